This is an optimization exercise on Yosys and OpenROAD, whose aim is small area and a short achievable clock period, not a production implementation. RTL that was checked went through simulation tests only; none was proved equivalent to the original. The runs stand in the order in which they began. Some may have run side by side, so a run need not build on the results above it, and the first need not be the original design. Not every run is shown, and edits may drop behaviour that the tests do not exercise. No functional check of the RTL was part of runs 2 to 10, 13 and 14.

--- config.mk ---
export PLATFORM = sky130hd
export DESIGN_NAME = nmr_acq_capture
export DESIGN_NICKNAME = nmr_acq_capture
export VERILOG_FILES = /design/flow/design.v
export SDC_FILE = /design/flow/constraint.sdc
export NUM_CORES = 4
export LEC_CHECK = 0
export CAP_MARGIN = 20
export CORE_MARGIN = 2
export CORE_UTILIZATION = 40
export SLEW_MARGIN = 20
--- constraint.sdc ---
create_clock -name core_clock -period 7.0 [get_ports {CLK}]
set_input_delay 1.4000 -clock core_clock [delete_from_list [all_inputs] [get_ports {CLK}]]
set_output_delay 1.4000 -clock core_clock [all_outputs]
set_load 0.01 [all_outputs]
--- run.sh ---
#!/bin/bash
# synth_recipe.tcl (not shown) runs the flow's synth.tcl, then flattens the netlist and writes it again
# the make line also repeats each setting of config.mk as NAME=value (left out here)
make -C /OpenROAD-flow-scripts/flow DESIGN_CONFIG=/design/flow/config.mk WORK_HOME=/design/flow/orfs CLKGATE_MAP_FILE= SYNTH_SCRIPT=/design/flow/synth_recipe.tcl finish
--- design.v ---
package nmr_acq_pkg;
  localparam int SAMPLE_SLOT_W = 16;
  typedef enum logic [4:0] {
    ST_IDLE   = 5'b00001,
    ST_ARMED  = 5'b00010,
    ST_CAPT   = 5'b00100,
    ST_FLUSH  = 5'b01000,
    ST_WAITLO = 5'b10000
  } acq_state_t;
endpackage
module nmr_sync_fifo #(
  parameter int DATA_W = 32,
  parameter int AW     = 6
) (
  input  logic              CLK,
  input  logic              RESET,
  input  logic              wr_en,
  input  logic [DATA_W-1:0] wr_data,
  input  logic              rd_en,
  output logic [DATA_W-1:0] rd_data,
  output logic              rd_valid,
  output logic [AW:0]       count
);
  localparam logic [AW:0] FULL_CNT = {1'b1, {AW{1'b0}}};
  logic [DATA_W-1:0] mem [2**AW];
  logic [AW-1:0]     wr_ptr;
  logic [AW-1:0]     rd_ptr;
  logic              do_rd;
  logic              do_wr;
  assign rd_valid = (count != '0);
  assign do_rd    = rd_en & rd_valid;
  assign do_wr    = wr_en & ((count != FULL_CNT) | do_rd);
  assign rd_data  = rd_valid ? mem[rd_ptr] : '0;
  always_ff @(posedge CLK) begin
    if (do_wr) mem[wr_ptr] <= wr_data;
  end
  always_ff @(posedge CLK or posedge RESET) begin
    if (RESET) begin
      wr_ptr <= '0;
      rd_ptr <= '0;
      count  <= '0;
    end else begin
      if (do_wr) wr_ptr <= wr_ptr + 1'b1;
      if (do_rd) rd_ptr <= rd_ptr + 1'b1;
      case ({do_wr, do_rd})
        2'b10:   count <= count + 1'b1;
        2'b01:   count <= count - 1'b1;
        default: count <= count;
      endcase
    end
  end
endmodule
module nmr_acq_capture #(
  parameter int ADC_WIDTH     = 16,
  parameter int DATABUS_WIDTH = 32,
  parameter int FIFO_AW       = 6
) (
  input  logic                     CLK,
  input  logic                     RESET,
  input  logic                     ADC_CLK,
  input  logic [ADC_WIDTH-1:0]     ADC_DATA,
  input  logic                     FSMSTAT,
  input  logic                     ACQ_WND,
  input  logic [DATABUS_WIDTH-1:0] SAMPLES_PER_ECHO,
  output logic [DATABUS_WIDTH-1:0] M_DATA,
  output logic                     M_VALID,
  input  logic                     M_READY,
  output logic [DATABUS_WIDTH-1:0] ECHO_CNT,
  output logic [DATABUS_WIDTH-1:0] WORD_CNT,
  output logic                     OVERFLOW,
  output logic                     BUSY
);
  localparam logic [FIFO_AW:0] FIFO_FULL = {1'b1, {FIFO_AW{1'b0}}};
  nmr_acq_pkg::acq_state_t               state_q, state_d;
  logic                     adc_d;
  logic                     stb;
  logic [nmr_acq_pkg::SAMPLE_SLOT_W-1:0] adc_ext;
  logic [nmr_acq_pkg::SAMPLE_SLOT_W-1:0] low_q;
  logic                     pending_q;
  logic [DATABUS_WIDTH-1:0] rem_q;
  logic                     unlim_q;
  logic                     push_vld_q;
  logic [DATABUS_WIDTH-1:0] push_data_q;
  logic [DATABUS_WIDTH-1:0] echo_q;
  logic [DATABUS_WIDTH-1:0] word_q;
  logic                     ovf_q;
  logic [FIFO_AW:0]         fifo_cnt;
  logic                     pop;
  logic                     push_ok;
  logic                     start_scan;
  logic                     arm_capt;
  logic                     take_smp;
  logic                     do_flush;
  assign stb = ADC_CLK & ~adc_d;
  always_comb begin
    adc_ext                = '0;
    adc_ext[ADC_WIDTH-1:0] = ADC_DATA;
  end
  assign pop     = M_VALID & M_READY;
  assign push_ok = push_vld_q & ((fifo_cnt != FIFO_FULL) | pop);
  always_ff @(posedge CLK or posedge RESET) begin
    if (RESET) state_q <= nmr_acq_pkg::ST_IDLE;
    else       state_q <= state_d;
  end
  always_comb begin
    state_d    = state_q;
    start_scan = 1'b0;
    arm_capt   = 1'b0;
    take_smp   = 1'b0;
    do_flush   = 1'b0;
    case (state_q)
      nmr_acq_pkg::ST_IDLE: begin
        if (FSMSTAT) begin
          state_d    = nmr_acq_pkg::ST_ARMED;
          start_scan = 1'b1;
        end
      end
      nmr_acq_pkg::ST_ARMED: begin
        if (ACQ_WND) begin
          state_d  = nmr_acq_pkg::ST_CAPT;
          arm_capt = 1'b1;
        end else if (!FSMSTAT) begin
          state_d = nmr_acq_pkg::ST_IDLE;
        end
      end
      nmr_acq_pkg::ST_CAPT: begin
        if (!ACQ_WND || !FSMSTAT) begin
          state_d = nmr_acq_pkg::ST_FLUSH;
        end else if (stb) begin
          take_smp = 1'b1;
          if (!unlim_q && rem_q == DATABUS_WIDTH'(1)) state_d = nmr_acq_pkg::ST_FLUSH;
        end
      end
      nmr_acq_pkg::ST_FLUSH: begin
        do_flush = 1'b1;
        state_d  = ACQ_WND ? nmr_acq_pkg::ST_WAITLO : nmr_acq_pkg::ST_ARMED;
      end
      nmr_acq_pkg::ST_WAITLO: begin
        if (!ACQ_WND)      state_d = nmr_acq_pkg::ST_ARMED;
        else if (!FSMSTAT) state_d = nmr_acq_pkg::ST_IDLE;
      end
      default: state_d = nmr_acq_pkg::ST_IDLE;
    endcase
  end
  always_ff @(posedge CLK or posedge RESET) begin
    if (RESET) begin
      adc_d       <= 1'b0;
      low_q       <= '0;
      pending_q   <= 1'b0;
      rem_q       <= '0;
      unlim_q     <= 1'b0;
      push_vld_q  <= 1'b0;
      push_data_q <= '0;
      echo_q      <= '0;
      word_q      <= '0;
      ovf_q       <= 1'b0;
    end else begin
      adc_d      <= ADC_CLK;
      push_vld_q <= 1'b0;
      if (start_scan) begin
        echo_q <= '0;
        word_q <= '0;
        ovf_q  <= 1'b0;
      end else begin
        if (push_ok)                 word_q <= word_q + 1'b1;
        if (push_vld_q && !push_ok)  ovf_q  <= 1'b1;
        if (do_flush)                echo_q <= echo_q + 1'b1;
      end
      if (arm_capt) begin
        rem_q   <= SAMPLES_PER_ECHO;
        unlim_q <= (SAMPLES_PER_ECHO == '0);
      end
      if (take_smp) begin
        if (!unlim_q) rem_q <= rem_q - 1'b1;
        if (pending_q) begin
          push_vld_q  <= 1'b1;
          push_data_q <= {adc_ext, low_q};
          pending_q   <= 1'b0;
        end else begin
          low_q     <= adc_ext;
          pending_q <= 1'b1;
        end
      end
      if (do_flush && pending_q) begin
        push_vld_q  <= 1'b1;
        push_data_q <= {{nmr_acq_pkg::SAMPLE_SLOT_W{1'b0}}, low_q};
        pending_q   <= 1'b0;
      end
    end
  end
  nmr_sync_fifo #(
    .DATA_W (DATABUS_WIDTH),
    .AW     (FIFO_AW)
  ) u_fifo (
    .CLK      (CLK),
    .RESET    (RESET),
    .wr_en    (push_vld_q),
    .wr_data  (push_data_q),
    .rd_en    (M_READY),
    .rd_data  (M_DATA),
    .rd_valid (M_VALID),
    .count    (fifo_cnt)
  );
  assign ECHO_CNT = echo_q;
  assign WORD_CNT = word_q;
  assign OVERFLOW = ovf_q;
  assign BUSY     = (state_q != nmr_acq_pkg::ST_IDLE);
endmodule
==> results of run 1 <==
## placed cells by master, fill, tap and decap left out, types with 54 or more instances in the layout
| master | instances |
|---|---|
| a211oi_1 | 88 |
| a21oi_1 | 102 |
| a22o_1 | 60 |
| a22oi_1 | 79 |
| buf_4 | 165 |
| clkbuf_1 | 54 |
| clkbuf_16 | 220 |
| clkdlybuf4s50_1 | 152 |
| clkinv_1 | 57 |
| dfrtp_1 | 136 |
| edfxtp_1 | 2048 |
| mux2i_1 | 258 |
| mux4_2 | 395 |
| nand2_1 | 115 |
| nor2_1 | 126 |
| nor2_4 | 66 |
| o22ai_1 | 76 |
## how the worst max path moves through the flow
stage | startpoint | to | cells after the start
finish | u_fifo.rd_ptr[0] | M_DATA[10] | 7
global route | u_fifo.rd_ptr[0] | M_DATA[10] | 7
CTS | u_fifo.rd_ptr[0] | M_DATA[10] | 7
detailed placement | u_fifo.rd_ptr[0] | M_DATA[10] | 7
global placement | u_fifo.rd_ptr[0] | M_DATA[10] | 7
floorplan | RESET | adc_d | 1
## cells by family (layout without fill, tap and decap cells)
family,count (synthesis),in the layout
buffers and inverters,267,761
flip-flops,2221,2221
AND/OR/NAND/NOR,511,511
adder cells (fa/ha/maj),12,12
other,0,4
multiplexers,691,691
XOR/XNOR,69,69
AO/OA/AOI/OAI,570,570
## worst register-to-register path: stages, from the launching register on
cell and delay, ns:
dfrtp_1 0.40, nor2b_1 0.19, a31oi_2 0.55, nor2b_1 0.32
nand3b_1 0.69, nor2_4 1.13, buf_4 0.40
## sequential cells by signal, summed over array words and instances, names as in the netlist
name	flops
u_fifo.mem	2048
echo_q	32
push_data_q	32
rem_q	32
word_q	32
low_q	16
u_fifo.count	7
u_fifo.rd_ptr	6
u_fifo.wr_ptr	6
state_q	5
adc_d	1
ovf_q	1
pending_q	1
push_vld_q	1
unlim_q	1
## stage by stage
stage	instances	setup slack [ns]	utilization [%]
after floorplan	4341	0.913	-
after global placement	7268	1.27	43.1
after detailed placement	7268	1.30	43.1
after CTS	7672	0.370	46.4
after global routing	7675	0.295	46.4
final	7677	0.497	46.4
## area by class of cell
cell class / count / area (sq um) / area share (%)
clock inverters: 128 / 1290 / 1.30
well taps: 2838 / 3550 / 3.57
inverters: 23 / 91.3 / 0.0918
flip-flops and latches: 2221 / 65900 / 66.2
clock buffers: 276 / 5740 / 5.76
repair buffers: 334 / 3110 / 3.12
multi-input cells: 1853 / 19800 / 19.9
diodes: 4 / 10.0 / 0.0101
## layer usage
layer,wire length (um),vias up,GRT usage [%]
li1,-,18600,-
met1,98000,24000,29.5
met2,108000,1737,32.5
met3,15700,310,3.59
met4,4540,18,4.61
met5,119,-,0
==> run summary, run 1 <==
* DRC violations left at 0
* Core area at 214000 sq um
* Synth Flop Type: edfxtp_1
* Top cells by area, synth: edfxtp_1 71%, mux4_2 10%, dfrtp_1 5.0%, mux2i_1 3.0%, nor2_1 0.84%
* Final Critical Period at 6.50 ns
* Syn_nets at 4407
* Global placer's final weighted congestion at 0.809
* Max cap viols at 0
* Starting DRT DRC Count at 4990
* Num rows at 170
* Post-DP HPWL at 131 mm
* First-pass iteration count of the detailed router at 5
* Worst-path clk slew at 0.06 ns
* CP Capture Type: output port
* Final Hold Fails at 0
* Slew at the pin closest to its max-slew limit at 1.14 ns
* Routed len/inst at 29.5 um
* First-pass GRT wire length at 324 mm
* Root buffer cell: clkbuf_16
* R2R cell count at 6
* Antenna violations before repair at 13
* CP max stage cell: dfrtp_4
* Final #Nets at 4718
* Hold Buf Count CTS at 0
* Kind of cell adding the most delay to the critical path: buffers and inverters
* Multiplexer share of the synthesized area at 13.8%
* Worst-skew pair later-pin latency at 0.86 ns
* Leading cell type by number of instances after synthesis: edfxtp_1
* Vias per cell at 5.82
* Worst Path Arrival at 5.10 ns
* Largest net degree at the start of global routing at 79
* Main combinational cell family by area after synthesis: multiplexers
* Worst hold start: unlim_q
* Average size of a mapped cell at 19.9 sq um
* Hold Crit Class: register to register
* Adder-Cell Fraction of Synth Area at 0.183%
* Max incr delay on CP at 0.94 ns
* Cell Area, Synth at 86300 sq um
* Post-route cell area at 99500 sq um
* Synth cell types at 75
* R2r setup slk at 2.97 ns
* Share of cells above drive strength 1 at 21.8%
* Critical path buffers and inverters at 3
* TritonCTS Buffers at 219
* Final wirelength at 226 mm
* Layout Skew at 0.0536 ns
* Worst hold stages at 2
* Fin crit share at 92.9%
* Initial Utilization at 40.2%
* Async S/R FF share, synth at 7.79%
* Reg-to-Reg End: u_fifo.mem[9][30]
* Setup_tns at 0 ns
* Largest area contributor in the netlist: edfxtp_1
* Startpoint Class: register
* Resize count post-CTS at 0
* DP Area at 92400 sq um
* Clk sinks at 2221
* Top cells by count, synth: 2048 x edfxtp_1, 395 x mux4_2, 258 x mux2i_1, 193 x nor2_1, 172 x dfrtp_1
* CTS tree: built
* DRT antenna net count at 0
* # Post-CTS Setup Buffers at 0
* Total track usage at 20.4%
* I/O pin cnt at 153
* Crit path kind: register to output port
* Status: finished clean
* Die H at 468 um
* Compound-Gate Fraction of Synth Area at 4.74%
* Peak Freq at 0.154 GHz
* Simple-Gate Fraction of Synth Area at 2.89%
* Yosys warns at 2
* Longest Clk Path Bufs at 3
* Post-synth EDFFs at 2048
* Max H-tree Level at 4
* Gr ovfl total at 0
* Setup violations, final at 0
* CP Max Fanout at 33
* Crit-path cells: buf_12 > buf_4 > mux4_2 > a211oi_1 > a21oi_1 > a22o_1 > clkdlybuf4s50_1
* Cells after synthesis at 4341
* R2r startpoint: u_fifo.count[6]
* Hold-critical path endpoint: unlim_q
* Syn-to-layout area delta at 15.3%
* Chip width at 468 um
* Die area at 219000 sq um
* XOR/XNOR Fraction of Synth Area at 0.701%
* Max Slew Vio Count at 0
* Seq/Total Area, Yosys at 76.3%
* RSZ-0062 raised after global routing: no
* Slew HR at 23.9%
* Seq cells post-synth at 2221
* Vias post-DR at 44700
* Fillcell total at 17700
* Worst Path Required at 5.60 ns
* Synth top area share at 71.3%
* Hold_ws at 0.488 ns
* # port buffers at 152
* Vias in the first global route at 44800
Power of run 1 is not shown: the default activity estimate is doubtful for this run.
==> run 2, diff against run 1 <==
==> design.v (replaced) <==
package nmr_acq_pkg;
  localparam int SAMPLE_SLOT_W = 16;
endpackage
module nmr_sync_fifo (
  input  logic        CLK,
  input  logic [63:0] lo_we,
  input  logic [63:0] hi_we,
  input  logic [15:0] lo_data,
  input  logic [15:0] hi_data,
  input  logic [63:0] rd_sel,
  output logic [31:0] rd_data
);
  logic [15:0] mem_lo [64];
  logic [15:0] mem_hi [64];
  always_ff @(posedge CLK) begin
    for (int i = 0; i < 64; i++) begin
      if (lo_we[i]) mem_lo[i] <= lo_data;
      if (hi_we[i]) mem_hi[i] <= hi_data;
    end
  end
  always_comb begin
    rd_data = '0;
    for (int i = 0; i < 64; i++)
      rd_data = rd_data | ({mem_hi[i], mem_lo[i]} & {32{rd_sel[i]}});
  end
endmodule
module nmr_acq_capture (
  input  logic        CLK,
  input  logic        RESET,
  input  logic        ADC_CLK,
  input  logic [15:0] ADC_DATA,
  input  logic        FSMSTAT,
  input  logic        ACQ_WND,
  input  logic [31:0] SAMPLES_PER_ECHO,
  output logic [31:0] M_DATA,
  output logic        M_VALID,
  input  logic        M_READY,
  output logic [31:0] ECHO_CNT,
  output logic [31:0] WORD_CNT,
  output logic        OVERFLOW,
  output logic        BUSY
);
  logic        busy_q, armed_q, capt_q, flush_q, waitlo_q;
  logic        adc_d;
  logic        pending_q;
  logic [31:0] rem_q;
  logic        unlim_q;
  logic        push_vld_q;
  logic [31:0] echo_q;
  logic [31:0] word_q;
  logic        ovf_q;
  logic [6:0]  cnt_q;
  logic        valid_q;    
  logic        ge2_q;      
  logic        full_q;     
  logic [5:0]  wr_q, rd_q;
  logic [31:0] head_q;
  logic        idle, start_scan, arm_capt, capt_go, stb, take, last, flush_push;
  logic        pop, push_acc, head_ld, rd_adv;
  logic [63:0] wr_oh, rd_oh, lo_we, hi_we;
  logic [15:0] hi_data;
  logic [31:0] rd_data;
  assign idle       = ~busy_q;
  assign stb        = ADC_CLK & ~adc_d;
  assign start_scan = idle & FSMSTAT;
  assign arm_capt   = armed_q & ACQ_WND;
  assign capt_go    = capt_q & ACQ_WND & FSMSTAT;
  assign take       = capt_go & stb;
  assign last       = take & ~unlim_q & (rem_q == 32'd1);
  assign flush_push = flush_q & pending_q;
  always_ff @(posedge CLK or posedge RESET) begin
    if (RESET) begin
      busy_q   <= 1'b0;
      armed_q  <= 1'b0;
      capt_q   <= 1'b0;
      flush_q  <= 1'b0;
      waitlo_q <= 1'b0;
    end else begin
      busy_q   <= ~((idle & ~FSMSTAT) |
                    (armed_q & ~ACQ_WND & ~FSMSTAT) |
                    (waitlo_q & ACQ_WND & ~FSMSTAT));
      armed_q  <= start_scan |
                  (armed_q & ~ACQ_WND & FSMSTAT) |
                  (flush_q & ~ACQ_WND) |
                  (waitlo_q & ~ACQ_WND);
      capt_q   <= arm_capt | (capt_go & ~last);
      flush_q  <= (capt_q & ~capt_go) | last;
      waitlo_q <= (flush_q & ACQ_WND) | (waitlo_q & ACQ_WND & FSMSTAT);
    end
  end
  always_ff @(posedge CLK) begin
    adc_d <= ADC_CLK;
    if (arm_capt) begin
      rem_q   <= SAMPLES_PER_ECHO;
      unlim_q <= (SAMPLES_PER_ECHO == 32'd0);
    end else if (take) begin
      rem_q   <= rem_q - 32'd1;
    end
  end
  always_ff @(posedge CLK or posedge RESET) begin
    if (RESET) begin
      pending_q  <= 1'b0;
      push_vld_q <= 1'b0;
      echo_q     <= '0;
      word_q     <= '0;
      ovf_q      <= 1'b0;
    end else begin
      push_vld_q <= (take & pending_q) | flush_push;
      if (take)            pending_q <= ~pending_q;
      else if (flush_push) pending_q <= 1'b0;
      if (start_scan) begin
        echo_q <= '0;
        word_q <= '0;
        ovf_q  <= 1'b0;
      end else begin
        if (push_acc)               word_q <= word_q + 32'd1;
        if (push_vld_q & ~push_acc) ovf_q  <= 1'b1;
        if (flush_q)                echo_q <= echo_q + 32'd1;
      end
    end
  end
  assign pop      = valid_q & M_READY;
  assign push_acc = push_vld_q & (~full_q | pop);
  assign head_ld  = ~valid_q | pop;
  assign rd_adv   = head_ld & (ge2_q | push_acc);
  always_comb begin
    for (int i = 0; i < 64; i++) begin
      wr_oh[i] = (wr_q == 6'(i));
      rd_oh[i] = (rd_q == 6'(i));
    end
  end
  assign lo_we   = wr_oh & {64{take & ~pending_q}};
  assign hi_we   = wr_oh & {64{(take & pending_q) | flush_push}};
  assign hi_data = ADC_DATA & {16{~flush_q}};
  nmr_sync_fifo u_fifo (
    .CLK     (CLK),
    .lo_we   (lo_we),
    .hi_we   (hi_we),
    .lo_data (ADC_DATA),
    .hi_data (hi_data),
    .rd_sel  (rd_oh),
    .rd_data (rd_data)
  );
  always_ff @(posedge CLK) begin
    if (head_ld) head_q <= rd_data;
  end
  logic [6:0] cnt_d;
  always_comb begin
    cnt_d = cnt_q;
    case ({push_acc, pop})
      2'b10:   cnt_d = cnt_q + 7'd1;
      2'b01:   cnt_d = cnt_q - 7'd1;
      default: cnt_d = cnt_q;
    endcase
  end
  always_ff @(posedge CLK or posedge RESET) begin
    if (RESET) begin
      wr_q    <= '0;
      rd_q    <= '0;
      cnt_q   <= '0;
      valid_q <= 1'b0;
      ge2_q   <= 1'b0;
      full_q  <= 1'b0;
    end else begin
      if (push_acc) wr_q <= wr_q + 6'd1;
      if (rd_adv)   rd_q <= rd_q + 6'd1;
      cnt_q   <= cnt_d;
      valid_q <= (cnt_d != 7'd0);
      ge2_q   <= (cnt_d >= 7'd2);
      full_q  <= (cnt_d == 7'd64);
    end
  end
  assign M_DATA   = head_q;
  assign M_VALID  = valid_q;
  assign ECHO_CNT = echo_q;
  assign WORD_CNT = word_q;
  assign OVERFLOW = ovf_q;
  assign BUSY     = busy_q;
endmodule
==> run 2 against run 1 <==
  * Still clean on timing, DRC and antenna
  * Die area shrank 5.3%
  * Global-route usage rose by 12 points
  * Worst hold slack better by 0.020 ns
  * Clock skew fell by 0.014 ns
  * Sequential cell count is 13 lower
  * Worst setup slack better by 1.6 ns
  * Largest cell class unchanged
==> run summary, run 2 <==
* Die H at 456 um
* Resize count post-CTS at 0
* Top cells by count, synth: 2113 x edfxtp_1, 960 x a22oi_1, 374 x nand2_1, 272 x nor2_1, 198 x clkbuf_1
* First-pass GRT wire length at 454 mm
* Chip width at 456 um
* Vias per cell at 6.68
* Critical path buffers and inverters at 1
* Post-layout util at 47.2%
* Synth Flop Type: edfxtp_1
* Syn-to-layout area delta at 17.2%
* Seq cells post-synth at 2208
* CP Max Fanout at 16
* Hold_ws at 0.509 ns
* Vias post-DR at 54000
* DRT antenna net count at 0
* Status: finished clean
* Layout Skew at 0.0398 ns
* Instance count on the critical path at 7
* Slew at the pin closest to its max-slew limit at 1.28 ns
* Worst-path clk slew at 0.06 ns
* Cells after synthesis at 4839
* # Post-CTS Setup Buffers at 0
* Final Hold Fails at 0
* Hold Crit Class: register to register
* Largest area contributor in the netlist: edfxtp_1
* Max H-tree Level at 4
* Crit path kind: register to register
* Worst hold stages at 1
* CTS tree: built
* TritonCTS Buffers at 220
* R2R cell count at 7
* R2r startpoint: rd_q[2]
* Post-DP HPWL at 218 mm
* Slew HR at 12.4%
* Starting DRT DRC Count at 11300
* Setup_tns at 0 ns
* Core area at 203000 sq um
* Global placer's final weighted congestion at 1.04
* Worst hold start: cnt_q[0]
* Top cells by area, synth: edfxtp_1 78%, a22oi_1 8.8%, dfrtp_1 2.9%, nand2_1 1.7%, nor2_1 1.3%
* Largest registers: u_fifo.mem_hi x1024, u_fifo.mem_lo x1024
* Setup violations, final at 0
* Leading cell type by number of instances after synthesis: edfxtp_1
* CP Capture Type: register
* I/O pin cnt at 153
* Antenna violations before repair at 28
* DRC violations left at 0
* Final Critical Period at 4.89 ns
* Yosys warns at 4
* Post-synth EDFFs at 2113
* Num rows at 165
* Startpoint Class: register
* Max incr delay on CP at 0.95 ns
* Commonest non-fill, non-tap cell in the layout: edfxtp_1
* Worst Path Arrival at 5.36 ns
* Average size of a mapped cell at 16.9 sq um
* Largest net degree at the start of global routing at 66
* Die area at 208000 sq um
* Synth cell types at 67
* Final wirelength at 346 mm
* Syn_nets at 4912
* Max Slew Vio Count at 0
* Kind of cell adding the most delay to the critical path: simple AND/OR/NAND/NOR gates
* Reg-to-Reg End: head_q[12]
* Fin crit share at 69.9%
* Longest Clk Path Bufs at 3
* Crit-path most repeated cell: nand4_1
* Worst Path Required at 7.46 ns
* Hold Buf Count CTS at 0
* Most frequent cells in the layout: 2113 x edfxtp_1, 960 x a22oi_1, 373 x nand2_1
* R2r setup slk at 2.11 ns
* Share of cells above drive strength 1 at 15.0%
* RSZ-0062 raised after global routing: no
* Synth top area share at 77.7%
* # port buffers at 152
* First-pass iteration count of the detailed router at 9
* Clk sinks at 2208
* Crit-path cells: or2_2 > nor2_4 > buf_4 > a32oi_1 > nand4_1 > nor3_1 > nand4_1
* Seq/Total Area, Yosys at 80.6%
* Gr ovfl total at 0
* CP max stage cell: nor3_1
* Async S/R FF share, synth at 4.26%
* Cell Area, Synth at 81700 sq um
* Max cap viols at 0
* Total track usage at 32.5%
* Final #Nets at 5287
* Hold-critical path endpoint: cnt_q[0]
* Root buffer cell: clkbuf_16
* Peak Freq at 0.204 GHz
* Vias in the first global route at 50200
* Initial Utilization at 40.3%
* Worst-skew pair later-pin latency at 0.90 ns
* Routed len/inst at 42.8 um
-- run 2: cell count changes after synthesis, sizes merged, moves of 80 or more --
cell and change:
mux2i -247, buf -80, mux4 -394, nand2 +255
a22oi +881, a21oi -82, clkbuf +84, a211oi -87
nand4 +112
-- run 2: layer usage --
layer | vias to the layer above | track usage, % | share of wire [%]
li1 | 20300 | - | -
met1 | 27000 | 40.8 | 34
met2 | 5567 | 46.3 | 42
met3 | 1091 | 12.7 | 16
met4 | 24 | 21.9 | 8.1
met5 | - | 0.413 | 0.068
-- run 2: layout make-up --
type,instances,area (sq um)
clock inverters,138,1370
flip-flops and latches,2208,65800
clock buffers,273,5740
repair buffers,401,3440
multi-input cells,2353,15800
inverters,30,115
well taps,2672,3340
fillers,17100,107000
diodes,9,22.5
-- run 2: worst register-to-register path: stages, from the launching register on --
cell,delay [ns]
dfrtp_1,0.78
or2_2,0.72
nor2_4,0.09
buf_4,0.25
a32oi_1,0.83
nand4_1,0.28
nor3_1,0.95
nand4_1,0.58
-- run 2: per-stage QoR --
step | worst slack, ns | cell area (sq um) | instances
finish | 2.11 | 95700 | 8084
global route | 2.22 | 95700 | 8077
CTS | 2.43 | 95600 | 8073
detailed placement | 1.50 | 88500 | 7662
global placement | 1.11 | 88200 | 7658
floorplan | 2.99 | 81700 | 4839
-- run 2: worst max path at each step --
stage,start,end,slack (ns)
after floorplan,M_READY,full_q,2.99
after global placement,FSMSTAT,u_fifo.mem_hi[49][5],1.11
after detailed placement,FSMSTAT,u_fifo.mem_lo[18][14],1.50
after CTS,FSMSTAT,u_fifo.mem_lo[18][1],2.43
after global routing,FSMSTAT,u_fifo.mem_lo[30][1],2.22
final,rd_q[2],head_q[12],2.11
-- run 2: kinds of logic after synthesis --
kind of cell    count (synthesis)  synth area share (%)
compound gates               1111                  10.1
simple gates                 1124                  6.61
mux                            14                 0.190
buf+inv                       278                  1.28
xor+xnor                       85                 0.912
flops                        2208                  80.6
fa+ha+maj                      19                 0.300
Power of run 2 is not shown: the default activity estimate is doubtful for this run.
==> run 3, diff against run 2 <==
--- a/config.mk
+++ b/config.mk
@@ -9,3 +9,4 @@
 export CORE_MARGIN = 2
 export CORE_UTILIZATION = 40
+export SETUP_SLACK_MARGIN = 4.4
 export SLEW_MARGIN = 20
==> run 3 against run 2 <==
  * Synthesized cell count is the same
  * Final area grew 10%
  * Worst setup slack gained 1.5 ns
  * First-iteration DRC count grew 12%
  * Synthesized area is the same
  * Non-clock buffer count grew 523
  * Die area is the same
  * Sequential share of layout area shrank 6.5 points
  * Largest cell class unchanged
  * Highest routed layer unchanged
  * Routed wire length grew 12%
==> run summary, run 3 <==
* Cell Area, Synth at 81700 sq um
* Peak Freq at 0.296 GHz
* Leading cell type by number of instances after synthesis: edfxtp_1
* # port buffers at 152
* Synth cell types at 67
* Die area at 208000 sq um
* Global placer's final weighted congestion at 0.995
* Final wirelength at 388 mm
* Hold Crit Class: register to register
* DRC violations left at 0
* Final Hold Fails at 0
* Startpoint Class: register
* Async S/R FF share, synth at 4.26%
* Post-synth EDFFs at 2113
* First-pass iteration count of the detailed router at 10
* Clk sinks at 2208
* Max cap viols at 0
* Slew HR at 16.1%
* Commonest non-fill, non-tap cell in the layout: edfxtp_1
* Setup_tns at 0 ns
* Chip width at 456 um
* Most frequent cells in the layout: 2113 x edfxtp_1, 728 x a22oi_1, 449 x buf_4
* Routed len/inst at 45.1 um
* Largest net degree at the start of global routing at 85
* Worst Path Arrival at 3.99 ns
* Fin crit share at 48.2%
* Starting DRT DRC Count at 12700
* Syn_nets at 4912
* Seq/Total Area, Yosys at 80.6%
* Status: finished clean
* Layout Skew at 0.0405 ns
* Hold_ws at 0.509 ns
* Total track usage at 36.2%
* Cells after synthesis at 4839
* Vias per cell at 6.78
* Die H at 456 um
* Seq cells post-synth at 2208
* Root buffer cell: clkbuf_16
* First-pass GRT wire length at 497 mm
* Average size of a mapped cell at 16.9 sq um
* Final Critical Period at 3.38 ns
* CP Max Fanout at 15
* Post-DP HPWL at 233 mm
* Gr ovfl total at 0
* Slew at the pin closest to its max-slew limit at 1.24 ns
* Final #Nets at 5813
* Initial Utilization at 40.3%
* CP Capture Type: register
* Worst Path Required at 7.62 ns
* Antenna violations before repair at 29
* Yosys warns at 4
* Share of cells above drive strength 1 at 32.1%
* Setup violations, final at 0
* Syn-to-layout area delta at 29.4%
* I/O pin cnt at 153
* Worst-path clk slew at 0.07 ns
* Longest Clk Path Bufs at 3
* Max H-tree Level at 4
* Top cells by count, synth: 2113 x edfxtp_1, 960 x a22oi_1, 374 x nand2_1, 272 x nor2_1, 198 x clkbuf_1
* TritonCTS Buffers at 219
* DRT antenna net count at 0
* Vias in the first global route at 52300
* Largest registers: u_fifo.mem_hi x1024, u_fifo.mem_lo x1024
* CTS tree: built
* Largest area contributor in the netlist: edfxtp_1
* Synth top area share at 77.7%
* Vias post-DR at 58400
* Top cells by area, synth: edfxtp_1 78%, a22oi_1 8.8%, dfrtp_1 2.9%, nand2_1 1.7%, nor2_1 1.3%
* Num rows at 165
* Max Slew Vio Count at 0
* Core area at 203000 sq um
* Worst-skew pair later-pin latency at 0.90 ns
* RSZ-0062 raised after global routing: yes
* Synth Flop Type: edfxtp_1
* Crit path kind: register to register
-- run 3: cell counts after synthesis --
Identical to the previous run, type by type.
-- run 3: logic make-up (layout without fill, tap and decap cells) --
logic type                 after synthesis  count (layout)  share of synthesized area (%)
and+or+nand+nor                       1124            1128                           6.61
adders and majority gates               19              19                          0.300
AOI/OAI and AO/OA                     1111            1111                           10.1
xor gates and xnor gates                85              85                          0.912
buffers and inverters                  278            1355                           1.28
other                                    0              12                              0
muxes                                   14              14                          0.190
DFF                                   2208            2208                           80.6
-- run 3: critical path: stages (launching register included) --
cell and delay (ns):
dfrtp_2 0.47, buf_12 0.19, nand3b_1 0.26, buf_6 0.17, nor2_4 0.04, buf_12 0.15
a22oi_2 0.51, nand4_1 0.19, or4_4 0.63, or4_4 0.46
-- run 3: routing by layer --
layer | up-vias | global-route usage, % | routed length [um]
li1 | 21400 | - | -
met1 | 29700 | 47.1 | 135000
met2 | 5969 | 50.0 | 157000
met3 | 1182 | 17.9 | 71200
met4 | 41 | 17.3 | 23600
met5 | - | 2.09 | 1230
-- run 3: final cells by class --
cell class	count	area [sq um]
fill	16000	96900
clock inverter	132	1110
inverter	30	130
sequential	2208	65900
timing repair buffer	924	10200
clock buffer	269	5800
tap	2672	3340
antenna	12	30.0
multi-input combinational	2357	19100
-- run 3: per-stage QoR --
step	area (sq um)	utilization (%)	setup slack (ns)	std cells
2_1_floorplan	82900	-	3.44	4839
3_3_place_gp	88400	43.6	1.94	7589
3_5_place_dp	88400	43.7	1.92	7592
4_1_cts	104000	51.3	3.77	8489
5_1_grt	106000	52.2	3.66	8594
6_report	106000	52.2	3.62	8604
-- run 3: path summary, 6_finish.rpt --
kind	from	to	slack, ns	cells after the start
worst max-delay path	rd_q[3]	head_q[31]	3.62	9
worst min-delay path	cnt_q[0]	cnt_q[0]	0.51	1
worst max register to register	rd_q[3]	head_q[31]	3.62	9
worst min register to register	cnt_q[0]	cnt_q[0]	0.51	1
max in group asynchronous	RESET	flush_q	5.05	3
min in group asynchronous	RESET	echo_q[31]	0.82	2
-- run 3: timing repair --
action                                  in CTS  in global routing
hold buffers                                 0                  0
setup buffers                              481                102
pin swaps                                  331                158
endpoints found under the setup margin    2489                683
cloned                                      15                  1
resized for setup                         1097                202
endpoints found under the hold margin        0                  0
Power of run 3 is not shown: the default activity estimate is doubtful for this run.
==> run 4, diff against run 3 <==
--- a/design.v
+++ b/design.v
@@ -54,9 +54,10 @@
   logic        ge2_q;      
   logic        full_q;     
-  logic [5:0]  wr_q, rd_q;
+  logic [5:0]  wr_q;
+  logic [63:0] rd_oh;      
   logic [31:0] head_q;
   logic        idle, start_scan, arm_capt, capt_go, stb, take, last, flush_push;
   logic        pop, push_acc, head_ld, rd_adv;
-  logic [63:0] wr_oh, rd_oh, lo_we, hi_we;
+  logic [63:0] wr_oh, lo_we, hi_we;
   logic [15:0] hi_data;
   logic [31:0] rd_data;
@@ -125,8 +126,5 @@
   assign rd_adv   = head_ld & (ge2_q | push_acc);
   always_comb begin
-    for (int i = 0; i < 64; i++) begin
-      wr_oh[i] = (wr_q == 6'(i));
-      rd_oh[i] = (rd_q == 6'(i));
-    end
+    for (int i = 0; i < 64; i++) wr_oh[i] = (wr_q == 6'(i));
   end
   assign lo_we   = wr_oh & {64{take & ~pending_q}};
@@ -157,5 +155,5 @@
     if (RESET) begin
       wr_q    <= '0;
-      rd_q    <= '0;
+      rd_oh   <= 64'd1;
       cnt_q   <= '0;
       valid_q <= 1'b0;
@@ -164,5 +162,5 @@
     end else begin
       if (push_acc) wr_q <= wr_q + 6'd1;
-      if (rd_adv)   rd_q <= rd_q + 6'd1;
+      if (rd_adv)   rd_oh <= {rd_oh[62:0], rd_oh[63]};
       cnt_q   <= cnt_d;
       valid_q <= (cnt_d != 7'd0);
--- a/config.mk
+++ b/config.mk
@@ -9,4 +9,4 @@
 export CORE_MARGIN = 2
 export CORE_UTILIZATION = 40
-export SETUP_SLACK_MARGIN = 4.4
+export SETUP_SLACK_MARGIN = 4.0
 export SLEW_MARGIN = 20
==> run 4 against run 3 <==
  * Largest cell class unchanged
  * Worst hold slack better by 0.0072 ns
  * Critical path depth fell by 4
  * Highest routed layer unchanged
  * Sequential share of layout area rose by 4.4 points
  * Critical endpoint is now head_q[28]
==> run summary, run 4 <==
* Startpoint Class: register
* Vias post-DR at 54500
* I/O pin cnt at 153
* Total track usage at 31.2%
* Worst-path clk slew at 0.06 ns
* Setup violations, final at 0
* Post-route cell area at 101000 sq um
* Leading cell type by number of instances after synthesis: edfxtp_1
* Worst hold stages at 1
* Largest registers: u_fifo.mem_hi x1024, u_fifo.mem_lo x1024, rd_oh x64
* Worst Path Required at 7.61 ns
* Final #Nets at 5070
* Place WS at 2.16 ns
* Max incr delay on CP at 0.68 ns
* Status: finished clean
* Routed len/inst at 42.7 um
* Top cells by count, synth: 2113 x edfxtp_1, 512 x a221oi_1, 512 x a22o_1, 289 x clkbuf_1, 218 x nor2_1
* Hold_ws at 0.517 ns
* Reg-to-Reg End: head_q[28]
* Synth top area share at 76.4%
* Worst Path Arrival at 3.78 ns
* Hold Crit Class: register to register
* Num rows at 167
* Initial Utilization at 40.2%
* Layout Skew at 0.0526 ns
* Average size of a mapped cell at 18.4 sq um
* Global placer's final weighted congestion at 0.982
* Clk sinks at 2266
* R2R cell count at 5
* Syn-to-layout area delta at 21.5%
* Vias per cell at 6.89
* Longest Clk Path Bufs at 3
* Max H-tree Level at 4
* Critical path buffers and inverters at 1
* Cells after synthesis at 4511
* Top cells by area, synth: edfxtp_1 76%, a221oi_1 5.4%, a22o_1 5.4%, dfrtp_1 4.5%, clkbuf_1 1.3%
* Worst setup margin at 3.84 ns
* CP Max Fanout at 20
* Final wirelength at 338 mm
* Max Slew Vio Count at 0
* Commonest non-fill, non-tap cell in the layout: edfxtp_1
* Post-synth EDFFs at 2113
* Die H at 460 um
* R2r setup slk at 3.84 ns
* Seq/Total Area, Yosys at 81.0%
* Antenna violations before repair at 32
* Gr ovfl total at 0
* DRT antenna net count at 0
* CTS tree: built
* Critical Path Sink: head_q[28]
* Worst Setup SP: rd_oh[27]
* Chip width at 460 um
* Slew HR at 16.8%
* DRC violations left at 0
* Synth Flop Type: edfxtp_1
* Vias in the first global route at 49500
* Share of cells above drive strength 1 at 23.2%
* First-pass GRT wire length at 444 mm
* Setup_tns at 0 ns
* Synth cell types at 61
* TritonCTS Buffers at 217
* Core area at 207000 sq um
* Post-DP HPWL at 205 mm
* Crit path kind: register to register
* Yosys warns at 4
* DP Area at 89200 sq um
* Crit-path cells: buf_6 > a22o_1 > a221oi_1 > nand4_1 > or4_4
* Fin crit share at 45.2%
* Final Critical Period at 3.16 ns
* Max cap viols at 0
* Async S/R FF share, synth at 6.71%
* Kind of cell adding the most delay to the critical path: simple AND/OR/NAND/NOR gates
* Instance count on the critical path at 5
* Most frequent cells in the layout: 2113 x edfxtp_1, 511 x a22o_1, 424 x a221oi_1
* Root buffer cell: clkbuf_16
* Worst-skew pair later-pin latency at 0.90 ns
* R2r startpoint: rd_oh[27]
* Cell Area, Synth at 83100 sq um
* CP Capture Type: register
* Largest area contributor in the netlist: edfxtp_1
* # port buffers at 152
* CP max stage cell: or4_4
* Slew at the pin closest to its max-slew limit at 1.25 ns
* First-pass iteration count of the detailed router at 7
* Syn_nets at 4580
* Starting DRT DRC Count at 11000
* RSZ-0062 raised after global routing: yes
* Largest net degree at the start of global routing at 153
* Final Hold Fails at 0
* Peak Freq at 0.316 GHz
* Die area at 211000 sq um
* Seq cells post-synth at 2266
## run 4: repair_timing
| action | CTS | global route |
|---|---|---|
| pin swaps | 125 | 27 |
| hold buffers | 0 | 0 |
| setup buffers | 238 | 26 |
| resized for setup | 333 | 47 |
| cloned | 1 | 0 |
| setup endpoints to repair | 2270 | 358 |
## run 4: worst min-delay path by stage
stage               startpoint         to
detailed placement       ovf_q      ovf_q
floorplan             cnt_q[2]   cnt_q[2]
global route         rd_oh[58]  rd_oh[58]
global placement         ovf_q      ovf_q
CTS                  rd_oh[58]  rd_oh[58]
finish               rd_oh[58]  rd_oh[58]
## run 4: per-stage QoR
| step | util (%) | cells |
|---|---|---|
| 6_report | 48.8 | 7910 |
| 3_3_place_gp | 43.1 | 7216 |
| 4_1_cts | 48.5 | 7861 |
| 5_1_grt | 48.8 | 7890 |
| 3_5_place_dp | 43.1 | 7218 |
| 2_1_floorplan | - | 4511 |
## run 4: metal layers
metal  track usage, %  vias up  wire, um
li1                 -    20000         -
met1             40.6    27900    117000
met2             44.3     5553    140000
met3             14.1     1016     59000
met4             15.2       26     20500
met5                0        -       161
## run 4: logic make-up (layout without fill, tap and decap cells)
family | after synthesis | after routing | synth area share [%]
flops | 2266 | 2266 | 81.0
compound gates | 1111 | 1111 | 11.4
simple gates | 646 | 646 | 4.11
buf+inv | 320 | 995 | 1.47
xor+xnor | 86 | 86 | 0.907
mux | 67 | 67 | 0.905
fa+ha+maj | 15 | 15 | 0.235
other cells | 0 | 20 | 0
## run 4: layout make-up
| type | instances | area, sq um |
|---|---|---|
| Inverter | 20 | 85.1 |
| Antenna cell | 20 | 50.0 |
| Timing Repair inverter | 1 | 7.51 |
| Fill cell | 16700 | 106000 |
| Tap cell | 2704 | 3380 |
| Clock inverter | 140 | 1480 |
| Sequential cell | 2266 | 67400 |
| Timing Repair Buffer | 570 | 6380 |
| Multi-Input combinational cell | 1925 | 16600 |
| Clock buffer | 264 | 5640 |
Power of run 4 is not shown: the default activity estimate is doubtful for this run.
==> run 5, diff against run 4 <==
--- a/config.mk
+++ b/config.mk
@@ -9,4 +9,6 @@
 export CORE_MARGIN = 2
 export CORE_UTILIZATION = 40
+export CTS_CLUSTER_DIAMETER = 100
+export CTS_CLUSTER_SIZE = 30
 export SETUP_SLACK_MARGIN = 4.0
 export SLEW_MARGIN = 20
==> run 5 against run 4 <==
  * Final area fell by 4.3%
  * Die area did not move
  * Count of clock-buffer cells in the layout fell by 144
  * Routed wire length fell by 1.1%
  * Via count is 2.1% lower
  * Cell count is 3.4% lower
  * Fmax barely moved
  * First-iteration DRC count grew 4.8%
  * Non-clock buffer count is 9 higher
  * Core utilization is 2.1 points lower
==> run summary, run 5 <==
* Max Slew Vio Count at 0
* Syn-to-layout area delta at 16.3%
* Worst-path clk slew at 0.12 ns
* CP Max Fanout at 18
* Area taken by multi-input logic gates at 16500 sq um
* Max H-tree Level at 3
* Synth top area share at 76.4%
* Routed wl met3 at 57.9 mm
* Chip width at 460 um
* Synth cell types at 61
* Final Critical Period at 3.16 ns
* First-pass iteration count of the detailed router at 6
* I/O pin cnt at 153
* Hold_ws at 0.530 ns
* RSZ-0062 raised after global routing: yes
* Fillcell total at 17100
* Fin crit share at 45.2%
* Setup_tns at 0 ns
* Post-DP HPWL at 205 mm
* Post-synth EDFFs at 2113
* Antenna violations before repair at 28
* CP Capture Type: register
* Worst hold start: ovf_q
* Num rows at 167
* Core area at 207000 sq um
* Leading cell type by number of instances after synthesis: edfxtp_1
* Register Area at 67400 sq um
* Syn_nets at 4580
* Largest net degree at the start of global routing at 153
* Final wirelength at 334 mm
* Largest registers: u_fifo.mem_hi x1024, u_fifo.mem_lo x1024, rd_oh x64
* Worst Path Arrival at 3.69 ns
* Async S/R FF share, synth at 6.71%
* TritonCTS Buffers at 89
* Largest area contributor in the netlist: edfxtp_1
* Commonest non-fill, non-tap cell in the layout: edfxtp_1
* Top sig layer: met5
* Total track usage at 30.9%
* Hold Crit Class: register to register
* Yosys warns at 4
* Initial Utilization at 40.2%
* Max cap viols at 0
* Worst-skew pair later-pin latency at 0.80 ns
* Crit-path cells: buf_4 > a221oi_2 > nand4_1 > or4_1
* Worst Path Required at 7.53 ns
* Longest Clk Path Bufs at 3
* Status: finished clean
* Top cells by area, synth: edfxtp_1 76%, a221oi_1 5.4%, a22o_1 5.4%, dfrtp_1 4.5%, clkbuf_1 1.3%
* Post-layout util at 46.7%
* First-pass GRT wire length at 439 mm
* Share of cells above drive strength 1 at 20.1%
* Root buffer cell: clkbuf_16
* Synth Flop Type: edfxtp_1
* Gr ovfl total at 0
* Vias post-DR at 53400
* Die H at 460 um
* M1 WL at 116 mm
* CTS tree: built
* Die area at 211000 sq um
* Setup violations, final at 0
* Final Hold Fails at 0
* Hold Buf Count CTS at 0
* Cells after synthesis at 4511
* Layout Skew at 0.0543 ns
* DRC violations left at 0
* # port buffers at 152
* Clk sinks at 2266
* Average size of a mapped cell at 18.4 sq um
* Global placer's final weighted congestion at 0.982
* Starting DRT DRC Count at 11500
* Vias in the first global route at 48000
* Slew at the pin closest to its max-slew limit at 1.17 ns
* Crit path kind: register to register
* Startpoint Class: register
* DRT antenna net count at 0
* CP max stage cell: a221oi_2
* Met2 wire len at 140 mm
* Seq cells post-synth at 2266
* Routed len/inst at 43.7 um
* Cell Area, Synth at 83100 sq um
* Vias per cell at 6.99
* Top cells by count, synth: 2113 x edfxtp_1, 512 x a221oi_1, 512 x a22o_1, 289 x clkbuf_1, 218 x nor2_1
* Seq/Total Area, Yosys at 81.0%
* Final #Nets at 4951
* R2r startpoint: rd_oh[26]
* Peak Freq at 0.316 GHz
* Worst Setup SP: rd_oh[26]
* Slew HR at 22.2%
* Most frequent cells in the layout: 2113 x edfxtp_1, 512 x a22o_1, 426 x a221oi_1
* Max incr delay on CP at 0.74 ns
run 5: cell counts after synthesis:
Identical to the previous run, type by type.
run 5: final timing paths:
path / depth (start not counted) / end / slack (ns)
max reg2reg: 4 / head_q[11] / 3.84
min reg2reg: 2 / ovf_q / 0.53
min in group asynchronous: 3 / echo_q[31] / 1.17
max: 4 / head_q[11] / 3.84
min: 2 / ovf_q / 0.53
max in group asynchronous: 3 / rd_oh[45] / 4.94
run 5: cell families after synthesis:
family	synth area share (%)
AO/OA/AOI/OAI	11.4
adder cells (fa/ha/maj)	0.235
buffers and inverters	1.47
AND/OR/NAND/NOR	4.11
multiplexers	0.905
XOR/XNOR	0.907
flip-flops	81.0
run 5: area by class of cell:
type | count | area share (%)
timing repair buffer | 579 | 6.71
clock inverter | 18 | 0.241
multi-input combinational | 1925 | 17.1
clock buffer | 120 | 2.51
sequential | 2266 | 69.8
inverter | 20 | 0.0881
antenna | 10 | 0.0259
timing repair inverter | 1 | 0.00777
tap | 2704 | 3.50
run 5: metrics by stage:
| stage | cell area (sq um) | cells | worst slack, ns |
|---|---|---|---|
| CTS | 96100 | 7611 | 3.99 |
| global placement | 89200 | 7216 | 2.17 |
| finish | 96600 | 7643 | 3.84 |
| floorplan | 84200 | 4511 | 3.49 |
| global route | 96600 | 7633 | 3.92 |
| detailed placement | 89200 | 7218 | 2.16 |
run 5: per-layer routing:
layer  up-vias  global-route usage [%]
met3       863                    12.3
met1     27500                    41.0
met4        22                    14.2
met2      5476                    44.3
met5         -                       0
li1      19600                       -
run 5: repair_timing:
item                       4_1_cts  5_1_grt
pin swaps                      128       28
setup endpoints to repair     2269      531
setup buffers                  254       18
resized for setup              257       46
gates cloned                     1        0
run 5: critical path: cells and delay by family (launching register included):
kind / cells / cell delay [ns]
buf+inv: 1 / 0.39
compound gates: 1 / 0.74
simple gates: 2 / 1.05
flops: 1 / 0.69
Power of run 5 is not shown: the default activity estimate is doubtful for this run.
==> run 6, diff against run 5 <==
--- a/config.mk
+++ b/config.mk
@@ -9,6 +9,6 @@
 export CORE_MARGIN = 2
 export CORE_UTILIZATION = 40
-export CTS_CLUSTER_DIAMETER = 100
-export CTS_CLUSTER_SIZE = 30
+export CTS_CLUSTER_DIAMETER = 80
+export CTS_CLUSTER_SIZE = 24
 export SETUP_SLACK_MARGIN = 4.0
 export SLEW_MARGIN = 20
==> run 6 against run 5 <==
  * Worst hold slack worse by 0.0066 ns
  * Final area up 0.81%
  * Via count down 0.23%
  * Global-route usage up 0.062 points
  * Sequential cell count unchanged
  * Core utilization up 0.38 points
  * Worst setup slack better by 0.015 ns
  * Count of clock-buffer cells in the layout up 35
  * Cell count up 0.47%
  * Critical path type unchanged
==> run summary, run 6 <==
* Routed len/inst at 43.6 um
* R2r setup slk at 3.85 ns
* # port buffers at 152
* Max Slew Vio Count at 0
* Startpoint Class: register
* Die area at 211000 sq um
* CP Max Fanout at 34
* Fin crit share at 45.0%
* First-pass iteration count of the detailed router at 8
* Synth Flop Type: edfxtp_1
* Starting DRT DRC Count at 11200
* Final Hold Fails at 0
* Register Area at 67400 sq um
* Final Critical Period at 3.15 ns
* Commonest non-fill, non-tap cell in the layout: edfxtp_1
* Slew at the pin closest to its max-slew limit at 1.29 ns
* Antenna violations before repair at 27
* Global placer's final weighted congestion at 0.982
* Largest area contributor in the netlist: edfxtp_1
* Yosys warns at 4
* Initial Utilization at 40.2%
* Largest net degree at the start of global routing at 153
* Main combinational cell family by area after synthesis: compound AO/OA/AOI/OAI gates
* First-pass GRT wire length at 440 mm
* Layout Skew at 0.0572 ns
* Total track usage at 30.9%
* Compound-Gate Fraction of Synth Area at 11.4%
* DP Area at 89200 sq um
* RSZ-0062 raised after global routing: yes
* Setup violations, final at 0
* Adder-Cell Fraction of Synth Area at 0.235%
* Slew HR at 13.9%
* XOR/XNOR Fraction of Synth Area at 0.907%
* Hold Crit Class: register to register
* Share of cells above drive strength 1 at 20.6%
* Status: finished clean
* Average size of a mapped cell at 18.4 sq um
* Vias per cell at 6.94
* DRC violations left at 0
* Cell Area, Synth at 83100 sq um
* DRT antenna net count at 0
* Hold_ws at 0.523 ns
* Num rows at 167
* Worst Path Arrival at 3.68 ns
* Max H-tree Level at 3
* Simple-Gate Fraction of Synth Area at 4.11%
* CP Capture Type: register
* Reg-to-Reg End: head_q[2]
* Largest registers: u_fifo.mem_hi x1024, u_fifo.mem_lo x1024, rd_oh x64
* Final #Nets at 4965
* Post-synth EDFFs at 2113
* R2R cell count at 5
* Synth cell types at 61
* Max cap viols at 0
* Synth top area share at 76.4%
* Area taken by multi-input logic gates at 16600 sq um
* Vias post-DR at 53300
* Worst Path Required at 7.54 ns
* R2r startpoint: rd_oh[3]
* Fillcell total at 17100
* Peak Freq at 0.318 GHz
* Post-DP HPWL at 205 mm
* Clk sinks at 2266
* Hold-critical path endpoint: ovf_q
* I/O pin cnt at 153
* Hold Buf Count CTS at 0
* CTS tree: built
* Leading cell type by number of instances after synthesis: edfxtp_1
* Seq cells post-synth at 2266
* Post-route cell area at 97400 sq um
* Core area at 207000 sq um
* TritonCTS Buffers at 112
* Cells after synthesis at 4511
* Top cells by count, synth: 2113 x edfxtp_1, 512 x a221oi_1, 512 x a22o_1, 289 x clkbuf_1, 218 x nor2_1
* Syn-to-layout area delta at 17.2%
* Vias in the first global route at 48300
* Top cells by area, synth: edfxtp_1 76%, a221oi_1 5.4%, a22o_1 5.4%, dfrtp_1 4.5%, clkbuf_1 1.3%
* Seq/Total Area, Yosys at 81.0%
* Worst-skew pair later-pin latency at 0.82 ns
* Gr ovfl total at 0
* Chip width at 460 um
* Final wirelength at 334 mm
* Syn_nets at 4580
* Setup_tns at 0 ns
* Worst hold stages at 2
* Crit path kind: register to register
* Worst hold start: ovf_q
* Longest Clk Path Bufs at 3
* Multiplexer share of the synthesized area at 0.905%
* Root buffer cell: clkbuf_16
* Worst-path clk slew at 0.10 ns
* Die H at 460 um
* Async S/R FF share, synth at 6.71%
* Most frequent cells in the layout: 2113 x edfxtp_1, 511 x a22o_1, 424 x a221oi_1
==> run 6: worst max-delay path by stage <==
stage | from | end | slack (ns) | depth (start not counted)
final | rd_oh[3] | head_q[2] | 3.85 | 5
after global routing | rd_oh[3] | head_q[2] | 3.98 | 5
after CTS | rd_oh[40] | head_q[28] | 3.99 | 5
after detailed placement | ACQ_WND | u_fifo.mem_hi[16][5] | 2.16 | 7
after global placement | ACQ_WND | u_fifo.mem_hi[33][11] | 2.17 | 7
after floorplan | M_READY | ge2_q | 3.49 | 11
==> run 6: critical path, stage by stage (launching register included) <==
cell and delay, ns:
dfrtp_2 0.40, buf_4 0.41, a22o_1 0.36, a221oi_4 0.44, nand4_1 0.50, or4_4 0.71
==> run 6: metrics by stage <==
stage	std cells	util [%]	setup slack [ns]
3_3_place_gp	7216	43.1	2.17
2_1_floorplan	4511	-	3.49
6_report	7679	47.1	3.85
4_1_cts	7645	46.8	3.99
3_5_place_dp	7218	43.1	2.16
5_1_grt	7668	47.1	3.98
==> run 6: cells by family (layout without fill, tap and decap cells) <==
logic type	Yosys count	count (layout)
AOI/OAI and AO/OA	1111	1111
xor gates and xnor gates	86	86
adders and majority gates	15	15
buffers and inverters	320	772
DFF	2266	2266
muxes	67	67
other	0	12
and+or+nand+nor	646	646
==> run 6: area by class of cell <==
type                       count  share of cell area [%]
clock buffer                 155                    3.20
timing repair buffer         570                    6.55
antenna                       12                  0.0308
tap                         2704                    3.47
inverter                      20                  0.0874
timing repair inverter         1                 0.00771
sequential                  2266                    69.2
multi-input combinational   1925                    17.1
clock inverter                26                   0.371
==> run 6: timing repair <==
action | in CTS | in global routing
gates resized for setup | 263 | 51
pin swaps | 129 | 26
cloned | 1 | 0
setup endpoints to repair | 2269 | 248
setup buffers | 245 | 20
==> run 6: metal layers <==
metal	routed length, um	part of all wire (%)	vias to the layer above	track usage [%]
li1	-	-	19700	-
met1	116000	35	27300	40.8
met2	139000	42	5397	44.3
met3	58800	18	914	12.8
met4	20400	6.1	20	14.4
met5	137	0.041	-	0.0230
Power of run 6 is not shown: the default activity estimate is doubtful for this run.
==> run 7, diff against run 6 <==
--- a/design.v
+++ b/design.v
@@ -9,5 +9,6 @@
   input  logic [15:0] hi_data,
   input  logic [63:0] rd_sel,
-  output logic [31:0] rd_data
+  output logic [31:0] rd_data_a,
+  output logic [31:0] rd_data_b
 );
   logic [15:0] mem_lo [64];
@@ -20,7 +21,10 @@
   end
   always_comb begin
-    rd_data = '0;
-    for (int i = 0; i < 64; i++)
-      rd_data = rd_data | ({mem_hi[i], mem_lo[i]} & {32{rd_sel[i]}});
+    rd_data_a = '0;
+    rd_data_b = '0;
+    for (int i = 0; i < 32; i++) begin
+      rd_data_a = rd_data_a | ({mem_hi[i],    mem_lo[i]}    & {32{rd_sel[i]}});
+      rd_data_b = rd_data_b | ({mem_hi[i+32], mem_lo[i+32]} & {32{rd_sel[i+32]}});
+    end
   end
 endmodule
@@ -56,10 +60,10 @@
   logic [5:0]  wr_q;
   logic [63:0] rd_oh;      
-  logic [31:0] head_q;
+  logic [31:0] head_a_q, head_b_q;
   logic        idle, start_scan, arm_capt, capt_go, stb, take, last, flush_push;
   logic        pop, push_acc, head_ld, rd_adv;
   logic [63:0] wr_oh, lo_we, hi_we;
   logic [15:0] hi_data;
-  logic [31:0] rd_data;
+  logic [31:0] rd_data_a, rd_data_b;
   assign idle       = ~busy_q;
   assign stb        = ADC_CLK & ~adc_d;
@@ -128,6 +132,6 @@
     for (int i = 0; i < 64; i++) wr_oh[i] = (wr_q == 6'(i));
   end
-  assign lo_we   = wr_oh & {64{take & ~pending_q}};
-  assign hi_we   = wr_oh & {64{(take & pending_q) | flush_push}};
+  assign lo_we   = wr_oh & {64{~pending_q & ~push_vld_q}};
+  assign hi_we   = wr_oh & {64{pending_q}};
   assign hi_data = ADC_DATA & {16{~flush_q}};
   nmr_sync_fifo u_fifo (
@@ -138,8 +142,12 @@
     .hi_data (hi_data),
     .rd_sel  (rd_oh),
-    .rd_data (rd_data)
+    .rd_data_a (rd_data_a),
+    .rd_data_b (rd_data_b)
   );
   always_ff @(posedge CLK) begin
-    if (head_ld) head_q <= rd_data;
+    if (head_ld) begin
+      head_a_q <= rd_data_a;
+      head_b_q <= rd_data_b;
+    end
   end
   logic [6:0] cnt_d;
@@ -169,5 +177,5 @@
     end
   end
-  assign M_DATA   = head_q;
+  assign M_DATA   = head_a_q | head_b_q;
   assign M_VALID  = valid_q;
   assign ECHO_CNT = echo_q;
==> flow/run.sh (new file) <==
#!/bin/bash
# Own flow: the standard layout (standard.sh, unchanged synthesis), with
# the port buffers made of buf_4 cells instead of the library's default pick,
# and the resizer free to change a cell's footprint when it sizes it.
set -euo pipefail
bash standard.sh \
  BUFFER_PORTS_ARGS="-buffer_cell sky130_fd_sc_hd__buf_4" \
  MATCH_CELL_FOOTPRINT=0 \
  finish > standard.log 2>&1
==> standard.sh (new file) <==
#!/bin/bash
# synth_recipe.tcl (not shown) runs the flow's synth.tcl, then flattens the netlist and writes it again
# the make line also repeats each setting of config.mk as NAME=value (left out here)
make -C /OpenROAD-flow-scripts/flow DESIGN_CONFIG=/design/flow/config.mk WORK_HOME=/design/flow/orfs CLKGATE_MAP_FILE= SYNTH_SCRIPT=/design/flow/synth_recipe.tcl "${@:-finish}"
removed: run.sh
==> run 7 against run 6 <==
  * Still clean
  * Count of clock-buffer cells in the layout rose by 3
  * First-iteration DRC count is 28% lower
  * Cell count rose by 1.1%
  * Worst setup slack got worse by 0.015 ns
  * Worst hold slack worse by 0.018 ns
  * Synthesized area increased by 1.2%
  * Synthesized cell count rose by 5.1%
  * Non-clock buffer count fell by 236
  * Global-route usage fell by 6.2 points
==> run summary, run 7 <==
* Max Slew Vio Count at 0
* Longest Clk Path Bufs at 3
* Fillcell total at 17900
* Hold_ws at 0.505 ns
* Worst-path clk slew at 0.10 ns
* Num rows at 168
* Leading cell type by number of instances after synthesis: edfxtp_1
* Final #Nets at 4955
* GR met3 Demand/Resource at 4.23%
* Initial Utilization at 40.2%
* Antenna violations before repair at 5
* Seq/Total Area, Yosys at 81.2%
* Fin crit share at 45.2%
* Most frequent cells in the layout: 2145 x edfxtp_1, 1024 x a22oi_1, 301 x buf_4
* Met1 global-route usage at 34.4%
* Setup_tns at 0 ns
* Syn_nets at 4810
* TritonCTS Buffers at 111
* Met2 Use GR at 39.5%
* DRC violations left at 0
* Cell Area, Synth at 84100 sq um
* Synth cell types at 62
* Layout Skew at 0.0439 ns
* Largest area contributor in the netlist: edfxtp_1
* Share of cells above drive strength 1 at 16.4%
* Worst Setup SP: head_a_q[1]
* CP Capture Type: output port
* First-pass GRT wire length at 374 mm
* Die area at 214000 sq um
* Hold Crit Class: register to register
* Global placer's final weighted congestion at 0.816
* Die H at 462 um
* Cell count after placement at 7566
* RSZ-0062 raised after global routing: yes
* Finished Layout Cells at 7760
* Chip width at 462 um
* Vias post-DR at 49600
* I/O pin cnt at 153
* CP Max Fanout at 1
* Max cap viols at 0
* Startpoint Class: register
* Gr ovfl total at 0
* R2r startpoint: wr_q[1]
* Top cells by count, synth: 2145 x edfxtp_1, 1024 x a22oi_1, 296 x clkbuf_1, 279 x nand4_1, 194 x nor2_1
* Seq cells post-synth at 2298
* Top cells by area, synth: edfxtp_1 77%, a22oi_1 9.1%, dfrtp_1 4.5%, nand4_1 2.1%, clkbuf_1 1.3%
* Status: finished clean
* Cells after synthesis at 4741
* Average size of a mapped cell at 17.7 sq um
* Top Usage Layer GRT: met2
* DRT antenna net count at 0
* Max H-tree Level at 3
* Largest net degree at the start of global routing at 115
* # port buffers at 152
* Post-synth EDFFs at 2145
* First-pass iteration count of the detailed router at 6
* Register Area at 68300 sq um
* Syn-to-layout area delta at 11.1%
* Slew at the pin closest to its max-slew limit at 1.06 ns
* Vias per cell at 6.39
* Clk sinks at 2298
* Slew HR at 29.0%
* Total track usage at 24.8%
* Vias in the first global route at 46400
* Worst-skew pair later-pin latency at 0.79 ns
* CTS tree: built
* Core area at 209000 sq um
* Largest registers: u_fifo.mem_hi x1024, u_fifo.mem_lo x1024, rd_oh x64
* Peak Freq at 0.316 GHz
* Final Hold Fails at 0
* Worst hold start: capt_q
* Synth top area share at 76.6%
* Synth Flop Type: edfxtp_1
* Final Critical Period at 3.16 ns
* Area taken by multi-input logic gates at 15500 sq um
* Routed len/inst at 35.3 um
* Starting DRT DRC Count at 8050
* Worst Path Required at 5.60 ns
* Worst Path Arrival at 1.76 ns
* Final wirelength at 274 mm
* Commonest non-fill, non-tap cell in the layout: edfxtp_1
* Root buffer cell: clkbuf_16
* Hold Buf Count CTS at 0
* Post-DP HPWL at 142 mm
* Async S/R FF share, synth at 6.61%
* Setup violations, final at 0
* Yosys warns at 4
* Crit path kind: register to output port
-- run 7: cell types whose count changed in the layout (fill, tap and decap cells not counted), sizes merged, moves of 24 or more --
cell	previous run	this run
nand4	153	279
a221oi	512	1
or4	37	70
nor2	218	194
buf	435	334
clkdlybuf4s50	34	0
a22oi	0	1024
dlygate4sd2	91	0
or2	8	34
a22o	512	0
edfxtp	2113	2145
-- run 7: layout make-up --
cell class	instances	share of cell area, %
sequential	2298	73.2
timing repair buffer	334	2.91
antenna	2	0.00536
clock buffer	158	3.23
multi-input combinational	2121	16.6
inverter	20	0.0951
tap	2805	3.76
clock inverter	22	0.271
-- run 7: critical path: stages (launching register included) --
cell      delay, ns
edfxtp_1       0.51
or2_4          0.33
buf_6          0.13
-- run 7: layer usage --
| layer | vias up | share of wire (%) |
|---|---|---|
| met5 | - | 0.0047 |
| met4 | 2 | 3.8 |
| met3 | 507 | 11 |
| met2 | 3367 | 47 |
| met1 | 26100 | 39 |
| li1 | 19700 | - |
-- run 7: final timing paths --
kind	to	cells past startpoint	slack, ns
min in group asynchronous	echo_q[17]	2	0.84
worst min-delay path	flush_q	1	0.51
max in group asynchronous	rd_oh[9]	3	4.88
worst max register to register	u_fifo.mem_hi[13][2]	4	4.05
worst max-delay path	M_DATA[1]	2	3.84
worst min register to register	flush_q	1	0.51
-- run 7: what timing repair did --
item                                    in CTS  in global routing
setup buffers                                4                  5
pin swaps                                   23                 16
endpoints found under the setup margin      45                 45
resized for setup                           59                 14
-- run 7: cells by family (layout without fill, tap and decap cells) --
kind of cell	count (synthesis)	in the layout	synth area share [%]
AO/OA/AOI/OAI	1127	1127	9.83
XOR/XNOR	81	81	0.844
AND/OR/NAND/NOR	831	831	5.56
flip-flops	2298	2298	81.2
multiplexers	67	67	0.895
other	0	2	0
adder cells (fa/ha/maj)	15	15	0.232
buffers and inverters	322	534	1.47
-- run 7: through the flow --
step                      util (%)  setup slack [ns]  area (sq um)
final                         44.7              3.84         93400
after global routing          44.7              3.82         93400
after CTS                     44.6              3.79         93200
after detailed placement      42.9              3.07         89700
after global placement        42.9              3.15         89600
after floorplan                  -              3.52         84200
Power of run 7 is not shown: the default activity estimate is doubtful for this run.
==> run 8, diff against run 7 <==
==> run.sh (new file) <==
#!/bin/bash
# synth_recipe.tcl (not shown) runs the flow's synth.tcl, then flattens the netlist and writes it again
# the make line also repeats each setting of config.mk as NAME=value (left out here)
make -C /OpenROAD-flow-scripts/flow DESIGN_CONFIG=/design/flow/config.mk WORK_HOME=/design/flow/orfs CLKGATE_MAP_FILE= SYNTH_SCRIPT=/design/flow/synth_recipe.tcl finish
removed: flow/run.sh
removed: standard.sh
==> run 8 against run 7 <==
  * Fmax is 0.47% lower
  * Global-route usage is 0.51 points higher
  * Core utilization is 0.20 points higher
  * Register-to-register slack hardly changed
  * Cell count is 0.35% higher
  * Synthesized cell count stayed put
  * Routed wire length is 1.9% higher
  * Clock skew is 0.0067 ns higher
  * Worst hold slack better by 0.0048 ns
  * First-iteration DRC count is 6.7% higher
  * Sequential share of layout area is 0.30 points lower
  * Die area stayed put
==> run summary, run 8 <==
* Async S/R FF share, synth at 6.61%
* Largest registers: u_fifo.mem_hi x1024, u_fifo.mem_lo x1024, rd_oh x64
* Gr ovfl total at 0
* Synth cell types at 62
* Clk sinks at 2298
* Crit-path cells: or2_4 > buf_6
* Largest area contributor in the netlist: edfxtp_1
* Top sig layer: met4
* Die H at 462 um
* Met2 wire len at 129 mm
* Most frequent cells in the layout: 2145 x edfxtp_1, 1024 x a22oi_1, 279 x nand4_1
* Worst Path Arrival at 1.78 ns
* Peak Freq at 0.315 GHz
* Syn-to-layout area delta at 11.6%
* Cells after synthesis at 4741
* Max H-tree Level at 3
* Largest net degree at the start of global routing at 141
* Antenna violations before repair at 6
* Routed len/inst at 35.9 um
* M1 WL at 105 mm
* Crit path kind: register to output port
* Syn_nets at 4810
* DRT antenna net count at 0
* Area taken by multi-input logic gates at 15500 sq um
* Leading cell type by number of instances after synthesis: edfxtp_1
* Post-synth EDFFs at 2145
* RSZ-0062 raised after global routing: yes
* Synth Flop Type: edfxtp_1
* Chip width at 462 um
* TritonCTS Buffers at 110
* Hold_ws at 0.510 ns
* Setup violations, final at 0
* CTS tree: built
* First-pass iteration count of the detailed router at 6
* Worst Path Required at 5.60 ns
* Routed wl met3 at 34.1 mm
* Share of cells above drive strength 1 at 15.2%
* Fillcell total at 17900
* Status: finished clean
* Initial Utilization at 40.2%
* Starting DRT DRC Count at 8587
* I/O pin cnt at 153
* Hold Buf Count CTS at 0
* Die area at 214000 sq um
* Longest Clk Path Bufs at 3
* CP Capture Type: output port
* Max Slew Vio Count at 0
* # port buffers at 152
* Max cap viols at 0
* Seq/Total Area, Yosys at 81.2%
* Vias per cell at 6.44
* Layout Skew at 0.0506 ns
* Max incr delay on CP at 0.54 ns
* Average size of a mapped cell at 17.7 sq um
* Final Hold Fails at 0
* Num rows at 168
* Final #Nets at 4980
* Fin crit share at 45.4%
* Slew HR at 22.7%
* Worst-skew pair later-pin latency at 0.81 ns
* Worst-path clk slew at 0.09 ns
* Hold Crit Class: register to register
* Commonest non-fill, non-tap cell in the layout: edfxtp_1
* Final Critical Period at 3.18 ns
* CP Max Fanout at 1
* Vias post-DR at 50100
* Startpoint Class: register
* Vias in the first global route at 46900
* Synth top area share at 76.6%
* Slew at the pin closest to its max-slew limit at 1.16 ns
* Setup_tns at 0 ns
* Total track usage at 25.3%
* Post-DP HPWL at 142 mm
* DRC violations left at 0
* Register Area at 68400 sq um
* Cell Area, Synth at 84100 sq um
* Seq cells post-synth at 2298
* Top cells by count, synth: 2145 x edfxtp_1, 1024 x a22oi_1, 296 x clkbuf_1, 279 x nand4_1, 194 x nor2_1
* Global placer's final weighted congestion at 0.814
* Core area at 209000 sq um
* Top cells by area, synth: edfxtp_1 77%, a22oi_1 9.1%, dfrtp_1 4.5%, nand4_1 2.1%, clkbuf_1 1.3%
* Final wirelength at 279 mm
* Yosys warns at 4
* First-pass GRT wire length at 380 mm
* CP max stage cell: edfxtp_1
* Root buffer cell: clkbuf_16
==> run 8: cell counts after synthesis <==
Identical to the previous run, type by type.
==> run 8: stage by stage <==
step	cell area [sq um]	worst slack, ns	utilization, %	cells
floorplan	84200	3.50	-	4741
global placement	90000	2.77	43.0	7559
detailed placement	90100	2.68	43.1	7562
CTS	93700	3.74	44.8	7771
global route	93800	3.80	44.8	7783
finish	93800	3.82	44.9	7787
==> run 8: logic make-up (layout without fill, tap and decap cells) <==
logic type	count (synthesis)	in the layout	synth area share (%)
buf+inv	322	556	1.47
compound gates	1127	1127	9.83
mux	67	67	0.895
xor+xnor	81	81	0.844
other cells	0	7	0
simple gates	831	831	5.56
flops	2298	2298	81.2
fa+ha+maj	15	15	0.232
==> run 8: final timing paths <==
path	start	end	slack, ns	cells after the start
setup reg to reg	wr_q[0]	u_fifo.mem_lo[60][8]	4.05	4
min in group asynchronous	RESET	echo_q[12]	1.03	2
setup / recovery	head_a_q[17]	M_DATA[17]	3.82	2
hold / removal	capt_q	flush_q	0.51	1
hold reg to reg	capt_q	flush_q	0.51	1
max in group asynchronous	RESET	rd_oh[18]	4.71	3
==> run 8: metal layers <==
metal  vias up  global-route usage (%)
met1     26200                    34.9
met4         0                    8.91
met3       553                    5.64
met5         -                       0
met2      3613                    39.4
li1      19700                       -
==> run 8: final cells by class <==
cell class,count,area share (%)
clock buffers,156,3.22
multi-input cells,2121,16.6
clock inverters,20,0.228
repair buffers,360,3.25
flip-flops and latches,2298,72.9
well taps,2805,3.74
inverters,20,0.0947
diodes,7,0.0187
==> run 8: critical path, delay by kind of cell (launching register included) <==
family | cells | cell delay (ns)
simple gates | 1 | 0.31
flops | 1 | 0.54
buf+inv | 1 | 0.12
==> run 8: repair_timing <==
item	in CTS	in global routing
gates resized for setup	288	18
setup buffers	33	9
endpoints found under the setup margin	105	101
pin swaps	31	25
Power of run 8 is not shown: the default activity estimate is doubtful for this run.
==> run 9, diff against run 8 <==
--- a/design.v
+++ b/design.v
@@ -60,5 +60,5 @@
   logic [5:0]  wr_q;
   logic [63:0] rd_oh;      
-  logic [31:0] head_a_q, head_b_q;
+  logic [31:0] head_an_q, head_bn_q;
   logic        idle, start_scan, arm_capt, capt_go, stb, take, last, flush_push;
   logic        pop, push_acc, head_ld, rd_adv;
@@ -96,10 +96,6 @@
   always_ff @(posedge CLK) begin
     adc_d <= ADC_CLK;
-    if (arm_capt) begin
-      rem_q   <= SAMPLES_PER_ECHO;
-      unlim_q <= (SAMPLES_PER_ECHO == 32'd0);
-    end else if (take) begin
-      rem_q   <= rem_q - 32'd1;
-    end
+    rem_q <= arm_capt ? SAMPLES_PER_ECHO : rem_q - {31'd0, take};
+    if (arm_capt) unlim_q <= (SAMPLES_PER_ECHO == 32'd0);
   end
   always_ff @(posedge CLK or posedge RESET) begin
@@ -114,13 +110,8 @@
       if (take)            pending_q <= ~pending_q;
       else if (flush_push) pending_q <= 1'b0;
-      if (start_scan) begin
-        echo_q <= '0;
-        word_q <= '0;
-        ovf_q  <= 1'b0;
-      end else begin
-        if (push_acc)               word_q <= word_q + 32'd1;
-        if (push_vld_q & ~push_acc) ovf_q  <= 1'b1;
-        if (flush_q)                echo_q <= echo_q + 32'd1;
-      end
+      echo_q <= start_scan ? '0 : echo_q + {31'd0, flush_q};
+      word_q <= start_scan ? '0 : word_q + {31'd0, push_acc};
+      if (start_scan)                  ovf_q <= 1'b0;
+      else if (push_vld_q & ~push_acc) ovf_q <= 1'b1;
     end
   end
@@ -145,8 +136,11 @@
     .rd_data_b (rd_data_b)
   );
-  always_ff @(posedge CLK) begin
-    if (head_ld) begin
-      head_a_q <= rd_data_a;
-      head_b_q <= rd_data_b;
+  always_ff @(posedge CLK or posedge RESET) begin
+    if (RESET) begin
+      head_an_q <= '1;
+      head_bn_q <= '1;
+    end else if (head_ld) begin
+      head_an_q <= ~rd_data_a;
+      head_bn_q <= ~rd_data_b;
     end
   end
@@ -177,5 +171,5 @@
     end
   end
-  assign M_DATA   = head_a_q | head_b_q;
+  assign M_DATA   = ~(head_an_q & head_bn_q);
   assign M_VALID  = valid_q;
   assign ECHO_CNT = echo_q;
==> flow/run.sh (new file) <==
#!/bin/bash
# Own flow: the standard layout (standard.sh, unchanged synthesis), with
# the port buffers made of buf_4 cells instead of the library's default pick,
# and the resizer free to change a cell's footprint when it sizes it.
set -euo pipefail
bash standard.sh \
  BUFFER_PORTS_ARGS="-buffer_cell sky130_fd_sc_hd__buf_4" \
  MATCH_CELL_FOOTPRINT=0 \
  finish > standard.log 2>&1
==> standard.sh (new file) <==
#!/bin/bash
# synth_recipe.tcl (not shown) runs the flow's synth.tcl, then flattens the netlist and writes it again
# the make line also repeats each setting of config.mk as NAME=value (left out here)
make -C /OpenROAD-flow-scripts/flow DESIGN_CONFIG=/design/flow/config.mk WORK_HOME=/design/flow/orfs CLKGATE_MAP_FILE= SYNTH_SCRIPT=/design/flow/synth_recipe.tcl "${@:-finish}"
--- a/config.mk
+++ b/config.mk
@@ -11,4 +11,4 @@
 export CTS_CLUSTER_DIAMETER = 80
 export CTS_CLUSTER_SIZE = 24
-export SETUP_SLACK_MARGIN = 4.0
+export SETUP_SLACK_MARGIN = 4.3
 export SLEW_MARGIN = 20
removed: run.sh
==> run 9 against run 8 <==
  * Sequential share of layout area decreased by 2.2 points
  * Synthesized cell count rose by 1.7%
  * Cell count is 3.1% higher
  * Sequential cell count did not move
  * Final area is 2.3% higher
  * Routed wire length up 1.9%
  * Worst setup slack got worse by 0.016 ns
  * Register-to-register slack improved by 0.17 ns
  * Critical endpoint is now M_DATA[31]
==> run summary, run 9 <==
* Post-synth EDFFs at 2049
* Hold Buf Count CTS at 0
* Top cells by count, synth: 2049 x edfxtp_1, 826 x a22oi_1, 294 x clkbuf_1, 203 x nor2_1, 182 x nand4_1
* Max Slew Vio Count at 0
* Synth Flop Type: edfxtp_1
* Final Hold Fails at 0
* Largest registers: u_fifo.mem_hi x1024, u_fifo.mem_lo x1024, rd_oh x64
* Final #Nets at 5193
* Core area at 209000 sq um
* Vias per cell at 6.37
* DRT antenna net count at 0
* Most frequent cells in the layout: 2049 x edfxtp_1, 826 x a22oi_1, 337 x buf_4
* RSZ-0062 raised after global routing: yes
* Routed len/inst at 35.4 um
* Met2 Use GR at 42.4%
* CP max stage cell: dfstp_2
* Chip width at 462 um
* Vias in the first global route at 48700
* Top Usage Layer GRT: met2
* Die H at 462 um
* First-pass iteration count of the detailed router at 8
* Root buffer cell: clkbuf_16
* First-pass GRT wire length at 390 mm
* Average size of a mapped cell at 17.4 sq um
* Total track usage at 26.2%
* Cell Area, Synth at 83900 sq um
* Max incr delay on CP at 0.69 ns
* Critical path buffers and inverters at 1
* Kind of cell adding the most delay to the critical path: flip-flops
* Peak Freq at 0.313 GHz
* CP Capture Type: output port
* Final wirelength at 285 mm
* TritonCTS Buffers at 111
* Die area at 213000 sq um
* Fillcell total at 17900
* Longest Clk Path Bufs at 3
* Met1 global-route usage at 35.2%
* Top cells by area, synth: edfxtp_1 73%, a22oi_1 7.4%, dfrtp_1 4.5%, dfstp_2 2.0%, nand4_1 1.4%
* Place WS at 2.87 ns
* Async S/R FF share, synth at 9.40%
* Fin crit share at 45.6%
* Vias post-DR at 51200
* Share of cells above drive strength 1 at 21.0%
* Worst-skew pair later-pin latency at 0.80 ns
* I/O pin cnt at 153
* Status: finished clean
* Setup_tns at 0 ns
* Slew at the pin closest to its max-slew limit at 1.05 ns
* Largest area contributor in the netlist: edfxtp_1
* Max cap viols at 0
* Setup violations, final at 0
* Starting DRT DRC Count at 8368
* Instance count on the critical path at 2
* CP Max Fanout at 2
* GR met3 Demand/Resource at 4.85%
* Cells after synthesis at 4823
* Clk sinks at 2298
* R2R cell count at 6
* Worst-path clk slew at 0.10 ns
* Crit path kind: register to output port
* CTS tree: built
* # port buffers at 152
* Largest net degree at the start of global routing at 124
* Crit-path cells: nand2_4 > buf_6
* Seq/Total Area, Yosys at 80.7%
* Max H-tree Level at 3
* Commonest non-fill, non-tap cell in the layout: edfxtp_1
* Yosys warns at 4
* Synth cell types at 63
* Worst Path Arrival at 1.79 ns
* Hold Crit Class: register to register
* Syn-to-layout area delta at 14.4%
* Syn_nets at 4894
* Global placer's final weighted congestion at 0.821
* Worst setup margin at 3.81 ns
* Slew HR at 30.1%
* Gr ovfl total at 0
* Leading cell type by number of instances after synthesis: edfxtp_1
* Startpoint Class: register
* Worst Path Required at 5.60 ns
* Synth top area share at 73.3%
* DRC violations left at 0
* Layout Skew at 0.0416 ns
* Antenna violations before repair at 3
* Num rows at 168
* Post-DP HPWL at 147 mm
* Seq cells post-synth at 2298
* Final Critical Period at 3.19 ns
* Hold_ws at 0.530 ns
* Worst hold stages at 1
* Initial Utilization at 40.2%
[run 9: final cells by class]
cell class | instances | area (sq um) | area share [%]
diodes | 3 | 7.51 | 0.00782
clock buffers | 184 | 3130 | 3.26
clock inverters | 27 | 345 | 0.360
inverters | 23 | 105 | 0.110
multi-input cells | 2190 | 16200 | 16.9
flip-flops and latches | 2298 | 67800 | 70.6
well taps | 2805 | 3510 | 3.66
repair buffers | 498 | 4850 | 5.06
[run 9: path summary, 6_finish.rpt]
check	slack [ns]	endpoint	start
max	3.81	M_DATA[31]	head_bn_q[31]
min	0.53	rd_oh[41]	rd_oh[41]
max reg2reg	4.22	head_an_q[2]	rd_oh[26]
min reg2reg	0.53	rd_oh[41]	rd_oh[41]
max in group asynchronous	5.02	rd_oh[35]	RESET
min in group asynchronous	0.67	word_q[21]	RESET
[run 9: timing repair]
item                                    in CTS  in global routing
resized for setup                          214                 25
setup buffers                              123                 54
pin swaps                                   65                 54
endpoints found under the setup margin     822                472
cloned                                       0                  0
[run 9: cells by family after synthesis]
logic type / count (synthesis) / synth area share, %
compound gates: 1170 / 10.5
xor+xnor: 86 / 0.898
fa+ha+maj: 17 / 0.262
buf+inv: 335 / 1.53
flops: 2298 / 80.7
mux: 66 / 0.884
simple gates: 851 / 5.27
[run 9: stage by stage]
step                area, sq um  util (%)  instances
finish                    96000      45.9       8028
global route              96000      45.9       8025
CTS                       95200      45.5       7970
detailed placement        89600      42.9       7636
global placement          89600      42.9       7636
floorplan                 84100         -       4823
[run 9: per-layer routing]
layer  vias to the layer above  share of wire, %
met4                         0               4.2
met1                     26900                37
met3                       565                11
li1                      20300                 -
met5                         -                 0
met2                      3473                48
Power of run 9 is not shown: the default activity estimate is doubtful for this run.
==> run 10, diff against run 9 <==
--- a/config.mk
+++ b/config.mk
@@ -11,4 +11,4 @@
 export CTS_CLUSTER_DIAMETER = 80
 export CTS_CLUSTER_SIZE = 24
-export SETUP_SLACK_MARGIN = 4.3
+export SETUP_SLACK_MARGIN = 4.0
 export SLEW_MARGIN = 20
==> run 10 against run 9 <==
  * Still clean
  * Count of clock-buffer cells in the layout grew 8
  * Sequential share of layout area is 1.8 points higher
  * Cell count fell by 2.1%
  * Non-clock buffer count down 161
  * Critical path type unchanged
==> run summary, run 10 <==
* CTS tree: built
* Leading cell type by number of instances after synthesis: edfxtp_1
* Hold Crit Class: register to register
* Max H-tree Level at 3
* Async S/R FF share, synth at 9.40%
* Met1 global-route usage at 35.3%
* Adder-Cell Fraction of Synth Area at 0.262%
* Final Hold Fails at 0
* RSZ-0062 raised after global routing: yes
* Compound-Gate Fraction of Synth Area at 10.5%
* Largest net degree at the start of global routing at 101
* Largest area contributor in the netlist: edfxtp_1
* Fin crit share at 44.5%
* CP Max Fanout at 2
* Chip width at 462 um
* Final wirelength at 282 mm
* Worst-path clk slew at 0.10 ns
* Post-synth EDFFs at 2049
* Slew at the pin closest to its max-slew limit at 1.12 ns
* Synth Flop Type: edfxtp_1
* Clk sinks at 2298
* Yosys warns at 4
* Share of cells above drive strength 1 at 17.3%
* R2r setup slk at 4.01 ns
* Hold_ws at 0.508 ns
* Commonest non-fill, non-tap cell in the layout: edfxtp_1
* Crit-path cells: nand2_4 > buf_6
* Vias per cell at 6.40
* Syn-to-layout area delta at 11.5%
* Max incr delay on CP at 0.66 ns
* Syn_nets at 4894
* Longest Clk Path Bufs at 3
* Core area at 209000 sq um
* Root buffer cell: clkbuf_16
* Status: finished clean
* Crit path kind: register to output port
* Antenna violations before repair at 2
* Seq/Total Area, Yosys at 80.7%
* Layout Skew at 0.0531 ns
* Vias post-DR at 50300
* GR met3 Demand/Resource at 4.41%
* Hold Buf Count CTS at 0
* Initial Utilization at 40.2%
* Worst-skew pair later-pin latency at 0.80 ns
* # port buffers at 152
* Num rows at 168
* Max cap viols at 0
* Gr ovfl total at 0
* Top cells by area, synth: edfxtp_1 73%, a22oi_1 7.4%, dfrtp_1 4.5%, dfstp_2 2.0%, nand4_1 1.4%
* Setup_tns at 0 ns
* DRC violations left at 0
* XOR/XNOR Fraction of Synth Area at 0.898%
* Post-DP HPWL at 145 mm
* Die area at 213000 sq um
* Slew HR at 25.2%
* Peak Freq at 0.321 GHz
* TritonCTS Buffers at 108
* Average size of a mapped cell at 17.4 sq um
* Starting DRT DRC Count at 8418
* Largest registers: u_fifo.mem_hi x1024, u_fifo.mem_lo x1024, rd_oh x64
* Vias in the first global route at 47400
* Top Usage Layer GRT: met2
* Worst Path Required at 5.60 ns
* Max Slew Vio Count at 0
* Setup violations, final at 0
* CP Capture Type: output port
* Met2 Use GR at 41.9%
* Multiplexer share of the synthesized area at 0.884%
* Synth top area share at 73.3%
* Global placer's final weighted congestion at 0.813
* Top cells by count, synth: 2049 x edfxtp_1, 826 x a22oi_1, 294 x clkbuf_1, 203 x nor2_1, 182 x nand4_1
* Total track usage at 25.9%
* Die H at 462 um
* Simple-Gate Fraction of Synth Area at 5.27%
* CP max stage cell: dfstp_2
* Startpoint Class: register
* Main combinational cell family by area after synthesis: compound AO/OA/AOI/OAI gates
* Worst Path Arrival at 1.72 ns
* Final Critical Period at 3.12 ns
* Final #Nets at 5029
* Most frequent cells in the layout: 2049 x edfxtp_1, 826 x a22oi_1, 289 x buf_4
* First-pass GRT wire length at 385 mm
* I/O pin cnt at 153
* Cell Area, Synth at 83900 sq um
* DRT antenna net count at 0
* First-pass iteration count of the detailed router at 9
* Cells after synthesis at 4823
* Seq cells post-synth at 2298
* Routed len/inst at 35.9 um
* Synth cell types at 63
==> run 10: cell counts after synthesis <==
Identical to the previous run, type by type.
==> run 10: cell families (layout without fill, tap and decap cells) <==
group | after synthesis | count (layout)
compound gates | 1170 | 1170
xor+xnor | 86 | 86
fa+ha+maj | 17 | 17
buf+inv | 335 | 565
flops | 2298 | 2298
mux | 66 | 66
other cells | 0 | 1
simple gates | 851 | 851
==> run 10: final timing paths <==
kind                                   start                    end  cells past startpoint
max in group asynchronous              RESET              rd_oh[37]                      4
worst min-delay path                  capt_q                flush_q                      1
worst max-delay path            head_an_q[1]              M_DATA[1]                      2
worst min register to register        capt_q                flush_q                      1
min in group asynchronous              RESET                 busy_q                      3
worst max register to register       wr_q[0]  u_fifo.mem_hi[14][12]                      4
==> run 10: worst max-delay path, delay by kind of cell (launching register included) <==
family / cells / cell delay, ns
simple gates: 1 / 0.12
flops: 1 / 0.66
buf+inv: 1 / 0.14
==> run 10: per-stage QoR <==
step / worst slack, ns / util, % / std cells / area (sq um)
6_report: 3.88 / 44.8 / 7859 / 93600
3_3_place_gp: 2.90 / 42.8 / 7626 / 89500
5_1_grt: 3.86 / 44.8 / 7859 / 93600
4_1_cts: 3.86 / 44.6 / 7836 / 93200
2_1_floorplan: 2.84 / - / 4823 / 84000
3_5_place_dp: 2.87 / 42.8 / 7626 / 89500
==> run 10: layout make-up <==
class / count / area [sq um]
Sequential cell: 2298 / 67800
Fill cell: 18000 / 115000
Multi-Input combinational cell: 2190 / 16000
Tap cell: 2805 / 3510
Clock buffer: 192 / 3170
Inverter: 23 / 103
Timing Repair Buffer: 337 / 2840
Antenna cell: 1 / 2.50
Clock inverter: 13 / 150
==> run 10: timing repair <==
item                                    in CTS  in global routing
gates resized for setup                     83                 14
pin swaps                                   22                 32
endpoints found under the setup margin      71                202
setup buffers                                5                 21
==> run 10: per-layer routing <==
layer	wire length, um	up-vias	share of wire (%)
met2	134000	3444	47
met3	32200	510	11
met5	7	-	0.0025
met4	10900	2	3.9
li1	-	19900	-
met1	105000	26400	37
Power of run 10 is not shown: the default activity estimate is doubtful for this run.
==> run 11, diff against run 10 <==
--- a/design.v
+++ b/design.v
@@ -138,6 +138,6 @@
   always_ff @(posedge CLK or posedge RESET) begin
     if (RESET) begin
-      head_an_q <= '1;
-      head_bn_q <= '1;
+      head_an_q <= '0;
+      head_bn_q <= '0;
     end else if (head_ld) begin
       head_an_q <= ~rd_data_a;
==> run 11 against run 10 <==
  * Still clean
  * Count of clock-buffer cells in the layout fell by 3
  * Die area barely moved
  * Clock skew down 0.0096 ns
  * Non-clock buffer count is 7 higher
  * Cell count up 0.13%
  * Synthesized cell count is the same
  * Register-to-register slack worse by 0.02 ns
  * Worst hold slack better by 0.0084 ns
==> run summary, run 11 <==
* Routed len/inst at 35.7 um
* Top cells by area, synth: edfxtp_1 73%, a22oi_1 7.4%, dfrtp_1 6.4%, nand4_1 1.4%, clkbuf_1 1.3%
* Synth cell types at 63
* Compound-Gate Fraction of Synth Area at 10.5%
* Multiplexer share of the synthesized area at 0.885%
* Worst Setup SP: pending_q
* Yosys warns at 4
* Worst hold start: head_an_q[9]
* Setup violations, final at 0
* First-pass GRT wire length at 383 mm
* Top cells by count, synth: 2049 x edfxtp_1, 826 x a22oi_1, 294 x clkbuf_1, 215 x dfrtp_1, 203 x nor2_1
* Synth Flop Type: edfxtp_1
* # port buffers at 152
* TritonCTS Buffers at 110
* Seq cells post-synth at 2298
* Total track usage at 25.8%
* Cell count after placement at 7641
* DRT antenna net count at 0
* Die H at 462 um
* Finished Layout Cells at 7869
* Final wirelength at 281 mm
* Commonest non-fill, non-tap cell in the layout: edfxtp_1
* Die area at 213000 sq um
* Vias post-DR at 50600
* Syn-to-layout area delta at 11.3%
* Hold Buf Count CTS at 0
* Leading cell type by number of instances after synthesis: edfxtp_1
* Largest net degree at the start of global routing at 122
* Main combinational cell family by area after synthesis: compound AO/OA/AOI/OAI gates
* DRC violations left at 0
* Slew HR at 25.0%
* Max Slew Vio Count at 0
* XOR/XNOR Fraction of Synth Area at 0.899%
* CP Capture Type: register
* R2R cell count at 2
* Worst Path Arrival at 3.39 ns
* Max H-tree Level at 3
* Num rows at 168
* Antenna violations before repair at 1
* Simple-Gate Fraction of Synth Area at 5.27%
* Worst-skew pair later-pin latency at 0.79 ns
* Clk sinks at 2298
* Final #Nets at 5038
* Status: finished clean
* Hold Crit Class: register to register
* Share of cells above drive strength 1 at 16.2%
* Vias per cell at 6.43
* Gr ovfl total at 0
* Peak Freq at 0.333 GHz
* Async S/R FF share, synth at 9.40%
* Post-synth EDFFs at 2049
* Crit path kind: register to register
* Worst-path clk slew at 0.10 ns
* Layout Skew at 0.0435 ns
* Max incr delay on CP at 1.09 ns
* Max cap viols at 0
* Fin crit share at 43.0%
* Vias in the first global route at 47500
* Worst Path Required at 7.39 ns
* RSZ-0062 raised after global routing: yes
* Most frequent cells in the layout: 2049 x edfxtp_1, 826 x a22oi_1, 327 x buf_4
* Cell Area, Synth at 83800 sq um
* Worst hold stages at 1
* Startpoint Class: register
* Setup_tns at 0 ns
* Adder-Cell Fraction of Synth Area at 0.263%
* Largest area contributor in the netlist: edfxtp_1
* CP Max Fanout at 16
* Average size of a mapped cell at 17.4 sq um
* Global placer's final weighted congestion at 0.809
* Synth top area share at 73.4%
* Starting DRT DRC Count at 8193
* R2r startpoint: pending_q
* Seq/Total Area, Yosys at 80.7%
* CTS tree: built
* CP max stage cell: nor2_4
* Chip width at 462 um
* Core area at 209000 sq um
* Cells after synthesis at 4823
* Crit-path cells: nand2_1 > nor2_4
* First-pass iteration count of the detailed router at 9
* Largest registers: u_fifo.mem_hi x1024, u_fifo.mem_lo x1024, rd_oh x64
* Longest Clk Path Bufs at 3
* Post-DP HPWL at 147 mm
* Initial Utilization at 40.1%
* I/O pin cnt at 153
* Slew at the pin closest to its max-slew limit at 1.12 ns
* Syn_nets at 4894
* Root buffer cell: clkbuf_16
* Final Critical Period at 3.01 ns
* Post-layout util at 44.7%
* Final Hold Fails at 0
## run 11: cell types whose count changed in the layout (fill, tap and decap cells not counted), moves of 3 or more
cell,change
buf_4,+38
buf_6,-29
clkbuf_8,-3
clkinvlp_4,+5
dfrtp_1,+50
dfrtp_2,+15
dfstp_2,-64
inv_16,+3
inv_8,-3
nand2_1,+14
nand2_2,-10
nand2_4,-4
nor2_2,+13
nor2_4,-13
## run 11: path summary, 6_finish.rpt
check / end / slack, ns
worst min-delay path: head_an_q[9] / 0.52
min in group asynchronous: word_q[13] / 0.73
worst min register to register: head_an_q[9] / 0.52
max in group asynchronous: head_an_q[8] / 4.82
worst max-delay path: u_fifo.mem_hi[5][10] / 3.99
worst max register to register: u_fifo.mem_hi[5][10] / 3.99
## run 11: metal layers
metal | track usage [%] | part of all wire [%] | vias to the layer above
li1 | - | - | 19900
met1 | 34.7 | 37 | 26600
met2 | 41.7 | 47 | 3488
met3 | 5.07 | 12 | 542
met4 | 9.28 | 4.0 | 0
met5 | 0.113 | 0 | -
## run 11: cell families after synthesis
family                   count (synthesis)
flip-flops                            2298
AO/OA/AOI/OAI                         1170
AND/OR/NAND/NOR                        851
buffers and inverters                  335
XOR/XNOR                                86
multiplexers                            66
adder cells (fa/ha/maj)                 17
## run 11: worst max-delay path, delay by kind of cell, from the launching register on
family           cells  cell delay [ns]
AND/OR/NAND/NOR      2             1.88
flip-flops           1             0.72
## run 11: per-stage QoR
stage	cell area (sq um)	worst slack, ns	hold slack, ns
after global placement	89500	2.89	0.486
after floorplan	83900	2.79	0.450
after CTS	93100	3.97	0.518
after global routing	93300	3.91	0.538
after detailed placement	89500	2.80	0.490
final	93300	3.99	0.516
## run 11: cell type report
type	instances	area, sq um
Clock buffer	189	3150
Tap cell	2805	3510
Antenna cell	3	7.51
Inverter	23	103
Sequential cell	2298	67700
Timing Repair Buffer	344	2760
Multi-Input combinational cell	2190	15900
Fill cell	18000	116000
Clock inverter	17	185
## run 11: repair_timing
item	CTS	global route
pin swaps	10	6
gates cloned	0	0
resized for setup	46	17
setup endpoints to repair	135	114
setup buffers	8	10
Power of run 11 is not shown: the default activity estimate is doubtful for this run.
==> run 12, diff against run 11 <==
--- a/config.mk
+++ b/config.mk
@@ -11,4 +11,4 @@
 export CTS_CLUSTER_DIAMETER = 80
 export CTS_CLUSTER_SIZE = 24
-export SETUP_SLACK_MARGIN = 4.0
+export SETUP_SLACK_MARGIN = 4.2
 export SLEW_MARGIN = 20
==> run 12 against run 11 <==
  * Core utilization is 0.77 points higher
  * Global-route usage is 0.19 points higher
  * Sequential share of layout area is 1.2 points lower
  * Count of clock-buffer cells in the layout stayed put
  * Critical path type is now register to output port
  * Clock skew is 0.0058 ns higher
  * Still clean
  * Sequential cell count stayed put
  * Die area stayed put
  * Routed wire length is 0.79% higher
  * Non-clock buffer count is 112 higher
  * Highest routed layer unchanged
  * Synthesized cell count stayed put
==> run summary, run 12 <==
* Worst-skew pair later-pin latency at 0.80 ns
* Total track usage at 26.0%
* Synth Flop Type: edfxtp_1
* Commonest non-fill, non-tap cell in the layout: edfxtp_1
* Max cap viols at 0
* Initial Utilization at 40.1%
* Largest registers: u_fifo.mem_hi x1024, u_fifo.mem_lo x1024, rd_oh x64
* Num rows at 168
* Post-DP HPWL at 147 mm
* Vias post-DR at 51100
* Crit-path cells: nand2_4 > buf_6
* Hold Buf Count CTS at 0
* Async S/R FF share, synth at 9.40%
* CP Capture Type: output port
* Setup_tns at 0 ns
* Largest net degree at the start of global routing at 122
* CTS tree: built
* Post-layout util at 45.4%
* Slew HR at 25.8%
* Root buffer cell: clkbuf_16
* Worst-path clk slew at 0.10 ns
* Syn_nets at 4894
* Final Critical Period at 2.99 ns
* Worst Path Arrival at 1.59 ns
* Vias in the first global route at 48100
* Cell count after placement at 7641
* Finished Layout Cells at 7980
* Vias per cell at 6.40
* First-pass GRT wire length at 386 mm
* Fillcell total at 17800
* R2R cell count at 2
* Die area at 213000 sq um
* I/O pin cnt at 153
* Top cells by count, synth: 2049 x edfxtp_1, 826 x a22oi_1, 294 x clkbuf_1, 215 x dfrtp_1, 203 x nor2_1
* Die H at 462 um
* Cell Area, Synth at 83800 sq um
* Register Area at 67700 sq um
* RSZ-0062 raised after global routing: yes
* Area taken by multi-input logic gates at 16100 sq um
* Crit path kind: register to output port
* Status: finished clean
* Hold Crit Class: register to register
* CP Max Fanout at 2
* Fin crit share at 42.7%
* Cells after synthesis at 4823
* Critical path buffers and inverters at 1
* Max Slew Vio Count at 0
* Synth cell types at 63
* Max incr delay on CP at 0.49 ns
* Antenna violations before repair at 2
* Share of cells above drive strength 1 at 19.3%
* Most frequent cells in the layout: 2049 x edfxtp_1, 826 x a22oi_1, 361 x buf_4
* Longest Clk Path Bufs at 3
* Gr ovfl total at 0
* CP max stage cell: dfrtp_2
* Average size of a mapped cell at 17.4 sq um
* Kind of cell adding the most delay to the critical path: flip-flops
* Final #Nets at 5150
* Peak Freq at 0.335 GHz
* TritonCTS Buffers at 110
* DRT antenna net count at 0
* Seq/Total Area, Yosys at 80.7%
* Largest area contributor in the netlist: edfxtp_1
* Routed len/inst at 35.5 um
* Final wirelength at 283 mm
* Clk sinks at 2298
* Yosys warns at 4
* Startpoint Class: register
* Seq cells post-synth at 2298
* Worst Path Required at 5.60 ns
* Setup violations, final at 0
* Max H-tree Level at 3
* Layout Skew at 0.0492 ns
* Synth top area share at 73.4%
* Syn-to-layout area delta at 13.2%
* Post-synth EDFFs at 2049
* Leading cell type by number of instances after synthesis: edfxtp_1
* Starting DRT DRC Count at 8333
* Instance count on the critical path at 2
* DRC violations left at 0
* Chip width at 462 um
* # port buffers at 152
* First-pass iteration count of the detailed router at 6
* Worst hold stages at 1
* Core area at 209000 sq um
* Global placer's final weighted congestion at 0.809
* Final Hold Fails at 0
* Slew at the pin closest to its max-slew limit at 1.11 ns
* Top cells by area, synth: edfxtp_1 73%, a22oi_1 7.4%, dfrtp_1 6.4%, nand4_1 1.4%, clkbuf_1 1.3%
run 12: changes by cell type in the layout (fill, tap and decap cells not counted), sizes merged:
cell | before | now
buf | 344 | 456
diode | 3 | 2
run 12: worst reg2reg max path: stages (launching register included):
cell and delay, ns:
dfrtp_1 0.74, nand2_1 0.81, nor2_4 0.91
run 12: cell type report:
class                           instances  share of cell area [%]
Sequential cell                      2298                    71.4
Multi-Input combinational cell       2190                    17.0
Timing Repair Buffer                  456                    4.33
Tap cell                             2805                    3.70
Clock buffer                          189                    3.32
Clock inverter                         17                   0.195
Inverter                               23                   0.111
Antenna cell                            2                 0.00527
run 12: kinds of logic (layout without fill, tap and decap cells):
| family | after synthesis | after routing | share of synthesized area, % |
|---|---|---|---|
| AND/OR/NAND/NOR | 851 | 851 | 5.27 |
| flip-flops | 2298 | 2298 | 80.7 |
| multiplexers | 66 | 66 | 0.885 |
| adder cells (fa/ha/maj) | 17 | 17 | 0.263 |
| AO/OA/AOI/OAI | 1170 | 1170 | 10.5 |
| other | 0 | 2 | 0 |
| XOR/XNOR | 86 | 86 | 0.899 |
| buffers and inverters | 335 | 685 | 1.53 |
run 12: what timing repair did:
action                                  CTS  global route
setup buffers                           105            26
endpoints found under the setup margin  773           169
pin swaps                                54            32
resized for setup                       168            32
run 12: metrics by stage:
stage | hold slack, ns | area, sq um | setup WS, ns
final | 0.525 | 94900 | 4.01
after global routing | 0.538 | 94900 | 4.03
after CTS | 0.520 | 94500 | 4.00
after detailed placement | 0.490 | 89500 | 2.80
after global placement | 0.486 | 89500 | 2.89
after floorplan | 0.450 | 83900 | 2.79
run 12: path summary, 6_finish.rpt:
path / end / from / slack (ns)
max in group asynchronous: head_an_q[2] / RESET / 4.83
max: M_DATA[31] / head_bn_q[31] / 4.01
min: rd_oh[32] / rd_oh[32] / 0.53
max reg2reg: u_fifo.mem_hi[20][2] / pending_q / 4.14
min reg2reg: rd_oh[32] / rd_oh[32] / 0.53
min in group asynchronous: armed_q / RESET / 0.73
run 12: routing by layer:
metal  global-route usage [%]  up-vias  wire (um)  share of wire (%)
met1                     34.8    26900     105000                 37
met5                        0        -          0                  0
met4                     9.35        0      11400                4.0
li1                         -    20200          -                  -
met3                     5.27      564      32400                 11
met2                     42.1     3439     134000                 47
Power of run 12 is not shown: the default activity estimate is doubtful for this run.
==> run 13, diff against run 12 <==
--- a/design.v
+++ b/design.v
@@ -74,4 +74,8 @@
   assign last       = take & ~unlim_q & (rem_q == 32'd1);
   assign flush_push = flush_q & pending_q;
+  logic [31:0] rem_flip, echo_flip, word_flip;
+  assign rem_flip  = rem_q  ^ (rem_q  - 32'd1);
+  assign echo_flip = echo_q ^ (echo_q + 32'd1);
+  assign word_flip = word_q ^ (word_q + 32'd1);
   always_ff @(posedge CLK or posedge RESET) begin
     if (RESET) begin
@@ -96,5 +100,5 @@
   always_ff @(posedge CLK) begin
     adc_d <= ADC_CLK;
-    rem_q <= arm_capt ? SAMPLES_PER_ECHO : rem_q - {31'd0, take};
+    rem_q <= arm_capt ? SAMPLES_PER_ECHO : rem_q ^ (rem_flip & {32{take}});
     if (arm_capt) unlim_q <= (SAMPLES_PER_ECHO == 32'd0);
   end
@@ -110,6 +114,6 @@
       if (take)            pending_q <= ~pending_q;
       else if (flush_push) pending_q <= 1'b0;
-      echo_q <= start_scan ? '0 : echo_q + {31'd0, flush_q};
-      word_q <= start_scan ? '0 : word_q + {31'd0, push_acc};
+      echo_q <= start_scan ? '0 : echo_q ^ (echo_flip & {32{flush_q}});
+      word_q <= start_scan ? '0 : word_q ^ (word_flip & {32{push_acc}});
       if (start_scan)                  ovf_q <= 1'b0;
       else if (push_vld_q & ~push_acc) ovf_q <= 1'b1;
@@ -145,13 +149,13 @@
     end
   end
-  logic [6:0] cnt_d;
-  always_comb begin
-    cnt_d = cnt_q;
-    case ({push_acc, pop})
-      2'b10:   cnt_d = cnt_q + 7'd1;
-      2'b01:   cnt_d = cnt_q - 7'd1;
-      default: cnt_d = cnt_q;
-    endcase
-  end
+  logic       inc, dec;
+  logic [6:0] cnt_p1, cnt_m1;
+  logic       ge3, eq63;
+  assign inc    = push_acc & ~pop;
+  assign dec    = pop & ~push_acc;
+  assign cnt_p1 = cnt_q + 7'd1;
+  assign cnt_m1 = cnt_q - 7'd1;
+  assign ge3    = (cnt_q >= 7'd3);
+  assign eq63   = (cnt_q == 7'd63);
   always_ff @(posedge CLK or posedge RESET) begin
     if (RESET) begin
@@ -165,8 +169,8 @@
       if (push_acc) wr_q <= wr_q + 6'd1;
       if (rd_adv)   rd_oh <= {rd_oh[62:0], rd_oh[63]};
-      cnt_q   <= cnt_d;
-      valid_q <= (cnt_d != 7'd0);
-      ge2_q   <= (cnt_d >= 7'd2);
-      full_q  <= (cnt_d == 7'd64);
+      cnt_q   <= cnt_q ^ ((cnt_q ^ cnt_p1) & {7{inc}}) ^ ((cnt_q ^ cnt_m1) & {7{dec}});
+      valid_q <= inc | (dec ? ge2_q : valid_q);
+      ge2_q   <= inc ? valid_q : (dec ? ge3 : ge2_q);
+      full_q  <= inc ? eq63 : (dec ? 1'b0 : full_q);
     end
   end
--- a/config.mk
+++ b/config.mk
@@ -11,4 +11,4 @@
 export CTS_CLUSTER_DIAMETER = 80
 export CTS_CLUSTER_SIZE = 24
-export SETUP_SLACK_MARGIN = 4.2
+export SETUP_SLACK_MARGIN = 4.4
 export SLEW_MARGIN = 20
==> run 13 against run 12 <==
  * Still clean on timing, DRC and antenna
  * Routed wire length up 0.77%
  * Sequential share of layout area down 0.27 points
  * Synthesized area up 0.30%
  * Count of clock-buffer cells in the layout down 7
  * Global-route usage down 0.19 points
  * Synthesized cell count down 0.33%
  * Die area up 0.30%
  * Non-clock buffer count up 44
  * Cell count up 0.20%
  * Final area up 0.84%
  * Highest routed layer is now met5
==> run summary, run 13 <==
* Antenna violations before repair at 6
* I/O pin cnt at 153
* Chip width at 462 um
* Worst Path Required at 5.60 ns
* Initial Utilization at 40.2%
* Post-route cell area at 95700 sq um
* Fillcell total at 17700
* Largest area contributor in the netlist: edfxtp_1
* Met1 global-route usage at 34.7%
* Post-synth EDFFs at 2080
* Cells after synthesis at 4807
* Top cells by count, synth: 2080 x edfxtp_1, 854 x a22oi_1, 292 x clkbuf_1, 215 x dfrtp_1, 207 x nand4_1
* Share of cells above drive strength 1 at 19.9%
* Final Critical Period at 2.99 ns
* Slew HR at 16.8%
* Fin crit share at 42.7%
* Post-DP HPWL at 147 mm
* Startpoint Class: register
* Seq/Total Area, Yosys at 80.8%
* Longest Clk Path Bufs at 3
* Vias per cell at 6.44
* Max cap viols at 0
* Seq cells post-synth at 2298
* Status: finished clean
* Worst Path Arrival at 1.59 ns
* Synth Flop Type: edfxtp_1
* Yosys warns at 4
* Synth top area share at 74.3%
* Largest net degree at the start of global routing at 105
* CP Capture Type: output port
* Worst-path clk slew at 0.09 ns
* Leading cell type by number of instances after synthesis: edfxtp_1
* Root buffer cell: clkbuf_16
* Synth cell types at 62
* Final Hold Fails at 0
* First-pass iteration count of the detailed router at 8
* Hold Buf Count CTS at 0
* Post-layout util at 45.8%
* Async S/R FF share, synth at 9.40%
* Gr ovfl total at 0
* Average size of a mapped cell at 17.5 sq um
* Total track usage at 25.8%
* Top Usage Layer GRT: met2
* Syn_nets at 4873
* Commonest non-fill, non-tap cell in the layout: edfxtp_1
* Layout Skew at 0.0447 ns
* Peak Freq at 0.335 GHz
* Syn-to-layout area delta at 13.8%
* DRC violations left at 0
* Cell Area, Synth at 84100 sq um
* Setup_tns at 0 ns
* Hold Crit Class: register to register
* Max Slew Vio Count at 0
* Global placer's final weighted congestion at 0.838
* Core area at 209000 sq um
* DRT antenna net count at 0
* Num rows at 168
* RSZ-0062 raised after global routing: yes
* CTS tree: built
* Max H-tree Level at 3
* Vias in the first global route at 48300
* Final #Nets at 5168
* Most frequent cells in the layout: 2080 x edfxtp_1, 854 x a22oi_1, 332 x buf_4
* Setup violations, final at 0
* Die H at 462 um
* Crit path kind: register to output port
* # port buffers at 152
* Routed len/inst at 35.7 um
* Worst-skew pair later-pin latency at 0.78 ns
* Starting DRT DRC Count at 8820
* CP Max Fanout at 2
* Final wirelength at 286 mm
* DP Area at 89700 sq um
* Vias post-DR at 51500
* Largest registers: u_fifo.mem_hi x1024, u_fifo.mem_lo x1024, rd_oh x64
* Met2 Use GR at 41.6%
* Slew at the pin closest to its max-slew limit at 1.25 ns
* GR met3 Demand/Resource at 4.37%
* Top cells by area, synth: edfxtp_1 74%, a22oi_1 7.6%, dfrtp_1 6.4%, nand4_1 1.5%, clkbuf_1 1.3%
* TritonCTS Buffers at 108
* Clk sinks at 2298
* First-pass GRT wire length at 388 mm
* Die area at 214000 sq um
==> run 13: final timing paths <==
path / start / end / slack [ns] / cells after the start
max: head_an_q[13] / M_DATA[13] / 4.01 / 2
min reg2reg: cnt_q[5] / cnt_q[5] / 0.50 / 1
max in group asynchronous: RESET / head_an_q[15] / 4.81 / 4
min: cnt_q[5] / cnt_q[5] / 0.50 / 1
max reg2reg: wr_q[2] / u_fifo.mem_lo[54][14] / 4.25 / 4
min in group asynchronous: RESET / echo_q[11] / 0.58 / 2
==> run 13: cell type report <==
class / instances / area, sq um / area share (%)
well taps: 2805 / 3510 / 3.67
diodes: 4 / 10.0 / 0.0105
inverters: 16 / 67.6 / 0.0706
clock buffers: 182 / 2990 / 3.13
multi-input cells: 2178 / 15900 / 16.7
repair buffers: 500 / 4990 / 5.21
flip-flops and latches: 2298 / 68100 / 71.1
clock inverters: 13 / 146 / 0.153
==> run 13: layer usage <==
metal | routed length (um) | vias to the layer above
met5 | 51 | -
met4 | 13400 | 8
met3 | 32900 | 646
met2 | 135000 | 3734
met1 | 105000 | 26900
li1 | - | 20200
==> run 13: critical path, cell delays in order (launching register included) <==
cell     delay, ns
dfrtp_2       0.52
nand2_4       0.14
buf_6         0.15
==> run 13: stage by stage <==
stage | setup slack (ns) | hold slack [ns] | cells
5_1_grt | 4.02 | 0.507 | 7992
2_1_floorplan | 2.79 | 0.455 | 4807
6_report | 4.01 | 0.505 | 7996
3_3_place_gp | 3.29 | 0.488 | 7614
4_1_cts | 3.99 | 0.501 | 7957
3_5_place_dp | 3.22 | 0.484 | 7616
==> run 13: repair_timing <==
item | 4_1_cts | 5_1_grt
gates cloned | 1 | 0
setup buffers | 145 | 35
gates resized for setup | 219 | 21
endpoints found under the setup margin | 1733 | 536
pin swaps | 79 | 16
==> run 13: cell families (layout without fill, tap and decap cells) <==
group                    after synthesis  after routing  share of synthesized area (%)
buffers and inverters                332            711                           1.50
AND/OR/NAND/NOR                      840            841                           5.26
multiplexers                          68             68                          0.906
other                                  0              4                              0
flip-flops                          2298           2298                           80.8
AO/OA/AOI/OAI                       1164           1164                           10.4
adder cells (fa/ha/maj)               12             12                          0.179
XOR/XNOR                              93             93                          0.969
Power of run 13 is not shown: the default activity estimate is doubtful for this run.
==> run 14, diff against run 13 <==
--- a/config.mk
+++ b/config.mk
@@ -11,4 +11,4 @@
 export CTS_CLUSTER_DIAMETER = 80
 export CTS_CLUSTER_SIZE = 24
-export SETUP_SLACK_MARGIN = 4.4
+export SETUP_SLACK_MARGIN = 4.2
 export SLEW_MARGIN = 20
==> run 14 against run 13 <==
  * Routed wire length fell by 0.63%
  * Fmax fell by 0.28%
  * Sequential cell count stayed put
  * Synthesized area did not move
  * Synthesized cell count is the same
  * Worst hold slack lost 0.0022 ns
  * Non-clock buffer count decreased by 45
  * Via count fell by 0.68%
  * Sequential share of layout area is 0.73 points higher
  * Worst setup slack got worse by 0.0085 ns
  * Final area fell by 1.0%
==> run summary, run 14 <==
* Status: finished clean
* GR met3 Demand/Resource at 4.61%
* Vias in the first global route at 48600
* Setup violations, final at 0
* Layout Skew at 0.0431 ns
* Max Slew Vio Count at 0
* Clk sinks at 2298
* Leading cell type by number of instances after synthesis: edfxtp_1
* Largest net degree at the start of global routing at 114
* Final #Nets at 5122
* Post-synth EDFFs at 2080
* Vias per cell at 6.43
* Root buffer cell: clkbuf_16
* Core area at 209000 sq um
* Gr ovfl total at 0
* Crit-path cells: nand2_4 > buf_6
* DRC violations left at 0
* Worst Path Arrival at 1.60 ns
* I/O pin cnt at 153
* Slew HR at 27.0%
* CTS tree: built
* First-pass GRT wire length at 388 mm
* Final Hold Fails at 0
* Cells after synthesis at 4807
* Cell Area, Synth at 84100 sq um
* Syn_nets at 4873
* Antenna violations before repair at 10
* CP Max Fanout at 2
* Top cells by area, synth: edfxtp_1 74%, a22oi_1 7.6%, dfrtp_1 6.4%, nand4_1 1.5%, clkbuf_1 1.3%
* Final Critical Period at 3.00 ns
* Seq/Total Area, Yosys at 80.8%
* First-pass iteration count of the detailed router at 6
* Max cap viols at 0
* Average size of a mapped cell at 17.5 sq um
* Met2 Use GR at 41.6%
* Starting DRT DRC Count at 8452
* Max H-tree Level at 3
* TritonCTS Buffers at 108
* Post-DP HPWL at 149 mm
* Global placer's final weighted congestion at 0.813
* Routed len/inst at 35.7 um
* Peak Freq at 0.334 GHz
* Final wirelength at 284 mm
* Chip width at 462 um
* Top Usage Layer GRT: met2
* RSZ-0062 raised after global routing: yes
* Die area at 214000 sq um
* Longest Clk Path Bufs at 3
* Largest registers: u_fifo.mem_hi x1024, u_fifo.mem_lo x1024, rd_oh x64
* Hold Crit Class: register to register
* Met1 global-route usage at 34.4%
* # port buffers at 152
* Slew at the pin closest to its max-slew limit at 1.09 ns
* Worst-skew pair later-pin latency at 0.80 ns
* Fin crit share at 42.8%
* Async S/R FF share, synth at 9.40%
* Startpoint Class: register
* Crit path kind: register to output port
* Setup_tns at 0 ns
* Top cells by count, synth: 2080 x edfxtp_1, 854 x a22oi_1, 292 x clkbuf_1, 215 x dfrtp_1, 207 x nand4_1
* Largest area contributor in the netlist: edfxtp_1
* Most frequent cells in the layout: 2080 x edfxtp_1, 854 x a22oi_1, 367 x buf_4
* CP Capture Type: output port
* Share of cells above drive strength 1 at 18.8%
* CP max stage cell: dfrtp_2
* Syn-to-layout area delta at 12.7%
* Yosys warns at 4
* Max incr delay on CP at 0.50 ns
* DRT antenna net count at 0
* Vias post-DR at 51100
* Synth cell types at 62
* Num rows at 168
* Worst Path Required at 5.60 ns
* Worst-path clk slew at 0.10 ns
* Synth top area share at 74.3%
* Synth Flop Type: edfxtp_1
* Initial Utilization at 40.2%
* Seq cells post-synth at 2298
* Commonest non-fill, non-tap cell in the layout: edfxtp_1
* Total track usage at 25.7%
* Hold Buf Count CTS at 0
* Die H at 462 um
==> run 14: cell counts after synthesis <==
Identical to the previous run, type by type.
==> run 14: worst max-delay path: cells and delay by family, from the launching register on <==
family	cells	cell delay, ns
flip-flops	1	0.50
buffers and inverters	1	0.15
AND/OR/NAND/NOR	1	0.15
==> run 14: timing repair <==
| action | 4_1_cts | 5_1_grt |
|---|---|---|
| resized for setup | 149 | 11 |
| pin swaps | 52 | 19 |
| setup buffers | 102 | 15 |
| setup endpoints to repair | 772 | 379 |
| cloned | 0 | 0 |
==> run 14: worst paths after layout <==
| kind | from | to | slack (ns) | cells past startpoint |
|---|---|---|---|---|
| hold reg to reg | cnt_q[5] | cnt_q[5] | 0.50 | 1 |
| setup / recovery | head_an_q[31] | M_DATA[31] | 4.00 | 2 |
| min in group asynchronous | RESET | echo_q[8] | 0.58 | 2 |
| hold / removal | cnt_q[5] | cnt_q[5] | 0.50 | 1 |
| max in group asynchronous | RESET | head_bn_q[7] | 5.19 | 3 |
| setup reg to reg | wr_q[0] | u_fifo.mem_hi[50][9] | 4.16 | 5 |
==> run 14: stage by stage <==
| step | instances | utilization, % | hold WS, ns | worst slack, ns | area [sq um] |
|---|---|---|---|---|---|
| floorplan | 4807 | - | 0.455 | 2.79 | 84100 |
| global placement | 7631 | 42.9 | 0.489 | 3.28 | 89700 |
| detailed placement | 7633 | 42.9 | 0.487 | 3.25 | 89700 |
| CTS | 7930 | 45.2 | 0.503 | 3.89 | 94500 |
| global route | 7946 | 45.3 | 0.541 | 3.99 | 94700 |
| finish | 7949 | 45.3 | 0.503 | 4.00 | 94700 |
==> run 14: kinds of logic after synthesis <==
family | synth area share [%]
AO/OA/AOI/OAI | 10.4
flip-flops | 80.8
multiplexers | 0.906
buffers and inverters | 1.50
XOR/XNOR | 0.969
adder cells (fa/ha/maj) | 0.179
AND/OR/NAND/NOR | 5.26
==> run 14: area by class of cell <==
type                            instances  area, sq um
Antenna cell                            3         7.51
Fill cell                           17800       114000
Multi-Input combinational cell       2177        15800
Tap cell                             2805         3510
Inverter                               16         63.8
Clock inverter                         14          140
Sequential cell                      2298        68100
Clock buffer                          181         3070
Timing Repair Buffer                  455         4120
==> run 14: per-layer routing <==
layer / part of all wire (%) / wire length (um)
met5: 0.018 / 52
met4: 4.7 / 13400
met3: 11 / 31900
met2: 47 / 134000
met1: 37 / 104000
Power of run 14 is not shown: the default activity estimate is doubtful for this run.
==> run 15, diff against run 14 <==
--- a/design.v
+++ b/design.v
@@ -74,8 +74,4 @@
   assign last       = take & ~unlim_q & (rem_q == 32'd1);
   assign flush_push = flush_q & pending_q;
-  logic [31:0] rem_flip, echo_flip, word_flip;
-  assign rem_flip  = rem_q  ^ (rem_q  - 32'd1);
-  assign echo_flip = echo_q ^ (echo_q + 32'd1);
-  assign word_flip = word_q ^ (word_q + 32'd1);
   always_ff @(posedge CLK or posedge RESET) begin
     if (RESET) begin
@@ -100,5 +96,5 @@
   always_ff @(posedge CLK) begin
     adc_d <= ADC_CLK;
-    rem_q <= arm_capt ? SAMPLES_PER_ECHO : rem_q ^ (rem_flip & {32{take}});
+    rem_q <= arm_capt ? SAMPLES_PER_ECHO : rem_q - {31'd0, take};
     if (arm_capt) unlim_q <= (SAMPLES_PER_ECHO == 32'd0);
   end
@@ -114,6 +110,6 @@
       if (take)            pending_q <= ~pending_q;
       else if (flush_push) pending_q <= 1'b0;
-      echo_q <= start_scan ? '0 : echo_q ^ (echo_flip & {32{flush_q}});
-      word_q <= start_scan ? '0 : word_q ^ (word_flip & {32{push_acc}});
+      echo_q <= start_scan ? '0 : echo_q + {31'd0, flush_q};
+      word_q <= start_scan ? '0 : word_q + {31'd0, push_acc};
       if (start_scan)                  ovf_q <= 1'b0;
       else if (push_vld_q & ~push_acc) ovf_q <= 1'b1;
@@ -149,13 +145,13 @@
     end
   end
-  logic       inc, dec;
-  logic [6:0] cnt_p1, cnt_m1;
-  logic       ge3, eq63;
-  assign inc    = push_acc & ~pop;
-  assign dec    = pop & ~push_acc;
-  assign cnt_p1 = cnt_q + 7'd1;
-  assign cnt_m1 = cnt_q - 7'd1;
-  assign ge3    = (cnt_q >= 7'd3);
-  assign eq63   = (cnt_q == 7'd63);
+  logic [6:0] cnt_d;
+  always_comb begin
+    cnt_d = cnt_q;
+    case ({push_acc, pop})
+      2'b10:   cnt_d = cnt_q + 7'd1;
+      2'b01:   cnt_d = cnt_q - 7'd1;
+      default: cnt_d = cnt_q;
+    endcase
+  end
   always_ff @(posedge CLK or posedge RESET) begin
     if (RESET) begin
@@ -169,8 +165,8 @@
       if (push_acc) wr_q <= wr_q + 6'd1;
       if (rd_adv)   rd_oh <= {rd_oh[62:0], rd_oh[63]};
-      cnt_q   <= cnt_q ^ ((cnt_q ^ cnt_p1) & {7{inc}}) ^ ((cnt_q ^ cnt_m1) & {7{dec}});
-      valid_q <= inc | (dec ? ge2_q : valid_q);
-      ge2_q   <= inc ? valid_q : (dec ? ge3 : ge2_q);
-      full_q  <= inc ? eq63 : (dec ? 1'b0 : full_q);
+      cnt_q   <= cnt_d;
+      valid_q <= (cnt_d != 7'd0);
+      ge2_q   <= (cnt_d >= 7'd2);
+      full_q  <= (cnt_d == 7'd64);
     end
   end
--- a/config.mk
+++ b/config.mk
@@ -9,4 +9,5 @@
 export CORE_MARGIN = 2
 export CORE_UTILIZATION = 40
+export CTS_BUF_LIST = sky130_fd_sc_hd__clkbuf_8 sky130_fd_sc_hd__clkbuf_16
 export CTS_CLUSTER_DIAMETER = 80
 export CTS_CLUSTER_SIZE = 24
==> run 15 against run 14 <==
  * Fmax increased by 0.95%
  * Register-to-register slack about the same
  * Synthesized area decreased by 0.30%
  * Sequential share of layout area decreased by 0.47 points
  * Routed wire length decreased by 0.11%
  * Worst setup slack improved by 0.028 ns
==> run summary, run 15 <==
* Status: finished clean
* Yosys warns at 4
* Average size of a mapped cell at 17.4 sq um
* Syn_nets at 4894
* Worst Path Arrival at 1.57 ns
* Final #Nets at 5150
* Largest net degree at the start of global routing at 122
* Synth cell types at 63
* Fillcell total at 17800
* Finished Layout Cells at 7983
* Max cap viols at 0
* Share of cells above drive strength 1 at 19.3%
* Worst hold stages at 1
* Max H-tree Level at 3
* Vias per cell at 6.41
* # port buffers at 152
* Crit path kind: register to output port
* Layout Skew at 0.0478 ns
* Worst Setup SP: head_bn_q[31]
* Root buffer cell: clkbuf_16
* Worst Path Required at 5.60 ns
* Syn-to-layout area delta at 13.2%
* TritonCTS Buffers at 110
* Final wirelength at 284 mm
* R2r startpoint: pending_q
* Cell Area, Synth at 83800 sq um
* Hold Crit Class: register to register
* Die area at 213000 sq um
* Chip width at 462 um
* Antenna violations before repair at 2
* CP Max Fanout at 2
* Top cells by area, synth: edfxtp_1 73%, a22oi_1 7.4%, dfrtp_1 6.4%, nand4_1 1.4%, clkbuf_1 1.3%
* Startpoint Class: register
* First-pass iteration count of the detailed router at 14
* Worst-path clk slew at 0.10 ns
* Crit-path cells: nand2_4 > buf_6
* Reg-to-Reg End: u_fifo.mem_hi[20][2]
* CP max stage cell: dfrtp_2
* Setup violations, final at 0
* Seq/Total Area, Yosys at 80.7%
* Core area at 209000 sq um
* RSZ-0062 raised after global routing: yes
* Worst-skew pair later-pin latency at 0.79 ns
* Commonest non-fill, non-tap cell in the layout: edfxtp_1
* Initial Utilization at 40.1%
* DRC violations left at 0
* CTS tree: built
* Longest Clk Path Bufs at 3
* Total track usage at 26.0%
* Max incr delay on CP at 0.50 ns
* Max Slew Vio Count at 0
* Setup_tns at 0 ns
* Post-layout util at 45.4%
* Peak Freq at 0.337 GHz
* Most frequent cells in the layout: 2049 x edfxtp_1, 826 x a22oi_1, 361 x buf_4
* Final Critical Period at 2.97 ns
* Starting DRT DRC Count at 8415
* Register Area at 67700 sq um
* Gr ovfl total at 0
* Largest area contributor in the netlist: edfxtp_1
* Area taken by multi-input logic gates at 16100 sq um
* Routed len/inst at 35.5 um
* Post-synth EDFFs at 2049
* DRT antenna net count at 0
* Hold Buf Count CTS at 0
* Slew HR at 26.9%
* R2r setup slk at 4.16 ns
* Synth Flop Type: edfxtp_1
* Largest registers: u_fifo.mem_hi x1024, u_fifo.mem_lo x1024, rd_oh x64
* R2R cell count at 2
* Vias in the first global route at 48100
* Async S/R FF share, synth at 9.40%
* Fin crit share at 42.4%
* Seq cells post-synth at 2298
* Die H at 462 um
* Num rows at 168
* I/O pin cnt at 153
* Cell count after placement at 7641
* Global placer's final weighted congestion at 0.809
* Critical Path Sink: M_DATA[31]
* Final Hold Fails at 0
* Synth top area share at 73.4%
* Hold_ws at 0.524 ns
* Leading cell type by number of instances after synthesis: edfxtp_1
* Post-DP HPWL at 147 mm
* Clk sinks at 2298
* Vias post-DR at 51200
* First-pass GRT wire length at 386 mm
* CP Capture Type: output port
* Slew at the pin closest to its max-slew limit at 1.09 ns
* Cells after synthesis at 4823
* Top cells by count, synth: 2049 x edfxtp_1, 826 x a22oi_1, 294 x clkbuf_1, 215 x dfrtp_1, 203 x nor2_1
## run 15: cells by family (layout without fill, tap and decap cells)
| family | count (synthesis) | after routing | share of synthesized area, % |
|---|---|---|---|
| flops | 2298 | 2298 | 80.7 |
| buf+inv | 335 | 685 | 1.53 |
| xor+xnor | 86 | 86 | 0.899 |
| mux | 66 | 66 | 0.885 |
| compound gates | 1170 | 1170 | 10.5 |
| other cells | 0 | 5 | 0 |
| simple gates | 851 | 851 | 5.27 |
| fa+ha+maj | 17 | 17 | 0.263 |
## run 15: through the flow
stage,worst slack [ns],area [sq um]
after floorplan,2.79,83900
after global placement,2.89,89500
after detailed placement,2.80,89500
after CTS,4.00,94500
after global routing,4.03,94900
final,4.03,94900
## run 15: per-layer routing
| layer | vias to the layer above | track usage, % | share of wire (%) |
|---|---|---|---|
| li1 | 20200 | - | - |
| met1 | 26800 | 34.8 | 37 |
| met2 | 3610 | 42.1 | 47 |
| met3 | 555 | 5.27 | 12 |
| met4 | 0 | 9.33 | 4.1 |
| met5 | - | 0 | 0 |
## run 15: timing repair
action                                  in CTS  in global routing
endpoints found under the setup margin     772                169
gates resized for setup                    168                 32
pin swaps                                   54                 32
setup buffers                              105                 26
## run 15: worst min-delay path by stage
stage                   start         to  slack [ns]
CTS                    capt_q    flush_q        0.52
finish              rd_oh[32]  rd_oh[32]        0.52
global route        rd_oh[32]  rd_oh[32]        0.54
floorplan              capt_q    flush_q        0.45
detailed placement     capt_q    flush_q        0.49
global placement       capt_q    flush_q        0.49
## run 15: final cells by class
cell class	instances	area share, %
timing repair buffer	456	4.33
sequential	2298	71.4
inverter	23	0.111
tap	2805	3.70
multi-input combinational	2190	17.0
antenna	5	0.0132
clock inverter	89	0.480
clock buffer	117	3.04
## run 15: worst max-delay path, delay by kind of cell (launching register included)
| family | cells | cell delay [ns] |
|---|---|---|
| AND/OR/NAND/NOR | 1 | 0.16 |
| flip-flops | 1 | 0.50 |
| buffers and inverters | 1 | 0.12 |
Power of run 15 is not shown: the default activity estimate is doubtful for this run.
==> run 16, diff against run 15 <==
--- a/design.v
+++ b/design.v
@@ -60,5 +60,5 @@
   logic [5:0]  wr_q;
   logic [63:0] rd_oh;      
-  logic [31:0] head_an_q, head_bn_q;
+  logic [31:0] head_q;
   logic        idle, start_scan, arm_capt, capt_go, stb, take, last, flush_push;
   logic        pop, push_acc, head_ld, rd_adv;
@@ -74,4 +74,8 @@
   assign last       = take & ~unlim_q & (rem_q == 32'd1);
   assign flush_push = flush_q & pending_q;
+  logic [31:0] rem_flip, echo_flip, word_flip;
+  assign rem_flip  = rem_q  ^ (rem_q  - 32'd1);
+  assign echo_flip = echo_q ^ (echo_q + 32'd1);
+  assign word_flip = word_q ^ (word_q + 32'd1);
   always_ff @(posedge CLK or posedge RESET) begin
     if (RESET) begin
@@ -96,5 +100,5 @@
   always_ff @(posedge CLK) begin
     adc_d <= ADC_CLK;
-    rem_q <= arm_capt ? SAMPLES_PER_ECHO : rem_q - {31'd0, take};
+    rem_q <= arm_capt ? SAMPLES_PER_ECHO : rem_q ^ (rem_flip & {32{take}});
     if (arm_capt) unlim_q <= (SAMPLES_PER_ECHO == 32'd0);
   end
@@ -110,6 +114,6 @@
       if (take)            pending_q <= ~pending_q;
       else if (flush_push) pending_q <= 1'b0;
-      echo_q <= start_scan ? '0 : echo_q + {31'd0, flush_q};
-      word_q <= start_scan ? '0 : word_q + {31'd0, push_acc};
+      echo_q <= start_scan ? '0 : echo_q ^ (echo_flip & {32{flush_q}});
+      word_q <= start_scan ? '0 : word_q ^ (word_flip & {32{push_acc}});
       if (start_scan)                  ovf_q <= 1'b0;
       else if (push_vld_q & ~push_acc) ovf_q <= 1'b1;
@@ -137,21 +141,16 @@
   );
   always_ff @(posedge CLK or posedge RESET) begin
-    if (RESET) begin
-      head_an_q <= '0;
-      head_bn_q <= '0;
-    end else if (head_ld) begin
-      head_an_q <= ~rd_data_a;
-      head_bn_q <= ~rd_data_b;
-    end
+    if (RESET)        head_q <= '0;
+    else if (head_ld) head_q <= rd_data_a | rd_data_b;
   end
-  logic [6:0] cnt_d;
-  always_comb begin
-    cnt_d = cnt_q;
-    case ({push_acc, pop})
-      2'b10:   cnt_d = cnt_q + 7'd1;
-      2'b01:   cnt_d = cnt_q - 7'd1;
-      default: cnt_d = cnt_q;
-    endcase
-  end
+  logic       inc, dec;
+  logic [6:0] cnt_p1, cnt_m1;
+  logic       ge3, eq63;
+  assign inc    = push_acc & ~pop;
+  assign dec    = pop & ~push_acc;
+  assign cnt_p1 = cnt_q + 7'd1;
+  assign cnt_m1 = cnt_q - 7'd1;
+  assign ge3    = (cnt_q >= 7'd3);
+  assign eq63   = (cnt_q == 7'd63);
   always_ff @(posedge CLK or posedge RESET) begin
     if (RESET) begin
@@ -165,11 +164,11 @@
       if (push_acc) wr_q <= wr_q + 6'd1;
       if (rd_adv)   rd_oh <= {rd_oh[62:0], rd_oh[63]};
-      cnt_q   <= cnt_d;
-      valid_q <= (cnt_d != 7'd0);
-      ge2_q   <= (cnt_d >= 7'd2);
-      full_q  <= (cnt_d == 7'd64);
+      cnt_q   <= cnt_q ^ ((cnt_q ^ cnt_p1) & {7{inc}}) ^ ((cnt_q ^ cnt_m1) & {7{dec}});
+      valid_q <= inc | (dec ? ge2_q : valid_q);
+      ge2_q   <= inc ? valid_q : (dec ? ge3 : ge2_q);
+      full_q  <= inc ? eq63 : (dec ? 1'b0 : full_q);
     end
   end
-  assign M_DATA   = ~(head_an_q & head_bn_q);
+  assign M_DATA   = head_q;
   assign M_VALID  = valid_q;
   assign ECHO_CNT = echo_q;
--- a/config.mk
+++ b/config.mk
@@ -9,7 +9,6 @@
 export CORE_MARGIN = 2
 export CORE_UTILIZATION = 40
-export CTS_BUF_LIST = sky130_fd_sc_hd__clkbuf_8 sky130_fd_sc_hd__clkbuf_16
 export CTS_CLUSTER_DIAMETER = 80
 export CTS_CLUSTER_SIZE = 24
-export SETUP_SLACK_MARGIN = 4.2
+export SETUP_SLACK_MARGIN = 4.3
 export SLEW_MARGIN = 20
==> run 16 against run 15 <==
  * Cell count down 1.8%
  * Final area fell by 1.3%
  * Worst hold slack lost 0.011 ns
  * Count of clock-buffer cells in the layout rose by 64
  * First-iteration DRC count increased by 62%
  * Global-route usage rose by 6.0 points
  * Synthesized area fell by 0.90%
  * Core utilization down 0.090 points
  * Largest cell class unchanged
  * Highest routed layer is now met5
==> run summary, run 16 <==
* Seq cells post-synth at 2266
* Critical Path Sink: M_DATA[17]
* Num rows at 167
* R2R cell count at 6
* Met2 wire len at 146 mm
* Routed len/inst at 44.3 um
* CP Capture Type: output port
* Commonest non-fill, non-tap cell in the layout: edfxtp_1
* Synth Flop Type: edfxtp_1
* # port buffers at 152
* Initial Utilization at 40.2%
* Core area at 207000 sq um
* Gr ovfl total at 0
* First-pass GRT wire length at 451 mm
* Hold Buf Count CTS at 0
* Worst Setup SP: head_q[17]
* Layout Skew at 0.101 ns
* Slew HR at 19.9%
* Final wirelength at 348 mm
* Crit path kind: register to output port
* Hold Crit Class: register to register
* Worst Path Arrival at 1.56 ns
* R2r startpoint: rd_oh[49]
* Slew at the pin closest to its max-slew limit at 1.20 ns
* Routed wl met3 at 61.4 mm
* Final #Nets at 5098
* Final Critical Period at 2.96 ns
* Total track usage at 32.0%
* RSZ-0062 raised after global routing: yes
* First-pass iteration count of the detailed router at 6
* CTS tree: built
* Kind of cell adding the most delay to the critical path: flip-flops
* Top cells by area, synth: edfxtp_1 75%, a22oi_1 6.4%, dfrtp_1 5.5%, a22o_1 1.4%, clkbuf_1 1.3%
* Peak Freq at 0.338 GHz
* Global placer's final weighted congestion at 0.871
* Worst Path Required at 5.60 ns
* Cells after synthesis at 4757
* Longest Clk Path Bufs at 3
* Largest registers: u_fifo.mem_hi x1024, u_fifo.mem_lo x1024, rd_oh x64
* Syn-to-layout area delta at 12.8%
* Max incr delay on CP at 0.52 ns
* Setup_tns at 0 ns
* Average size of a mapped cell at 17.5 sq um
* Largest net degree at the start of global routing at 108
* Cell Area, Synth at 83100 sq um
* Top cells by count, synth: 2080 x edfxtp_1, 703 x a22oi_1, 298 x clkbuf_1, 251 x nor2_1, 183 x dfrtp_1
* Top sig layer: met5
* Yosys warns at 4
* CP max stage cell: dfrtp_2
* Die area at 211000 sq um
* M1 WL at 117 mm
* Syn_nets at 4823
* Vias in the first global route at 49700
* DRC violations left at 0
* CP Max Fanout at 2
* Synth cell types at 55
* Critical path buffers and inverters at 1
* DRT antenna net count at 0
* Clk sinks at 2266
* TritonCTS Buffers at 110
* Root buffer cell: clkbuf_16
* Synth top area share at 75.2%
* Reg-to-Reg End: head_q[14]
* Async S/R FF share, synth at 8.12%
* Status: finished clean
* Starting DRT DRC Count at 13600
* Crit-path cells: buf_6
* R2r setup slk at 4.28 ns
* Most frequent cells in the layout: 2080 x edfxtp_1, 703 x a22oi_1, 358 x buf_4
* Worst-skew pair later-pin latency at 0.87 ns
* Post-synth EDFFs at 2080
* Startpoint Class: register
* Worst-path clk slew at 0.10 ns
* Seq/Total Area, Yosys at 80.8%
* Setup violations, final at 0
* Largest area contributor in the netlist: edfxtp_1
* Max Slew Vio Count at 0
* Leading cell type by number of instances after synthesis: edfxtp_1
* Final Hold Fails at 0
* Vias per cell at 7.02
* Fin crit share at 42.3%
* Chip width at 460 um
* Antenna violations before repair at 12
* Share of cells above drive strength 1 at 18.7%
* Max H-tree Level at 3
* Vias post-DR at 55100
* Post-DP HPWL at 178 mm
* I/O pin cnt at 153
* Instance count on the critical path at 1
* Die H at 460 um
* Max cap viols at 0
-- run 16: cell families after synthesis --
kind of cell	Yosys count	synth area share, %
flops	2266	80.8
buf+inv	341	1.55
mux	70	0.940
fa+ha+maj	12	0.181
xor+xnor	92	0.970
simple gates	846	5.14
compound gates	1130	10.4
-- run 16: per-layer routing --
layer / up-vias / GRT usage [%]
li1: 19900 / -
met1: 28000 / 42.5
met2: 5924 / 45.9
met3: 1171 / 11.5
met4: 14 / 16.9
met5: - / 0.505
-- run 16: what timing repair did --
action                                 CTS  global route
gates resized for setup                142             9
pin swaps                                3             3
setup endpoints to repair              230           439
endpoints found under the hold margin    0             0
setup buffers                           71            25
-- run 16: how the worst min path moves through the flow --
stage	startpoint	cells past startpoint	to	slack (ns)
6_report	cnt_q[6]	1	cnt_q[6]	0.51
3_3_place_gp	capt_q	1	flush_q	0.48
3_5_place_dp	capt_q	1	flush_q	0.49
5_1_grt	capt_q	1	flush_q	0.53
2_1_floorplan	capt_q	1	flush_q	0.45
4_1_cts	cnt_q[6]	1	cnt_q[6]	0.52
-- run 16: area by class of cell --
class                      instances  area, sq um
clock inverter                    24          399
clock buffer                     181         3030
fill                           17700       113000
tap                             2704         3380
timing repair buffer             478         4270
sequential                      2266        67200
multi-input combinational       2150        15200
inverter                          26          101
antenna                           11         27.5
-- run 16: stage by stage --
stage / cell area, sq um / hold WS [ns] / setup WS [ns] / util (%) / cells
after global routing: 93700 / 0.530 / 4.05 / 45.3 / 7830
after global placement: 88600 / 0.483 / 3.50 / 42.9 / 7512
after CTS: 93100 / 0.518 / 4.04 / 45.0 / 7789
after floorplan: 83300 / 0.450 / 3.24 / - / 4757
after detailed placement: 88700 / 0.486 / 3.45 / 42.9 / 7513
final: 93700 / 0.514 / 4.04 / 45.3 / 7840
Power of run 16 is not shown: the default activity estimate is doubtful for this run.
==> run 17, diff against run 16 <==
--- a/config.mk
+++ b/config.mk
@@ -11,4 +11,4 @@
 export CTS_CLUSTER_DIAMETER = 80
 export CTS_CLUSTER_SIZE = 24
-export SETUP_SLACK_MARGIN = 4.3
+export SETUP_SLACK_MARGIN = 4.5
 export SLEW_MARGIN = 20
==> run 17 against run 16 <==
  * Still clean on timing, DRC and antenna
  * Routed wire length fell by 1.4%
  * First-iteration DRC count fell by 15%
  * Non-clock buffer count decreased by 6
  * Final area increased by 0.54%
  * Register-to-register slack better by 0.15 ns
  * Worst hold slack lost 0.021 ns
  * Via count down 0.67%
  * Critical path type unchanged
==> run summary, run 17 <==
* Longest Clk Path Bufs at 3
* Fillcell total at 17500
* Die area at 211000 sq um
* Largest net degree at the start of global routing at 95
* Die H at 460 um
* Average size of a mapped cell at 17.5 sq um
* Peak Freq at 0.343 GHz
* Top cells by area, synth: edfxtp_1 75%, a22oi_1 6.4%, dfrtp_1 5.5%, a22o_1 1.4%, clkbuf_1 1.3%
* Syn-to-layout area delta at 13.4%
* Final wirelength at 343 mm
* Root buffer cell: clkbuf_16
* First-pass iteration count of the detailed router at 8
* Largest area contributor in the netlist: edfxtp_1
* Status: finished clean
* DRC violations left at 0
* I/O pin cnt at 153
* Setup violations, final at 0
* Cells after synthesis at 4757
* TritonCTS Buffers at 109
* Async S/R FF share, synth at 8.12%
* Largest registers: u_fifo.mem_hi x1024, u_fifo.mem_lo x1024, rd_oh x64
* Num rows at 167
* Max Slew Vio Count at 0
* Crit path kind: register to output port
* Vias in the first global route at 49800
* Worst-path clk slew at 0.10 ns
* Setup_tns at 0 ns
* Slew HR at 14.0%
* Layout Skew at 0.0618 ns
* CP Max Fanout at 2
* Total track usage at 31.6%
* Synth Flop Type: edfxtp_1
* Gr ovfl total at 0
* DRT antenna net count at 0
* Chip width at 460 um
* Hold Crit Class: register to register
* RSZ-0062 raised after global routing: yes
* Commonest non-fill, non-tap cell in the layout: edfxtp_1
* Seq cells post-synth at 2266
* Yosys warns at 4
* Core area at 207000 sq um
* Cell Area, Synth at 83100 sq um
* Clk sinks at 2266
* Final #Nets at 5105
* Initial Utilization at 40.2%
* Seq/Total Area, Yosys at 80.8%
* CTS tree: built
* First-pass GRT wire length at 447 mm
* Leading cell type by number of instances after synthesis: edfxtp_1
* Starting DRT DRC Count at 11600
* CP Capture Type: output port
* Vias per cell at 6.97
* Global placer's final weighted congestion at 0.864
* Most frequent cells in the layout: 2080 x edfxtp_1, 703 x a22oi_1, 332 x buf_4
* Max cap viols at 0
* Worst Path Arrival at 1.52 ns
* Post-synth EDFFs at 2080
* Final Critical Period at 2.92 ns
* Slew at the pin closest to its max-slew limit at 1.29 ns
* Synth cell types at 55
* Routed len/inst at 43.7 um
* Syn_nets at 4823
* Top cells by count, synth: 2080 x edfxtp_1, 703 x a22oi_1, 298 x clkbuf_1, 251 x nor2_1, 183 x dfrtp_1
* Antenna violations before repair at 15
* Vias post-DR at 54700
* Post-DP HPWL at 177 mm
* Share of cells above drive strength 1 at 19.3%
* Hold_ws at 0.493 ns
* Startpoint Class: register
* # port buffers at 152
* Fin crit share at 41.7%
* Worst-skew pair later-pin latency at 0.82 ns
* Final Hold Fails at 0
* Synth top area share at 75.2%
* Max H-tree Level at 3
* Worst Path Required at 5.60 ns
run 17: changes by cell type in the layout (fill, tap and decap cells not counted), sizes merged, moves of 2 or more:
cell	delta
nor2b	+11
diode	+2
clkinv	-3
clkbuf	+4
buf	-6
run 17: path summary, 6_finish.rpt:
| path | slack (ns) | from | end | cells after the start |
|---|---|---|---|---|
| worst max-delay path | 4.08 | head_q[4] | M_DATA[4] | 2 |
| worst min-delay path | 0.49 | cnt_q[6] | cnt_q[6] | 1 |
| worst max register to register | 4.43 | rd_oh[34] | head_q[13] | 5 |
| worst min register to register | 0.49 | cnt_q[6] | cnt_q[6] | 1 |
| max in group asynchronous | 4.59 | RESET | rd_oh[62] | 4 |
| min in group asynchronous | 0.76 | RESET | head_q[29] | 2 |
run 17: area by class of cell:
class                      instances  area, sq um  share of cell area (%)
sequential                      2266        67300                    71.4
multi-input combinational       2163        15800                    16.8
timing repair buffer             472         4180                    4.43
tap                             2704         3380                    3.59
clock buffer                     185         3160                    3.35
clock inverter                    17          215                   0.228
inverter                          26          108                   0.114
antenna                           13         32.5                  0.0345
timing repair inverter             1         7.51                 0.00797
run 17: kinds of logic after synthesis:
group / after synthesis / share of synthesized area, %
AOI/OAI and AO/OA: 1130 / 10.4
DFF: 2266 / 80.8
xor gates and xnor gates: 92 / 0.970
buffers and inverters: 341 / 1.55
and+or+nand+nor: 846 / 5.14
muxes: 70 / 0.940
adders and majority gates: 12 / 0.181
run 17: worst max-delay path, cell delays in order (launching register included):
cell and delay, ns:
dfrtp_2 0.43, buf_12 0.15, buf_6 0.12
run 17: per-stage QoR:
| stage | cell area (sq um) | setup slack [ns] | utilization [%] | instances |
|---|---|---|---|---|
| after floorplan | 83600 | 3.24 | - | 4757 |
| after global placement | 89000 | 2.98 | 43.0 | 7511 |
| after detailed placement | 89000 | 2.93 | 43.1 | 7514 |
| after CTS | 93700 | 4.06 | 45.3 | 7805 |
| after global routing | 94200 | 4.08 | 45.6 | 7834 |
| final | 94200 | 4.08 | 45.6 | 7847 |
run 17: timing repair:
item,CTS,global route
gates resized for setup,177,51
pin swaps,15,5
setup endpoints to repair,1511,698
setup buffers,77,26
hold buffers,0,0
gates cloned,12,2
run 17: per-layer routing:
| layer | global-route usage [%] | up-vias | share of wire (%) |
|---|---|---|---|
| li1 | - | 19900 | - |
| met1 | 41.4 | 28100 | 34 |
| met2 | 46.4 | 5571 | 43 |
| met3 | 11.0 | 1084 | 17 |
| met4 | 16.6 | 10 | 6.3 |
| met5 | 0.138 | - | 0.050 |
Power of run 17 is not shown: the default activity estimate is doubtful for this run.
==> run 18, diff against run 17 <==
--- a/config.mk
+++ b/config.mk
@@ -11,4 +11,4 @@
 export CTS_CLUSTER_DIAMETER = 80
 export CTS_CLUSTER_SIZE = 24
-export SETUP_SLACK_MARGIN = 4.5
+export SETUP_SLACK_MARGIN = 4.7
 export SLEW_MARGIN = 20
==> run 18 against run 17 <==
  * Global-route usage increased by 0.56 points
  * Sequential share of layout area fell by 1.1 points
  * Still clean on timing, DRC and antenna
  * Critical endpoint is now M_DATA[27]
  * Routed wire length rose by 2.0%
  * Largest cell class unchanged
  * Die area stayed put
  * Count of clock-buffer cells in the layout decreased by 7
  * Critical path type unchanged
==> run summary, run 18 <==
* Status: finished clean
* Clk sinks at 2266
* Reg-to-Reg End: head_q[26]
* Cells after synthesis at 4757
* Worst-skew pair later-pin latency at 0.84 ns
* Antenna violations before repair at 16
* CP max stage cell: dfrtp_2
* CP Max Fanout at 2
* Max incr delay on CP at 0.52 ns
* Slew at the pin closest to its max-slew limit at 1.14 ns
* Commonest non-fill, non-tap cell in the layout: edfxtp_1
* Chip width at 460 um
* Global placer's final weighted congestion at 0.862
* Top cells by area, synth: edfxtp_1 75%, a22oi_1 6.4%, dfrtp_1 5.5%, a22o_1 1.4%, clkbuf_1 1.3%
* R2r startpoint: rd_oh[35]
* Gr ovfl total at 0
* Final Critical Period at 2.90 ns
* Max H-tree Level at 3
* Die area at 211000 sq um
* Largest registers: u_fifo.mem_hi x1024, u_fifo.mem_lo x1024, rd_oh x64
* Seq/Total Area, Yosys at 80.8%
* Worst Path Arrival at 1.50 ns
* Worst Path Required at 5.60 ns
* Cell Area, Synth at 83100 sq um
* Async S/R FF share, synth at 8.12%
* Final wirelength at 350 mm
* Critical path buffers and inverters at 1
* First-pass iteration count of the detailed router at 8
* Largest net degree at the start of global routing at 137
* Setup_tns at 0 ns
* Fin crit share at 41.5%
* Post-DP HPWL at 176 mm
* Top cells by count, synth: 2080 x edfxtp_1, 703 x a22oi_1, 298 x clkbuf_1, 251 x nor2_1, 183 x dfrtp_1
* Leading cell type by number of instances after synthesis: edfxtp_1
* Longest Clk Path Bufs at 3
* Peak Freq at 0.344 GHz
* Num rows at 167
* Max cap viols at 0
* Initial Utilization at 40.2%
* Kind of cell adding the most delay to the critical path: flip-flops
* Worst Setup SP: head_q[27]
* # port buffers at 152
* RSZ-0062 raised after global routing: yes
* Slew HR at 24.1%
* Synth top area share at 75.2%
* Hold Buf Count CTS at 0
* R2r setup slk at 4.65 ns
* Syn-to-layout area delta at 15.3%
* Largest area contributor in the netlist: edfxtp_1
* Vias per cell at 6.94
* Vias in the first global route at 50100
* Final #Nets at 5190
* Critical Path Sink: M_DATA[27]
* Post-synth EDFFs at 2080
* Final Hold Fails at 0
* Startpoint Class: register
* DRT antenna net count at 0
* First-pass GRT wire length at 454 mm
* Average size of a mapped cell at 17.5 sq um
* Share of cells above drive strength 1 at 22.0%
* Crit path kind: register to output port
* Root buffer cell: clkbuf_16
* Yosys warns at 4
* Synth Flop Type: edfxtp_1
* Instance count on the critical path at 1
* DRC violations left at 0
* Setup violations, final at 0
* Syn_nets at 4823
* CTS tree: built
* Core area at 207000 sq um
* Crit-path cells: buf_6
* TritonCTS Buffers at 114
* Routed len/inst at 44.1 um
* Most frequent cells in the layout: 2080 x edfxtp_1, 703 x a22oi_1, 348 x buf_4
* Worst-path clk slew at 0.10 ns
* Starting DRT DRC Count at 11700
* Vias post-DR at 55000
* Hold Crit Class: register to register
* Die H at 460 um
* Synth cell types at 55
* Total track usage at 32.2%
* I/O pin cnt at 153
* CP Capture Type: output port
* Max Slew Vio Count at 0
* R2R cell count at 6
* Layout Skew at 0.0940 ns
* Seq cells post-synth at 2266
[run 18: timing repair]
item                                    CTS  global route
pin swaps                                18            14
cloned                                   14             9
setup endpoints to repair              2065          1616
setup buffers                           111            50
endpoints found under the hold margin     0             0
gates resized for setup                 274            97
[run 18: kinds of logic after synthesis]
kind of cell,count (synthesis),synth area share (%)
adders and majority gates,12,0.181
AOI/OAI and AO/OA,1130,10.4
xor gates and xnor gates,92,0.970
and+or+nand+nor,846,5.14
buffers and inverters,341,1.55
muxes,70,0.940
DFF,2266,80.8
[run 18: area by class of cell]
type | instances | area, sq um
fillers | 17400 | 111000
flip-flops and latches | 2266 | 67300
multi-input cells | 2171 | 16300
repair buffers | 545 | 5060
well taps | 2704 | 3380
clock buffers | 178 | 3140
clock inverters | 28 | 467
inverters | 26 | 110
diodes | 7 | 17.5
[run 18: worst min-delay path by stage]
| stage | startpoint | end | slack (ns) | depth (start not counted) |
|---|---|---|---|---|
| final | cnt_q[6] | cnt_q[6] | 0.50 | 1 |
| after global routing | cnt_q[6] | cnt_q[6] | 0.53 | 1 |
| after CTS | cnt_q[6] | cnt_q[6] | 0.51 | 1 |
| after detailed placement | cnt_q[6] | cnt_q[6] | 0.49 | 1 |
| after global placement | ovf_q | ovf_q | 0.49 | 2 |
| after floorplan | cnt_q[6] | cnt_q[6] | 0.46 | 1 |
[run 18: through the flow]
stage	cells	util (%)	area (sq um)	hold WS, ns	worst slack, ns
2_1_floorplan	4757	-	83800	0.461	3.24
3_3_place_gp	7525	43.2	89200	0.486	3.01
3_5_place_dp	7527	43.2	89200	0.492	3.02
4_1_cts	7858	45.9	94900	0.505	4.09
5_1_grt	7919	46.3	95700	0.527	4.09
6_report	7925	46.3	95800	0.504	4.10
[run 18: metal layers]
metal | global-route usage [%] | part of all wire, %
met1 | 40.8 | 33
met2 | 47.5 | 43
met3 | 10.4 | 16
met4 | 20.9 | 8.1
met5 | 0 | 0.035
Power of run 18 is not shown: the default activity estimate is doubtful for this run.
==> run 19, diff against run 18 <==
--- a/config.mk
+++ b/config.mk
@@ -8,7 +8,8 @@
 export CAP_MARGIN = 20
 export CORE_MARGIN = 2
-export CORE_UTILIZATION = 40
+export CORE_UTILIZATION = 50
 export CTS_CLUSTER_DIAMETER = 80
 export CTS_CLUSTER_SIZE = 24
-export SETUP_SLACK_MARGIN = 4.7
+export PLACE_DENSITY = 0.65
+export SETUP_SLACK_MARGIN = 4.5
 export SLEW_MARGIN = 20
==> run 19 against run 18 <==
  * First-iteration DRC count increased by 6.0%
  * Sequential cell count unchanged
  * Count of clock-buffer cells in the layout increased by 11
  * Synthesized area unchanged
  * Global-route usage increased by 6.0 points
  * Worst hold slack improved by 0.012 ns
  * Core utilization increased by 10 points
  * Worst setup slack got worse by 0.027 ns
  * Critical path type unchanged
  * Critical path depth unchanged
  * Routed wire length decreased by 5.8%
  * Clock skew decreased by 0.059 ns
==> run summary, run 19 <==
* Final Hold Fails at 0
* Leading cell type by number of instances after synthesis: edfxtp_1
* First-pass GRT wire length at 432 mm
* TritonCTS Buffers at 106
* Post-synth EDFFs at 2080
* Top cells by count, synth: 2080 x edfxtp_1, 703 x a22oi_1, 298 x clkbuf_1, 251 x nor2_1, 183 x dfrtp_1
* Slew HR at 21.3%
* Kind of cell adding the most delay to the critical path: flip-flops
* R2r setup slk at 4.42 ns
* Cells after synthesis at 4757
* Worst hold start: cnt_q[6]
* Hold_ws at 0.515 ns
* Synth top area share at 75.2%
* Global placer's final weighted congestion at 0.888
* Worst-skew pair later-pin latency at 0.78 ns
* Final Critical Period at 2.93 ns
* I/O pin cnt at 153
* DRC violations left at 0
* RSZ-0062 raised after global routing: yes
* Syn_nets at 4823
* Reg-to-Reg End: head_q[7]
* Async S/R FF share, synth at 8.12%
* Layout Skew at 0.0350 ns
* Peak Freq at 0.341 GHz
* Post-DP HPWL at 169 mm
* Fin crit share at 41.9%
* Syn-to-layout area delta at 12.4%
* Seq/Total Area, Yosys at 80.8%
* Die H at 412 um
* Starting DRT DRC Count at 12400
* Vias per cell at 7.49
* Longest Clk Path Bufs at 3
* Final #Nets at 5106
* Vias in the first global route at 49700
* Initial Utilization at 50.3%
* Routed len/inst at 44.9 um
* Clk sinks at 2266
* Worst Path Arrival at 1.53 ns
* Startpoint Class: register
* Worst hold stages at 1
* Setup_tns at 0 ns
* Root buffer cell: clkbuf_16
* Yosys warns at 4
* CTS tree: built
* Crit-path cells: buf_6
* Total track usage at 38.2%
* Seq cells post-synth at 2266
* Max incr delay on CP at 0.59 ns
* # port buffers at 152
* Instance count on the critical path at 1
* Critical path buffers and inverters at 1
* Status: finished clean
* Share of cells above drive strength 1 at 19.1%
* Vias post-DR at 54900
* Setup violations, final at 0
* Synth cell types at 55
* Max cap viols at 0
* Chip width at 412 um
* R2r startpoint: rd_oh[4]
* Num rows at 149
* Final wirelength at 329 mm
* Hold Buf Count CTS at 0
* Most frequent cells in the layout: 2080 x edfxtp_1, 703 x a22oi_1, 348 x buf_4
* Crit path kind: register to output port
* Gr ovfl total at 0
* Worst-path clk slew at 0.10 ns
* Largest net degree at the start of global routing at 136
* Cell Area, Synth at 83100 sq um
* Synth Flop Type: edfxtp_1
* Slew at the pin closest to its max-slew limit at 1.18 ns
* Max Slew Vio Count at 0
* First-pass iteration count of the detailed router at 16
* Die area at 169000 sq um
* Hold Crit Class: register to register
* DRT antenna net count at 0
* Place WS at 2.93 ns
* Worst Path Required at 5.60 ns
* CP max stage cell: dfrtp_2
* Commonest non-fill, non-tap cell in the layout: edfxtp_1
* Core area at 165000 sq um
* Worst setup margin at 4.07 ns
* Top cells by area, synth: edfxtp_1 75%, a22oi_1 6.4%, dfrtp_1 5.5%, a22o_1 1.4%, clkbuf_1 1.3%
* Post-layout util at 56.6%
* Hold-critical path endpoint: cnt_q[6]
* CP Max Fanout at 3
* Average size of a mapped cell at 17.5 sq um
* R2R cell count at 6
* Antenna violations before repair at 8
* Largest registers: u_fifo.mem_hi x1024, u_fifo.mem_lo x1024, rd_oh x64
* Max H-tree Level at 3
* Largest area contributor in the netlist: edfxtp_1
* CP Capture Type: output port
==> run 19: cell families (layout without fill, tap and decap cells) <==
group                      Yosys count  in the layout  synth area share [%]
muxes                               70             70                 0.940
DFF                               2266           2266                  80.8
adders and majority gates           12             12                 0.181
other                                0              7                     0
and+or+nand+nor                    846            858                  5.14
buffers and inverters              341            701                  1.55
AOI/OAI and AO/OA                 1130           1131                  10.4
xor gates and xnor gates            92             92                 0.970
==> run 19: layout make-up <==
cell class | count | area (sq um)
multi-input cells | 2163 | 15900
diodes | 7 | 17.5
repair buffers | 476 | 4160
inverters | 26 | 108
repair inverters | 1 | 7.51
clock buffers | 189 | 3060
flip-flops and latches | 2266 | 67300
well taps | 2189 | 2740
clock inverters | 9 | 110
fillers | 12400 | 71700
==> run 19: worst register-to-register path: cells and delay by family (launching register included) <==
kind,cells,cell delay (ns)
AO/OA/AOI/OAI,3,0.83
buffers and inverters,1,0.50
flip-flops,1,0.77
AND/OR/NAND/NOR,2,0.36
==> run 19: per-stage QoR <==
step	instances	area, sq um
global placement	6995	88300
CTS	7296	92900
finish	7326	93300
global route	7319	93300
detailed placement	6997	88300
floorplan	4757	83600
==> run 19: worst max path at each step <==
| stage | from | end |
|---|---|---|
| 6_report | head_q[7] | M_DATA[7] |
| 5_1_grt | head_q[7] | M_DATA[7] |
| 3_3_place_gp | M_READY | rd_oh[31] |
| 2_1_floorplan | RESET | armed_q |
| 4_1_cts | head_q[7] | M_DATA[7] |
| 3_5_place_dp | M_READY | rd_oh[23] |
==> run 19: per-layer routing <==
metal  part of all wire [%]  wire, um  global-route usage, %  vias to the layer above
met5                  0.021        70                  0.141                        -
met3                     19     62300                   14.3                     1232
li1                       -         -                      -                    19900
met4                    7.1     23300                   20.4                        6
met2                     42    138000                   54.6                     6066
met1                     32    106000                   50.8                    27600
==> run 19: timing repair <==
item,4_1_cts,5_1_grt
gates cloned,13,1
pin swaps,14,3
setup buffers,88,21
resized for setup,178,52
endpoints found under the setup margin,1583,1145
Power of run 19 is not shown: the default activity estimate is doubtful for this run.
==> run 20, diff against run 19 <==
--- a/config.mk
+++ b/config.mk
@@ -12,4 +12,4 @@
 export CTS_CLUSTER_SIZE = 24
 export PLACE_DENSITY = 0.65
-export SETUP_SLACK_MARGIN = 4.5
+export SETUP_SLACK_MARGIN = 4.3
 export SLEW_MARGIN = 20
==> run 20 against run 19 <==
  * Fmax rose by 0.99%
  * Routed wire length is 1.7% higher
  * Cell count is 0.18% lower
  * Synthesized area is the same
  * Global-route usage up 0.53 points
  * Count of clock-buffer cells in the layout decreased by 13
  * Core utilization down 0.21 points
  * Clock skew rose by 0.038 ns
  * Final area down 0.37%
  * Worst setup slack better by 0.029 ns
  * Register-to-register slack lost 0.24 ns
  * Critical endpoint is now M_DATA[5]
  * Sequential share of layout area is 0.23 points higher
==> run summary, run 20 <==
* Hold Buf Count CTS at 0
* Slew HR at 17.7%
* Async S/R FF share, synth at 8.12%
* Antenna violations before repair at 10
* Synth cell types at 55
* Layout Skew at 0.0728 ns
* Max H-tree Level at 3
* Largest area contributor in the netlist: edfxtp_1
* Syn_nets at 4823
* Slew at the pin closest to its max-slew limit at 1.23 ns
* I/O pin cnt at 153
* Leading cell type by number of instances after synthesis: edfxtp_1
* CTS tree: built
* Gr ovfl total at 0
* Vias post-DR at 55400
* DP Area at 88000 sq um
* # port buffers at 152
* Chip width at 412 um
* Die area at 169000 sq um
* Root buffer cell: clkbuf_16
* Largest registers: u_fifo.mem_hi x1024, u_fifo.mem_lo x1024, rd_oh x64
* Global placer's final weighted congestion at 0.878
* DRC violations left at 0
* Most frequent cells in the layout: 2080 x edfxtp_1, 703 x a22oi_1, 346 x buf_4
* Cells after synthesis at 4757
* DRT antenna net count at 0
* Routed len/inst at 45.8 um
* Worst Path Arrival at 1.50 ns
* Post-route cell area at 93000 sq um
* Setup violations, final at 0
* Num rows at 149
* Crit-path cells: buf_6
* Cell Area, Synth at 83100 sq um
* Clk sinks at 2266
* CP max stage cell: dfrtp_2
* Setup_tns at 0 ns
* First-pass iteration count of the detailed router at 21
* Starting DRT DRC Count at 13600
* Die H at 412 um
* R2r setup slk at 4.18 ns
* Kind of cell adding the most delay to the critical path: flip-flops
* Max Slew Vio Count at 0
* Final #Nets at 5083
* Total track usage at 38.7%
* Syn-to-layout area delta at 12.0%
* Seq cells post-synth at 2266
* Cell count after placement at 6991
* Core area at 165000 sq um
* Worst-path clk slew at 0.09 ns
* CP Capture Type: output port
* First-pass GRT wire length at 435 mm
* RSZ-0062 raised after global routing: yes
* Hold Crit Class: register to register
* Peak Freq at 0.345 GHz
* Max cap viols at 0
* TritonCTS Buffers at 109
* Max incr delay on CP at 0.52 ns
* Vias per cell at 7.57
* Yosys warns at 4
* Initial Utilization at 50.3%
* Synth top area share at 75.2%
* Status: finished clean
* Fin crit share at 41.5%
* Vias in the first global route at 49100
* Final wirelength at 335 mm
* Synth Flop Type: edfxtp_1
* Worst-skew pair later-pin latency at 0.82 ns
* Commonest non-fill, non-tap cell in the layout: edfxtp_1
* Post-DP HPWL at 169 mm
* Worst Path Required at 5.60 ns
* Average size of a mapped cell at 17.5 sq um
* Critical path buffers and inverters at 1
* Seq/Total Area, Yosys at 80.8%
* Post-synth EDFFs at 2080
* Hold_ws at 0.524 ns
* Final Hold Fails at 0
* Top cells by count, synth: 2080 x edfxtp_1, 703 x a22oi_1, 298 x clkbuf_1, 251 x nor2_1, 183 x dfrtp_1
* Crit path kind: register to output port
* Finished Layout Cells at 7313
* CP Max Fanout at 2
* Longest Clk Path Bufs at 3
* Top cells by area, synth: edfxtp_1 75%, a22oi_1 6.4%, dfrtp_1 5.5%, a22o_1 1.4%, clkbuf_1 1.3%
* Final Critical Period at 2.90 ns
* Largest net degree at the start of global routing at 95
* Startpoint Class: register
* Share of cells above drive strength 1 at 18.3%
[run 20: cell count changes in the layout (fill, tap and decap cells not counted), sizes merged]
cell and delta:
inv +3, clkbuf -13, buf -12, diode +12, bufinv +5, clkinv +7, nor2b -11, nand4 -1
clkinvlp -2, o21ai -1
[run 20: path summary, 6_finish.rpt]
check	from	cells past startpoint	to
worst max-delay path	head_q[5]	1	M_DATA[5]
worst min-delay path	cnt_q[6]	1	cnt_q[6]
worst max register to register	rd_oh[17]	5	head_q[10]
worst min register to register	cnt_q[6]	1	cnt_q[6]
max in group asynchronous	RESET	4	head_q[19]
min in group asynchronous	RESET	3	echo_q[7]
[run 20: area by class of cell]
cell class,instances,area [sq um]
Inverter,26,101
Multi-Input combinational cell,2150,15200
Tap cell,2189,2740
Fill cell,12500,72000
Timing Repair Buffer,464,4150
Clock inverter,23,402
Antenna cell,19,47.5
Clock buffer,176,3060
Sequential cell,2266,67200
[run 20: cells by family after synthesis]
| kind of cell | share of synthesized area (%) |
|---|---|
| muxes | 0.940 |
| xor gates and xnor gates | 0.970 |
| adders and majority gates | 0.181 |
| and+or+nand+nor | 5.14 |
| DFF | 80.8 |
| buffers and inverters | 1.55 |
| AOI/OAI and AO/OA | 10.4 |
[run 20: routing by layer]
layer | wire length (um) | GRT usage, %
met5 | 161 | 0
met4 | 22700 | 19.3
met3 | 65100 | 16.7
met2 | 138000 | 54.3
met1 | 109000 | 51.5
[run 20: what timing repair did]
item | CTS | global route
setup endpoints to repair | 195 | 402
gates resized for setup | 135 | 6
pin swaps | 5 | 0
setup buffers | 74 | 16
cloned | 0 | 0
[run 20: through the flow]
stage                     worst slack, ns  utilization, %
after global placement               3.43            53.3
after detailed placement             3.43            53.3
after floorplan                      3.24               -
after CTS                            4.09            56.0
final                                4.10            56.4
after global routing                 4.09            56.3
Power of run 20 is not shown: the default activity estimate is doubtful for this run.
==> run 21, diff against run 20 <==
--- a/config.mk
+++ b/config.mk
@@ -6,5 +6,5 @@
 export NUM_CORES = 4
 export LEC_CHECK = 0
-export CAP_MARGIN = 20
+export CAP_MARGIN = 10
 export CORE_MARGIN = 2
 export CORE_UTILIZATION = 50
@@ -13,3 +13,3 @@
 export PLACE_DENSITY = 0.65
 export SETUP_SLACK_MARGIN = 4.3
-export SLEW_MARGIN = 20
+export SLEW_MARGIN = 10
==> run 21 against run 20 <==
  * Critical endpoint is now M_DATA[22]
  * Global-route usage decreased by 0.064 points
  * Synthesized area unchanged
  * First-iteration DRC count increased by 3.2%
  * Sequential share of layout area increased by 0.14 points
  * Cell count about the same
  * Sequential cell count unchanged
  * Routed wire length about the same
  * Still clean on timing, DRC and antenna
  * Core utilization decreased by 0.11 points
==> run summary, run 21 <==
* Kind of cell adding the most delay to the critical path: flip-flops
* Worst Path Required at 5.60 ns
* Initial Utilization at 50.3%
* Die H at 412 um
* Layout Skew at 0.0673 ns
* RSZ-0062 raised after global routing: yes
* CP max stage cell: dfrtp_2
* # port buffers at 152
* Max incr delay on CP at 0.53 ns
* Top cells by area, synth: edfxtp_1 75%, a22oi_1 6.4%, dfrtp_1 5.5%, a22o_1 1.4%, clkbuf_1 1.3%
* Syn_nets at 4823
* Slew HR at 17.8%
* Worst-path clk slew at 0.10 ns
* Average size of a mapped cell at 17.5 sq um
* Die area at 169000 sq um
* Leading cell type by number of instances after synthesis: edfxtp_1
* Worst-skew pair later-pin latency at 0.82 ns
* Share of cells above drive strength 1 at 18.3%
* Yosys warns at 4
* Routed len/inst at 45.8 um
* Crit path kind: register to output port
* Antenna violations before repair at 13
* Startpoint Class: register
* Seq/Total Area, Yosys at 80.8%
* Peak Freq at 0.344 GHz
* Total track usage at 38.6%
* Critical path buffers and inverters at 1
* I/O pin cnt at 153
* Slew at the pin closest to its max-slew limit at 1.23 ns
* Longest Clk Path Bufs at 3
* Vias post-DR at 55400
* Cells after synthesis at 4757
* Final #Nets at 5077
* Seq cells post-synth at 2266
* Setup violations, final at 0
* TritonCTS Buffers at 110
* Post-layout util at 56.2%
* Status: finished clean
* Hold_ws at 0.519 ns
* Max H-tree Level at 3
* CTS tree: built
* Post-route cell area at 92800 sq um
* Largest registers: u_fifo.mem_hi x1024, u_fifo.mem_lo x1024, rd_oh x64
* Cell Area, Synth at 83100 sq um
* Worst Path Arrival at 1.51 ns
* Synth top area share at 75.2%
* Vias in the first global route at 49200
* Hold Crit Class: register to register
* Commonest non-fill, non-tap cell in the layout: edfxtp_1
* DP Area at 87900 sq um
* Post-synth EDFFs at 2080
* CP Max Fanout at 2
* Core area at 165000 sq um
* Post-DP HPWL at 169 mm
* Global placer's final weighted congestion at 0.878
* Max cap viols at 0
* First-pass GRT wire length at 435 mm
* Starting DRT DRC Count at 14000
* First-pass iteration count of the detailed router at 23
* Setup_tns at 0 ns
* CP Capture Type: output port
* Vias per cell at 7.59
* Gr ovfl total at 0
* Largest area contributor in the netlist: edfxtp_1
* Final Hold Fails at 0
* Crit-path cells: buf_6
* Most frequent cells in the layout: 2080 x edfxtp_1, 703 x a22oi_1, 340 x buf_4
* Fin crit share at 41.6%
* Clk sinks at 2266
* Chip width at 412 um
* Syn-to-layout area delta at 11.7%
* Final Critical Period at 2.91 ns
* DRC violations left at 0
* Num rows at 149
* Max Slew Vio Count at 0
* DRT antenna net count at 0
* Synth Flop Type: edfxtp_1
* Async S/R FF share, synth at 8.12%
* Largest net degree at the start of global routing at 95
* Final wirelength at 335 mm
* Synth cell types at 55
* Root buffer cell: clkbuf_16
* Top cells by count, synth: 2080 x edfxtp_1, 703 x a22oi_1, 298 x clkbuf_1, 251 x nor2_1, 183 x dfrtp_1
[run 21: metrics by stage]
stage               std cells  worst slack (ns)
finish                   7307              4.09
global route             7294              4.09
CTS                      7263              4.08
detailed placement       6989              3.43
global placement         6989              3.43
floorplan                4757              3.24
[run 21: final timing paths]
kind                                 start    endpoint  slack, ns  cells past startpoint
min in group asynchronous            RESET   echo_q[7]       0.83                      3
worst min-delay path                capt_q     flush_q       0.52                      1
worst max register to register   rd_oh[41]  head_q[10]       4.16                      5
worst max-delay path            head_q[22]  M_DATA[22]       4.09                      1
max in group asynchronous            RESET  head_q[19]       4.74                      4
worst min register to register      capt_q     flush_q       0.52                      1
[run 21: area by class of cell]
cell class / count / area [sq um]
multi-input cells: 2154 / 15300
clock buffers: 180 / 3110
diodes: 14 / 35.0
flip-flops and latches: 2266 / 67200
repair buffers: 453 / 3950
fillers: 12600 / 72200
well taps: 2189 / 2740
inverters: 26 / 105
clock inverters: 25 / 352
[run 21: routing by layer]
metal  vias to the layer above  part of all wire [%]  track usage [%]  wire, um
met5                         -                 0.077                0       258
met4                        21                   7.0             20.7     23300
met3                      1381                    19             15.9     65200
met2                      6461                    41             53.9    137000
met1                     27700                    32             51.7    109000
li1                      19900                     -                -         -
[run 21: repair_timing]
item                       4_1_cts  5_1_grt
pin swaps                        4        1
hold buffers                     0        0
setup endpoints to repair      212      586
setup buffers                   69       16
gates cloned                     0        4
resized for setup              135        9
[run 21: cell families after synthesis]
kind of cell | synth area share, %
buf+inv | 1.55
xor+xnor | 0.970
mux | 0.940
compound gates | 10.4
fa+ha+maj | 0.181
flops | 80.8
simple gates | 5.14
Power of run 21 is not shown: the default activity estimate is doubtful for this run.
==> run 22, diff against run 21 <==
--- a/config.mk
+++ b/config.mk
@@ -6,10 +6,10 @@
 export NUM_CORES = 4
 export LEC_CHECK = 0
-export CAP_MARGIN = 10
+export CAP_MARGIN = 20
 export CORE_MARGIN = 2
 export CORE_UTILIZATION = 50
-export CTS_CLUSTER_DIAMETER = 80
-export CTS_CLUSTER_SIZE = 24
+export CTS_CLUSTER_DIAMETER = 60
+export CTS_CLUSTER_SIZE = 20
 export PLACE_DENSITY = 0.65
 export SETUP_SLACK_MARGIN = 4.3
-export SLEW_MARGIN = 10
+export SLEW_MARGIN = 20
==> run 22 against run 21 <==
  * Still clean
  * Routed wire length barely moved
  * Global-route usage rose by 0.29 points
  * Critical path depth did not move
  * Final area rose by 1.7%
  * Worst setup slack got worse by 0.027 ns
  * Count of clock-buffer cells in the layout rose by 31
  * Synthesized area did not move
  * Sequential cell count did not move
  * Via count rose by 0.20%
  * First-iteration DRC count fell by 1.5%
  * Largest cell class unchanged
  * Highest routed layer unchanged
==> run summary, run 22 <==
* Status: finished clean
* Max Slew Vio Count at 0
* Setup violations, final at 0
* Final wirelength at 335 mm
* Vias in the first global route at 49500
* Post-DP HPWL at 169 mm
* Slew at the pin closest to its max-slew limit at 1.26 ns
* Core area at 165000 sq um
* CP Max Fanout at 2
* Crit-path cells: buf_6
* R2r setup slk at 4.17 ns
* Share of cells above drive strength 1 at 19.7%
* DP Area at 88000 sq um
* Critical path buffers and inverters at 1
* Peak Freq at 0.340 GHz
* Vias post-DR at 55500
* Worst-skew pair later-pin latency at 0.85 ns
* R2r startpoint: rd_oh[17]
* Cells after synthesis at 4757
* Root buffer cell: clkbuf_16
* Longest Clk Path Bufs at 3
* Most frequent cells in the layout: 2080 x edfxtp_1, 703 x a22oi_1, 349 x buf_4
* Cell Area, Synth at 83100 sq um
* DRC violations left at 0
* R2R cell count at 5
* Largest net degree at the start of global routing at 95
* Total track usage at 38.9%
* Clk sinks at 2266
* Post-synth EDFFs at 2080
* M1 WL at 110 mm
* Crit path kind: register to output port
* Chip width at 412 um
* Average size of a mapped cell at 17.5 sq um
* Antenna violations before repair at 11
* Starting DRT DRC Count at 13800
* Layout Skew at 0.0413 ns
* CTS tree: built
* Synth Flop Type: edfxtp_1
* Synth cell types at 55
* CP Capture Type: output port
* RSZ-0062 raised after global routing: yes
* Reg-to-Reg End: head_q[10]
* I/O pin cnt at 153
* Vias per cell at 7.53
* First-pass GRT wire length at 437 mm
* CP max stage cell: dfrtp_2
* Final Critical Period at 2.94 ns
* Die area at 169000 sq um
* Instance count on the critical path at 1
* Max incr delay on CP at 0.53 ns
* Initial Utilization at 50.3%
* Hold Crit Class: register to register
* Critical Path Sink: M_DATA[22]
* Syn-to-layout area delta at 13.6%
* Worst Path Arrival at 1.54 ns
* Synth top area share at 75.2%
* # port buffers at 152
* First-pass iteration count of the detailed router at 20
* Gr ovfl total at 0
* Hold Buf Count CTS at 0
* Worst Path Required at 5.60 ns
* Slew HR at 15.8%
* Seq/Total Area, Yosys at 80.8%
* Commonest non-fill, non-tap cell in the layout: edfxtp_1
* Syn_nets at 4823
* Global placer's final weighted congestion at 0.878
* Startpoint Class: register
* Worst-path clk slew at 0.09 ns
* Met2 wire len at 138 mm
* Routed len/inst at 45.4 um
* Fin crit share at 42.0%
* Largest registers: u_fifo.mem_hi x1024, u_fifo.mem_lo x1024, rd_oh x64
* Async S/R FF share, synth at 8.12%
* Seq cells post-synth at 2266
* Setup_tns at 0 ns
* DRT antenna net count at 0
* Worst Setup SP: head_q[22]
* Final #Nets at 5124
* Top sig layer: met5
* Leading cell type by number of instances after synthesis: edfxtp_1
* Max cap viols at 0
* Routed wl met3 at 64.7 mm
* Top cells by area, synth: edfxtp_1 75%, a22oi_1 6.4%, dfrtp_1 5.5%, a22o_1 1.4%, clkbuf_1 1.3%
* Max H-tree Level at 4
* Top cells by count, synth: 2080 x edfxtp_1, 703 x a22oi_1, 298 x clkbuf_1, 251 x nor2_1, 183 x dfrtp_1
* Post-route cell area at 94400 sq um
* Kind of cell adding the most delay to the critical path: flip-flops
* Final Hold Fails at 0
* Largest area contributor in the netlist: edfxtp_1
* Die H at 412 um
* Num rows at 149
* Yosys warns at 4
* Fillcell total at 12300
* TritonCTS Buffers at 148
[run 22: cell types whose count changed in the layout (fill, tap and decap cells not counted), sizes merged]
cell,delta
clkbuf,+31
clkinv,+15
buf,+13
inv,+11
bufinv,+4
nor2b,-4
clkinvlp,+2
diode,-2
[run 22: worst min-delay path by stage]
stage,start,cells past startpoint,end
after floorplan,capt_q,1,flush_q
after global placement,rd_oh[30],1,rd_oh[30]
after detailed placement,ovf_q,2,ovf_q
after CTS,rd_oh[30],1,rd_oh[30]
after global routing,rd_oh[30],1,rd_oh[30]
final,capt_q,1,flush_q
[run 22: cell families (layout without fill, tap and decap cells)]
family	count (synthesis)	after routing	synth area share, %
adders and majority gates	12	12	0.181
and+or+nand+nor	846	846	5.14
muxes	70	70	0.940
other	0	12	0
buffers and inverters	341	760	1.55
xor gates and xnor gates	92	92	0.970
DFF	2266	2266	80.8
AOI/OAI and AO/OA	1130	1130	10.4
[run 22: through the flow]
| step | instances | hold WS [ns] | util (%) | setup slack (ns) |
|---|---|---|---|---|
| floorplan | 4757 | 0.450 | - | 3.24 |
| global placement | 6989 | 0.496 | 53.3 | 3.43 |
| detailed placement | 6991 | 0.503 | 53.3 | 3.43 |
| CTS | 7334 | 0.521 | 56.9 | 4.07 |
| global route | 7366 | 0.531 | 57.2 | 4.06 |
| finish | 7377 | 0.518 | 57.2 | 4.06 |
[run 22: final cells by class]
| cell class | instances | area, sq um | share of cell area (%) |
|---|---|---|---|
| timing repair buffer | 466 | 4140 | 4.39 |
| clock buffer | 211 | 4180 | 4.43 |
| tap | 2189 | 2740 | 2.90 |
| sequential | 2266 | 67200 | 71.2 |
| clock inverter | 57 | 707 | 0.749 |
| antenna | 12 | 30.0 | 0.0318 |
| multi-input combinational | 2150 | 15200 | 16.2 |
| inverter | 26 | 101 | 0.107 |
[run 22: what timing repair did]
action                                  in CTS  in global routing
endpoints found under the setup margin     214                420
pin swaps                                    5                  1
gates cloned                                 0                  0
resized for setup                          135                  5
setup buffers                               75                 18
endpoints found under the hold margin        0                  0
[run 22: routing by layer]
| metal | up-vias | GRT usage [%] |
|---|---|---|
| met1 | 27800 | 51.6 |
| met5 | - | 0.339 |
| met4 | 8 | 19.9 |
| met3 | 1325 | 17.2 |
| met2 | 6390 | 54.3 |
| li1 | 20000 | - |
Power of run 22 is not shown: the default activity estimate is doubtful for this run.
==> run 23, diff against run 22 <==
--- a/config.mk
+++ b/config.mk
@@ -9,6 +9,6 @@
 export CORE_MARGIN = 2
 export CORE_UTILIZATION = 50
-export CTS_CLUSTER_DIAMETER = 60
-export CTS_CLUSTER_SIZE = 20
+export CTS_CLUSTER_DIAMETER = 70
+export CTS_CLUSTER_SIZE = 28
 export PLACE_DENSITY = 0.65
 export SETUP_SLACK_MARGIN = 4.3
==> run 23 against run 22 <==
  * Still clean on timing, DRC and antenna
  * Final area fell by 0.81%
  * Worst hold slack improved by 0.0064 ns
  * Worst setup slack improved by 0.0052 ns
  * Count of clock-buffer cells in the layout fell by 78
  * Global-route usage fell by 0.14 points
  * Sequential share of layout area rose by 0.58 points
  * Routed wire length fell by 0.22%
  * Fmax rose by 0.18%
  * Non-clock buffer count fell by 3
  * Die area did not move
  * Clock skew rose by 0.032 ns
  * Critical path depth did not move
  * Critical endpoint is now M_DATA[5]
==> run summary, run 23 <==
* Startpoint Class: register
* Worst Path Required at 5.60 ns
* Final #Nets at 5088
* Post-DP HPWL at 169 mm
* Longest Clk Path Bufs at 3
* Syn-to-layout area delta at 12.7%
* Largest registers: u_fifo.mem_hi x1024, u_fifo.mem_lo x1024, rd_oh x64
* CTS tree: built
* Seq/Total Area, Yosys at 80.8%
* Initial Utilization at 50.3%
* Antenna violations before repair at 11
* First-pass iteration count of the detailed router at 21
* Vias per cell at 7.51
* Most frequent cells in the layout: 2080 x edfxtp_1, 703 x a22oi_1, 344 x buf_4
* Clk sinks at 2266
* Slew HR at 16.2%
* Status: finished clean
* Setup violations, final at 0
* Yosys warns at 4
* Die H at 412 um
* Cells after synthesis at 4757
* Worst Path Arrival at 1.53 ns
* Total track usage at 38.8%
* Max incr delay on CP at 0.53 ns
* Hold Crit Class: register to register
* Max Slew Vio Count at 0
* Cell Area, Synth at 83100 sq um
* Max cap viols at 0
* Die area at 169000 sq um
* RSZ-0062 raised after global routing: yes
* Leading cell type by number of instances after synthesis: edfxtp_1
* Vias post-DR at 55000
* Synth top area share at 75.2%
* Average size of a mapped cell at 17.5 sq um
* Crit path kind: register to output port
* Post-synth EDFFs at 2080
* CP Max Fanout at 2
* Hold Buf Count CTS at 0
* Max H-tree Level at 3
* DRT antenna net count at 0
* Top cells by area, synth: edfxtp_1 75%, a22oi_1 6.4%, dfrtp_1 5.5%, a22o_1 1.4%, clkbuf_1 1.3%
* Routed len/inst at 45.7 um
* I/O pin cnt at 153
* Async S/R FF share, synth at 8.12%
* Seq cells post-synth at 2266
* CP Capture Type: output port
* Synth cell types at 55
* Global placer's final weighted congestion at 0.878
* Final Critical Period at 2.93 ns
* Largest net degree at the start of global routing at 95
* Final wirelength at 335 mm
* Peak Freq at 0.341 GHz
* Setup_tns at 0 ns
* Layout Skew at 0.0729 ns
* Final Hold Fails at 0
* Synth Flop Type: edfxtp_1
* Share of cells above drive strength 1 at 19.5%
* Root buffer cell: clkbuf_16
* TritonCTS Buffers at 115
* # port buffers at 152
* Chip width at 412 um
* Num rows at 149
* Kind of cell adding the most delay to the critical path: flip-flops
* Critical path buffers and inverters at 1
* Core area at 165000 sq um
* CP max stage cell: dfrtp_2
* DRC violations left at 0
* Commonest non-fill, non-tap cell in the layout: edfxtp_1
* Slew at the pin closest to its max-slew limit at 1.26 ns
* Top cells by count, synth: 2080 x edfxtp_1, 703 x a22oi_1, 298 x clkbuf_1, 251 x nor2_1, 183 x dfrtp_1
* Fin crit share at 41.9%
* Crit-path cells: buf_6
* Worst-path clk slew at 0.10 ns
* Gr ovfl total at 0
* Largest area contributor in the netlist: edfxtp_1
* Worst-skew pair later-pin latency at 0.84 ns
* Syn_nets at 4823
* First-pass GRT wire length at 436 mm
* Vias in the first global route at 49300
* Starting DRT DRC Count at 13800
run 23: cell types whose count changed in the layout (fill, tap and decap cells not counted), moves of 6 or more:
cell / before / now
clkbuf_1: 46 / 13
clkbuf_16: 154 / 117
clkbuf_8: 11 / 3
clkinv_8: 5 / 11
clkinvlp_4: 6 / 15
inv_6: 8 / 18
run 23: cells by family after synthesis:
kind of cell	synth area share, %
compound gates	10.4
xor+xnor	0.970
fa+ha+maj	0.181
buf+inv	1.55
flops	80.8
mux	0.940
simple gates	5.14
run 23: area by class of cell:
cell class	instances	area [sq um]
inverter	26	101
antenna	11	27.5
multi-input combinational	2150	15200
clock inverter	86	1100
timing repair buffer	463	4140
clock buffer	133	3020
fill	12500	71400
sequential	2266	67200
tap	2189	2740
run 23: worst paths after layout:
check,slack [ns],end,from,cells after the start
setup / recovery,4.07,M_DATA[5],head_q[5],1
hold / removal,0.52,cnt_q[6],cnt_q[6],1
setup reg to reg,4.23,head_q[10],rd_oh[17],5
hold reg to reg,0.52,cnt_q[6],cnt_q[6],1
max in group asynchronous,4.76,echo_q[17],RESET,4
min in group asynchronous,0.82,echo_q[7],RESET,3
run 23: per-layer routing:
metal / vias to the layer above / track usage [%] / wire [um]
met5: - / 0 / 179
met4: 14 / 20.4 / 22900
met3: 1317 / 17.0 / 65800
met2: 6260 / 54.0 / 138000
met1: 27500 / 51.4 / 108000
li1: 19900 / - / -
run 23: worst register-to-register path, delay by kind of cell (launching register included):
family	cells	cell delay, ns
flip-flops	1	0.68
buffers and inverters	1	0.55
AO/OA/AOI/OAI	2	0.63
AND/OR/NAND/NOR	2	0.77
run 23: per-stage QoR:
step	area [sq um]	std cells	util (%)	worst slack (ns)	hold slack [ns]
after floorplan	83300	4757	-	3.24	0.450
after global routing	93600	7315	56.7	4.07	0.534
after global placement	87900	6989	53.3	3.43	0.496
final	93600	7324	56.7	4.07	0.524
after CTS	93100	7284	56.4	4.06	0.524
after detailed placement	88000	6991	53.3	3.43	0.503
run 23: what timing repair did:
action,in CTS,in global routing
setup buffers,74,15
pin swaps,5,0
setup endpoints to repair,175,383
resized for setup,134,7
Power of run 23 is not shown: the default activity estimate is doubtful for this run.

port drivers added, routing unchanged:
No port has a modelled driver above. Below, the same layouts with a new extraction and two added sets of constraints.
Step 1: set_driving_cell puts a clkbuf_16 on CLK and a buf_2 on each other input, an assumption about the parent block.
Step 2 also shifts input and output timing later by t, the mid clock arrival at the registers, as if the neighbouring blocks saw the same clock.
a / b / c = ideal ports / drivers / drivers and shift; a / b = the first two.
| run | t (ns) | slack for setup (ns) | hold WS [ns] |
|---|---|---|---|
| run 1 | 0.925 | 0.497 / 0.411 / 1.336 | 0.488 / 0.488 / 0.488 |
| run 2 | 0.972 | 2.106 / 2.106 / 1.347 | 0.509 / 0.509 / 0.509 |
| run 3 | 0.965 | 3.623 / 3.623 / 3.262 | 0.509 / 0.509 / 0.509 |
| run 4 | 0.961 | 3.837 / 3.837 / 3.104 | 0.517 / 0.517 / 0.517 |
| run 5 | 0.856 | 3.838 / 3.838 / 3.214 | 0.530 / 0.530 / 0.530 |
| run 6 | 0.873 | 3.853 / 3.853 / 3.207 | 0.523 / 0.523 / 0.523 |
| run 7 | 0.861 | 3.838 / 3.748 / 3.197 | 0.505 / 0.505 / 0.505 |
| run 8 | 0.875 | 3.823 / 3.734 / 3.215 | 0.510 / 0.510 / 0.510 |
| run 9 | 0.873 | 3.807 / 3.715 / 3.243 | 0.530 / 0.530 / 0.530 |
| run 10 | 0.873 | 3.884 / 3.786 / 3.117 | 0.508 / 0.508 / 0.508 |
| run 11 | 0.857 | 3.993 / 3.919 / 3.153 | 0.516 / 0.516 / 0.516 |
| run 12 | 0.863 | 4.012 / 3.926 / 3.241 | 0.525 / 0.525 / 0.525 |
| run 13 | 0.830 | 4.011 / 3.937 / 3.634 | 0.505 / 0.505 / 0.505 |
| run 14 | 0.859 | 4.003 / 3.922 / 3.451 | 0.503 / 0.503 / 0.503 |
| run 15 | 0.860 | 4.031 / 3.944 / 3.241 | 0.524 / 0.524 / 0.524 |
| run 16 | 0.910 | 4.039 / 3.947 / 3.526 | 0.514 / 0.514 / 0.514 |
| run 17 | 0.877 | 4.081 / 4.000 / 3.656 | 0.493 / 0.493 / 0.493 |
| run 18 | 0.874 | 4.097 / 4.016 / 3.795 | 0.504 / 0.504 / 0.504 |
| run 19 | 0.843 | 4.069 / 3.988 / 3.656 | 0.515 / 0.515 / 0.515 |
| run 20 | 0.865 | 4.098 / 4.012 / 3.538 | 0.524 / 0.524 / 0.524 |
| run 21 | 0.863 | 4.089 / 4.007 / 3.566 | 0.519 / 0.519 / 0.519 |
| run 22 | 0.909 | 4.062 / 3.978 / 3.530 | 0.518 / 0.518 / 0.518 |
| run 23 | 0.889 | 4.067 / 3.982 / 3.546 | 0.524 / 0.524 / 0.524 |
After both steps setup and hold are still met in every run listed. The setup slack of run 11, which loses most, moves by -0.074 ns with the drivers and by -0.840 ns with both steps.
